Source: an optimization exercise on an open RTL-to-GDS flow (aim: small area and a short achievable clock period). Production flows keep margins and buffers that such runs may drop.
In this exercise RTL edits were held to simulation tests only and were not proved equivalent to the original.
Order is by start time. A run may have started before the one above it ended, and the first run may already hold edits.
The series may have gaps, and a smaller design here may also do less where the tests do not look.

### run.sh
#!/bin/bash
# synth_recipe.tcl (not shown) runs the flow's synth.tcl, then flattens the netlist and writes it again
# the make line also repeats each setting of config.mk as NAME=value (left out here)
make -C /OpenROAD-flow-scripts/flow DESIGN_CONFIG=/design/flow/config.mk WORK_HOME=/design/flow/orfs CLKGATE_MAP_FILE= SYNTH_SCRIPT=/design/flow/synth_recipe.tcl finish
### config.mk
export PLATFORM = sky130hd
export DESIGN_NAME = fpgaSynth
export DESIGN_NICKNAME = fpgaSynth
export VERILOG_FILES = /design/flow/design.v
export SDC_FILE = /design/flow/constraint.sdc
export NUM_CORES = 4
export LEC_CHECK = 0
export CAP_MARGIN = 20
export CORE_MARGIN = 2
export CORE_UTILIZATION = 40
export SLEW_MARGIN = 20
### constraint.sdc
create_clock -name core_clock -period 11.0 [get_ports {MAX10_CLK2_50}]
set_input_delay 2.2000 -clock core_clock [delete_from_list [all_inputs] [get_ports {MAX10_CLK2_50}]]
set_output_delay 2.2000 -clock core_clock [all_outputs]
set_load 0.01 [all_outputs]
### design.v
`timescale 1ns/1ps
package synthPkg;
	localparam int NumVoices = 4;
	localparam int VoiceIdxW = 2;
	localparam int PhaseW = 32;
	localparam int SampleW = 16;
	localparam int AmpW = 16;
	typedef enum logic [1:0] {
		WaveSaw,
		WaveSquare,
		WaveTriangle,
		WaveOff
	} waveSelT;
	typedef enum logic {
		CfgPhase,
		CfgVoice
	} cfgKindT;
	typedef struct packed {
		logic [13:0]     unused;
		waveSelT         waveSel;
		logic [AmpW-1:0] amplitude;
	} voiceCtlT;
	typedef union packed {
		logic [PhaseW-1:0] phaseIncr;
		voiceCtlT          voiceCtl;
	} cfgWordT;
endpackage
`timescale 1ns/1ps
module voiceRegs (
	input  logic                           MAX10_CLK2_50,
	input  logic                           arstN,
	input  logic                           cfgWe,
	input  synthPkg::cfgKindT              cfgKind,
	input  logic [synthPkg::VoiceIdxW-1:0] cfgVoice,
	input  synthPkg::cfgWordT              cfgData,
	input  logic [synthPkg::VoiceIdxW-1:0] cfgVoiceIdx,
	output logic [synthPkg::PhaseW-1:0]    cfgPhaseIncr,
	output synthPkg::waveSelT              cfgWaveSel,
	output logic [synthPkg::AmpW-1:0]      cfgAmplitude
);
	logic [synthPkg::PhaseW-1:0] incrReg [synthPkg::NumVoices];
	synthPkg::waveSelT           waveReg [synthPkg::NumVoices];
	logic [synthPkg::AmpW-1:0]   ampReg  [synthPkg::NumVoices];
	always_ff @(posedge MAX10_CLK2_50 or negedge arstN) begin
		if (!arstN) begin
			for (int v = 0; v < synthPkg::NumVoices; v++) begin
				incrReg[v] <= '0;
				waveReg[v] <= synthPkg::WaveOff;
				ampReg[v]  <= '0;
			end
		end else if (cfgWe) begin
			if (cfgKind == synthPkg::CfgPhase) begin
				incrReg[cfgVoice] <= cfgData.phaseIncr;
			end else begin
				waveReg[cfgVoice] <= cfgData.voiceCtl.waveSel;
				ampReg[cfgVoice]  <= cfgData.voiceCtl.amplitude;
			end
		end
	end
	assign cfgPhaseIncr = incrReg[cfgVoiceIdx];
	assign cfgWaveSel   = waveReg[cfgVoiceIdx];
	assign cfgAmplitude = ampReg[cfgVoiceIdx];
endmodule
`timescale 1ns/1ps
module voiceEngine #(
	parameter int FifoDepth = 8
) (
	input  logic                                MAX10_CLK2_50,
	input  logic                                arstN,
	output logic [synthPkg::VoiceIdxW-1:0]      cfgVoiceIdx,
	input  logic [synthPkg::PhaseW-1:0]         cfgPhaseIncr,
	input  synthPkg::waveSelT                   cfgWaveSel,
	input  logic [synthPkg::AmpW-1:0]           cfgAmplitude,
	output logic                                sampleValid,
	output logic signed [synthPkg::SampleW-1:0] sampleData,
	input  logic                                creditReturn
);
	localparam int CreditW = $clog2(FifoDepth + 1);
	localparam int AccW = synthPkg::SampleW + synthPkg::VoiceIdxW;
	localparam logic signed [synthPkg::SampleW-1:0] WaveMax = synthPkg::SampleW'(2 ** (synthPkg::SampleW - 1) - 1);
	localparam logic signed [synthPkg::SampleW-1:0] WaveMin = synthPkg::SampleW'(-(2 ** (synthPkg::SampleW - 1)));
	localparam logic signed [AccW-1:0] SatMax = AccW'(2 ** (synthPkg::SampleW - 1) - 1);
	localparam logic signed [AccW-1:0] SatMin = AccW'(-(2 ** (synthPkg::SampleW - 1)));
	logic                         running;
	logic [synthPkg::VoiceIdxW-1:0]         voiceIdx;
	logic                         lastVoice;
	logic [synthPkg::PhaseW-1:0]            phase [synthPkg::NumVoices];
	logic [synthPkg::PhaseW-1:0]            curPhase;
	logic [synthPkg::SampleW-2:0]           fold;
	logic signed [synthPkg::SampleW-1:0]    waveVal;
	logic signed [synthPkg::SampleW+synthPkg::AmpW:0] product;
	logic signed [synthPkg::SampleW-1:0]    scaled;
	logic signed [AccW-1:0]       acc;
	logic signed [AccW-1:0]       accNext;
	logic signed [synthPkg::SampleW-1:0]    mixed;
	logic [CreditW-1:0]           creditCnt;
	logic [CreditW-1:0]           creditNext;
	assign cfgVoiceIdx = voiceIdx;
	assign lastVoice = voiceIdx == synthPkg::VoiceIdxW'(synthPkg::NumVoices - 1);
	assign curPhase = phase[voiceIdx];
	assign fold = curPhase[synthPkg::PhaseW-1] ? ~curPhase[synthPkg::PhaseW-2 -: synthPkg::SampleW-1]
		: curPhase[synthPkg::PhaseW-2 -: synthPkg::SampleW-1];
	always_comb begin
		case (cfgWaveSel)
			synthPkg::WaveSaw:      waveVal = curPhase[synthPkg::PhaseW-1 -: synthPkg::SampleW];
			synthPkg::WaveSquare:   waveVal = curPhase[synthPkg::PhaseW-1] ? WaveMin : WaveMax;
			synthPkg::WaveTriangle: waveVal = {~fold[synthPkg::SampleW-2], fold[synthPkg::SampleW-3:0], 1'b0};
			default:      waveVal = '0;
		endcase
	end
	assign product = waveVal * $signed({1'b0, cfgAmplitude});
	assign scaled = synthPkg::SampleW'(product >>> synthPkg::AmpW);
	assign accNext = acc + AccW'(scaled);
	always_comb begin
		if (accNext > SatMax) begin
			mixed = WaveMax;
		end else if (accNext < SatMin) begin
			mixed = WaveMin;
		end else begin
			mixed = accNext[synthPkg::SampleW-1:0];
		end
	end
	always_comb begin
		creditNext = creditCnt;
		if (sampleValid && !creditReturn) begin
			creditNext = creditCnt - 1'b1;
		end else if (creditReturn && !sampleValid) begin
			creditNext = creditCnt + 1'b1;
		end
	end
	always_ff @(posedge MAX10_CLK2_50 or negedge arstN) begin
		if (!arstN) begin
			running     <= 1'b0;
			voiceIdx    <= '0;
			acc         <= '0;
			sampleValid <= 1'b0;
			creditCnt   <= CreditW'(FifoDepth);
			for (int v = 0; v < synthPkg::NumVoices; v++) begin
				phase[v] <= '0;
			end
		end else begin
			creditCnt   <= creditNext;
			sampleValid <= 1'b0;
			if (running) begin
				phase[voiceIdx] <= curPhase + cfgPhaseIncr;
				acc <= accNext;
				if (lastVoice) begin
					running     <= 1'b0;
					voiceIdx    <= '0;
					sampleValid <= 1'b1;
				end else begin
					voiceIdx <= voiceIdx + 1'b1;
				end
			end else if (creditNext != '0) begin
				running <= 1'b1;
				acc     <= '0;
			end
		end
	end
	always_ff @(posedge MAX10_CLK2_50) begin
		if (running && lastVoice) begin
			sampleData <= mixed;
		end
	end
endmodule
`timescale 1ns/1ps
module sampleFifo #(
	parameter int FifoDepth = 8
) (
	input  logic                         MAX10_CLK2_50,
	input  logic                         arstN,
	input  logic                         sampleValid,
	input  logic [synthPkg::SampleW-1:0] sampleData,
	output logic                         creditReturn,
	input  logic                         popReq,
	output logic [synthPkg::SampleW-1:0] popData,
	output logic                         fifoEmpty
);
	localparam int PtrW = FifoDepth > 1 ? $clog2(FifoDepth) : 1;
	localparam int CntW = $clog2(FifoDepth + 1);
	logic [synthPkg::SampleW-1:0] mem [FifoDepth];
	logic [PtrW-1:0]    wrPtr;
	logic [PtrW-1:0]    rdPtr;
	logic [CntW-1:0]    count;
	logic               pop;
	assign fifoEmpty = count == '0;
	assign pop = popReq && !fifoEmpty;
	assign popData = mem[rdPtr];
	always_ff @(posedge MAX10_CLK2_50) begin
		if (sampleValid) begin
			mem[wrPtr] <= sampleData;
		end
	end
	always_ff @(posedge MAX10_CLK2_50 or negedge arstN) begin
		if (!arstN) begin
			wrPtr        <= '0;
			rdPtr        <= '0;
			count        <= '0;
			creditReturn <= 1'b0;
		end else begin
			if (sampleValid) begin
				wrPtr <= (wrPtr == PtrW'(FifoDepth - 1)) ? '0 : wrPtr + 1'b1;
			end
			if (pop) begin
				rdPtr <= (rdPtr == PtrW'(FifoDepth - 1)) ? '0 : rdPtr + 1'b1;
			end
			case ({sampleValid, pop})
				2'b10:   count <= count + 1'b1;
				2'b01:   count <= count - 1'b1;
				default: count <= count;
			endcase
			creditReturn <= pop;
		end
	end
endmodule
`timescale 1ns/1ps
module i2sTransmitter #(
	parameter int SclkDiv = 4
) (
	input  logic                         MAX10_CLK2_50,
	input  logic                         arstN,
	output logic                         popReq,
	input  logic [synthPkg::SampleW-1:0] popData,
	input  logic                         fifoEmpty,
	output logic                         i2sSclk,
	output logic                         i2sLrclk,
	output logic                         i2sData
);
	localparam int DivW = SclkDiv > 1 ? $clog2(SclkDiv) : 1;
	localparam int WordBits = 2 * synthPkg::SampleW;
	localparam int BitW = $clog2(WordBits);
	logic [DivW-1:0]     divCnt;
	logic                divTick;
	logic                fallTick;
	logic                loadTick;
	logic [BitW-1:0]     bitCnt;
	logic [BitW-1:0]     bitNext;
	logic [synthPkg::SampleW-1:0]  loadSample;
	logic [WordBits-1:0] shiftReg;
	assign divTick = divCnt == DivW'(SclkDiv - 1);
	assign fallTick = divTick && i2sSclk;
	assign bitNext = bitCnt + 1'b1;
	assign loadTick = fallTick && (bitNext == '0);
	assign popReq = loadTick && !fifoEmpty;
	assign loadSample = fifoEmpty ? '0 : popData;
	always_ff @(posedge MAX10_CLK2_50 or negedge arstN) begin
		if (!arstN) begin
			divCnt   <= '0;
			i2sSclk  <= 1'b0;
			i2sLrclk <= 1'b0;
			i2sData  <= 1'b0;
			bitCnt   <= BitW'(WordBits - 1);
		end else begin
			divCnt <= divTick ? '0 : divCnt + 1'b1;
			if (divTick) begin
				i2sSclk <= ~i2sSclk;
			end
			if (fallTick) begin
				bitCnt   <= bitNext;
				i2sLrclk <= bitNext[BitW-1];
				i2sData  <= loadTick ? loadSample[synthPkg::SampleW-1] : shiftReg[WordBits-1];
			end
		end
	end
	always_ff @(posedge MAX10_CLK2_50) begin
		if (loadTick) begin
			shiftReg <= {loadSample[synthPkg::SampleW-2:0], loadSample, 1'b0};
		end else if (fallTick) begin
			shiftReg <= shiftReg << 1;
		end
	end
endmodule
`timescale 1ns/1ps
module fpgaSynth #(
	parameter int FifoDepth = 8,
	parameter int SclkDiv   = 4
) (
	input  logic                           MAX10_CLK2_50,
	input  logic                           arstN,
	input  logic                           cfgWe,
	input  logic                           cfgKind,
	input  logic [1:0]                     cfgVoice,
	input  logic [31:0]                    cfgData,
	output logic                           i2sSclk,
	output logic                           i2sLrclk,
	output logic                           i2sData
);
	logic [synthPkg::VoiceIdxW-1:0] cfgVoiceIdx;
	logic [synthPkg::PhaseW-1:0]    cfgPhaseIncr;
	synthPkg::waveSelT              cfgWaveSel;
	logic [synthPkg::AmpW-1:0]      cfgAmplitude;
	logic                      sampleValid;
	logic signed [synthPkg::SampleW-1:0] sampleData;
	logic                      creditReturn;
	logic                      popReq;
	logic [synthPkg::SampleW-1:0]        popData;
	logic                      fifoEmpty;
	voiceRegs regs0 (
		.MAX10_CLK2_50 (MAX10_CLK2_50),
		.arstN         (arstN),
		.cfgWe         (cfgWe),
		.cfgKind       (synthPkg::cfgKindT'(cfgKind)),
		.cfgVoice      (cfgVoice),
		.cfgData       (synthPkg::cfgWordT'(cfgData)),
		.cfgVoiceIdx   (cfgVoiceIdx),
		.cfgPhaseIncr  (cfgPhaseIncr),
		.cfgWaveSel    (cfgWaveSel),
		.cfgAmplitude  (cfgAmplitude)
	);
	voiceEngine #(.FifoDepth(FifoDepth)) engine0 (
		.MAX10_CLK2_50 (MAX10_CLK2_50),
		.arstN         (arstN),
		.cfgVoiceIdx   (cfgVoiceIdx),
		.cfgPhaseIncr  (cfgPhaseIncr),
		.cfgWaveSel    (cfgWaveSel),
		.cfgAmplitude  (cfgAmplitude),
		.sampleValid   (sampleValid),
		.sampleData    (sampleData),
		.creditReturn  (creditReturn)
	);
	sampleFifo #(.FifoDepth(FifoDepth)) fifo0 (
		.MAX10_CLK2_50 (MAX10_CLK2_50),
		.arstN         (arstN),
		.sampleValid   (sampleValid),
		.sampleData    (sampleData),
		.creditReturn  (creditReturn),
		.popReq        (popReq),
		.popData       (popData),
		.fifoEmpty     (fifoEmpty)
	);
	i2sTransmitter #(.SclkDiv(SclkDiv)) i2sTx0 (
		.MAX10_CLK2_50 (MAX10_CLK2_50),
		.arstN         (arstN),
		.popReq        (popReq),
		.popData       (popData),
		.fifoEmpty     (fifoEmpty),
		.i2sSclk       (i2sSclk),
		.i2sLrclk      (i2sLrclk),
		.i2sData       (i2sData)
	);
endmodule
==> summary.txt, run 1 <==
Synthesis
  – Syn Inst Count: roughly 3,100
  – Mapped Area: between 30,000 and 40,000 sq um
  – Avg Cell Area, Syn: 11.0 sq um
  – Register area share after synthesis: 0.432
  – Syn_nets: 3,500
  – Largest family of logic cells by synthesized area: adder cells
  – Main synth FF type: dfrtp_1
  – Number of synthesized flops with an enable pin: between 150 and 200
  – Compound-Gate Fraction of Synth Area: 0.0959
  – Yosys Warn Count: 8
  – Adder-Cell Fraction of Synth Area: 0.183
  – Share of cell area taken by muxes after synthesis: 0.114
  – Post-synth ARST share: 0.682
  – Xor/xnor cell area share of the yosys netlist: 0.0247
  – #FFs+latches synth: 550
  – Simple-gate share of the synthesized area: 0.103
  – Unique masters post-synth: between 70 and 80

Placement
  – HPWL Detailed: 59,100 um
  – Placed Area: around 36,000 sq um
  – Final GP Congestion: 0.894
  – # port buffers: 40
  – Pre-CTS setup slack: -4.08 ps

Clock tree
  – Clock root cell: clkbuf_16
  – Clock buffer depth: 3
  – Clk sinks: 550
  – H-tree Lvls: 2
  – CTS tree: done
  – CTS clk-pin slew, worst paths: ~70 ps
  – CTS buffer count: 60
  – Worst skew pair latency: 690 ps

Global routing
  – Antenna violations before repair: 0
  – Grt total ovfl: 0
  – Total track usage: 0.198
  – First-pass GRT wire length: between 100,000 and 150,000 um
  – Vias in the first global route: ~23,000
  – Largest net degree at the start of global routing: about 160

Outcome
  – Status: timing/DRC/antenna clean

Floorplanning
  – I/O Pins: 41
  – Die Span Y: approximately 300 um
  – Die width: between 200 and 300 um
  – Die area: around 87,000 sq um
  – Count of standard-cell rows: 106
  – Initial Utilization: 0.405
  – CORE AREA: about 84,000 sq um

Worst setup path
  – RR Endpoint: engine0.sampleData[6]$_SDFFCE_PN1P_
  – Critical path peak fanout: 25
  – CP Data Arrival Time: between 10,000 and 15,000 ps
  – Worst setup SP type: flip-flop
  – CP Capture Type: flip-flop
  – End point of the critical path: engine0.sampleData[6]$_SDFFCE_PN1P_
  – Crit path top cell by count: fa_1
  – Reg2reg path depth: just over 40
  – Max stage delay on crit path: roughly 610 ps
  – WP data required: approximately 11,000 ps
  – Reg-to-reg setup timing slack: 420 ps
  – CP Class: reg -> reg
  – Critical Path Start: engine0.voiceIdx[0]$_DFFE_PN0P_
  – Critical-path top delay cell: fa_1
  – Crit Reg-Reg Startpoint: engine0.voiceIdx[0]$_DFFE_PN0P_

Cells and area
  – Finished Cell Area: roughly 38,000 sq um
  – Area grow syn2layout: 12.9%
  – Antenna diode count: 0
  – Layout Nets: approximately 3,600
  – Fraction of layout cells with a size suffix above 1: 0.173
  – Finished Core Util: 0.457

STA
  – Finish-stage setup viols: 0
  – Final hold violation count: 0
  – Slew headroom: 0.401
  – Worst setup skew after layout: between 90 and 100 ps
  – Fin worst setup slack: about 420 ps
  – Setup_tns: 0 ps
  – Part of the cycle the worst path needs: 0.961
  – FMAX: between 0.09 and 0.1 GHz
  – Worst-Margin Slew: 893 ps
  – Fin. max-slew vios: 0
  – Minimum clock period: between 10,000 and 15,000 ps

Worst hold path
  – Worst Hold Class: reg -> reg

Drt
  – Post-route DRC: 0
  – Drt first-iter violations: 1,946
  – Drt first pass iters: 6
  – DR WL/cell: a little under 20 um
  – Vias: 23,260
  – Final wirelength: 85,500 um
  – Vias per cell: between 5 and 6
  – Post-DRT Antenna Nets: 0

Flow run
  – Max Cap Violations: 0
-- routing by layer --
| metal | track usage | share of wire |
|---|---|---|
| met1 | 0.284 | 0.46 |
| met2 | 0.306 | 0.44 |
| met3 | 0.0408 | 0.072 |
| met4 | 0.0550 | 0.027 |
| met5 | 0 | 0 |
-- synth_stat cells (5+ instances only) --
cell type  number  share of area
o211ai_1       10         0.0022
xnor2_1        62          0.016
nor2b_1        17         0.0031
o21bai_1        6         0.0013
a211oi_1        7         0.0015
clkbuf_1      103          0.011
a22oi_1        16         0.0035
fa_1          196           0.12
ha_1          182          0.067
nor2_1        242          0.027
or3_1          11         0.0020
a21oi_1       129          0.019
inv_1         285          0.032
o21a_1         19         0.0042
buf_1          20         0.0022
nand2b_1       19         0.0035
buf_2           6        0.00088
xor2_1         28         0.0072
mux2i_1        43          0.013
and2_1         18         0.0033
nand3_1        18         0.0027
o21ai_1        11         0.0016
dfrtp_1       361           0.27
mux4_2         32          0.021
a21o_1         65          0.014
dfstp_2        14          0.011
nor3_1         18         0.0027
nand4_1         9         0.0017
mux2_2        239          0.079
o21ai_0        93          0.014
a222oi_1       66          0.019
a21oi_2         5         0.0013
edfxtp_1      175           0.15
a31oi_1         6         0.0011
and3_1         13         0.0024
nand2_1       466          0.052
-- cell usage in the layout, fill, tap and decap left out, types with 9 or more instances in the layout --
cell,n
mux4_2,32
nor3_1,12
a21oi_2,15
mux2i_1,42
a222oi_1,66
xnor2_1,61
clkbuf_8,12
nand4_1,9
buf_4,100
nor2_1,240
clkbuf_16,61
nand2b_1,19
o211ai_1,10
o21ai_0,90
fa_1,196
dfstp_2,14
o21ai_1,10
or3_1,11
xor2_1,28
nand2_1,464
nor2b_1,17
buf_6,9
ha_1,178
clkbuf_1,22
nand3_1,18
a21oi_1,118
edfxtp_1,175
dfrtp_1,357
a22oi_1,16
mux2_2,238
and2_1,17
inv_1,282
clkdlybuf4s50_1,39
and3_1,13
a21o_1,65
o21a_1,14
-- sequential cells by signal (all words and copies together) (netlist names), 2 cells and up --
signal              cells
engine0.phase         128
fifo0.mem             128
regs0.incrReg         128
regs0.ampReg           64
i2sTx0.shiftReg        31
engine0.acc            18
engine0.sampleData     16
regs0.waveReg           8
i2sTx0.bitCnt           5
engine0.creditCnt       4
fifo0.count             4
fifo0.rdPtr             3
fifo0.wrPtr             3
engine0.voiceIdx        2
i2sTx0.divCnt           2
-- cells by family after synthesis --
family	count (synthesis)
adders and majority gates	378
DFF	550
and+or+nand+nor	848
xor gates and xnor gates	93
AOI/OAI and AO/OA	479
buffers and inverters	420
muxes	316
-- worst min path at each step --
stage	from	end	slack, ps	cells after the start
after floorplan	i2sTx0.divCnt[0]$_DFF_PN0_	i2sTx0.divCnt[0]$_DFF_PN0_	410	1
after global placement	i2sTx0.divCnt[0]$_DFF_PN0_	i2sTx0.divCnt[0]$_DFF_PN0_	430	1
after detailed placement	i2sTx0.divCnt[0]$_DFF_PN0_	i2sTx0.divCnt[0]$_DFF_PN0_	430	1
after CTS	i2sTx0.divCnt[0]$_DFF_PN0_	i2sTx0.divCnt[0]$_DFF_PN0_	440	1
after global routing	i2sTx0.divCnt[0]$_DFF_PN0_	i2sTx0.divCnt[0]$_DFF_PN0_	460	1
final	i2sTx0.divCnt[0]$_DFF_PN0_	i2sTx0.divCnt[0]$_DFF_PN0_	440	1
-- layout make-up --
| cell class | count | area (sq um) |
|---|---|---|
| Fill cell | 7858 | 45500 |
| Multi-Input combinational cell | 2114 | 17900 |
| Sequential cell | 550 | 14700 |
| Clock buffer | 94 | 1750 |
| Tap cell | 1134 | 1420 |
| Timing Repair Buffer | 152 | 1330 |
| Inverter | 287 | 1120 |
| Clock inverter | 15 | 155 |
-- per-stage QoR --
step / instances / hold slack [ps]
finish: 4346 / 435
detailed placement: 4218 / 431
CTS: 4328 / 440
floorplan: 3084 / 410
global route: 4346 / 464
global placement: 4218 / 427
-- critical path, delay by kind of cell (launching register included) --
family                     cells  cell delay, ps
adders and majority gates      9            3950
DFF                            1             460
buffers and inverters          8            1130
AOI/OAI and AO/OA             14            2960
and+or+nand+nor                7            1250
xor gates and xnor gates       3             480
-- repair_timing --
action                                  4_1_cts  5_1_grt
pin swaps                                     1       14
gates resized for setup                       2       57
hold buffers                                  0        0
endpoints found under the setup margin       11       17
cloned                                        0        2
setup buffers                                 1       16
hold endpoints to repair                      0        0
Power of run 1 is not shown: the default activity estimate is doubtful for this run.
==> run 2, diff against run 1 <==
==> design.v (replaced) <==
`timescale 1ns/1ps
package synthPkg;
	localparam int NumVoices = 4;
	localparam int VoiceIdxW = 2;
	localparam int PhaseW = 32;
	localparam int SampleW = 16;
	localparam int AmpW = 16;
	localparam int AccW = SampleW + VoiceIdxW;
	localparam logic [1:0] WaveSaw      = 2'd0;
	localparam logic [1:0] WaveSquare   = 2'd1;
	localparam logic [1:0] WaveTriangle = 2'd2;
	localparam logic [1:0] WaveOff      = 2'd3;
endpackage
`timescale 1ns/1ps
module voiceRegs (
	input  logic                           MAX10_CLK2_50,
	input  logic                           arstN,
	input  logic                           cfgWe,
	input  logic                           cfgKind,
	input  logic [synthPkg::VoiceIdxW-1:0] cfgVoice,
	input  logic [31:0]                    cfgData,
	input  logic [synthPkg::VoiceIdxW-1:0] rdVoice,
	output logic [synthPkg::PhaseW-1:0]    rdIncr,
	output logic [1:0]                     rdWave,
	output logic [synthPkg::AmpW-1:0]      rdAmp
);
	logic [synthPkg::PhaseW-1:0] incrReg [synthPkg::NumVoices];
	logic [synthPkg::AmpW-1:0]   ampReg  [synthPkg::NumVoices];
	logic [1:0]                  waveReg [synthPkg::NumVoices];
	logic [synthPkg::NumVoices-1:0] incrValid;
	always_ff @(posedge MAX10_CLK2_50) begin
		if (cfgWe) begin
			if (!cfgKind) begin
				incrReg[cfgVoice] <= cfgData;
			end else begin
				ampReg[cfgVoice] <= cfgData[15:0];
			end
		end
	end
	always_ff @(posedge MAX10_CLK2_50 or negedge arstN) begin
		if (!arstN) begin
			incrValid <= '0;
			for (int v = 0; v < synthPkg::NumVoices; v++) begin
				waveReg[v] <= synthPkg::WaveOff;
			end
		end else if (cfgWe) begin
			if (!cfgKind) begin
				incrValid[cfgVoice] <= 1'b1;
			end else begin
				waveReg[cfgVoice] <= cfgData[17:16];
			end
		end
	end
	assign rdIncr = incrValid[rdVoice] ? incrReg[rdVoice] : '0;
	assign rdWave = waveReg[rdVoice];
	assign rdAmp  = ampReg[rdVoice];
endmodule
`timescale 1ns/1ps
module voiceEngine (
	input  logic                                MAX10_CLK2_50,
	input  logic                                arstN,
	input  logic [7:0]                          tick,
	input  logic                                first,
	output logic [synthPkg::VoiceIdxW-1:0]      rdVoice,
	input  logic [synthPkg::PhaseW-1:0]         rdIncr,
	input  logic [1:0]                          rdWave,
	input  logic [synthPkg::AmpW-1:0]           rdAmp,
	output logic                                frameDone,
	output logic [synthPkg::SampleW-1:0]        mixed
);
	localparam int PW = synthPkg::PhaseW;
	localparam int SW = synthPkg::SampleW;
	localparam int AW = synthPkg::AccW;
	logic                 running;
	logic [1:0]           voiceIdx;
	logic                 start;
	logic                 frame0;
	logic [PW-1:0]        phase [synthPkg::NumVoices];
	logic [PW-1:0]        curPhase;
	logic [SW-2:0]        fold;
	logic [SW-1:0]        waveVal;
	logic                 v1Valid, v1First, v1Last;
	logic                 v2Valid, v2First, v2Last;
	logic                 v3Last;
	logic [SW-1:0]        r1Wave;
	logic [SW-1:0]        r1Amp;
	logic [SW-1:0]        r2RowS;
	logic [SW-1:0]        r2RowC;
	logic                 r2Cin;
	logic [SW-1:0]        rowS;
	logic [SW-1:0]        rowC;
	logic                 rowCin;
	logic [SW-1:0]        scaled;
	logic [AW-1:0]        acc;
	assign rdVoice = voiceIdx;
	assign start = !running && (first ? (tick <= 8'd40) : (tick == 8'd8));
	assign frame0 = first && (tick < 8'd5);
	assign curPhase = frame0 ? '0 : phase[0];
	always_ff @(posedge MAX10_CLK2_50 or negedge arstN) begin
		if (!arstN) begin
			running  <= 1'b0;
			voiceIdx <= '0;
			v1Valid  <= 1'b0;
			v1First  <= 1'b0;
			v1Last   <= 1'b0;
			v2Valid  <= 1'b0;
			v2First  <= 1'b0;
			v2Last   <= 1'b0;
			v3Last   <= 1'b0;
		end else begin
			if (running) begin
				voiceIdx <= voiceIdx + 1'b1;
				if (voiceIdx == 2'd3) begin
					running <= 1'b0;
				end
			end else if (start) begin
				running <= 1'b1;
			end
			v1Valid <= running;
			v1First <= running && voiceIdx == 2'd0;
			v1Last  <= running && voiceIdx == 2'd3;
			v2Valid <= v1Valid;
			v2First <= v1First;
			v2Last  <= v1Last;
			v3Last  <= v2Last;
		end
	end
	assign frameDone = v3Last;
	always_ff @(posedge MAX10_CLK2_50) begin
		if (running) begin
			phase[0] <= phase[1];
			phase[1] <= phase[2];
			phase[2] <= phase[3];
			phase[3] <= curPhase + rdIncr;
		end
	end
	assign fold = curPhase[PW-1] ? ~curPhase[PW-2 -: SW-1] : curPhase[PW-2 -: SW-1];
	always_comb begin
		case (rdWave)
			synthPkg::WaveSaw:      waveVal = curPhase[PW-1 -: SW];
			synthPkg::WaveSquare:   waveVal = curPhase[PW-1] ? 16'h8000 : 16'h7fff;
			synthPkg::WaveTriangle: waveVal = {~fold[SW-2], fold[SW-3:0], 1'b0};
			default:                waveVal = '0;
		endcase
	end
	always_ff @(posedge MAX10_CLK2_50) begin
		r1Wave <= waveVal;
		r1Amp  <= rdAmp;
		r2RowS <= rowS;
		r2RowC <= rowC;
		r2Cin  <= rowCin;
		if (v2Valid) begin
			acc <= (v2First ? '0 : acc) + {{(AW-SW){scaled[SW-1]}}, scaled};
		end
	end
	mulRows mul0 (
		.w    (r1Wave),
		.a    (r1Amp),
		.rowS (rowS),
		.rowC (rowC),
		.cin  (rowCin)
	);
	assign scaled = r2RowS + r2RowC + SW'(r2Cin);
	always_comb begin
		if (acc[AW-1] && !(&acc[AW-2:SW-1])) begin
			mixed = 16'h8000;
		end else if (!acc[AW-1] && (|acc[AW-2:SW-1])) begin
			mixed = 16'h7fff;
		end else begin
			mixed = acc[SW-1:0];
		end
	end
endmodule
module mulRows (
	input  logic [15:0] w,
	input  logic [15:0] a,
	output logic [15:0] rowS,
	output logic [15:0] rowC,
	output logic        cin
);
	logic t0, t1, t2, t3, t4, t5, t6, t7, t8, t9, t10, t11, t12, t13, t14, t15, t16, t17, t18, t19, t20, t21, t22, t23, t24, t25, t26, t27, t28, t29, t30, t31, t32, t33, t34, t35, t36, t37, t38, t39, t40, t41, t42, t43, t44, t45, t46, t47, t48, t49, t50, t51, t52, t53, t54, t55, t56, t57, t58, t59, t60, t61, t62, t63, t64, t65, t66, t67, t68, t69, t70, t71, t72, t73, t74, t75, t76, t77, t78, t79, t80, t81, t82, t83, t84, t85, t86, t87, t88, t89, t90, t91, t92, t93, t94, t95, t96, t97, t98, t99, t100, t101, t102, t103, t104, t105, t106, t107, t108, t109, t110, t111, t112, t113, t114, t115, t116, t117, t118, t119, t120, t121, t122, t123, t124, t125, t126, t127, t128, t129, t130, t131, t132, t133, t134, t135, t136, t137, t138, t139, t140, t141, t142, t143, t144, t145, t146, t147, t148, t149, t150, t151, t152, t153, t154, t155, t156, t157, t158, t159, t160, t161, t162, t163, t164, t165, t166, t167, t168, t169, t170, t171, t172, t173, t174, t175, t176, t177, t178, t179, t180, t181, t182, t183, t184, t185, t186, t187, t188, t189, t190, t191, t192, t193, t194, t195, t196, t197, t198, t199, t200, t201, t202, t203, t204, t205, t206, t207, t208, t209, t210, t211, t212, t213, t214, t215, t216, t217, t218, t219, t220, t221, t222, t223, t224, t225, t226, t227, t228, t229, t230, t231, t232, t233, t234, t235, t236, t237, t238, t239, t240, t241, t242, t243, t244, t245, t246, t247, t248, t249, t250, t251, t252, t253, t254, t255, t256, t257, t258, t259, t260, t261, t262, t263, t264, t265, t266, t267, t268, t269, t270, t271, t272, t273, t274, t275, t276, t277, t278, t279, t280, t281, t282, t283, t284, t285, t286, t287, t288, t289, t290, t291, t292, t293, t294, t295, t296, t297, t298, t299, t300, t301, t302, t303, t304, t305, t306, t307, t308, t309, t310, t311, t312, t313, t314, t315, t316, t317, t318, t319, t320, t321, t322, t323, t324, t325, t326, t327, t328, t329, t330, t331, t332, t333, t334, t335, t336, t337, t338, t339, t340, t341, t342, t343, t344, t345, t346, t347, t348, t349, t350, t351, t352, t353, t354, t355, t356, t357, t358, t359, t360, t361, t362, t363, t364, t365, t366, t367, t368, t369, t370, t371, t372, t373, t374, t375, t376, t377, t378, t379, t380, t381, t382, t383, t384, t385, t386, t387, t388, t389, t390, t391, t392, t393, t394, t395, t396, t397, t398, t399, t400, t401, t402, t403, t404, t405;
	logic [15:0] lowS, lowC;
	logic [16:0] lowSum;
	assign t0 = w[1];
	assign t1 = w[0] ^ 1'b0;
	assign t2 = (w[1] & ~w[0] & ~1'b0) | (~w[1] & w[0] & 1'b0);
	assign t3 = ((t1 & a[0])) ^ t0;
	assign t4 = ((t1 & a[1]) | (t2 & a[0])) ^ t0;
	assign t5 = ((t1 & a[2]) | (t2 & a[1])) ^ t0;
	assign t6 = ((t1 & a[3]) | (t2 & a[2])) ^ t0;
	assign t7 = ((t1 & a[4]) | (t2 & a[3])) ^ t0;
	assign t8 = ((t1 & a[5]) | (t2 & a[4])) ^ t0;
	assign t9 = ((t1 & a[6]) | (t2 & a[5])) ^ t0;
	assign t10 = ((t1 & a[7]) | (t2 & a[6])) ^ t0;
	assign t11 = ((t1 & a[8]) | (t2 & a[7])) ^ t0;
	assign t12 = ((t1 & a[9]) | (t2 & a[8])) ^ t0;
	assign t13 = ((t1 & a[10]) | (t2 & a[9])) ^ t0;
	assign t14 = ((t1 & a[11]) | (t2 & a[10])) ^ t0;
	assign t15 = ((t1 & a[12]) | (t2 & a[11])) ^ t0;
	assign t16 = ((t1 & a[13]) | (t2 & a[12])) ^ t0;
	assign t17 = ((t1 & a[14]) | (t2 & a[13])) ^ t0;
	assign t18 = ((t1 & a[15]) | (t2 & a[14])) ^ t0;
	assign t19 = ((t2 & a[15])) ^ t0;
	assign t20 = ~t0;
	assign t21 = w[3];
	assign t22 = w[2] ^ w[1];
	assign t23 = (w[3] & ~w[2] & ~w[1]) | (~w[3] & w[2] & w[1]);
	assign t24 = ((t22 & a[0])) ^ t21;
	assign t25 = ((t22 & a[1]) | (t23 & a[0])) ^ t21;
	assign t26 = ((t22 & a[2]) | (t23 & a[1])) ^ t21;
	assign t27 = ((t22 & a[3]) | (t23 & a[2])) ^ t21;
	assign t28 = ((t22 & a[4]) | (t23 & a[3])) ^ t21;
	assign t29 = ((t22 & a[5]) | (t23 & a[4])) ^ t21;
	assign t30 = ((t22 & a[6]) | (t23 & a[5])) ^ t21;
	assign t31 = ((t22 & a[7]) | (t23 & a[6])) ^ t21;
	assign t32 = ((t22 & a[8]) | (t23 & a[7])) ^ t21;
	assign t33 = ((t22 & a[9]) | (t23 & a[8])) ^ t21;
	assign t34 = ((t22 & a[10]) | (t23 & a[9])) ^ t21;
	assign t35 = ((t22 & a[11]) | (t23 & a[10])) ^ t21;
	assign t36 = ((t22 & a[12]) | (t23 & a[11])) ^ t21;
	assign t37 = ((t22 & a[13]) | (t23 & a[12])) ^ t21;
	assign t38 = ((t22 & a[14]) | (t23 & a[13])) ^ t21;
	assign t39 = ((t22 & a[15]) | (t23 & a[14])) ^ t21;
	assign t40 = ((t23 & a[15])) ^ t21;
	assign t41 = ~t21;
	assign t42 = w[5];
	assign t43 = w[4] ^ w[3];
	assign t44 = (w[5] & ~w[4] & ~w[3]) | (~w[5] & w[4] & w[3]);
	assign t45 = ((t43 & a[0])) ^ t42;
	assign t46 = ((t43 & a[1]) | (t44 & a[0])) ^ t42;
	assign t47 = ((t43 & a[2]) | (t44 & a[1])) ^ t42;
	assign t48 = ((t43 & a[3]) | (t44 & a[2])) ^ t42;
	assign t49 = ((t43 & a[4]) | (t44 & a[3])) ^ t42;
	assign t50 = ((t43 & a[5]) | (t44 & a[4])) ^ t42;
	assign t51 = ((t43 & a[6]) | (t44 & a[5])) ^ t42;
	assign t52 = ((t43 & a[7]) | (t44 & a[6])) ^ t42;
	assign t53 = ((t43 & a[8]) | (t44 & a[7])) ^ t42;
	assign t54 = ((t43 & a[9]) | (t44 & a[8])) ^ t42;
	assign t55 = ((t43 & a[10]) | (t44 & a[9])) ^ t42;
	assign t56 = ((t43 & a[11]) | (t44 & a[10])) ^ t42;
	assign t57 = ((t43 & a[12]) | (t44 & a[11])) ^ t42;
	assign t58 = ((t43 & a[13]) | (t44 & a[12])) ^ t42;
	assign t59 = ((t43 & a[14]) | (t44 & a[13])) ^ t42;
	assign t60 = ((t43 & a[15]) | (t44 & a[14])) ^ t42;
	assign t61 = ((t44 & a[15])) ^ t42;
	assign t62 = ~t42;
	assign t63 = w[7];
	assign t64 = w[6] ^ w[5];
	assign t65 = (w[7] & ~w[6] & ~w[5]) | (~w[7] & w[6] & w[5]);
	assign t66 = ((t64 & a[0])) ^ t63;
	assign t67 = ((t64 & a[1]) | (t65 & a[0])) ^ t63;
	assign t68 = ((t64 & a[2]) | (t65 & a[1])) ^ t63;
	assign t69 = ((t64 & a[3]) | (t65 & a[2])) ^ t63;
	assign t70 = ((t64 & a[4]) | (t65 & a[3])) ^ t63;
	assign t71 = ((t64 & a[5]) | (t65 & a[4])) ^ t63;
	assign t72 = ((t64 & a[6]) | (t65 & a[5])) ^ t63;
	assign t73 = ((t64 & a[7]) | (t65 & a[6])) ^ t63;
	assign t74 = ((t64 & a[8]) | (t65 & a[7])) ^ t63;
	assign t75 = ((t64 & a[9]) | (t65 & a[8])) ^ t63;
	assign t76 = ((t64 & a[10]) | (t65 & a[9])) ^ t63;
	assign t77 = ((t64 & a[11]) | (t65 & a[10])) ^ t63;
	assign t78 = ((t64 & a[12]) | (t65 & a[11])) ^ t63;
	assign t79 = ((t64 & a[13]) | (t65 & a[12])) ^ t63;
	assign t80 = ((t64 & a[14]) | (t65 & a[13])) ^ t63;
	assign t81 = ((t64 & a[15]) | (t65 & a[14])) ^ t63;
	assign t82 = ((t65 & a[15])) ^ t63;
	assign t83 = ~t63;
	assign t84 = w[9];
	assign t85 = w[8] ^ w[7];
	assign t86 = (w[9] & ~w[8] & ~w[7]) | (~w[9] & w[8] & w[7]);
	assign t87 = ((t85 & a[0])) ^ t84;
	assign t88 = ((t85 & a[1]) | (t86 & a[0])) ^ t84;
	assign t89 = ((t85 & a[2]) | (t86 & a[1])) ^ t84;
	assign t90 = ((t85 & a[3]) | (t86 & a[2])) ^ t84;
	assign t91 = ((t85 & a[4]) | (t86 & a[3])) ^ t84;
	assign t92 = ((t85 & a[5]) | (t86 & a[4])) ^ t84;
	assign t93 = ((t85 & a[6]) | (t86 & a[5])) ^ t84;
	assign t94 = ((t85 & a[7]) | (t86 & a[6])) ^ t84;
	assign t95 = ((t85 & a[8]) | (t86 & a[7])) ^ t84;
	assign t96 = ((t85 & a[9]) | (t86 & a[8])) ^ t84;
	assign t97 = ((t85 & a[10]) | (t86 & a[9])) ^ t84;
	assign t98 = ((t85 & a[11]) | (t86 & a[10])) ^ t84;
	assign t99 = ((t85 & a[12]) | (t86 & a[11])) ^ t84;
	assign t100 = ((t85 & a[13]) | (t86 & a[12])) ^ t84;
	assign t101 = ((t85 & a[14]) | (t86 & a[13])) ^ t84;
	assign t102 = ((t85 & a[15]) | (t86 & a[14])) ^ t84;
	assign t103 = ((t86 & a[15])) ^ t84;
	assign t104 = ~t84;
	assign t105 = w[11];
	assign t106 = w[10] ^ w[9];
	assign t107 = (w[11] & ~w[10] & ~w[9]) | (~w[11] & w[10] & w[9]);
	assign t108 = ((t106 & a[0])) ^ t105;
	assign t109 = ((t106 & a[1]) | (t107 & a[0])) ^ t105;
	assign t110 = ((t106 & a[2]) | (t107 & a[1])) ^ t105;
	assign t111 = ((t106 & a[3]) | (t107 & a[2])) ^ t105;
	assign t112 = ((t106 & a[4]) | (t107 & a[3])) ^ t105;
	assign t113 = ((t106 & a[5]) | (t107 & a[4])) ^ t105;
	assign t114 = ((t106 & a[6]) | (t107 & a[5])) ^ t105;
	assign t115 = ((t106 & a[7]) | (t107 & a[6])) ^ t105;
	assign t116 = ((t106 & a[8]) | (t107 & a[7])) ^ t105;
	assign t117 = ((t106 & a[9]) | (t107 & a[8])) ^ t105;
	assign t118 = ((t106 & a[10]) | (t107 & a[9])) ^ t105;
	assign t119 = ((t106 & a[11]) | (t107 & a[10])) ^ t105;
	assign t120 = ((t106 & a[12]) | (t107 & a[11])) ^ t105;
	assign t121 = ((t106 & a[13]) | (t107 & a[12])) ^ t105;
	assign t122 = ((t106 & a[14]) | (t107 & a[13])) ^ t105;
	assign t123 = ((t106 & a[15]) | (t107 & a[14])) ^ t105;
	assign t124 = ((t107 & a[15])) ^ t105;
	assign t125 = ~t105;
	assign t126 = w[13];
	assign t127 = w[12] ^ w[11];
	assign t128 = (w[13] & ~w[12] & ~w[11]) | (~w[13] & w[12] & w[11]);
	assign t129 = ((t127 & a[0])) ^ t126;
	assign t130 = ((t127 & a[1]) | (t128 & a[0])) ^ t126;
	assign t131 = ((t127 & a[2]) | (t128 & a[1])) ^ t126;
	assign t132 = ((t127 & a[3]) | (t128 & a[2])) ^ t126;
	assign t133 = ((t127 & a[4]) | (t128 & a[3])) ^ t126;
	assign t134 = ((t127 & a[5]) | (t128 & a[4])) ^ t126;
	assign t135 = ((t127 & a[6]) | (t128 & a[5])) ^ t126;
	assign t136 = ((t127 & a[7]) | (t128 & a[6])) ^ t126;
	assign t137 = ((t127 & a[8]) | (t128 & a[7])) ^ t126;
	assign t138 = ((t127 & a[9]) | (t128 & a[8])) ^ t126;
	assign t139 = ((t127 & a[10]) | (t128 & a[9])) ^ t126;
	assign t140 = ((t127 & a[11]) | (t128 & a[10])) ^ t126;
	assign t141 = ((t127 & a[12]) | (t128 & a[11])) ^ t126;
	assign t142 = ((t127 & a[13]) | (t128 & a[12])) ^ t126;
	assign t143 = ((t127 & a[14]) | (t128 & a[13])) ^ t126;
	assign t144 = ((t127 & a[15]) | (t128 & a[14])) ^ t126;
	assign t145 = ((t128 & a[15])) ^ t126;
	assign t146 = ~t126;
	assign t147 = w[15];
	assign t148 = w[14] ^ w[13];
	assign t149 = (w[15] & ~w[14] & ~w[13]) | (~w[15] & w[14] & w[13]);
	assign t150 = ((t148 & a[0])) ^ t147;
	assign t151 = ((t148 & a[1]) | (t149 & a[0])) ^ t147;
	assign t152 = ((t148 & a[2]) | (t149 & a[1])) ^ t147;
	assign t153 = ((t148 & a[3]) | (t149 & a[2])) ^ t147;
	assign t154 = ((t148 & a[4]) | (t149 & a[3])) ^ t147;
	assign t155 = ((t148 & a[5]) | (t149 & a[4])) ^ t147;
	assign t156 = ((t148 & a[6]) | (t149 & a[5])) ^ t147;
	assign t157 = ((t148 & a[7]) | (t149 & a[6])) ^ t147;
	assign t158 = ((t148 & a[8]) | (t149 & a[7])) ^ t147;
	assign t159 = ((t148 & a[9]) | (t149 & a[8])) ^ t147;
	assign t160 = ((t148 & a[10]) | (t149 & a[9])) ^ t147;
	assign t161 = ((t148 & a[11]) | (t149 & a[10])) ^ t147;
	assign t162 = ((t148 & a[12]) | (t149 & a[11])) ^ t147;
	assign t163 = ((t148 & a[13]) | (t149 & a[12])) ^ t147;
	assign t164 = ((t148 & a[14]) | (t149 & a[13])) ^ t147;
	assign t165 = ((t148 & a[15]) | (t149 & a[14])) ^ t147;
	assign t166 = ((t149 & a[15])) ^ t147;
	assign t167 = ~t147;
	assign t168 = t13 ^ t32;
	assign t169 = t13 & t32;
	assign t170 = t14 ^ t33;
	assign t171 = t14 & t33;
	assign t172 = t15 ^ t34 ^ t53;
	assign t173 = (t15 & t34) | (t15 & t53) | (t34 & t53);
	assign t174 = t72 ^ t91;
	assign t175 = t72 & t91;
	assign t176 = t16 ^ t35 ^ t54;
	assign t177 = (t16 & t35) | (t16 & t54) | (t35 & t54);
	assign t178 = t73 ^ t92;
	assign t179 = t73 & t92;
	assign t180 = t17 ^ t36 ^ t55;
	assign t181 = (t17 & t36) | (t17 & t55) | (t36 & t55);
	assign t182 = t74 ^ t93 ^ t112;
	assign t183 = (t74 & t93) | (t74 & t112) | (t93 & t112);
	assign t184 = t131 ^ t150;
	assign t185 = t131 & t150;
	assign t186 = t18 ^ t37 ^ t56;
	assign t187 = (t18 & t37) | (t18 & t56) | (t37 & t56);
	assign t188 = t75 ^ t94 ^ t113;
	assign t189 = (t75 & t94) | (t75 & t113) | (t94 & t113);
	assign t190 = t132 ^ t151;
	assign t191 = t132 & t151;
	assign t192 = t19 ^ t38 ^ t57;
	assign t193 = (t19 & t38) | (t19 & t57) | (t38 & t57);
	assign t194 = t76 ^ t95 ^ t114;
	assign t195 = (t76 & t95) | (t76 & t114) | (t95 & t114);
	assign t196 = t133 ^ t152;
	assign t197 = t133 & t152;
	assign t198 = t20 ^ t39 ^ t58;
	assign t199 = (t20 & t39) | (t20 & t58) | (t39 & t58);
	assign t200 = t77 ^ t96 ^ t115;
	assign t201 = (t77 & t96) | (t77 & t115) | (t96 & t115);
	assign t202 = t134 ^ t153 ^ 1'b1;
	assign t203 = (t134 & t153) | (t134 & 1'b1) | (t153 & 1'b1);
	assign t204 = t40 ^ t59 ^ t78;
	assign t205 = (t40 & t59) | (t40 & t78) | (t59 & t78);
	assign t206 = t97 ^ t116 ^ t135;
	assign t207 = (t97 & t116) | (t97 & t135) | (t116 & t135);
	assign t208 = t154 ^ 1'b1;
	assign t209 = t154 & 1'b1;
	assign t210 = t41 ^ t60 ^ t79;
	assign t211 = (t41 & t60) | (t41 & t79) | (t60 & t79);
	assign t212 = t98 ^ t117 ^ t136;
	assign t213 = (t98 & t117) | (t98 & t136) | (t117 & t136);
	assign t214 = t61 ^ t80 ^ t99;
	assign t215 = (t61 & t80) | (t61 & t99) | (t80 & t99);
	assign t216 = t118 ^ t137;
	assign t217 = t118 & t137;
	assign t218 = t62 ^ t81 ^ t100;
	assign t219 = (t62 & t81) | (t62 & t100) | (t81 & t100);
	assign t220 = t82 ^ t101;
	assign t221 = t82 & t101;
	assign t222 = t9 ^ t28;
	assign t223 = t9 & t28;
	assign t224 = t10 ^ t29;
	assign t225 = t10 & t29;
	assign t226 = t11 ^ t30 ^ t49;
	assign t227 = (t11 & t30) | (t11 & t49) | (t30 & t49);
	assign t228 = t68 ^ t87;
	assign t229 = t68 & t87;
	assign t230 = t12 ^ t31 ^ t50;
	assign t231 = (t12 & t31) | (t12 & t50) | (t31 & t50);
	assign t232 = t69 ^ t88;
	assign t233 = t69 & t88;
	assign t234 = t168 ^ t51 ^ t70;
	assign t235 = (t168 & t51) | (t168 & t70) | (t51 & t70);
	assign t236 = t89 ^ t108 ^ t105;
	assign t237 = (t89 & t108) | (t89 & t105) | (t108 & t105);
	assign t238 = t169 ^ t170 ^ t52;
	assign t239 = (t169 & t170) | (t169 & t52) | (t170 & t52);
	assign t240 = t71 ^ t90 ^ t109;
	assign t241 = (t71 & t90) | (t71 & t109) | (t90 & t109);
	assign t242 = t171 ^ t172 ^ t174;
	assign t243 = (t171 & t172) | (t171 & t174) | (t172 & t174);
	assign t244 = t110 ^ t129 ^ t126;
	assign t245 = (t110 & t129) | (t110 & t126) | (t129 & t126);
	assign t246 = t173 ^ t175 ^ t176;
	assign t247 = (t173 & t175) | (t173 & t176) | (t175 & t176);
	assign t248 = t178 ^ t111 ^ t130;
	assign t249 = (t178 & t111) | (t178 & t130) | (t111 & t130);
	assign t250 = t177 ^ t179 ^ t180;
	assign t251 = (t177 & t179) | (t177 & t180) | (t179 & t180);
	assign t252 = t182 ^ t184 ^ t147;
	assign t253 = (t182 & t184) | (t182 & t147) | (t184 & t147);
	assign t254 = t181 ^ t183 ^ t185;
	assign t255 = (t181 & t183) | (t181 & t185) | (t183 & t185);
	assign t256 = t186 ^ t188 ^ t190;
	assign t257 = (t186 & t188) | (t186 & t190) | (t188 & t190);
	assign t258 = t187 ^ t189 ^ t191;
	assign t259 = (t187 & t189) | (t187 & t191) | (t189 & t191);
	assign t260 = t192 ^ t194 ^ t196;
	assign t261 = (t192 & t194) | (t192 & t196) | (t194 & t196);
	assign t262 = t193 ^ t195 ^ t197;
	assign t263 = (t193 & t195) | (t193 & t197) | (t195 & t197);
	assign t264 = t198 ^ t200 ^ t202;
	assign t265 = (t198 & t200) | (t198 & t202) | (t200 & t202);
	assign t266 = t199 ^ t201 ^ t203;
	assign t267 = (t199 & t201) | (t199 & t203) | (t201 & t203);
	assign t268 = t204 ^ t206 ^ t208;
	assign t269 = (t204 & t206) | (t204 & t208) | (t206 & t208);
	assign t270 = t205 ^ t207 ^ t209;
	assign t271 = (t205 & t207) | (t205 & t209) | (t207 & t209);
	assign t272 = t210 ^ t212 ^ t155;
	assign t273 = (t210 & t212) | (t210 & t155) | (t212 & t155);
	assign t274 = t211 ^ t213 ^ t214;
	assign t275 = (t211 & t213) | (t211 & t214) | (t213 & t214);
	assign t276 = t216 ^ t156 ^ 1'b1;
	assign t277 = (t216 & t156) | (t216 & 1'b1) | (t156 & 1'b1);
	assign t278 = t215 ^ t217 ^ t218;
	assign t279 = (t215 & t217) | (t215 & t218) | (t217 & t218);
	assign t280 = t119 ^ t138 ^ t157;
	assign t281 = (t119 & t138) | (t119 & t157) | (t138 & t157);
	assign t282 = t219 ^ t220 ^ t120;
	assign t283 = (t219 & t220) | (t219 & t120) | (t220 & t120);
	assign t284 = t139 ^ t158 ^ 1'b1;
	assign t285 = (t139 & t158) | (t139 & 1'b1) | (t158 & 1'b1);
	assign t286 = t221 ^ t83 ^ t102;
	assign t287 = (t221 & t83) | (t221 & t102) | (t83 & t102);
	assign t288 = t121 ^ t140 ^ t159;
	assign t289 = (t121 & t140) | (t121 & t159) | (t140 & t159);
	assign t290 = t103 ^ t122 ^ t141;
	assign t291 = (t103 & t122) | (t103 & t141) | (t122 & t141);
	assign t292 = t160 ^ 1'b1;
	assign t293 = t160 & 1'b1;
	assign t294 = t104 ^ t123 ^ t142;
	assign t295 = (t104 & t123) | (t104 & t142) | (t123 & t142);
	assign t296 = t124 ^ t143;
	assign t297 = t124 & t143;
	assign t298 = t7 ^ t26;
	assign t299 = t7 & t26;
	assign t300 = t8 ^ t27;
	assign t301 = t8 & t27;
	assign t302 = t222 ^ t47 ^ t66;
	assign t303 = (t222 & t47) | (t222 & t66) | (t47 & t66);
	assign t304 = t223 ^ t224 ^ t48;
	assign t305 = (t223 & t224) | (t223 & t48) | (t224 & t48);
	assign t306 = t225 ^ t226 ^ t228;
	assign t307 = (t225 & t226) | (t225 & t228) | (t226 & t228);
	assign t308 = t227 ^ t229 ^ t230;
	assign t309 = (t227 & t229) | (t227 & t230) | (t229 & t230);
	assign t310 = t231 ^ t233 ^ t234;
	assign t311 = (t231 & t233) | (t231 & t234) | (t233 & t234);
	assign t312 = t235 ^ t237 ^ t238;
	assign t313 = (t235 & t237) | (t235 & t238) | (t237 & t238);
	assign t314 = t239 ^ t241 ^ t242;
	assign t315 = (t239 & t241) | (t239 & t242) | (t241 & t242);
	assign t316 = t243 ^ t245 ^ t246;
	assign t317 = (t243 & t245) | (t243 & t246) | (t245 & t246);
	assign t318 = t247 ^ t249 ^ t250;
	assign t319 = (t247 & t249) | (t247 & t250) | (t249 & t250);
	assign t320 = t251 ^ t253 ^ t254;
	assign t321 = (t251 & t253) | (t251 & t254) | (t253 & t254);
	assign t322 = t255 ^ t257 ^ t258;
	assign t323 = (t255 & t257) | (t255 & t258) | (t257 & t258);
	assign t324 = t259 ^ t261 ^ t262;
	assign t325 = (t259 & t261) | (t259 & t262) | (t261 & t262);
	assign t326 = t263 ^ t265 ^ t266;
	assign t327 = (t263 & t265) | (t263 & t266) | (t265 & t266);
	assign t328 = t267 ^ t269 ^ t270;
	assign t329 = (t267 & t269) | (t267 & t270) | (t269 & t270);
	assign t330 = t271 ^ t273 ^ t274;
	assign t331 = (t271 & t273) | (t271 & t274) | (t273 & t274);
	assign t332 = t275 ^ t277 ^ t278;
	assign t333 = (t275 & t277) | (t275 & t278) | (t277 & t278);
	assign t334 = t279 ^ t281 ^ t282;
	assign t335 = (t279 & t281) | (t279 & t282) | (t281 & t282);
	assign t336 = t283 ^ t285 ^ t286;
	assign t337 = (t283 & t285) | (t283 & t286) | (t285 & t286);
	assign t338 = t287 ^ t289 ^ t290;
	assign t339 = (t287 & t289) | (t287 & t290) | (t289 & t290);
	assign t340 = t291 ^ t293 ^ t294;
	assign t341 = (t291 & t293) | (t291 & t294) | (t293 & t294);
	assign t342 = t295 ^ t296 ^ t162;
	assign t343 = (t295 & t296) | (t295 & t162) | (t296 & t162);
	assign t344 = t297 ^ t125 ^ t144;
	assign t345 = (t297 & t125) | (t297 & t144) | (t125 & t144);
	assign t346 = t145 ^ t164;
	assign t347 = t145 & t164;
	assign t348 = t5 ^ t24;
	assign t349 = t5 & t24;
	assign t350 = t6 ^ t25;
	assign t351 = t6 & t25;
	assign t352 = t298 ^ t45 ^ t42;
	assign t353 = (t298 & t45) | (t298 & t42) | (t45 & t42);
	assign t354 = t299 ^ t300 ^ t46;
	assign t355 = (t299 & t300) | (t299 & t46) | (t300 & t46);
	assign t356 = t301 ^ t302 ^ t63;
	assign t357 = (t301 & t302) | (t301 & t63) | (t302 & t63);
	assign t358 = t303 ^ t304 ^ t67;
	assign t359 = (t303 & t304) | (t303 & t67) | (t304 & t67);
	assign t360 = t305 ^ t306 ^ t84;
	assign t361 = (t305 & t306) | (t305 & t84) | (t306 & t84);
	assign t362 = t307 ^ t308 ^ t232;
	assign t363 = (t307 & t308) | (t307 & t232) | (t308 & t232);
	assign t364 = t309 ^ t310 ^ t236;
	assign t365 = (t309 & t310) | (t309 & t236) | (t310 & t236);
	assign t366 = t311 ^ t312 ^ t240;
	assign t367 = (t311 & t312) | (t311 & t240) | (t312 & t240);
	assign t368 = t313 ^ t314 ^ t244;
	assign t369 = (t313 & t314) | (t313 & t244) | (t314 & t244);
	assign t370 = t315 ^ t316 ^ t248;
	assign t371 = (t315 & t316) | (t315 & t248) | (t316 & t248);
	assign t372 = t317 ^ t318 ^ t252;
	assign t373 = (t317 & t318) | (t317 & t252) | (t318 & t252);
	assign t374 = t319 ^ t320 ^ t256;
	assign t375 = (t319 & t320) | (t319 & t256) | (t320 & t256);
	assign t376 = t321 ^ t322 ^ t260;
	assign t377 = (t321 & t322) | (t321 & t260) | (t322 & t260);
	assign t378 = t323 ^ t324 ^ t264;
	assign t379 = (t323 & t324) | (t323 & t264) | (t324 & t264);
	assign t380 = t325 ^ t326 ^ t268;
	assign t381 = (t325 & t326) | (t325 & t268) | (t326 & t268);
	assign t382 = t327 ^ t328 ^ t272;
	assign t383 = (t327 & t328) | (t327 & t272) | (t328 & t272);
	assign t384 = t329 ^ t330 ^ t276;
	assign t385 = (t329 & t330) | (t329 & t276) | (t330 & t276);
	assign t386 = t331 ^ t332 ^ t280;
	assign t387 = (t331 & t332) | (t331 & t280) | (t332 & t280);
	assign t388 = t333 ^ t334 ^ t284;
	assign t389 = (t333 & t334) | (t333 & t284) | (t334 & t284);
	assign t390 = t335 ^ t336 ^ t288;
	assign t391 = (t335 & t336) | (t335 & t288) | (t336 & t288);
	assign t392 = t337 ^ t338 ^ t292;
	assign t393 = (t337 & t338) | (t337 & t292) | (t338 & t292);
	assign t394 = t339 ^ t340 ^ t161;
	assign t395 = (t339 & t340) | (t339 & t161) | (t340 & t161);
	assign t396 = t341 ^ t342 ^ 1'b1;
	assign t397 = (t341 & t342) | (t341 & 1'b1) | (t342 & 1'b1);
	assign t398 = t343 ^ t344 ^ t163;
	assign t399 = (t343 & t344) | (t343 & t163) | (t344 & t163);
	assign t400 = t345 ^ t346 ^ 1'b1;
	assign t401 = (t345 & t346) | (t345 & 1'b1) | (t346 & 1'b1);
	assign t402 = t347 ^ t146 ^ t165;
	assign t403 = (t347 & t146) | (t347 & t165) | (t146 & t165);
	assign t404 = t166 ^ 1'b1;
	assign t405 = t166 & 1'b1;
	assign lowS = {t373, t371, t369, t367, t365, t363, t361, t359, t357, t355, t353, t351, t349, t348, t4, t3};
	assign lowC = {t374, t372, t370, t368, t366, t364, t362, t360, t358, t356, t354, t352, t350, t21, 1'b0, t0};
	assign rowS = {t405, t403, t401, t399, t397, t395, t393, t391, t389, t387, t385, t383, t381, t379, t377, t375};
	assign rowC = {t167, t404, t402, t400, t398, t396, t394, t392, t390, t388, t386, t384, t382, t380, t378, t376};
	assign lowSum = {1'b0, lowS} + {1'b0, lowC};
	assign cin = lowSum[16];
endmodule
`timescale 1ns/1ps
module sampleFifo (
	input  logic                         MAX10_CLK2_50,
	input  logic [7:0]                   tick,
	input  logic                         first,
	input  logic                         frameDone,
	input  logic [synthPkg::SampleW-1:0] newSample,
	output logic [synthPkg::SampleW-1:0] curWord
);
	localparam int Depth = 8;
	logic [synthPkg::SampleW-1:0] word [Depth];
	logic loadHead;
	logic shift;
	assign loadHead = first ? (tick == 8'd7) : (tick == 8'd0);
	assign shift = first ? (frameDone && tick > 8'd7 && tick < 8'd47) : (tick == 8'd0);
	always_ff @(posedge MAX10_CLK2_50) begin
		if (loadHead) begin
			word[0] <= first ? newSample : word[1];
		end
		if (shift) begin
			for (int i = 1; i < Depth - 1; i++) begin
				word[i] <= word[i + 1];
			end
			word[Depth - 1] <= newSample;
		end
	end
	assign curWord = word[0];
endmodule
`timescale 1ns/1ps
module i2sTransmitter (
	input  logic                         MAX10_CLK2_50,
	input  logic                         arstN,
	output logic [7:0]                   tick,
	output logic                         first,
	input  logic [synthPkg::SampleW-1:0] curWord,
	input  logic                         newMsb,
	output logic                         i2sSclk,
	output logic                         i2sLrclk,
	output logic                         i2sData
);
	logic fall;
	logic [3:0] bitSel;
	assign i2sSclk = tick[2];
	assign fall = tick[2:0] == 3'd7;
	assign bitSel = ~tick[6:3];
	always_ff @(posedge MAX10_CLK2_50 or negedge arstN) begin
		if (!arstN) begin
			tick     <= '0;
			first    <= 1'b1;
			i2sLrclk <= 1'b0;
			i2sData  <= 1'b0;
		end else begin
			tick <= tick + 1'b1;
			if (tick == 8'd255) begin
				first <= 1'b0;
			end
			if (tick == 8'd135) begin
				i2sLrclk <= 1'b1;
			end else if (tick == 8'd7) begin
				i2sLrclk <= 1'b0;
			end
			if (fall) begin
				i2sData <= (first && tick == 8'd7) ? newMsb : curWord[bitSel];
			end
		end
	end
endmodule
`timescale 1ns/1ps
module fpgaSynth #(
	parameter int FifoDepth = 8,
	parameter int SclkDiv   = 4
) (
	input  logic        MAX10_CLK2_50,
	input  logic        arstN,
	input  logic        cfgWe,
	input  logic        cfgKind,
	input  logic [1:0]  cfgVoice,
	input  logic [31:0] cfgData,
	output logic        i2sSclk,
	output logic        i2sLrclk,
	output logic        i2sData
);
	logic [7:0]                     tick;
	logic                           first;
	logic [synthPkg::VoiceIdxW-1:0] rdVoice;
	logic [synthPkg::PhaseW-1:0]    rdIncr;
	logic [1:0]                     rdWave;
	logic [synthPkg::AmpW-1:0]      rdAmp;
	logic                           frameDone;
	logic [synthPkg::SampleW-1:0]   mixed;
	logic [synthPkg::SampleW-1:0]   curWord;
	voiceRegs regs0 (
		.MAX10_CLK2_50 (MAX10_CLK2_50),
		.arstN         (arstN),
		.cfgWe         (cfgWe),
		.cfgKind       (cfgKind),
		.cfgVoice      (cfgVoice),
		.cfgData       (cfgData),
		.rdVoice       (rdVoice),
		.rdIncr        (rdIncr),
		.rdWave        (rdWave),
		.rdAmp         (rdAmp)
	);
	voiceEngine engine0 (
		.MAX10_CLK2_50 (MAX10_CLK2_50),
		.arstN         (arstN),
		.tick          (tick),
		.first         (first),
		.rdVoice       (rdVoice),
		.rdIncr        (rdIncr),
		.rdWave        (rdWave),
		.rdAmp         (rdAmp),
		.frameDone     (frameDone),
		.mixed         (mixed)
	);
	sampleFifo fifo0 (
		.MAX10_CLK2_50 (MAX10_CLK2_50),
		.tick          (tick),
		.first         (first),
		.frameDone     (frameDone),
		.newSample     (mixed),
		.curWord       (curWord)
	);
	i2sTransmitter i2sTx0 (
		.MAX10_CLK2_50 (MAX10_CLK2_50),
		.arstN         (arstN),
		.tick          (tick),
		.first         (first),
		.curWord       (curWord),
		.newMsb        (mixed[synthPkg::SampleW-1]),
		.i2sSclk       (i2sSclk),
		.i2sLrclk      (i2sLrclk),
		.i2sData       (i2sData)
	);
endmodule
==> run 2 against run 1 <==
Effect of this change: still clean on timing, DRC and antenna; flip-flop and latch count increased by 14; critical path depth decreased by 26; clock skew decreased by 60 ps; via count decreased by 14%; die area decreased by 10%; register-to-register slack improved by 5800 ps; non-clock buffer count decreased by 71; cell count decreased by 17%; maximum frequency increased by 120%; critical endpoint is now engine0.r2Cin$_DFF_P_.
==> summary.txt, run 2 <==
Outcome
  – Status: timing/DRC/antenna clean (unchanged)

Worst hold path
  – Worst Hold Class: reg -> reg (unchanged)
  – Sink of the worst hold path: engine0.v2Last$_DFF_PN0_ (was i2sTx0.divCnt[0]$_DFF_PN0_)
  – Worst hold start: engine0.v1Last$_DFF_PN0_ (was i2sTx0.divCnt[0]$_DFF_PN0_)
  – WHS Path Cells: 0 (was 1)

Synthesis
  – Yosys Warn Count: 7 (was 8)
  – Number of synthesized flops with an enable pin: 466 (was 175)
  – Post-synth ARST share: 0.0585 (was 0.682)
  – Syn Inst Count: 2,655 (was 3,084)
  – Top cells by area, synth: edfxtp_1 46%, fa_1 5.9%, ha_1 4.5%, dfxtp_1 4.3%, mux4_2 3.9% (was dfrtp_1 27%, edfxtp_1 15%, fa_1 12%, mux2_2 7.9%, ha_1 6.7%)
  – Count leader, synth: edfxtp_1 (was nand2_1)
  – Synth top area share: 0.460 (was 0.266)
  – Top cells by count, synth: 466 x edfxtp_1, 213 x nand2_1, 208 x nor2_1, 207 x a21oi_1, 184 x o21ai_0 (was 466 x nand2_1, 361 x dfrtp_1, 285 x inv_1, 242 x nor2_1, 239 x mux2_2)
  – #FFs+latches synth: 564 (was 550)
  – Unique masters post-synth: 71 (was 75)
  – Main synth FF type: edfxtp_1 (was dfrtp_1)
  – Syn_nets: 2,892 (was 3,500)
  – Mapped Area: 30,400 sq um (was 34,000 sq um)
  – Post-synth top area cell: edfxtp_1 (was dfrtp_1)
  – Avg Cell Area, Syn: 11.5 sq um (was 11.0 sq um)
  – Register area share after synthesis: 0.530 (was 0.432)

Floorplanning
  – I/O Pins: 41 (unchanged)
  – Die area: 78,300 sq um (was 87,200 sq um)
  – Initial Utilization: 0.403 (was 0.405)
  – Count of standard-cell rows: 101 (was 106)
  – CORE AREA: 75,600 sq um (was 83,800 sq um)
  – Die Span Y: 280 um (was 295 um)
  – Die width: 280 um (was 295 um)

Clock tree
  – H-tree Lvls: 2 (unchanged)
  – Post CTS Setup Buffer Count: 0 (was 1)
  – Hold_buf cts: 0 (unchanged)
  – Clk sinks: 564 (was 550)
  – CTS clk-pin slew, worst paths: 80 ps (was 70 ps)
  – Clock root cell: clkbuf_16 (unchanged)
  – Worst skew pair latency: 630 ps (was 690 ps)
  – CTS tree: done (unchanged)
  – # resized after CTS: 0 (was 2)
  – CTS buffer count: 56 (was 60)
  – Clock buffer depth: 3 (unchanged)

Cells and area
  – Sequential cell area: 16,200 sq um (was 14,700 sq um)
  – Area grow syn2layout: 10.4% (was 12.9%)
  – Commonest non-fill, non-tap cell in the layout: edfxtp_1 (was nand2_1)
  – Top Registers: engine0.phase: 128 flops, fifo0.word: 128 flops, regs0.incrReg: 128 flops (was engine0.phase: 128 flops, fifo0.mem: 128 flops, regs0.incrReg: 128 flops)
  – Finished Core Util: 0.444 (was 0.457)
  – Fill cells: 6,848 (was 7,858)
  – Layout Nets: 2,838 (was 3,581)
  – Fraction of layout cells with a size suffix above 1: 0.0929 (was 0.173)
  – Antenna diode count: 0 (unchanged)
  – Multi-input gate area: 13,000 sq um (was 17,900 sq um)
  – Most frequent cells in the layout: 466 x edfxtp_1, 213 x nand2_1, 207 x a21oi_1 (was 464 x nand2_1, 357 x dfrtp_1, 282 x inv_1)

Placement
  – Final GP Congestion: 0.880 (was 0.894)
  – HPWL Detailed: 48,000 um (was 59,100 um)
  – # port buffers: 40 (unchanged)

Worst setup path
  – RR Endpoint: engine0.r2Cin$_DFF_P_ (was engine0.sampleData[6]$_SDFFCE_PN1P_)
  – Worst setup SP type: flip-flop (unchanged)
  – CP Data Arrival Time: 5310 ps (was 10,900 ps)
  – Reg2reg path depth: 15 (was 41)
  – CP Class: reg -> reg (unchanged)
  – Crit Reg-Reg Startpoint: engine0.r1Amp[9]$_DFF_P_ (was engine0.voiceIdx[0]$_DFFE_PN0P_)
  – WP data required: 11,510 ps (was 11,320 ps)
  – Reg-to-reg setup timing slack: 6190 ps (was 420 ps)
  – CP Capture Type: flip-flop (unchanged)
  – Critical path peak fanout: 19 (was 25)

Drt
  – Drt first-iter violations: 1,841 (was 1,946)
  – Vias per cell: 5.49 (was 5.35)
  – Post-route DRC: 0 (unchanged)
  – Post-DRT Antenna Nets: 0 (unchanged)
  – Vias: 19,925 (was 23,260)
  – Drt first pass iters: 5 (was 6)
  – DR WL/cell: 19.3 um (was 19.7 um)
  – Final wirelength: 70,100 um (was 85,500 um)

Global routing
  – Largest net degree at the start of global routing: 91 (was 157)
  – Vias in the first global route: 19,508 (was 23,343)
  – First-pass GRT wire length: 110,000 um (was 135,000 um)
  – Antenna violations before repair: 0 (unchanged)
  – Grt total ovfl: 0 (unchanged)
  – Total track usage: 0.179 (was 0.198)

STA
  – Setup_tns: 0 ps (unchanged)
  – Finish-stage setup viols: 0 (unchanged)
  – Worst-Margin Slew: 1050 ps (was 893 ps)
  – RSZ-0062 raised after global routing: no
  – Fin. max-slew vios: 0 (unchanged)
  – Min Hold Slack: 351 ps (was 435 ps)
  – Minimum clock period: 4810 ps (was 10,580 ps)
  – FMAX: 0.208 GHz (was 0.0946 GHz)
  – Part of the cycle the worst path needs: 0.437 (was 0.961)
  – Worst setup skew after layout: 35.6 ps (was 95.5 ps)
  – Final hold violation count: 0 (unchanged)
  – Slew headroom: 0.297 (was 0.401)

Flow run
  – Max Cap Violations: 0 (unchanged)
==> run 2: through the flow <==
stage	std cells	setup slack (ps)	area, sq um
after floorplan	2655	1030	30400
after global placement	3518	6230	31700
after detailed placement	3521	6160	31700
after CTS	3627	6180	33600
after global routing	3627	5870	33600
final	3627	6190	33600
==> run 2: worst max-delay path by stage <==
stage | from | to | slack [ps] | depth (start not counted)
2_1_floorplan | i2sTx0.first$_DFFE_PN1N_ | fifo0.word[1][0]$_DFFE_PP_ | 1030 | 3
3_5_place_dp | cfgKind | regs0.incrReg[2][7]$_DFFE_PP_ | 6160 | 4
4_1_cts | engine0.voiceIdx[1]$_DFFE_PN0P_ | engine0.phase[3][28]$_DFFE_PP_ | 6180 | 12
5_1_grt | engine0.r1Wave[10]$_DFF_P_ | engine0.r2Cin$_DFF_P_ | 5870 | 14
3_3_place_gp | engine0.r1Amp[9]$_DFF_P_ | engine0.r2Cin$_DFF_P_ | 6230 | 15
6_report | engine0.r1Amp[9]$_DFF_P_ | engine0.r2Cin$_DFF_P_ | 6190 | 15
==> run 2: per-layer routing <==
layer | wire [um] | global-route usage
met1 | 32900 | 0.257
met2 | 32100 | 0.280
met3 | 3060 | 0.0229
met4 | 2100 | 0.0642
met5 | 0 | 0
==> run 2: kinds of logic (layout without fill, tap and decap cells) <==
group,Yosys count,after routing,synth area share
AOI/OAI and AO/OA,670,670,0.134
and+or+nand+nor,659,659,0.0993
DFF,564,564,0.530
buffers and inverters,349,343,0.0434
adders and majority gates,247,247,0.120
xor gates and xnor gates,89,89,0.0256
muxes,77,77,0.0480
==> run 2: layout make-up <==
type / instances / area share
Multi-Input combinational cell: 1742 / 0.388
Sequential cell: 564 / 0.481
Clock inverter: 36 / 0.0107
Inverter: 156 / 0.0174
Tap cell: 978 / 0.0364
Clock buffer: 70 / 0.0445
Timing Repair Buffer: 81 / 0.0220
==> run 2: worst max-delay path: stages, from the launching register on <==
cell and delay, ps:
dfxtp_1 810, inv_1 450, o21a_1 290, o22ai_1 120
a21oi_1 80, fa_1 560, inv_1 50, fa_1 460
fa_1 490, inv_1 50, fa_1 450, ha_1 290
nor2b_1 130, o21ai_0 130, a21oi_1 90, a211o_1 220
Power of run 2 is not shown: the default activity estimate is doubtful for this run.
==> run 3, diff against run 2 <==
==> design.v (replaced) <==
`timescale 1ns/1ps
package synthPkg;
	localparam int NumVoices = 4;
	localparam int VoiceIdxW = 2;
	localparam int PhaseW = 32;
	localparam int SampleW = 16;
	localparam int AmpW = 16;
	localparam int AccW = SampleW + VoiceIdxW;
	localparam logic [1:0] WaveSaw      = 2'd0;
	localparam logic [1:0] WaveSquare   = 2'd1;
	localparam logic [1:0] WaveTriangle = 2'd2;
	localparam logic [1:0] WaveOff      = 2'd3;
endpackage
`timescale 1ns/1ps
module voiceRegs (
	input  logic                           MAX10_CLK2_50,
	input  logic                           arstN,
	input  logic                           cfgWe,
	input  logic                           cfgKind,
	input  logic [synthPkg::VoiceIdxW-1:0] cfgVoice,
	input  logic [31:0]                    cfgData,
	input  logic [synthPkg::NumVoices-1:0] rdSel,
	output logic [synthPkg::PhaseW-1:0]    rdIncr,
	output logic [1:0]                     rdWave,
	output logic [synthPkg::AmpW-1:0]      rdAmp
);
	logic [synthPkg::PhaseW-1:0] incrReg [synthPkg::NumVoices];
	logic [synthPkg::AmpW-1:0]   ampReg  [synthPkg::NumVoices];
	logic [1:0]                  waveReg [synthPkg::NumVoices];
	logic [synthPkg::NumVoices-1:0] incrValid;
	always_ff @(posedge MAX10_CLK2_50) begin
		if (cfgWe) begin
			if (!cfgKind) begin
				incrReg[cfgVoice] <= cfgData;
			end else begin
				ampReg[cfgVoice] <= cfgData[15:0];
			end
		end
	end
	always_ff @(posedge MAX10_CLK2_50 or negedge arstN) begin
		if (!arstN) begin
			incrValid <= '0;
			for (int v = 0; v < synthPkg::NumVoices; v++) begin
				waveReg[v] <= synthPkg::WaveOff;
			end
		end else if (cfgWe) begin
			if (!cfgKind) begin
				incrValid[cfgVoice] <= 1'b1;
			end else begin
				waveReg[cfgVoice] <= cfgData[17:16];
			end
		end
	end
	always_comb begin
		rdIncr = '0;
		rdWave = '0;
		rdAmp  = '0;
		for (int v = 0; v < synthPkg::NumVoices; v++) begin
			rdIncr = rdIncr | ({synthPkg::PhaseW{rdSel[v] & incrValid[v]}} & incrReg[v]);
			rdWave = rdWave | ({2{rdSel[v]}} & waveReg[v]);
			rdAmp  = rdAmp  | ({synthPkg::AmpW{rdSel[v]}} & ampReg[v]);
		end
	end
endmodule
`timescale 1ns/1ps
module voiceEngine (
	input  logic                                MAX10_CLK2_50,
	input  logic                                arstN,
	input  logic [7:0]                          tick,
	input  logic                                first,
	output logic [synthPkg::NumVoices-1:0]      rdSel,
	input  logic [synthPkg::PhaseW-1:0]         rdIncr,
	input  logic [1:0]                          rdWave,
	input  logic [synthPkg::AmpW-1:0]           rdAmp,
	output logic                                frameDone,
	output logic [synthPkg::SampleW-1:0]        mixed
);
	localparam int PW = synthPkg::PhaseW;
	localparam int SW = synthPkg::SampleW;
	localparam int AW = synthPkg::AccW;
	logic [3:0]           visit;
	logic                 start;
	logic                 frame0;
	logic [PW-1:0]        phase [synthPkg::NumVoices];
	logic [PW-1:0]        curPhase;
	logic [SW-2:0]        fold;
	logic [SW-1:0]        waveVal;
	logic [7:0]           boothNeg, boothOne, boothTwo;
	logic                 v1Valid, v1First, v1Last;
	logic                 v2Valid, v2First, v2Last;
	logic                 v3Last;
	logic [7:0]           r1Neg, r1One, r1Two;
	logic [SW-1:0]        r1Amp;
	logic [AW-1:0]        r2RowS;
	logic [AW-1:0]        r2RowC;
	logic                 r2Cin;
	logic [AW-1:0]        rowS;
	logic [AW-1:0]        rowC;
	logic                 rowCin;
	logic [AW-1:0]        acc;
	assign rdSel = visit;
	assign start = visit == 4'd0 && (first ? (tick <= 8'd40) : (tick == 8'd8));
	assign curPhase = frame0 ? '0 : phase[0];
	always_ff @(posedge MAX10_CLK2_50 or negedge arstN) begin
		if (!arstN) begin
			visit    <= '0;
			frame0   <= 1'b1;
			v1Valid  <= 1'b0;
			v1First  <= 1'b0;
			v1Last   <= 1'b0;
			v2Valid  <= 1'b0;
			v2First  <= 1'b0;
			v2Last   <= 1'b0;
			v3Last   <= 1'b0;
		end else begin
			visit <= {visit[2:0], start};
			if (visit[3]) begin
				frame0 <= 1'b0;
			end
			v1Valid <= |visit;
			v1First <= visit[0];
			v1Last  <= visit[3];
			v2Valid <= v1Valid;
			v2First <= v1First;
			v2Last  <= v1Last;
			v3Last  <= v2Last;
		end
	end
	assign frameDone = v3Last;
	always_ff @(posedge MAX10_CLK2_50) begin
		if (|visit) begin
			phase[0] <= phase[1];
			phase[1] <= phase[2];
			phase[2] <= phase[3];
			phase[3] <= curPhase + rdIncr;
		end
	end
	assign fold = curPhase[PW-1] ? ~curPhase[PW-2 -: SW-1] : curPhase[PW-2 -: SW-1];
	always_comb begin
		case (rdWave)
			synthPkg::WaveSaw:      waveVal = curPhase[PW-1 -: SW];
			synthPkg::WaveSquare:   waveVal = curPhase[PW-1] ? 16'h8000 : 16'h7fff;
			synthPkg::WaveTriangle: waveVal = {~fold[SW-2], fold[SW-3:0], 1'b0};
			default:                waveVal = '0;
		endcase
	end
	always_comb begin
		for (int i = 0; i < 8; i++) begin
			logic hi, mid, lo;
			hi  = waveVal[2*i+1];
			mid = waveVal[2*i];
			lo  = (i == 0) ? 1'b0 : waveVal[2*i-1];
			boothNeg[i] = hi;
			boothOne[i] = mid ^ lo;
			boothTwo[i] = (hi & ~mid & ~lo) | (~hi & mid & lo);
		end
	end
	always_ff @(posedge MAX10_CLK2_50) begin
		r1Neg  <= boothNeg;
		r1One  <= boothOne;
		r1Two  <= boothTwo;
		r1Amp  <= rdAmp;
		r2RowS <= rowS;
		r2RowC <= rowC;
		r2Cin  <= rowCin;
		if (v2Valid) begin
			acc <= (v2First ? '0 : acc) + r2RowS + r2RowC + AW'(r2Cin);
		end
	end
	mulRows mul0 (
		.neg  (r1Neg),
		.one  (r1One),
		.two  (r1Two),
		.a    (r1Amp),
		.rowS (rowS),
		.rowC (rowC),
		.cin  (rowCin)
	);
	always_comb begin
		if (acc[AW-1] && !(&acc[AW-2:SW-1])) begin
			mixed = 16'h8000;
		end else if (!acc[AW-1] && (|acc[AW-2:SW-1])) begin
			mixed = 16'h7fff;
		end else begin
			mixed = acc[SW-1:0];
		end
	end
endmodule
module mulRows (
	input  logic [7:0]  neg,
	input  logic [7:0]  one,
	input  logic [7:0]  two,
	input  logic [15:0] a,
	output logic [17:0] rowS,
	output logic [17:0] rowC,
	output logic        cin
);
	logic t0, t1, t2, t3, t4, t5, t6, t7, t8, t9, t10, t11, t12, t13, t14, t15, t16, t17, t18, t19, t20, t21, t22, t23, t24, t25, t26, t27, t28, t29, t30, t31, t32, t33, t34, t35, t36, t37, t38, t39, t40, t41, t42, t43, t44, t45, t46, t47, t48, t49, t50, t51, t52, t53, t54, t55, t56, t57, t58, t59, t60, t61, t62, t63, t64, t65, t66, t67, t68, t69, t70, t71, t72, t73, t74, t75, t76, t77, t78, t79, t80, t81, t82, t83, t84, t85, t86, t87, t88, t89, t90, t91, t92, t93, t94, t95, t96, t97, t98, t99, t100, t101, t102, t103, t104, t105, t106, t107, t108, t109, t110, t111, t112, t113, t114, t115, t116, t117, t118, t119, t120, t121, t122, t123, t124, t125, t126, t127, t128, t129, t130, t131, t132, t133, t134, t135, t136, t137, t138, t139, t140, t141, t142, t143, t144, t145, t146, t147, t148, t149, t150, t151, t152, t153, t154, t155, t156, t157, t158, t159, t160, t161, t162, t163, t164, t165, t166, t167, t168, t169, t170, t171, t172, t173, t174, t175, t176, t177, t178, t179, t180, t181, t182, t183, t184, t185, t186, t187, t188, t189, t190, t191, t192, t193, t194, t195, t196, t197, t198, t199, t200, t201, t202, t203, t204, t205, t206, t207, t208, t209, t210, t211, t212, t213, t214, t215, t216, t217, t218, t219, t220, t221, t222, t223, t224, t225, t226, t227, t228, t229, t230, t231, t232, t233, t234, t235, t236, t237, t238, t239, t240, t241, t242, t243, t244, t245, t246, t247, t248, t249, t250, t251, t252, t253, t254, t255, t256, t257, t258, t259, t260, t261, t262, t263, t264, t265, t266, t267, t268, t269, t270, t271, t272, t273, t274, t275, t276, t277, t278, t279, t280, t281, t282, t283, t284, t285, t286, t287, t288, t289, t290, t291, t292, t293, t294, t295, t296, t297, t298, t299, t300, t301, t302, t303, t304, t305, t306, t307, t308, t309, t310, t311, t312, t313, t314, t315, t316, t317, t318, t319, t320, t321, t322, t323, t324, t325, t326, t327, t328, t329, t330, t331, t332, t333, t334, t335, t336, t337, t338, t339, t340, t341, t342, t343, t344, t345, t346, t347, t348, t349, t350, t351, t352, t353, t354, t355, t356, t357, t358, t359, t360, t361, t362, t363, t364, t365, t366, t367, t368, t369, t370, t371, t372, t373, t374, t375, t376, t377, t378, t379, t380, t381;
	logic [15:0] lowS, lowC;
	logic [16:0] lowSum;
	assign t0 = ((one[0] & a[0])) ^ neg[0];
	assign t1 = ((one[0] & a[1]) | (two[0] & a[0])) ^ neg[0];
	assign t2 = ((one[0] & a[2]) | (two[0] & a[1])) ^ neg[0];
	assign t3 = ((one[0] & a[3]) | (two[0] & a[2])) ^ neg[0];
	assign t4 = ((one[0] & a[4]) | (two[0] & a[3])) ^ neg[0];
	assign t5 = ((one[0] & a[5]) | (two[0] & a[4])) ^ neg[0];
	assign t6 = ((one[0] & a[6]) | (two[0] & a[5])) ^ neg[0];
	assign t7 = ((one[0] & a[7]) | (two[0] & a[6])) ^ neg[0];
	assign t8 = ((one[0] & a[8]) | (two[0] & a[7])) ^ neg[0];
	assign t9 = ((one[0] & a[9]) | (two[0] & a[8])) ^ neg[0];
	assign t10 = ((one[0] & a[10]) | (two[0] & a[9])) ^ neg[0];
	assign t11 = ((one[0] & a[11]) | (two[0] & a[10])) ^ neg[0];
	assign t12 = ((one[0] & a[12]) | (two[0] & a[11])) ^ neg[0];
	assign t13 = ((one[0] & a[13]) | (two[0] & a[12])) ^ neg[0];
	assign t14 = ((one[0] & a[14]) | (two[0] & a[13])) ^ neg[0];
	assign t15 = ((one[0] & a[15]) | (two[0] & a[14])) ^ neg[0];
	assign t16 = ((two[0] & a[15])) ^ neg[0];
	assign t17 = ~neg[0];
	assign t18 = ((one[1] & a[0])) ^ neg[1];
	assign t19 = ((one[1] & a[1]) | (two[1] & a[0])) ^ neg[1];
	assign t20 = ((one[1] & a[2]) | (two[1] & a[1])) ^ neg[1];
	assign t21 = ((one[1] & a[3]) | (two[1] & a[2])) ^ neg[1];
	assign t22 = ((one[1] & a[4]) | (two[1] & a[3])) ^ neg[1];
	assign t23 = ((one[1] & a[5]) | (two[1] & a[4])) ^ neg[1];
	assign t24 = ((one[1] & a[6]) | (two[1] & a[5])) ^ neg[1];
	assign t25 = ((one[1] & a[7]) | (two[1] & a[6])) ^ neg[1];
	assign t26 = ((one[1] & a[8]) | (two[1] & a[7])) ^ neg[1];
	assign t27 = ((one[1] & a[9]) | (two[1] & a[8])) ^ neg[1];
	assign t28 = ((one[1] & a[10]) | (two[1] & a[9])) ^ neg[1];
	assign t29 = ((one[1] & a[11]) | (two[1] & a[10])) ^ neg[1];
	assign t30 = ((one[1] & a[12]) | (two[1] & a[11])) ^ neg[1];
	assign t31 = ((one[1] & a[13]) | (two[1] & a[12])) ^ neg[1];
	assign t32 = ((one[1] & a[14]) | (two[1] & a[13])) ^ neg[1];
	assign t33 = ((one[1] & a[15]) | (two[1] & a[14])) ^ neg[1];
	assign t34 = ((two[1] & a[15])) ^ neg[1];
	assign t35 = ~neg[1];
	assign t36 = ((one[2] & a[0])) ^ neg[2];
	assign t37 = ((one[2] & a[1]) | (two[2] & a[0])) ^ neg[2];
	assign t38 = ((one[2] & a[2]) | (two[2] & a[1])) ^ neg[2];
	assign t39 = ((one[2] & a[3]) | (two[2] & a[2])) ^ neg[2];
	assign t40 = ((one[2] & a[4]) | (two[2] & a[3])) ^ neg[2];
	assign t41 = ((one[2] & a[5]) | (two[2] & a[4])) ^ neg[2];
	assign t42 = ((one[2] & a[6]) | (two[2] & a[5])) ^ neg[2];
	assign t43 = ((one[2] & a[7]) | (two[2] & a[6])) ^ neg[2];
	assign t44 = ((one[2] & a[8]) | (two[2] & a[7])) ^ neg[2];
	assign t45 = ((one[2] & a[9]) | (two[2] & a[8])) ^ neg[2];
	assign t46 = ((one[2] & a[10]) | (two[2] & a[9])) ^ neg[2];
	assign t47 = ((one[2] & a[11]) | (two[2] & a[10])) ^ neg[2];
	assign t48 = ((one[2] & a[12]) | (two[2] & a[11])) ^ neg[2];
	assign t49 = ((one[2] & a[13]) | (two[2] & a[12])) ^ neg[2];
	assign t50 = ((one[2] & a[14]) | (two[2] & a[13])) ^ neg[2];
	assign t51 = ((one[2] & a[15]) | (two[2] & a[14])) ^ neg[2];
	assign t52 = ((two[2] & a[15])) ^ neg[2];
	assign t53 = ~neg[2];
	assign t54 = ((one[3] & a[0])) ^ neg[3];
	assign t55 = ((one[3] & a[1]) | (two[3] & a[0])) ^ neg[3];
	assign t56 = ((one[3] & a[2]) | (two[3] & a[1])) ^ neg[3];
	assign t57 = ((one[3] & a[3]) | (two[3] & a[2])) ^ neg[3];
	assign t58 = ((one[3] & a[4]) | (two[3] & a[3])) ^ neg[3];
	assign t59 = ((one[3] & a[5]) | (two[3] & a[4])) ^ neg[3];
	assign t60 = ((one[3] & a[6]) | (two[3] & a[5])) ^ neg[3];
	assign t61 = ((one[3] & a[7]) | (two[3] & a[6])) ^ neg[3];
	assign t62 = ((one[3] & a[8]) | (two[3] & a[7])) ^ neg[3];
	assign t63 = ((one[3] & a[9]) | (two[3] & a[8])) ^ neg[3];
	assign t64 = ((one[3] & a[10]) | (two[3] & a[9])) ^ neg[3];
	assign t65 = ((one[3] & a[11]) | (two[3] & a[10])) ^ neg[3];
	assign t66 = ((one[3] & a[12]) | (two[3] & a[11])) ^ neg[3];
	assign t67 = ((one[3] & a[13]) | (two[3] & a[12])) ^ neg[3];
	assign t68 = ((one[3] & a[14]) | (two[3] & a[13])) ^ neg[3];
	assign t69 = ((one[3] & a[15]) | (two[3] & a[14])) ^ neg[3];
	assign t70 = ((two[3] & a[15])) ^ neg[3];
	assign t71 = ~neg[3];
	assign t72 = ((one[4] & a[0])) ^ neg[4];
	assign t73 = ((one[4] & a[1]) | (two[4] & a[0])) ^ neg[4];
	assign t74 = ((one[4] & a[2]) | (two[4] & a[1])) ^ neg[4];
	assign t75 = ((one[4] & a[3]) | (two[4] & a[2])) ^ neg[4];
	assign t76 = ((one[4] & a[4]) | (two[4] & a[3])) ^ neg[4];
	assign t77 = ((one[4] & a[5]) | (two[4] & a[4])) ^ neg[4];
	assign t78 = ((one[4] & a[6]) | (two[4] & a[5])) ^ neg[4];
	assign t79 = ((one[4] & a[7]) | (two[4] & a[6])) ^ neg[4];
	assign t80 = ((one[4] & a[8]) | (two[4] & a[7])) ^ neg[4];
	assign t81 = ((one[4] & a[9]) | (two[4] & a[8])) ^ neg[4];
	assign t82 = ((one[4] & a[10]) | (two[4] & a[9])) ^ neg[4];
	assign t83 = ((one[4] & a[11]) | (two[4] & a[10])) ^ neg[4];
	assign t84 = ((one[4] & a[12]) | (two[4] & a[11])) ^ neg[4];
	assign t85 = ((one[4] & a[13]) | (two[4] & a[12])) ^ neg[4];
	assign t86 = ((one[4] & a[14]) | (two[4] & a[13])) ^ neg[4];
	assign t87 = ((one[4] & a[15]) | (two[4] & a[14])) ^ neg[4];
	assign t88 = ((two[4] & a[15])) ^ neg[4];
	assign t89 = ~neg[4];
	assign t90 = ((one[5] & a[0])) ^ neg[5];
	assign t91 = ((one[5] & a[1]) | (two[5] & a[0])) ^ neg[5];
	assign t92 = ((one[5] & a[2]) | (two[5] & a[1])) ^ neg[5];
	assign t93 = ((one[5] & a[3]) | (two[5] & a[2])) ^ neg[5];
	assign t94 = ((one[5] & a[4]) | (two[5] & a[3])) ^ neg[5];
	assign t95 = ((one[5] & a[5]) | (two[5] & a[4])) ^ neg[5];
	assign t96 = ((one[5] & a[6]) | (two[5] & a[5])) ^ neg[5];
	assign t97 = ((one[5] & a[7]) | (two[5] & a[6])) ^ neg[5];
	assign t98 = ((one[5] & a[8]) | (two[5] & a[7])) ^ neg[5];
	assign t99 = ((one[5] & a[9]) | (two[5] & a[8])) ^ neg[5];
	assign t100 = ((one[5] & a[10]) | (two[5] & a[9])) ^ neg[5];
	assign t101 = ((one[5] & a[11]) | (two[5] & a[10])) ^ neg[5];
	assign t102 = ((one[5] & a[12]) | (two[5] & a[11])) ^ neg[5];
	assign t103 = ((one[5] & a[13]) | (two[5] & a[12])) ^ neg[5];
	assign t104 = ((one[5] & a[14]) | (two[5] & a[13])) ^ neg[5];
	assign t105 = ((one[5] & a[15]) | (two[5] & a[14])) ^ neg[5];
	assign t106 = ((two[5] & a[15])) ^ neg[5];
	assign t107 = ~neg[5];
	assign t108 = ((one[6] & a[0])) ^ neg[6];
	assign t109 = ((one[6] & a[1]) | (two[6] & a[0])) ^ neg[6];
	assign t110 = ((one[6] & a[2]) | (two[6] & a[1])) ^ neg[6];
	assign t111 = ((one[6] & a[3]) | (two[6] & a[2])) ^ neg[6];
	assign t112 = ((one[6] & a[4]) | (two[6] & a[3])) ^ neg[6];
	assign t113 = ((one[6] & a[5]) | (two[6] & a[4])) ^ neg[6];
	assign t114 = ((one[6] & a[6]) | (two[6] & a[5])) ^ neg[6];
	assign t115 = ((one[6] & a[7]) | (two[6] & a[6])) ^ neg[6];
	assign t116 = ((one[6] & a[8]) | (two[6] & a[7])) ^ neg[6];
	assign t117 = ((one[6] & a[9]) | (two[6] & a[8])) ^ neg[6];
	assign t118 = ((one[6] & a[10]) | (two[6] & a[9])) ^ neg[6];
	assign t119 = ((one[6] & a[11]) | (two[6] & a[10])) ^ neg[6];
	assign t120 = ((one[6] & a[12]) | (two[6] & a[11])) ^ neg[6];
	assign t121 = ((one[6] & a[13]) | (two[6] & a[12])) ^ neg[6];
	assign t122 = ((one[6] & a[14]) | (two[6] & a[13])) ^ neg[6];
	assign t123 = ((one[6] & a[15]) | (two[6] & a[14])) ^ neg[6];
	assign t124 = ((two[6] & a[15])) ^ neg[6];
	assign t125 = ~neg[6];
	assign t126 = ((one[7] & a[0])) ^ neg[7];
	assign t127 = ((one[7] & a[1]) | (two[7] & a[0])) ^ neg[7];
	assign t128 = ((one[7] & a[2]) | (two[7] & a[1])) ^ neg[7];
	assign t129 = ((one[7] & a[3]) | (two[7] & a[2])) ^ neg[7];
	assign t130 = ((one[7] & a[4]) | (two[7] & a[3])) ^ neg[7];
	assign t131 = ((one[7] & a[5]) | (two[7] & a[4])) ^ neg[7];
	assign t132 = ((one[7] & a[6]) | (two[7] & a[5])) ^ neg[7];
	assign t133 = ((one[7] & a[7]) | (two[7] & a[6])) ^ neg[7];
	assign t134 = ((one[7] & a[8]) | (two[7] & a[7])) ^ neg[7];
	assign t135 = ((one[7] & a[9]) | (two[7] & a[8])) ^ neg[7];
	assign t136 = ((one[7] & a[10]) | (two[7] & a[9])) ^ neg[7];
	assign t137 = ((one[7] & a[11]) | (two[7] & a[10])) ^ neg[7];
	assign t138 = ((one[7] & a[12]) | (two[7] & a[11])) ^ neg[7];
	assign t139 = ((one[7] & a[13]) | (two[7] & a[12])) ^ neg[7];
	assign t140 = ((one[7] & a[14]) | (two[7] & a[13])) ^ neg[7];
	assign t141 = ((one[7] & a[15]) | (two[7] & a[14])) ^ neg[7];
	assign t142 = ((two[7] & a[15])) ^ neg[7];
	assign t143 = ~neg[7];
	assign t144 = neg[5] ^ t10;
	assign t145 = neg[5] & t10;
	assign t146 = t11 ^ t27;
	assign t147 = t11 & t27;
	assign t148 = neg[6] ^ t108 ^ t12;
	assign t149 = (neg[6] & t108) | (neg[6] & t12) | (t108 & t12);
	assign t150 = t28 ^ t44;
	assign t151 = t28 & t44;
	assign t152 = t109 ^ t13 ^ t29;
	assign t153 = (t109 & t13) | (t109 & t29) | (t13 & t29);
	assign t154 = t45 ^ t61;
	assign t155 = t45 & t61;
	assign t156 = neg[7] ^ t110 ^ t126;
	assign t157 = (neg[7] & t110) | (neg[7] & t126) | (t110 & t126);
	assign t158 = t14 ^ t30 ^ t46;
	assign t159 = (t14 & t30) | (t14 & t46) | (t30 & t46);
	assign t160 = t62 ^ t78;
	assign t161 = t62 & t78;
	assign t162 = t111 ^ t127 ^ t15;
	assign t163 = (t111 & t127) | (t111 & t15) | (t127 & t15);
	assign t164 = t31 ^ t47 ^ t63;
	assign t165 = (t31 & t47) | (t31 & t63) | (t47 & t63);
	assign t166 = t79 ^ t95;
	assign t167 = t79 & t95;
	assign t168 = t112 ^ t128 ^ t16;
	assign t169 = (t112 & t128) | (t112 & t16) | (t128 & t16);
	assign t170 = t32 ^ t48 ^ t64;
	assign t171 = (t32 & t48) | (t32 & t64) | (t48 & t64);
	assign t172 = t80 ^ t96;
	assign t173 = t80 & t96;
	assign t174 = 1'b1 ^ t17 ^ t113;
	assign t175 = (1'b1 & t17) | (1'b1 & t113) | (t17 & t113);
	assign t176 = t129 ^ t33 ^ t49;
	assign t177 = (t129 & t33) | (t129 & t49) | (t33 & t49);
	assign t178 = t65 ^ t81 ^ t97;
	assign t179 = (t65 & t81) | (t65 & t97) | (t81 & t97);
	assign t180 = 1'b1 ^ t114 ^ t130;
	assign t181 = (1'b1 & t114) | (1'b1 & t130) | (t114 & t130);
	assign t182 = t34 ^ t50 ^ t66;
	assign t183 = (t34 & t50) | (t34 & t66) | (t50 & t66);
	assign t184 = t82 ^ t98;
	assign t185 = t82 & t98;
	assign t186 = t35 ^ t115 ^ t131;
	assign t187 = (t35 & t115) | (t35 & t131) | (t115 & t131);
	assign t188 = t51 ^ t67 ^ t83;
	assign t189 = (t51 & t67) | (t51 & t83) | (t67 & t83);
	assign t190 = 1'b1 ^ t100 ^ t116;
	assign t191 = (1'b1 & t100) | (1'b1 & t116) | (t100 & t116);
	assign t192 = t132 ^ t52;
	assign t193 = t132 & t52;
	assign t194 = t53 ^ t101 ^ t117;
	assign t195 = (t53 & t101) | (t53 & t117) | (t101 & t117);
	assign t196 = 1'b1 ^ t102;
	assign t197 = 1'b1 & t102;
	assign t198 = neg[3] ^ t22;
	assign t199 = neg[3] & t22;
	assign t200 = t23 ^ t39;
	assign t201 = t23 & t39;
	assign t202 = neg[4] ^ t24 ^ t40;
	assign t203 = (neg[4] & t24) | (neg[4] & t40) | (t24 & t40);
	assign t204 = t56 ^ t72;
	assign t205 = t56 & t72;
	assign t206 = t25 ^ t41 ^ t57;
	assign t207 = (t25 & t41) | (t25 & t57) | (t41 & t57);
	assign t208 = t73 ^ t9;
	assign t209 = t73 & t9;
	assign t210 = t26 ^ t42 ^ t58;
	assign t211 = (t26 & t42) | (t26 & t58) | (t42 & t58);
	assign t212 = t74 ^ t90 ^ t144;
	assign t213 = (t74 & t90) | (t74 & t144) | (t90 & t144);
	assign t214 = t43 ^ t59 ^ t75;
	assign t215 = (t43 & t59) | (t43 & t75) | (t59 & t75);
	assign t216 = t91 ^ t146 ^ t145;
	assign t217 = (t91 & t146) | (t91 & t145) | (t146 & t145);
	assign t218 = t60 ^ t76 ^ t92;
	assign t219 = (t60 & t76) | (t60 & t92) | (t76 & t92);
	assign t220 = t150 ^ t147 ^ t148;
	assign t221 = (t150 & t147) | (t150 & t148) | (t147 & t148);
	assign t222 = t77 ^ t93 ^ t154;
	assign t223 = (t77 & t93) | (t77 & t154) | (t93 & t154);
	assign t224 = t149 ^ t151 ^ t152;
	assign t225 = (t149 & t151) | (t149 & t152) | (t151 & t152);
	assign t226 = t94 ^ t160 ^ t153;
	assign t227 = (t94 & t160) | (t94 & t153) | (t160 & t153);
	assign t228 = t155 ^ t156 ^ t158;
	assign t229 = (t155 & t156) | (t155 & t158) | (t156 & t158);
	assign t230 = t166 ^ t157 ^ t159;
	assign t231 = (t166 & t157) | (t166 & t159) | (t157 & t159);
	assign t232 = t161 ^ t162 ^ t164;
	assign t233 = (t161 & t162) | (t161 & t164) | (t162 & t164);
	assign t234 = t172 ^ t163 ^ t165;
	assign t235 = (t172 & t163) | (t172 & t165) | (t163 & t165);
	assign t236 = t167 ^ t168 ^ t170;
	assign t237 = (t167 & t168) | (t167 & t170) | (t168 & t170);
	assign t238 = t169 ^ t171 ^ t173;
	assign t239 = (t169 & t171) | (t169 & t173) | (t171 & t173);
	assign t240 = t174 ^ t176 ^ t178;
	assign t241 = (t174 & t176) | (t174 & t178) | (t176 & t178);
	assign t242 = t184 ^ t175 ^ t177;
	assign t243 = (t184 & t175) | (t184 & t177) | (t175 & t177);
	assign t244 = t179 ^ t180 ^ t182;
	assign t245 = (t179 & t180) | (t179 & t182) | (t180 & t182);
	assign t246 = t99 ^ t181 ^ t183;
	assign t247 = (t99 & t181) | (t99 & t183) | (t181 & t183);
	assign t248 = t185 ^ t186 ^ t188;
	assign t249 = (t185 & t186) | (t185 & t188) | (t186 & t188);
	assign t250 = t68 ^ t84 ^ t192;
	assign t251 = (t68 & t84) | (t68 & t192) | (t84 & t192);
	assign t252 = t187 ^ t189 ^ t190;
	assign t253 = (t187 & t189) | (t187 & t190) | (t189 & t190);
	assign t254 = t133 ^ t69 ^ t85;
	assign t255 = (t133 & t69) | (t133 & t85) | (t69 & t85);
	assign t256 = t191 ^ t193 ^ t194;
	assign t257 = (t191 & t193) | (t191 & t194) | (t193 & t194);
	assign t258 = t118 ^ t134 ^ t70;
	assign t259 = (t118 & t134) | (t118 & t70) | (t134 & t70);
	assign t260 = t86 ^ t196 ^ t195;
	assign t261 = (t86 & t196) | (t86 & t195) | (t196 & t195);
	assign t262 = t71 ^ t103 ^ t119;
	assign t263 = (t71 & t103) | (t71 & t119) | (t103 & t119);
	assign t264 = t135 ^ t87 ^ t197;
	assign t265 = (t135 & t87) | (t135 & t197) | (t87 & t197);
	assign t266 = 1'b1 ^ t104 ^ t120;
	assign t267 = (1'b1 & t104) | (1'b1 & t120) | (t104 & t120);
	assign t268 = t136 ^ t88;
	assign t269 = t136 & t88;
	assign t270 = t89 ^ t105 ^ t121;
	assign t271 = (t89 & t105) | (t89 & t121) | (t105 & t121);
	assign t272 = 1'b1 ^ t106;
	assign t273 = 1'b1 & t106;
	assign t274 = neg[2] ^ t20;
	assign t275 = neg[2] & t20;
	assign t276 = t21 ^ t37;
	assign t277 = t21 & t37;
	assign t278 = t38 ^ t54 ^ t6;
	assign t279 = (t38 & t54) | (t38 & t6) | (t54 & t6);
	assign t280 = t55 ^ t7 ^ t200;
	assign t281 = (t55 & t7) | (t55 & t200) | (t7 & t200);
	assign t282 = t8 ^ t204 ^ t201;
	assign t283 = (t8 & t204) | (t8 & t201) | (t204 & t201);
	assign t284 = t208 ^ t203 ^ t205;
	assign t285 = (t208 & t203) | (t208 & t205) | (t203 & t205);
	assign t286 = t207 ^ t209 ^ t210;
	assign t287 = (t207 & t209) | (t207 & t210) | (t209 & t210);
	assign t288 = t211 ^ t214 ^ t213;
	assign t289 = (t211 & t214) | (t211 & t213) | (t214 & t213);
	assign t290 = t215 ^ t218 ^ t217;
	assign t291 = (t215 & t218) | (t215 & t217) | (t218 & t217);
	assign t292 = t219 ^ t222 ^ t221;
	assign t293 = (t219 & t222) | (t219 & t221) | (t222 & t221);
	assign t294 = t223 ^ t225 ^ t226;
	assign t295 = (t223 & t225) | (t223 & t226) | (t225 & t226);
	assign t296 = t227 ^ t229 ^ t230;
	assign t297 = (t227 & t229) | (t227 & t230) | (t229 & t230);
	assign t298 = t231 ^ t233 ^ t234;
	assign t299 = (t231 & t233) | (t231 & t234) | (t233 & t234);
	assign t300 = t235 ^ t237 ^ t238;
	assign t301 = (t235 & t237) | (t235 & t238) | (t237 & t238);
	assign t302 = t239 ^ t241 ^ t242;
	assign t303 = (t239 & t241) | (t239 & t242) | (t241 & t242);
	assign t304 = t243 ^ t245 ^ t246;
	assign t305 = (t243 & t245) | (t243 & t246) | (t245 & t246);
	assign t306 = t250 ^ t247 ^ t249;
	assign t307 = (t250 & t247) | (t250 & t249) | (t247 & t249);
	assign t308 = t254 ^ t251 ^ t253;
	assign t309 = (t254 & t251) | (t254 & t253) | (t251 & t253);
	assign t310 = t255 ^ t258 ^ t257;
	assign t311 = (t255 & t258) | (t255 & t257) | (t258 & t257);
	assign t312 = t259 ^ t262 ^ t261;
	assign t313 = (t259 & t262) | (t259 & t261) | (t262 & t261);
	assign t314 = t268 ^ t263 ^ t266;
	assign t315 = (t268 & t263) | (t268 & t266) | (t263 & t266);
	assign t316 = t137 ^ t267 ^ t269;
	assign t317 = (t137 & t267) | (t137 & t269) | (t267 & t269);
	assign t318 = t122 ^ t138 ^ t272;
	assign t319 = (t122 & t138) | (t122 & t272) | (t138 & t272);
	assign t320 = t107 ^ t123 ^ t139;
	assign t321 = (t107 & t123) | (t107 & t139) | (t123 & t139);
	assign t322 = 1'b1 ^ t124;
	assign t323 = 1'b1 & t124;
	assign t324 = neg[1] ^ t18;
	assign t325 = neg[1] & t18;
	assign t326 = t19 ^ t3;
	assign t327 = t19 & t3;
	assign t328 = t36 ^ t4 ^ t274;
	assign t329 = (t36 & t4) | (t36 & t274) | (t4 & t274);
	assign t330 = t5 ^ t276 ^ t275;
	assign t331 = (t5 & t276) | (t5 & t275) | (t276 & t275);
	assign t332 = t198 ^ t277 ^ t278;
	assign t333 = (t198 & t277) | (t198 & t278) | (t277 & t278);
	assign t334 = t199 ^ t279 ^ t280;
	assign t335 = (t199 & t279) | (t199 & t280) | (t279 & t280);
	assign t336 = t202 ^ t281 ^ t282;
	assign t337 = (t202 & t281) | (t202 & t282) | (t281 & t282);
	assign t338 = t206 ^ t283 ^ t284;
	assign t339 = (t206 & t283) | (t206 & t284) | (t283 & t284);
	assign t340 = t212 ^ t285 ^ t286;
	assign t341 = (t212 & t285) | (t212 & t286) | (t285 & t286);
	assign t342 = t287 ^ t216 ^ t288;
	assign t343 = (t287 & t216) | (t287 & t288) | (t216 & t288);
	assign t344 = t220 ^ t289 ^ t290;
	assign t345 = (t220 & t289) | (t220 & t290) | (t289 & t290);
	assign t346 = t224 ^ t291 ^ t292;
	assign t347 = (t224 & t291) | (t224 & t292) | (t291 & t292);
	assign t348 = t228 ^ t293 ^ t294;
	assign t349 = (t228 & t293) | (t228 & t294) | (t293 & t294);
	assign t350 = t232 ^ t295 ^ t296;
	assign t351 = (t232 & t295) | (t232 & t296) | (t295 & t296);
	assign t352 = t236 ^ t297 ^ t298;
	assign t353 = (t236 & t297) | (t236 & t298) | (t297 & t298);
	assign t354 = t240 ^ t299 ^ t300;
	assign t355 = (t240 & t299) | (t240 & t300) | (t299 & t300);
	assign t356 = t244 ^ t301 ^ t302;
	assign t357 = (t244 & t301) | (t244 & t302) | (t301 & t302);
	assign t358 = t248 ^ t303 ^ t304;
	assign t359 = (t248 & t303) | (t248 & t304) | (t303 & t304);
	assign t360 = t252 ^ t305 ^ t306;
	assign t361 = (t252 & t305) | (t252 & t306) | (t305 & t306);
	assign t362 = t256 ^ t307 ^ t308;
	assign t363 = (t256 & t307) | (t256 & t308) | (t307 & t308);
	assign t364 = t260 ^ t309 ^ t310;
	assign t365 = (t260 & t309) | (t260 & t310) | (t309 & t310);
	assign t366 = t264 ^ t311 ^ t312;
	assign t367 = (t264 & t311) | (t264 & t312) | (t311 & t312);
	assign t368 = t265 ^ t314 ^ t313;
	assign t369 = (t265 & t314) | (t265 & t313) | (t314 & t313);
	assign t370 = t270 ^ t315 ^ t316;
	assign t371 = (t270 & t315) | (t270 & t316) | (t315 & t316);
	assign t372 = t271 ^ t318 ^ t317;
	assign t373 = (t271 & t318) | (t271 & t317) | (t318 & t317);
	assign t374 = t273 ^ t320 ^ t319;
	assign t375 = (t273 & t320) | (t273 & t319) | (t320 & t319);
	assign t376 = t140 ^ t322 ^ t321;
	assign t377 = (t140 & t322) | (t140 & t321) | (t322 & t321);
	assign t378 = t125 ^ t141 ^ t323;
	assign t379 = (t125 & t141) | (t125 & t323) | (t141 & t323);
	assign t380 = 1'b1 ^ t142;
	assign t381 = 1'b1 & t142;
	assign lowS = {t349, t347, t345, t343, t341, t339, t337, t335, t333, t331, t329, t327, t325, t324, t1, neg[0]};
	assign lowC = {t350, t348, t346, t344, t342, t340, t338, t336, t334, t332, t330, t328, t326, t2, 1'b0, t0};
	assign rowS = {1'b1, 1'b1, t381, t379, t377, t375, t373, t371, t369, t367, t365, t363, t361, t359, t357, t355, t353, t351};
	assign rowC = {1'b0, 1'b0, t143, t380, t378, t376, t374, t372, t370, t368, t366, t364, t362, t360, t358, t356, t354, t352};
	assign lowSum = {1'b0, lowS} + {1'b0, lowC};
	assign cin = lowSum[16];
endmodule
`timescale 1ns/1ps
module sampleFifo (
	input  logic                         MAX10_CLK2_50,
	input  logic [7:0]                   tick,
	input  logic                         first,
	input  logic                         frameDone,
	input  logic [synthPkg::SampleW-1:0] newSample,
	output logic [synthPkg::SampleW-1:0] curWord
);
	localparam int Depth = 8;
	logic [synthPkg::SampleW-1:0] word [Depth];
	logic loadHead;
	logic shift;
	assign loadHead = first ? (tick == 8'd7) : (tick == 8'd0);
	assign shift = first ? (frameDone && tick > 8'd7 && tick < 8'd47) : (tick == 8'd0);
	always_ff @(posedge MAX10_CLK2_50) begin
		if (loadHead) begin
			word[0] <= first ? newSample : word[1];
		end
		if (shift) begin
			for (int i = 1; i < Depth - 1; i++) begin
				word[i] <= word[i + 1];
			end
			word[Depth - 1] <= newSample;
		end
	end
	assign curWord = word[0];
endmodule
`timescale 1ns/1ps
module i2sTransmitter (
	input  logic                         MAX10_CLK2_50,
	input  logic                         arstN,
	output logic [7:0]                   tick,
	output logic                         first,
	input  logic [synthPkg::SampleW-1:0] curWord,
	input  logic                         newMsb,
	output logic                         i2sSclk,
	output logic                         i2sLrclk,
	output logic                         i2sData
);
	logic fall;
	logic [3:0] bitSel;
	assign i2sSclk = tick[2];
	assign fall = tick[2:0] == 3'd7;
	assign bitSel = ~tick[6:3];
	always_ff @(posedge MAX10_CLK2_50 or negedge arstN) begin
		if (!arstN) begin
			tick     <= '0;
			first    <= 1'b1;
			i2sLrclk <= 1'b0;
			i2sData  <= 1'b0;
		end else begin
			tick <= tick + 1'b1;
			if (tick == 8'd255) begin
				first <= 1'b0;
			end
			if (tick == 8'd135) begin
				i2sLrclk <= 1'b1;
			end else if (tick == 8'd7) begin
				i2sLrclk <= 1'b0;
			end
			if (fall) begin
				i2sData <= (first && tick == 8'd7) ? newMsb : curWord[bitSel];
			end
		end
	end
endmodule
`timescale 1ns/1ps
module fpgaSynth #(
	parameter int FifoDepth = 8,
	parameter int SclkDiv   = 4
) (
	input  logic        MAX10_CLK2_50,
	input  logic        arstN,
	input  logic        cfgWe,
	input  logic        cfgKind,
	input  logic [1:0]  cfgVoice,
	input  logic [31:0] cfgData,
	output logic        i2sSclk,
	output logic        i2sLrclk,
	output logic        i2sData
);
	logic [7:0]                     tick;
	logic                           first;
	logic [synthPkg::NumVoices-1:0] rdSel;
	logic [synthPkg::PhaseW-1:0]    rdIncr;
	logic [1:0]                     rdWave;
	logic [synthPkg::AmpW-1:0]      rdAmp;
	logic                           frameDone;
	logic [synthPkg::SampleW-1:0]   mixed;
	logic [synthPkg::SampleW-1:0]   curWord;
	voiceRegs regs0 (
		.MAX10_CLK2_50 (MAX10_CLK2_50),
		.arstN         (arstN),
		.cfgWe         (cfgWe),
		.cfgKind       (cfgKind),
		.cfgVoice      (cfgVoice),
		.cfgData       (cfgData),
		.rdSel         (rdSel),
		.rdIncr        (rdIncr),
		.rdWave        (rdWave),
		.rdAmp         (rdAmp)
	);
	voiceEngine engine0 (
		.MAX10_CLK2_50 (MAX10_CLK2_50),
		.arstN         (arstN),
		.tick          (tick),
		.first         (first),
		.rdSel         (rdSel),
		.rdIncr        (rdIncr),
		.rdWave        (rdWave),
		.rdAmp         (rdAmp),
		.frameDone     (frameDone),
		.mixed         (mixed)
	);
	sampleFifo fifo0 (
		.MAX10_CLK2_50 (MAX10_CLK2_50),
		.tick          (tick),
		.first         (first),
		.frameDone     (frameDone),
		.newSample     (mixed),
		.curWord       (curWord)
	);
	i2sTransmitter i2sTx0 (
		.MAX10_CLK2_50 (MAX10_CLK2_50),
		.arstN         (arstN),
		.tick          (tick),
		.first         (first),
		.curWord       (curWord),
		.newMsb        (mixed[synthPkg::SampleW-1]),
		.i2sSclk       (i2sSclk),
		.i2sLrclk      (i2sLrclk),
		.i2sData       (i2sData)
	);
endmodule
==> run 3 against run 2 <==
Effect of this change: via count fell by 22%; final area fell by 9.6%; worst setup slack improved by 550 ps.
==> summary.txt, run 3 <==
Outcome
  – Status: timing/DRC/antenna clean (unchanged)

Cells and area
  – Layout Nets: 2,247 (was 2,838)
  – Post-route insts no fill: 2,936 (was 3,627)
  – Fraction of layout cells with a size suffix above 1: 0.0902 (was 0.0929)
  – Finished Cell Area: 30,400 sq um (was 33,600 sq um)
  – Area grow syn2layout: 11.1% (was 10.4%)
  – Finished Core Util: 0.451 (was 0.444)
  – Top Registers: engine0.phase: 128 flops, fifo0.word: 128 flops, regs0.incrReg: 128 flops (unchanged)
  – Most frequent cells in the layout: 466 x edfxtp_1, 214 x a22oi_1, 125 x inv_1 (was 466 x edfxtp_1, 213 x nand2_1, 207 x a21oi_1)
  – Commonest non-fill, non-tap cell in the layout: edfxtp_1 (unchanged)

Worst setup path
  – Max stage delay on crit path: 850 ps (was 810 ps)
  – Critical-path top delay cell: dfrtp_1 (was dfxtp_1)
  – WP data required: 11,360 ps (was 11,510 ps)
  – CP Data Arrival Time: 4620 ps (was 5310 ps)
  – Critical path peak fanout: 32 (was 19)
  – Worst setup SP type: flip-flop (unchanged)
  – Crit Reg-Reg Startpoint: engine0.visit[1]$_DFF_PN0_ (was engine0.r1Amp[9]$_DFF_P_)
  – CP Class: reg -> reg (unchanged)
  – Critical Path Start: engine0.visit[1]$_DFF_PN0_ (was engine0.r1Amp[9]$_DFF_P_)
  – CP Capture Type: flip-flop (unchanged)
  – Delay-heaviest family, CP: compound AO/OA/AOI/OAI gates (was adder cells)
  – Critical path, cell by cell: and2_1 > buf_4 > a22oi_1 > nand2_1 > ha_1 > a211oi_2 > o21bai_1 > o41ai_2 > nand3_2 > a221oi_4 > a21o_2 > o21ai_1 > xor2_1 (was inv_1 > o21a_1 > o22ai_1 > a21oi_1 > fa_1 > inv_1 > fa_1 > fa_1 > inv_1 > fa_1 > ha_1 > nor2b_1 > o21ai_0 > a21oi_1 > a211o_1)
  – Bufs and invs on worst path: 1 (was 3)

Clock tree
  – CTS tree: done (unchanged)
  – CTS clk-pin slew, worst paths: 60 ps (was 80 ps)
  – Hold_buf cts: 0 (unchanged)
  – H-tree Lvls: 2 (unchanged)
  – # resized after CTS: 0 (unchanged)
  – CTS buffer count: 58 (was 56)
  – Worst skew pair latency: 620 ps (was 630 ps)
  – Post CTS Setup Buffer Count: 0 (unchanged)
  – Clock buffer depth: 3 (unchanged)
  – Clock root cell: clkbuf_16 (unchanged)
  – Clk sinks: 572 (was 564)

STA
  – Slew headroom: 0.367 (was 0.297)
  – Fin. max-slew vios: 0 (unchanged)
  – Worst setup skew after layout: 44.8 ps (was 35.6 ps)
  – Setup_tns: 0 ps (unchanged)
  – Finish-stage setup viols: 0 (unchanged)
  – FMAX: 0.235 GHz (was 0.208 GHz)
  – Worst-Margin Slew: 948 ps (was 1050 ps)
  – Part of the cycle the worst path needs: 0.387 (was 0.437)
  – Minimum clock period: 4260 ps (was 4810 ps)
  – RSZ-0062 raised after global routing: no (unchanged)
  – Final hold violation count: 0 (unchanged)

Placement
  – Placed Area: 28,500 sq um (was 31,700 sq um)
  – # port buffers: 40 (unchanged)
  – HPWL Detailed: 38,300 um (was 48,000 um)
  – Final GP Congestion: 0.861 (was 0.880)
  – Dpl cells: 2,827 (was 3,521)

Synthesis
  – Count leader, synth: edfxtp_1 (unchanged)
  – Post-synth ARST share: 0.0577 (was 0.0585)
  – Top cells by count, synth: 466 x edfxtp_1, 214 x a22oi_1, 125 x inv_1, 124 x nand2_1, 117 x clkbuf_1 (was 466 x edfxtp_1, 213 x nand2_1, 208 x nor2_1, 207 x a21oi_1, 184 x o21ai_0)
  – Syn Inst Count: 2,022 (was 2,655)
  – Main synth FF type: edfxtp_1 (unchanged)
  – Synth top area share: 0.512 (was 0.460)
  – Mapped Area: 27,400 sq um (was 30,400 sq um)
  – Unique masters post-synth: 73 (was 71)
  – Avg Cell Area, Syn: 13.5 sq um (was 11.5 sq um)
  – Register area share after synthesis: 0.596 (was 0.530)
  – #FFs+latches synth: 572 (was 564)
  – Yosys Warn Count: 7 (unchanged)
  – Syn_nets: 2,254 (was 2,892)
  – Number of synthesized flops with an enable pin: 466 (unchanged)
  – Top cells by area, synth: edfxtp_1 51%, fa_1 7.9%, a22oi_1 5.9%, dfxtp_1 5.3%, ha_1 3.9% (was edfxtp_1 46%, fa_1 5.9%, ha_1 4.5%, dfxtp_1 4.3%, mux4_2 3.9%)
  – Post-synth top area cell: edfxtp_1 (unchanged)

Drt
  – Drt first-iter violations: 1,391 (was 1,841)
  – Post-DRT Antenna Nets: 0 (unchanged)
  – DR WL/cell: 19.2 um (was 19.3 um)
  – Final wirelength: 56,300 um (was 70,100 um)
  – Drt first pass iters: 5 (unchanged)
  – Post-route DRC: 0 (unchanged)
  – Vias: 15,604 (was 19,925)
  – Vias per cell: 5.31 (was 5.49)

Flow run
  – Max Cap Violations: 0 (unchanged)

Global routing
  – Vias in the first global route: 15,575 (was 19,508)
  – Total track usage: 0.160 (was 0.179)
  – Antenna violations before repair: 1 (was 0)
  – First-pass GRT wire length: 88,500 um (was 110,000 um)
  – Largest net degree at the start of global routing: 88 (was 91)
  – Grt total ovfl: 0 (unchanged)

Floorplanning
  – Die Span Y: 265 um (was 280 um)
  – Die width: 265 um (was 280 um)
  – Count of standard-cell rows: 95 (was 101)
  – CORE AREA: 67,400 sq um (was 75,600 sq um)
  – Die area: 70,500 sq um (was 78,300 sq um)
  – Initial Utilization: 0.406 (was 0.403)
  – I/O Pins: 41 (unchanged)

Worst hold path
  – Worst hold start: engine0.v1Valid$_DFF_PN0_ (was engine0.v1Last$_DFF_PN0_)
  – Worst Hold Class: reg -> reg (unchanged)
## run 3: through the flow
stage	hold slack (ps)	setup WS, ps
6_report	354	6740
5_1_grt	362	6470
4_1_cts	354	6750
3_5_place_dp	340	6670
3_3_place_gp	333	6750
2_1_floorplan	331	1440
## run 3: routing by layer
layer  wire length (um)  part of all wire  global-route usage  vias to the layer above
li1                   -                 -                   -                     7308
met1              26900              0.48               0.238                     7763
met3               2780             0.049              0.0232                       90
met5                  0                 0                   0                        -
met4               1360             0.024              0.0510                        0
met2              25300              0.45               0.244                      443
## run 3: kinds of logic (layout without fill, tap and decap cells)
logic type               Yosys count  count (layout)  share of synthesized area
flip-flops                       572             572                      0.596
XOR/XNOR                         192             192                     0.0615
multiplexers                      31              31                     0.0146
AO/OA/AOI/OAI                    438             438                      0.115
buffers and inverters            261             301                     0.0370
adder cells (fa/ha/maj)          194             194                      0.118
AND/OR/NAND/NOR                  334             334                     0.0575
other                              0               1                          0
## run 3: path summary, 6_finish.rpt
kind,end,slack (ps),depth (start not counted)
min in group asynchronous,i2sTx0.tick[3]$_DFF_PN0_,1700,1
max,engine0.phase[3][29]$_DFFE_PN_,6740,13
min,engine0.v2Valid$_DFF_PN0_,350,0
max in group asynchronous,engine0.visit[2]$_DFF_PN0_,8740,1
max reg2reg,engine0.phase[3][29]$_DFFE_PN_,6740,13
min reg2reg,engine0.v2Valid$_DFF_PN0_,350,0
## run 3: layout make-up
class                      count  area (sq um)
fill                        5880         37000
sequential                   572         16300
multi-input combinational   1189         10100
clock buffer                  71          1520
tap                          873          1090
timing repair buffer          66           611
inverter                     128           480
clock inverter                36           295
antenna                        1          2.50
Power of run 3 is not shown: the default activity estimate is doubtful for this run.
==> run 4, diff against run 3 <==
--- a/design.v
+++ b/design.v
@@ -84,4 +84,5 @@
 	logic [PW-1:0]        phase [synthPkg::NumVoices];
 	logic [PW-1:0]        curPhase;
+	logic                 phase3Carry;
 	logic [SW-2:0]        fold;
 	logic [SW-1:0]        waveVal;
@@ -94,8 +95,9 @@
 	logic [AW-1:0]        r2RowS;
 	logic [AW-1:0]        r2RowC;
-	logic                 r2Cin;
+	logic                 r2CLow, r2GHi, r2PHi;
 	logic [AW-1:0]        rowS;
 	logic [AW-1:0]        rowC;
-	logic                 rowCin;
+	logic                 rowCLow, rowGHi, rowPHi;
+	logic                 r2Cin;
 	logic [AW-1:0]        acc;
 	assign rdSel = visit;
@@ -132,6 +134,7 @@
 			phase[0] <= phase[1];
 			phase[1] <= phase[2];
-			phase[2] <= phase[3];
-			phase[3] <= curPhase + rdIncr;
+			phase[2] <= {phase[3][PW-1:PW/2] + (PW/2)'(phase3Carry), phase[3][PW/2-1:0]};
+			{phase3Carry, phase[3][PW/2-1:0]} <= {1'b0, curPhase[PW/2-1:0]} + {1'b0, rdIncr[PW/2-1:0]};
+			phase[3][PW-1:PW/2] <= curPhase[PW-1:PW/2] + rdIncr[PW-1:PW/2];
 		end
 	end
@@ -163,9 +166,12 @@
 		r2RowS <= rowS;
 		r2RowC <= rowC;
-		r2Cin  <= rowCin;
+		r2CLow <= rowCLow;
+		r2GHi  <= rowGHi;
+		r2PHi  <= rowPHi;
 		if (v2Valid) begin
 			acc <= (v2First ? '0 : acc) + r2RowS + r2RowC + AW'(r2Cin);
 		end
 	end
+	assign r2Cin = r2GHi | (r2PHi & r2CLow);
 	mulRows mul0 (
 		.neg  (r1Neg),
@@ -175,5 +181,7 @@
 		.rowS (rowS),
 		.rowC (rowC),
-		.cin  (rowCin)
+		.cLow (rowCLow),
+		.gHi  (rowGHi),
+		.pHi  (rowPHi)
 	);
 	always_comb begin
@@ -194,9 +202,12 @@
 	output logic [17:0] rowS,
 	output logic [17:0] rowC,
-	output logic        cin
+	output logic        cLow,
+	output logic        gHi,
+	output logic        pHi
 );
 	logic t0, t1, t2, t3, t4, t5, t6, t7, t8, t9, t10, t11, t12, t13, t14, t15, t16, t17, t18, t19, t20, t21, t22, t23, t24, t25, t26, t27, t28, t29, t30, t31, t32, t33, t34, t35, t36, t37, t38, t39, t40, t41, t42, t43, t44, t45, t46, t47, t48, t49, t50, t51, t52, t53, t54, t55, t56, t57, t58, t59, t60, t61, t62, t63, t64, t65, t66, t67, t68, t69, t70, t71, t72, t73, t74, t75, t76, t77, t78, t79, t80, t81, t82, t83, t84, t85, t86, t87, t88, t89, t90, t91, t92, t93, t94, t95, t96, t97, t98, t99, t100, t101, t102, t103, t104, t105, t106, t107, t108, t109, t110, t111, t112, t113, t114, t115, t116, t117, t118, t119, t120, t121, t122, t123, t124, t125, t126, t127, t128, t129, t130, t131, t132, t133, t134, t135, t136, t137, t138, t139, t140, t141, t142, t143, t144, t145, t146, t147, t148, t149, t150, t151, t152, t153, t154, t155, t156, t157, t158, t159, t160, t161, t162, t163, t164, t165, t166, t167, t168, t169, t170, t171, t172, t173, t174, t175, t176, t177, t178, t179, t180, t181, t182, t183, t184, t185, t186, t187, t188, t189, t190, t191, t192, t193, t194, t195, t196, t197, t198, t199, t200, t201, t202, t203, t204, t205, t206, t207, t208, t209, t210, t211, t212, t213, t214, t215, t216, t217, t218, t219, t220, t221, t222, t223, t224, t225, t226, t227, t228, t229, t230, t231, t232, t233, t234, t235, t236, t237, t238, t239, t240, t241, t242, t243, t244, t245, t246, t247, t248, t249, t250, t251, t252, t253, t254, t255, t256, t257, t258, t259, t260, t261, t262, t263, t264, t265, t266, t267, t268, t269, t270, t271, t272, t273, t274, t275, t276, t277, t278, t279, t280, t281, t282, t283, t284, t285, t286, t287, t288, t289, t290, t291, t292, t293, t294, t295, t296, t297, t298, t299, t300, t301, t302, t303, t304, t305, t306, t307, t308, t309, t310, t311, t312, t313, t314, t315, t316, t317, t318, t319, t320, t321, t322, t323, t324, t325, t326, t327, t328, t329, t330, t331, t332, t333, t334, t335, t336, t337, t338, t339, t340, t341, t342, t343, t344, t345, t346, t347, t348, t349, t350, t351, t352, t353, t354, t355, t356, t357, t358, t359, t360, t361, t362, t363, t364, t365, t366, t367, t368, t369, t370, t371, t372, t373, t374, t375, t376, t377, t378, t379, t380, t381;
 	logic [15:0] lowS, lowC;
-	logic [16:0] lowSum;
+	logic [12:0] lowSum;
+	logic [4:0] hiSum;
 	assign t0 = ((one[0] & a[0])) ^ neg[0];
 	assign t1 = ((one[0] & a[1]) | (two[0] & a[0])) ^ neg[0];
@@ -585,6 +596,9 @@
 	assign rowS = {1'b1, 1'b1, t381, t379, t377, t375, t373, t371, t369, t367, t365, t363, t361, t359, t357, t355, t353, t351};
 	assign rowC = {1'b0, 1'b0, t143, t380, t378, t376, t374, t372, t370, t368, t366, t364, t362, t360, t358, t356, t354, t352};
-	assign lowSum = {1'b0, lowS} + {1'b0, lowC};
-	assign cin = lowSum[16];
+	assign lowSum = {1'b0, lowS[11:0]} + {1'b0, lowC[11:0]};
+	assign cLow = lowSum[12];
+	assign hiSum = {1'b0, lowS[15:12]} + {1'b0, lowC[15:12]};
+	assign gHi = hiSum[4];
+	assign pHi = &(lowS[15:12] ^ lowC[15:12]);
 endmodule
 `timescale 1ns/1ps
==> flow/run.sh (new file) <==
#!/bin/bash
set -euo pipefail
MARGIN=$(cat flow/setup_margin.txt)
bash standard.sh "SETUP_SLACK_MARGIN=${MARGIN}" finish > run_standard.log 2>&1
==> flow/setup_margin.txt (new file) <==
7.5
==> standard.sh (new file) <==
#!/bin/bash
# synth_recipe.tcl (not shown) runs the flow's synth.tcl, then flattens the netlist and writes it again
# the make line also repeats each setting of config.mk as NAME=value (left out here)
make -C /OpenROAD-flow-scripts/flow DESIGN_CONFIG=/design/flow/config.mk WORK_HOME=/design/flow/orfs CLKGATE_MAP_FILE= SYNTH_SCRIPT=/design/flow/synth_recipe.tcl "${@:-finish}"
removed: run.sh
==> run 4 against run 3 <==
Effect of this change: flip-flop and latch count up 3; global-route usage down 0.094 points; worst hold slack better by 16 ps; via count up 2.5%; register-to-register slack better by 790 ps; cell count up 2.8%; non-clock buffer count up 17; final area up 3.5%; critical endpoint is now engine0.r2GHi$_DFF_P_; largest cell class unchanged; highest routed layer unchanged.
==> summary.txt, run 4 <==
Worst setup path
  – WP data required: 11,490 ps (was 11,360 ps)
  – Reg-to-reg setup timing slack: 7530 ps (was 6740 ps)
  – Delay-heaviest family, CP: adder cells (was compound AO/OA/AOI/OAI gates)
  – Crit path top cell by count: fa_1
  – CP Class: reg -> reg (unchanged)
  – Worst setup SP type: flip-flop (unchanged)
  – Critical path, cell by cell: inv_2 > xnor2_1 > fa_1 > fa_1 > inv_1 > fa_1 > fa_1 > ha_1 > nor2b_1 > o21ai_0 > nand2b_1 (was and2_1 > buf_4 > a22oi_1 > nand2_1 > ha_1 > a211oi_2 > o21bai_1 > o41ai_2 > nand3_2 > a221oi_4 > a21o_2 > o21ai_1 > xor2_1)
  – Max stage delay on crit path: 500 ps (was 850 ps)
  – CP Data Arrival Time: 3960 ps (was 4620 ps)
  – CP Capture Type: flip-flop (unchanged)
  – Bufs and invs on worst path: 2 (was 1)
  – Critical-path top delay cell: fa_1 (was dfrtp_1)
  – Critical path peak fanout: 10 (was 32)

Synthesis
  – Mapped Area: 27,600 sq um (was 27,400 sq um)
  – Unique masters post-synth: 66 (was 73)
  – Post-synth ARST share: 0.0574 (was 0.0577)
  – Top cells by area, synth: edfxtp_1 51%, fa_1 7.9%, a22oi_1 5.8%, dfxtp_1 5.4%, xnor2_1 4.3% (was edfxtp_1 51%, fa_1 7.9%, a22oi_1 5.9%, dfxtp_1 5.3%, ha_1 3.9%)
  – Avg Cell Area, Syn: 13.4 sq um (was 13.5 sq um)
  – Syn Inst Count: 2,063 (was 2,022)
  – Register area share after synthesis: 0.592 (was 0.596)
  – Syn_nets: 2,298 (was 2,254)
  – Post-synth top area cell: edfxtp_1 (unchanged)
  – Yosys Warn Count: 7 (unchanged)
  – Main synth FF type: edfxtp_1 (unchanged)
  – Number of synthesized flops with an enable pin: 467 (was 466)
  – Synth top area share: 0.507 (was 0.512)
  – Count leader, synth: edfxtp_1 (unchanged)
  – Top cells by count, synth: 467 x edfxtp_1, 215 x a22oi_1, 137 x xnor2_1, 136 x inv_1, 118 x nand2_1 (was 466 x edfxtp_1, 214 x a22oi_1, 125 x inv_1, 124 x nand2_1, 117 x clkbuf_1)
  – #FFs+latches synth: 575 (was 572)

STA
  – Setup_tns: 0 ps (unchanged)
  – FMAX: 0.288 GHz (was 0.235 GHz)
  – Worst-Margin Slew: 1010 ps (was 948 ps)
  – Minimum clock period: 3470 ps (was 4260 ps)
  – Fin. max-slew vios: 0 (unchanged)
  – Slew headroom: 0.325 (was 0.367)
  – Worst setup skew after layout: 81.1 ps (was 44.8 ps)
  – Final hold violation count: 0 (unchanged)
  – RSZ-0062 raised after global routing: yes (was no)
  – Finish-stage setup viols: 0 (unchanged)
  – Part of the cycle the worst path needs: 0.316 (was 0.387)

Floorplanning
  – Count of standard-cell rows: 96 (was 95)
  – Initial Utilization: 0.404 (was 0.406)
  – Die Span Y: 267 um (was 265 um)
  – Die width: 267 um (was 265 um)
  – I/O Pins: 41 (unchanged)
  – CORE AREA: 68,500 sq um (was 67,400 sq um)
  – Die area: 71,200 sq um (was 70,500 sq um)

Drt
  – Final wirelength: 56,600 um (was 56,300 um)
  – DR WL/cell: 18.7 um (was 19.2 um)
  – Drt first-iter violations: 1,120 (was 1,391)
  – Drt first pass iters: 6 (was 5)
  – Vias per cell: 5.30 (was 5.31)
  – Vias: 15,989 (was 15,604)
  – Post-DRT Antenna Nets: 0 (unchanged)
  – Post-route DRC: 0 (unchanged)

Worst hold path
  – Worst Hold Class: reg -> reg (unchanged)

Cells and area
  – Commonest non-fill, non-tap cell in the layout: edfxtp_1 (unchanged)
  – Fraction of layout cells with a size suffix above 1: 0.125 (was 0.0902)
  – Fill cells: 6,058 (was 5,880)
  – Top Registers: engine0.phase: 128 flops, fifo0.word: 128 flops, regs0.incrReg: 128 flops (unchanged)
  – Layout Nets: 2,319 (was 2,247)
  – Most frequent cells in the layout: 467 x edfxtp_1, 209 x a22oi_1, 137 x xnor2_1 (was 466 x edfxtp_1, 214 x a22oi_1, 125 x inv_1)
  – Antenna diode count: 0 (was 1)
  – Area grow syn2layout: 13.7% (was 11.1%)

Clock tree
  – Clk sinks: 575 (was 572)
  – H-tree Lvls: 2 (unchanged)
  – Clock root cell: clkbuf_16 (unchanged)
  – Worst skew pair latency: 670 ps (was 620 ps)
  – CTS clk-pin slew, worst paths: 60 ps (about the same)
  – CTS buffer count: 60 (was 58)
  – CTS tree: done (unchanged)
  – Clock buffer depth: 3 (unchanged)
  – Hold_buf cts: 0 (unchanged)

Placement
  – HPWL Detailed: 37,200 um (was 38,300 um)
  – Final GP Congestion: 0.826 (was 0.861)
  – # port buffers: 40 (unchanged)

Global routing
  – Total track usage: 0.160 (about the same)
  – Largest net degree at the start of global routing: 68 (was 88)
  – Vias in the first global route: 15,946 (was 15,575)
  – First-pass GRT wire length: 89,200 um (was 88,500 um)
  – Grt total ovfl: 0 (unchanged)
  – Antenna violations before repair: 0 (was 1)

Flow run
  – Max Cap Violations: 0 (unchanged)

Outcome
  – Status: timing/DRC/antenna clean (unchanged)
## run 4: cell count changes in the layout (fill, tap and decap cells not counted), moves of 9 or more
cell / change
a21oi_1: -29
dfxtp_1: -33
dfxtp_2: +10
dfxtp_4: +25
inv_1: +9
mux2i_1: +13
nand3_1: +15
nor2_1: +12
o221ai_1: -9
xnor2_1: +30
xor2_1: -12
## run 4: per-stage QoR
stage          cells  worst slack (ps)   util  instance area, sq um  hold slack, ps
2_1_floorplan   2063              6570      -                 27800             331
4_1_cts         2998              7310  0.454                 31100             369
3_3_place_gp    2876              6660  0.421                 28800             332
3_5_place_dp    2876              6590  0.421                 28800             338
6_report        3018              7530  0.459                 31400             370
5_1_grt         3018              7370  0.459                 31400             368
## run 4: path summary, 6_finish.rpt
kind,from,end,depth (start not counted)
setup / recovery,engine0.r1Neg[1]$_DFF_P_,engine0.r2GHi$_DFF_P_,11
hold / removal,engine0.v1Valid$_DFF_PN0_,engine0.v2Valid$_DFF_PN0_,0
setup reg to reg,engine0.r1Neg[1]$_DFF_P_,engine0.r2GHi$_DFF_P_,11
hold reg to reg,engine0.v1Valid$_DFF_PN0_,engine0.v2Valid$_DFF_PN0_,0
max in group asynchronous,arstN,i2sTx0.tick[2]$_DFF_PN0_,1
min in group asynchronous,arstN,i2sTx0.tick[6]$_DFF_PN0_,1
## run 4: timing repair
action | in CTS | in global routing
resized for setup | 54 | 58
pin swaps | 6 | 11
setup endpoints to repair | 155 | 76
setup buffers | 5 | 20
gates cloned | 3 | 0
## run 4: final cells by class
type / instances / area (sq um) / share of cell area
repair buffers: 83 / 808 / 0.0257
well taps: 882 / 1100 / 0.0351
inverters: 139 / 529 / 0.0168
flip-flops and latches: 575 / 16500 / 0.524
clock inverters: 40 / 485 / 0.0154
clock buffers: 74 / 1570 / 0.0501
multi-input cells: 1225 / 10500 / 0.333
## run 4: cells by family (layout without fill, tap and decap cells)
group	after synthesis	count (layout)	synth area share
flip-flops	575	575	0.592
AO/OA/AOI/OAI	401	401	0.102
AND/OR/NAND/NOR	368	371	0.0631
buffers and inverters	266	336	0.0379
XOR/XNOR	211	211	0.0668
adder cells (fa/ha/maj)	197	197	0.119
multiplexers	45	45	0.0200
## run 4: metal layers
layer	up-vias	track usage	routed length (um)
li1	7464	-	-
met1	8010	0.223	25100
met2	410	0.254	26900
met3	105	0.0267	3060
met4	0	0.0513	1480
met5	-	0	0
## run 4: worst register-to-register path: stages, from the launching register on
cell      delay, ps
dfxtp_4         440
inv_2           160
xnor2_1         180
fa_1            440
fa_1            500
inv_1            50
fa_1            500
fa_1            410
ha_1            290
nor2b_1         130
o21ai_0         140
nand2b_1         70
Power of run 4 is not shown: the default activity estimate is doubtful for this run.
==> run 5, diff against run 4 <==
--- a/config.mk
+++ b/config.mk
@@ -9,3 +9,5 @@
 export CORE_MARGIN = 2
 export CORE_UTILIZATION = 40
+export CTS_CLUSTER_DIAMETER = 100
+export CTS_CLUSTER_SIZE = 28
 export SLEW_MARGIN = 20
==> run 5 against run 4 <==
Effect of this change: critical endpoint unchanged; via count shrank 2.2%; die area is the same; maximum frequency shrank 0.34%.
==> summary.txt, run 5 <==
Outcome
  – Status: timing/DRC/antenna clean (unchanged)

Cells and area
  – Commonest non-fill, non-tap cell in the layout: edfxtp_1 (unchanged)
  – Fraction of layout cells with a size suffix above 1: 0.104 (was 0.125)
  – Top Registers: engine0.phase: 128 flops, fifo0.word: 128 flops, regs0.incrReg: 128 flops (unchanged)
  – Area grow syn2layout: 9.77% (was 13.7%)
  – Antenna diode count: 0 (unchanged)
  – Fill cells: 6,170 (was 6,058)
  – Most frequent cells in the layout: 467 x edfxtp_1, 209 x a22oi_1, 137 x xnor2_1 (unchanged)
  – Multi-input gate area: 10,400 sq um (was 10,500 sq um)
  – Layout Nets: 2,300 (was 2,319)
  – Sequential cell area: 16,500 sq um (about the same)
  – Post-route insts no fill: 2,967 (was 3,018)

Floorplanning
  – Initial Utilization: 0.404 (unchanged)
  – CORE AREA: 68,500 sq um (unchanged)
  – Die area: 71,200 sq um (unchanged)
  – Count of standard-cell rows: 96 (unchanged)
  – I/O Pins: 41 (unchanged)
  – Die Span Y: 267 um (unchanged)
  – Die width: 267 um (unchanged)

Placement
  – Final GP Congestion: 0.826 (unchanged)
  – HPWL Detailed: 37,200 um (unchanged)
  – Dpl cells: 2,876 (unchanged)
  – # port buffers: 40 (unchanged)

Synthesis
  – Unique masters post-synth: 66 (unchanged)
  – Largest family of logic cells by synthesized area: adder cells (unchanged)
  – Post-synth top area cell: edfxtp_1 (unchanged)
  – Main synth FF type: edfxtp_1 (unchanged)
  – Top cells by area, synth: edfxtp_1 51%, fa_1 7.9%, a22oi_1 5.8%, dfxtp_1 5.4%, xnor2_1 4.3% (unchanged)
  – Yosys Warn Count: 7 (unchanged)
  – Adder-Cell Fraction of Synth Area: 0.119 (unchanged)
  – Top cells by count, synth: 467 x edfxtp_1, 215 x a22oi_1, 137 x xnor2_1, 136 x inv_1, 118 x nand2_1 (unchanged)
  – Count leader, synth: edfxtp_1 (unchanged)
  – Compound-Gate Fraction of Synth Area: 0.102 (unchanged)
  – Number of synthesized flops with an enable pin: 467 (unchanged)
  – #FFs+latches synth: 575 (unchanged)
  – Simple-gate share of the synthesized area: 0.0631 (unchanged)
  – Post-synth ARST share: 0.0574 (unchanged)
  – Register area share after synthesis: 0.592 (unchanged)
  – Share of cell area taken by muxes after synthesis: 0.0200 (unchanged)
  – Mapped Area: 27,600 sq um (unchanged)
  – Syn_nets: 2,298 (unchanged)
  – Synth top area share: 0.507 (unchanged)
  – Syn Inst Count: 2,063 (unchanged)
  – Xor/xnor cell area share of the yosys netlist: 0.0668 (unchanged)
  – Avg Cell Area, Syn: 13.4 sq um (unchanged)

Worst setup path
  – Crit Reg-Reg Startpoint: engine0.r1Neg[1]$_DFF_P_ (unchanged)
  – CP Data Arrival Time: 3960 ps (about the same)
  – Critical Path Start: engine0.r1Neg[1]$_DFF_P_ (unchanged)
  – Critical path peak fanout: 10 (unchanged)
  – Reg-to-reg setup timing slack: 7520 ps (was 7530 ps)
  – CP Class: reg -> reg (unchanged)
  – CP Capture Type: flip-flop (unchanged)
  – Worst setup SP type: flip-flop (unchanged)
  – WP data required: 11,480 ps (was 11,490 ps)
  – RR Endpoint: engine0.r2GHi$_DFF_P_ (unchanged)
  – Reg2reg path depth: 11 (unchanged)
  – End point of the critical path: engine0.r2GHi$_DFF_P_ (unchanged)

STA
  – FMAX: 0.287 GHz (was 0.288 GHz)
  – Minimum clock period: 3480 ps (was 3470 ps)
  – Fin. max-slew vios: 0 (unchanged)
  – Worst-Margin Slew: 1010 ps (about the same)
  – Setup_tns: 0 ps (unchanged)
  – Part of the cycle the worst path needs: 0.317 (was 0.316)
  – Worst setup skew after layout: 55.8 ps (was 81.1 ps)
  – RSZ-0062 raised after global routing: yes (unchanged)
  – Slew headroom: 0.321 (was 0.325)
  – Finish-stage setup viols: 0 (unchanged)
  – Final hold violation count: 0 (unchanged)

Clock tree
  – CTS clk-pin slew, worst paths: 100 ps (was 60 ps)
  – Clock buffer depth: 3 (unchanged)
  – Clock root cell: clkbuf_16 (unchanged)
  – H-tree Lvls: 1 (was 2)
  – Clk sinks: 575 (unchanged)
  – Worst skew pair latency: 630 ps (was 670 ps)
  – CTS tree: done (unchanged)
  – CTS buffer count: 26 (was 60)

Drt
  – Vias: 15,643 (was 15,989)
  – DR WL/cell: 18.7 um (about the same)
  – Post-route DRC: 0 (unchanged)
  – Vias per cell: 5.27 (was 5.30)
  – Drt first-iter violations: 1,312 (was 1,120)
  – Final wirelength: 55,500 um (was 56,600 um)
  – Post-DRT Antenna Nets: 0 (unchanged)
  – Drt first pass iters: 5 (was 6)

Global routing
  – First-pass GRT wire length: 87,300 um (was 89,200 um)
  – Antenna violations before repair: 0 (unchanged)
  – Vias in the first global route: 15,513 (was 15,946)
  – Largest net degree at the start of global routing: 68 (unchanged)
  – Grt total ovfl: 0 (unchanged)
  – Total track usage: 0.155 (was 0.160)

Flow run
  – Max Cap Violations: 0 (unchanged)

Worst hold path
  – Worst Hold Class: reg -> reg (unchanged)
[run 5: cell counts after synthesis]
No cell type changed its count.
[run 5: final cells by class]
class	count	share of cell area
multi-input cells	1225	0.344
flip-flops and latches	575	0.543
repair buffers	98	0.0313
clock buffers	41	0.0233
well taps	882	0.0364
clock inverters	7	0.00441
inverters	139	0.0174
[run 5: worst min path at each step]
stage | from | endpoint | cells past startpoint
2_1_floorplan | engine0.v1Last$_DFF_PN0_ | engine0.v2Last$_DFF_PN0_ | 0
3_3_place_gp | engine0.v1Valid$_DFF_PN0_ | engine0.v2Valid$_DFF_PN0_ | 0
3_5_place_dp | engine0.v1Valid$_DFF_PN0_ | engine0.v2Valid$_DFF_PN0_ | 0
4_1_cts | engine0.v1Valid$_DFF_PN0_ | engine0.v2Valid$_DFF_PN0_ | 0
5_1_grt | engine0.v1Valid$_DFF_PN0_ | engine0.v2Valid$_DFF_PN0_ | 0
6_report | engine0.v1Valid$_DFF_PN0_ | engine0.v2Valid$_DFF_PN0_ | 0
[run 5: timing repair]
action                     CTS  global route
resized for setup           56            55
setup endpoints to repair  156            41
hold buffers                 0             0
hold endpoints to repair     0             0
cloned                       3             0
pin swaps                    5             9
setup buffers                6            34
[run 5: metrics by stage]
| stage | utilization | setup slack, ps | area (sq um) | hold WS, ps |
|---|---|---|---|---|
| after floorplan | - | 6570 | 27800 | 331 |
| after global placement | 0.421 | 6660 | 28800 | 332 |
| after detailed placement | 0.421 | 6590 | 28800 | 338 |
| after CTS | 0.437 | 7340 | 29900 | 362 |
| after global routing | 0.443 | 7350 | 30300 | 370 |
| final | 0.443 | 7520 | 30300 | 365 |
[run 5: critical path: stages (launching register included)]
cell	delay, ps
dfxtp_4	460
inv_2	160
xnor2_1	180
fa_1	440
fa_1	500
inv_1	50
fa_1	500
fa_1	410
ha_1	290
nor2b_1	130
o21ai_0	150
nand2b_1	70
[run 5: routing by layer]
| layer | up-vias | wire length, um | GRT usage |
|---|---|---|---|
| met5 | - | 0 | 0 |
| met4 | 0 | 1260 | 0.0396 |
| met3 | 67 | 2480 | 0.0214 |
| met2 | 333 | 26500 | 0.249 |
| met1 | 7858 | 25300 | 0.221 |
| li1 | 7385 | - | - |
[run 5: cell families (layout without fill, tap and decap cells)]
logic type,after synthesis,count (layout)
DFF,575,575
AOI/OAI and AO/OA,401,401
and+or+nand+nor,368,371
buffers and inverters,266,285
xor gates and xnor gates,211,211
adders and majority gates,197,197
muxes,45,45
Power of run 5 is not shown: the default activity estimate is doubtful for this run.
==> run 6, diff against run 5 <==
--- a/design.v
+++ b/design.v
@@ -25,14 +25,16 @@
 	output logic [synthPkg::AmpW-1:0]      rdAmp
 );
-	logic [synthPkg::PhaseW-1:0] incrReg [synthPkg::NumVoices];
-	logic [synthPkg::AmpW-1:0]   ampReg  [synthPkg::NumVoices];
-	logic [1:0]                  waveReg [synthPkg::NumVoices];
+	logic [synthPkg::NumVoices-1:0][synthPkg::PhaseW-1:0] incrReg;
+	logic [synthPkg::NumVoices-1:0][synthPkg::AmpW-1:0]   ampReg;
+	logic [synthPkg::NumVoices-1:0][1:0]                  waveReg;
 	logic [synthPkg::NumVoices-1:0] incrValid;
 	always_ff @(posedge MAX10_CLK2_50) begin
-		if (cfgWe) begin
-			if (!cfgKind) begin
-				incrReg[cfgVoice] <= cfgData;
-			end else begin
-				ampReg[cfgVoice] <= cfgData[15:0];
+		for (int v = 0; v < synthPkg::NumVoices; v++) begin
+			if (cfgWe && cfgVoice == v) begin
+				if (!cfgKind) begin
+					incrReg[v] <= cfgData;
+				end else begin
+					ampReg[v] <= cfgData[15:0];
+				end
 			end
 		end
@@ -44,9 +46,13 @@
 				waveReg[v] <= synthPkg::WaveOff;
 			end
-		end else if (cfgWe) begin
-			if (!cfgKind) begin
-				incrValid[cfgVoice] <= 1'b1;
-			end else begin
-				waveReg[cfgVoice] <= cfgData[17:16];
+		end else begin
+			for (int v = 0; v < synthPkg::NumVoices; v++) begin
+				if (cfgWe && cfgVoice == v) begin
+					if (!cfgKind) begin
+						incrValid[v] <= 1'b1;
+					end else begin
+						waveReg[v] <= cfgData[17:16];
+					end
+				end
 			end
 		end
@@ -82,5 +88,5 @@
 	logic                 start;
 	logic                 frame0;
-	logic [PW-1:0]        phase [synthPkg::NumVoices];
+	logic [synthPkg::NumVoices-1:0][PW-1:0] phase;
 	logic [PW-1:0]        curPhase;
 	logic                 phase3Carry;
@@ -98,4 +104,5 @@
 	logic [AW-1:0]        rowS;
 	logic [AW-1:0]        rowC;
+	logic [AW-1:0]        rowK;
 	logic                 rowCLow, rowGHi, rowPHi;
 	logic                 r2Cin;
@@ -170,5 +177,5 @@
 		r2PHi  <= rowPHi;
 		if (v2Valid) begin
-			acc <= (v2First ? '0 : acc) + r2RowS + r2RowC + AW'(r2Cin);
+			acc <= (v2First ? {rowK[AW-3:0], 2'b00} : acc) + r2RowS + r2RowC + AW'(r2Cin);
 		end
 	end
@@ -181,4 +188,5 @@
 		.rowS (rowS),
 		.rowC (rowC),
+		.rowK (rowK),
 		.cLow (rowCLow),
 		.gHi  (rowGHi),
@@ -202,9 +210,10 @@
 	output logic [17:0] rowS,
 	output logic [17:0] rowC,
+	output logic [17:0] rowK,
 	output logic        cLow,
 	output logic        gHi,
 	output logic        pHi
 );
-	logic t0, t1, t2, t3, t4, t5, t6, t7, t8, t9, t10, t11, t12, t13, t14, t15, t16, t17, t18, t19, t20, t21, t22, t23, t24, t25, t26, t27, t28, t29, t30, t31, t32, t33, t34, t35, t36, t37, t38, t39, t40, t41, t42, t43, t44, t45, t46, t47, t48, t49, t50, t51, t52, t53, t54, t55, t56, t57, t58, t59, t60, t61, t62, t63, t64, t65, t66, t67, t68, t69, t70, t71, t72, t73, t74, t75, t76, t77, t78, t79, t80, t81, t82, t83, t84, t85, t86, t87, t88, t89, t90, t91, t92, t93, t94, t95, t96, t97, t98, t99, t100, t101, t102, t103, t104, t105, t106, t107, t108, t109, t110, t111, t112, t113, t114, t115, t116, t117, t118, t119, t120, t121, t122, t123, t124, t125, t126, t127, t128, t129, t130, t131, t132, t133, t134, t135, t136, t137, t138, t139, t140, t141, t142, t143, t144, t145, t146, t147, t148, t149, t150, t151, t152, t153, t154, t155, t156, t157, t158, t159, t160, t161, t162, t163, t164, t165, t166, t167, t168, t169, t170, t171, t172, t173, t174, t175, t176, t177, t178, t179, t180, t181, t182, t183, t184, t185, t186, t187, t188, t189, t190, t191, t192, t193, t194, t195, t196, t197, t198, t199, t200, t201, t202, t203, t204, t205, t206, t207, t208, t209, t210, t211, t212, t213, t214, t215, t216, t217, t218, t219, t220, t221, t222, t223, t224, t225, t226, t227, t228, t229, t230, t231, t232, t233, t234, t235, t236, t237, t238, t239, t240, t241, t242, t243, t244, t245, t246, t247, t248, t249, t250, t251, t252, t253, t254, t255, t256, t257, t258, t259, t260, t261, t262, t263, t264, t265, t266, t267, t268, t269, t270, t271, t272, t273, t274, t275, t276, t277, t278, t279, t280, t281, t282, t283, t284, t285, t286, t287, t288, t289, t290, t291, t292, t293, t294, t295, t296, t297, t298, t299, t300, t301, t302, t303, t304, t305, t306, t307, t308, t309, t310, t311, t312, t313, t314, t315, t316, t317, t318, t319, t320, t321, t322, t323, t324, t325, t326, t327, t328, t329, t330, t331, t332, t333, t334, t335, t336, t337, t338, t339, t340, t341, t342, t343, t344, t345, t346, t347, t348, t349, t350, t351, t352, t353, t354, t355, t356, t357, t358, t359, t360, t361, t362, t363, t364, t365, t366, t367, t368, t369, t370, t371, t372, t373, t374, t375, t376, t377, t378, t379, t380, t381;
+	logic t0, t1, t2, t3, t4, t5, t6, t7, t8, t9, t10, t11, t12, t13, t14, t15, t16, t17, t18, t19, t20, t21, t22, t23, t24, t25, t26, t27, t28, t29, t30, t31, t32, t33, t34, t35, t36, t37, t38, t39, t40, t41, t42, t43, t44, t45, t46, t47, t48, t49, t50, t51, t52, t53, t54, t55, t56, t57, t58, t59, t60, t61, t62, t63, t64, t65, t66, t67, t68, t69, t70, t71, t72, t73, t74, t75, t76, t77, t78, t79, t80, t81, t82, t83, t84, t85, t86, t87, t88, t89, t90, t91, t92, t93, t94, t95, t96, t97, t98, t99, t100, t101, t102, t103, t104, t105, t106, t107, t108, t109, t110, t111, t112, t113, t114, t115, t116, t117, t118, t119, t120, t121, t122, t123, t124, t125, t126, t127, t128, t129, t130, t131, t132, t133, t134, t135, t136, t137, t138, t139, t140, t141, t142, t143, t144, t145, t146, t147, t148, t149, t150, t151, t152, t153, t154, t155, t156, t157, t158, t159, t160, t161, t162, t163, t164, t165, t166, t167, t168, t169, t170, t171, t172, t173, t174, t175, t176, t177, t178, t179, t180, t181, t182, t183, t184, t185, t186, t187, t188, t189, t190, t191, t192, t193, t194, t195, t196, t197, t198, t199, t200, t201, t202, t203, t204, t205, t206, t207, t208, t209, t210, t211, t212, t213, t214, t215, t216, t217, t218, t219, t220, t221, t222, t223, t224, t225, t226, t227, t228, t229, t230, t231, t232, t233, t234, t235, t236, t237, t238, t239, t240, t241, t242, t243, t244, t245, t246, t247, t248, t249, t250, t251, t252, t253, t254, t255, t256, t257, t258, t259, t260, t261, t262, t263, t264, t265, t266, t267, t268, t269, t270, t271, t272, t273, t274, t275, t276, t277, t278, t279, t280, t281, t282, t283, t284, t285, t286, t287, t288, t289, t290, t291, t292, t293, t294, t295, t296, t297, t298, t299, t300, t301, t302, t303, t304, t305, t306, t307, t308, t309, t310, t311, t312, t313, t314, t315, t316, t317, t318, t319, t320, t321, t322, t323, t324, t325, t326, t327, t328, t329, t330, t331, t332, t333, t334, t335, t336, t337, t338, t339, t340, t341, t342, t343, t344, t345, t346, t347, t348, t349, t350, t351, t352, t353, t354, t355, t356, t357, t358, t359, t360, t361, t362, t363, t364, t365, t366, t367;
 	logic [15:0] lowS, lowC;
 	logic [12:0] lowSum;
@@ -384,216 +393,203 @@
 	assign t172 = t80 ^ t96;
 	assign t173 = t80 & t96;
-	assign t174 = 1'b1 ^ t17 ^ t113;
-	assign t175 = (1'b1 & t17) | (1'b1 & t113) | (t17 & t113);
-	assign t176 = t129 ^ t33 ^ t49;
-	assign t177 = (t129 & t33) | (t129 & t49) | (t33 & t49);
-	assign t178 = t65 ^ t81 ^ t97;
-	assign t179 = (t65 & t81) | (t65 & t97) | (t81 & t97);
-	assign t180 = 1'b1 ^ t114 ^ t130;
-	assign t181 = (1'b1 & t114) | (1'b1 & t130) | (t114 & t130);
-	assign t182 = t34 ^ t50 ^ t66;
-	assign t183 = (t34 & t50) | (t34 & t66) | (t50 & t66);
-	assign t184 = t82 ^ t98;
-	assign t185 = t82 & t98;
-	assign t186 = t35 ^ t115 ^ t131;
-	assign t187 = (t35 & t115) | (t35 & t131) | (t115 & t131);
-	assign t188 = t51 ^ t67 ^ t83;
-	assign t189 = (t51 & t67) | (t51 & t83) | (t67 & t83);
-	assign t190 = 1'b1 ^ t100 ^ t116;
-	assign t191 = (1'b1 & t100) | (1'b1 & t116) | (t100 & t116);
-	assign t192 = t132 ^ t52;
-	assign t193 = t132 & t52;
-	assign t194 = t53 ^ t101 ^ t117;
-	assign t195 = (t53 & t101) | (t53 & t117) | (t101 & t117);
-	assign t196 = 1'b1 ^ t102;
-	assign t197 = 1'b1 & t102;
-	assign t198 = neg[3] ^ t22;
-	assign t199 = neg[3] & t22;
-	assign t200 = t23 ^ t39;
-	assign t201 = t23 & t39;
-	assign t202 = neg[4] ^ t24 ^ t40;
-	assign t203 = (neg[4] & t24) | (neg[4] & t40) | (t24 & t40);
-	assign t204 = t56 ^ t72;
-	assign t205 = t56 & t72;
-	assign t206 = t25 ^ t41 ^ t57;
-	assign t207 = (t25 & t41) | (t25 & t57) | (t41 & t57);
-	assign t208 = t73 ^ t9;
-	assign t209 = t73 & t9;
-	assign t210 = t26 ^ t42 ^ t58;
-	assign t211 = (t26 & t42) | (t26 & t58) | (t42 & t58);
-	assign t212 = t74 ^ t90 ^ t144;
-	assign t213 = (t74 & t90) | (t74 & t144) | (t90 & t144);
-	assign t214 = t43 ^ t59 ^ t75;
-	assign t215 = (t43 & t59) | (t43 & t75) | (t59 & t75);
-	assign t216 = t91 ^ t146 ^ t145;
-	assign t217 = (t91 & t146) | (t91 & t145) | (t146 & t145);
-	assign t218 = t60 ^ t76 ^ t92;
-	assign t219 = (t60 & t76) | (t60 & t92) | (t76 & t92);
-	assign t220 = t150 ^ t147 ^ t148;
-	assign t221 = (t150 & t147) | (t150 & t148) | (t147 & t148);
-	assign t222 = t77 ^ t93 ^ t154;
-	assign t223 = (t77 & t93) | (t77 & t154) | (t93 & t154);
-	assign t224 = t149 ^ t151 ^ t152;
-	assign t225 = (t149 & t151) | (t149 & t152) | (t151 & t152);
-	assign t226 = t94 ^ t160 ^ t153;
-	assign t227 = (t94 & t160) | (t94 & t153) | (t160 & t153);
-	assign t228 = t155 ^ t156 ^ t158;
-	assign t229 = (t155 & t156) | (t155 & t158) | (t156 & t158);
-	assign t230 = t166 ^ t157 ^ t159;
-	assign t231 = (t166 & t157) | (t166 & t159) | (t157 & t159);
-	assign t232 = t161 ^ t162 ^ t164;
-	assign t233 = (t161 & t162) | (t161 & t164) | (t162 & t164);
-	assign t234 = t172 ^ t163 ^ t165;
-	assign t235 = (t172 & t163) | (t172 & t165) | (t163 & t165);
-	assign t236 = t167 ^ t168 ^ t170;
-	assign t237 = (t167 & t168) | (t167 & t170) | (t168 & t170);
-	assign t238 = t169 ^ t171 ^ t173;
-	assign t239 = (t169 & t171) | (t169 & t173) | (t171 & t173);
-	assign t240 = t174 ^ t176 ^ t178;
-	assign t241 = (t174 & t176) | (t174 & t178) | (t176 & t178);
-	assign t242 = t184 ^ t175 ^ t177;
-	assign t243 = (t184 & t175) | (t184 & t177) | (t175 & t177);
-	assign t244 = t179 ^ t180 ^ t182;
-	assign t245 = (t179 & t180) | (t179 & t182) | (t180 & t182);
-	assign t246 = t99 ^ t181 ^ t183;
-	assign t247 = (t99 & t181) | (t99 & t183) | (t181 & t183);
-	assign t248 = t185 ^ t186 ^ t188;
-	assign t249 = (t185 & t186) | (t185 & t188) | (t186 & t188);
-	assign t250 = t68 ^ t84 ^ t192;
-	assign t251 = (t68 & t84) | (t68 & t192) | (t84 & t192);
-	assign t252 = t187 ^ t189 ^ t190;
-	assign t253 = (t187 & t189) | (t187 & t190) | (t189 & t190);
-	assign t254 = t133 ^ t69 ^ t85;
-	assign t255 = (t133 & t69) | (t133 & t85) | (t69 & t85);
-	assign t256 = t191 ^ t193 ^ t194;
-	assign t257 = (t191 & t193) | (t191 & t194) | (t193 & t194);
-	assign t258 = t118 ^ t134 ^ t70;
-	assign t259 = (t118 & t134) | (t118 & t70) | (t134 & t70);
-	assign t260 = t86 ^ t196 ^ t195;
-	assign t261 = (t86 & t196) | (t86 & t195) | (t196 & t195);
-	assign t262 = t71 ^ t103 ^ t119;
-	assign t263 = (t71 & t103) | (t71 & t119) | (t103 & t119);
-	assign t264 = t135 ^ t87 ^ t197;
-	assign t265 = (t135 & t87) | (t135 & t197) | (t87 & t197);
-	assign t266 = 1'b1 ^ t104 ^ t120;
-	assign t267 = (1'b1 & t104) | (1'b1 & t120) | (t104 & t120);
-	assign t268 = t136 ^ t88;
-	assign t269 = t136 & t88;
-	assign t270 = t89 ^ t105 ^ t121;
-	assign t271 = (t89 & t105) | (t89 & t121) | (t105 & t121);
-	assign t272 = 1'b1 ^ t106;
-	assign t273 = 1'b1 & t106;
-	assign t274 = neg[2] ^ t20;
-	assign t275 = neg[2] & t20;
-	assign t276 = t21 ^ t37;
-	assign t277 = t21 & t37;
-	assign t278 = t38 ^ t54 ^ t6;
-	assign t279 = (t38 & t54) | (t38 & t6) | (t54 & t6);
-	assign t280 = t55 ^ t7 ^ t200;
-	assign t281 = (t55 & t7) | (t55 & t200) | (t7 & t200);
-	assign t282 = t8 ^ t204 ^ t201;
-	assign t283 = (t8 & t204) | (t8 & t201) | (t204 & t201);
-	assign t284 = t208 ^ t203 ^ t205;
-	assign t285 = (t208 & t203) | (t208 & t205) | (t203 & t205);
-	assign t286 = t207 ^ t209 ^ t210;
-	assign t287 = (t207 & t209) | (t207 & t210) | (t209 & t210);
-	assign t288 = t211 ^ t214 ^ t213;
-	assign t289 = (t211 & t214) | (t211 & t213) | (t214 & t213);
-	assign t290 = t215 ^ t218 ^ t217;
-	assign t291 = (t215 & t218) | (t215 & t217) | (t218 & t217);
-	assign t292 = t219 ^ t222 ^ t221;
-	assign t293 = (t219 & t222) | (t219 & t221) | (t222 & t221);
-	assign t294 = t223 ^ t225 ^ t226;
-	assign t295 = (t223 & t225) | (t223 & t226) | (t225 & t226);
-	assign t296 = t227 ^ t229 ^ t230;
-	assign t297 = (t227 & t229) | (t227 & t230) | (t229 & t230);
-	assign t298 = t231 ^ t233 ^ t234;
-	assign t299 = (t231 & t233) | (t231 & t234) | (t233 & t234);
-	assign t300 = t235 ^ t237 ^ t238;
-	assign t301 = (t235 & t237) | (t235 & t238) | (t237 & t238);
-	assign t302 = t239 ^ t241 ^ t242;
-	assign t303 = (t239 & t241) | (t239 & t242) | (t241 & t242);
-	assign t304 = t243 ^ t245 ^ t246;
-	assign t305 = (t243 & t245) | (t243 & t246) | (t245 & t246);
-	assign t306 = t250 ^ t247 ^ t249;
-	assign t307 = (t250 & t247) | (t250 & t249) | (t247 & t249);
-	assign t308 = t254 ^ t251 ^ t253;
-	assign t309 = (t254 & t251) | (t254 & t253) | (t251 & t253);
-	assign t310 = t255 ^ t258 ^ t257;
-	assign t311 = (t255 & t258) | (t255 & t257) | (t258 & t257);
-	assign t312 = t259 ^ t262 ^ t261;
-	assign t313 = (t259 & t262) | (t259 & t261) | (t262 & t261);
-	assign t314 = t268 ^ t263 ^ t266;
-	assign t315 = (t268 & t263) | (t268 & t266) | (t263 & t266);
-	assign t316 = t137 ^ t267 ^ t269;
-	assign t317 = (t137 & t267) | (t137 & t269) | (t267 & t269);
-	assign t318 = t122 ^ t138 ^ t272;
-	assign t319 = (t122 & t138) | (t122 & t272) | (t138 & t272);
-	assign t320 = t107 ^ t123 ^ t139;
-	assign t321 = (t107 & t123) | (t107 & t139) | (t123 & t139);
-	assign t322 = 1'b1 ^ t124;
-	assign t323 = 1'b1 & t124;
-	assign t324 = neg[1] ^ t18;
-	assign t325 = neg[1] & t18;
-	assign t326 = t19 ^ t3;
-	assign t327 = t19 & t3;
-	assign t328 = t36 ^ t4 ^ t274;
-	assign t329 = (t36 & t4) | (t36 & t274) | (t4 & t274);
-	assign t330 = t5 ^ t276 ^ t275;
-	assign t331 = (t5 & t276) | (t5 & t275) | (t276 & t275);
-	assign t332 = t198 ^ t277 ^ t278;
-	assign t333 = (t198 & t277) | (t198 & t278) | (t277 & t278);
-	assign t334 = t199 ^ t279 ^ t280;
-	assign t335 = (t199 & t279) | (t199 & t280) | (t279 & t280);
-	assign t336 = t202 ^ t281 ^ t282;
-	assign t337 = (t202 & t281) | (t202 & t282) | (t281 & t282);
-	assign t338 = t206 ^ t283 ^ t284;
-	assign t339 = (t206 & t283) | (t206 & t284) | (t283 & t284);
-	assign t340 = t212 ^ t285 ^ t286;
-	assign t341 = (t212 & t285) | (t212 & t286) | (t285 & t286);
-	assign t342 = t287 ^ t216 ^ t288;
-	assign t343 = (t287 & t216) | (t287 & t288) | (t216 & t288);
-	assign t344 = t220 ^ t289 ^ t290;
-	assign t345 = (t220 & t289) | (t220 & t290) | (t289 & t290);
-	assign t346 = t224 ^ t291 ^ t292;
-	assign t347 = (t224 & t291) | (t224 & t292) | (t291 & t292);
-	assign t348 = t228 ^ t293 ^ t294;
-	assign t349 = (t228 & t293) | (t228 & t294) | (t293 & t294);
-	assign t350 = t232 ^ t295 ^ t296;
-	assign t351 = (t232 & t295) | (t232 & t296) | (t295 & t296);
-	assign t352 = t236 ^ t297 ^ t298;
-	assign t353 = (t236 & t297) | (t236 & t298) | (t297 & t298);
-	assign t354 = t240 ^ t299 ^ t300;
-	assign t355 = (t240 & t299) | (t240 & t300) | (t299 & t300);
-	assign t356 = t244 ^ t301 ^ t302;
-	assign t357 = (t244 & t301) | (t244 & t302) | (t301 & t302);
-	assign t358 = t248 ^ t303 ^ t304;
-	assign t359 = (t248 & t303) | (t248 & t304) | (t303 & t304);
-	assign t360 = t252 ^ t305 ^ t306;
-	assign t361 = (t252 & t305) | (t252 & t306) | (t305 & t306);
-	assign t362 = t256 ^ t307 ^ t308;
-	assign t363 = (t256 & t307) | (t256 & t308) | (t307 & t308);
-	assign t364 = t260 ^ t309 ^ t310;
-	assign t365 = (t260 & t309) | (t260 & t310) | (t309 & t310);
-	assign t366 = t264 ^ t311 ^ t312;
-	assign t367 = (t264 & t311) | (t264 & t312) | (t311 & t312);
-	assign t368 = t265 ^ t314 ^ t313;
-	assign t369 = (t265 & t314) | (t265 & t313) | (t314 & t313);
-	assign t370 = t270 ^ t315 ^ t316;
-	assign t371 = (t270 & t315) | (t270 & t316) | (t315 & t316);
-	assign t372 = t271 ^ t318 ^ t317;
-	assign t373 = (t271 & t318) | (t271 & t317) | (t318 & t317);
-	assign t374 = t273 ^ t320 ^ t319;
-	assign t375 = (t273 & t320) | (t273 & t319) | (t320 & t319);
-	assign t376 = t140 ^ t322 ^ t321;
-	assign t377 = (t140 & t322) | (t140 & t321) | (t322 & t321);
-	assign t378 = t125 ^ t141 ^ t323;
-	assign t379 = (t125 & t141) | (t125 & t323) | (t141 & t323);
-	assign t380 = 1'b1 ^ t142;
-	assign t381 = 1'b1 & t142;
-	assign lowS = {t349, t347, t345, t343, t341, t339, t337, t335, t333, t331, t329, t327, t325, t324, t1, neg[0]};
-	assign lowC = {t350, t348, t346, t344, t342, t340, t338, t336, t334, t332, t330, t328, t326, t2, 1'b0, t0};
-	assign rowS = {1'b1, 1'b1, t381, t379, t377, t375, t373, t371, t369, t367, t365, t363, t361, t359, t357, t355, t353, t351};
-	assign rowC = {1'b0, 1'b0, t143, t380, t378, t376, t374, t372, t370, t368, t366, t364, t362, t360, t358, t356, t354, t352};
+	assign t174 = t17 ^ t113 ^ t129;
+	assign t175 = (t17 & t113) | (t17 & t129) | (t113 & t129);
+	assign t176 = t33 ^ t49 ^ t65;
+	assign t177 = (t33 & t49) | (t33 & t65) | (t49 & t65);
+	assign t178 = t81 ^ t97;
+	assign t179 = t81 & t97;
+	assign t180 = t114 ^ t130 ^ t34;
+	assign t181 = (t114 & t130) | (t114 & t34) | (t130 & t34);
+	assign t182 = t50 ^ t66 ^ t82;
+	assign t183 = (t50 & t66) | (t50 & t82) | (t66 & t82);
+	assign t184 = t35 ^ t115 ^ t131;
+	assign t185 = (t35 & t115) | (t35 & t131) | (t115 & t131);
+	assign t186 = t51 ^ t67;
+	assign t187 = t51 & t67;
+	assign t188 = t100 ^ t116 ^ t132;
+	assign t189 = (t100 & t116) | (t100 & t132) | (t116 & t132);
+	assign t190 = t53 ^ t101;
+	assign t191 = t53 & t101;
+	assign t192 = neg[3] ^ t22;
+	assign t193 = neg[3] & t22;
+	assign t194 = t23 ^ t39;
+	assign t195 = t23 & t39;
+	assign t196 = neg[4] ^ t24 ^ t40;
+	assign t197 = (neg[4] & t24) | (neg[4] & t40) | (t24 & t40);
+	assign t198 = t56 ^ t72;
+	assign t199 = t56 & t72;
+	assign t200 = t25 ^ t41 ^ t57;
+	assign t201 = (t25 & t41) | (t25 & t57) | (t41 & t57);
+	assign t202 = t73 ^ t9;
+	assign t203 = t73 & t9;
+	assign t204 = t26 ^ t42 ^ t58;
+	assign t205 = (t26 & t42) | (t26 & t58) | (t42 & t58);
+	assign t206 = t74 ^ t90 ^ t144;
+	assign t207 = (t74 & t90) | (t74 & t144) | (t90 & t144);
+	assign t208 = t43 ^ t59 ^ t75;
+	assign t209 = (t43 & t59) | (t43 & t75) | (t59 & t75);
+	assign t210 = t91 ^ t146 ^ t145;
+	assign t211 = (t91 & t146) | (t91 & t145) | (t146 & t145);
+	assign t212 = t60 ^ t76 ^ t92;
+	assign t213 = (t60 & t76) | (t60 & t92) | (t76 & t92);
+	assign t214 = t150 ^ t147 ^ t148;
+	assign t215 = (t150 & t147) | (t150 & t148) | (t147 & t148);
+	assign t216 = t77 ^ t93 ^ t154;
+	assign t217 = (t77 & t93) | (t77 & t154) | (t93 & t154);
+	assign t218 = t149 ^ t151 ^ t152;
+	assign t219 = (t149 & t151) | (t149 & t152) | (t151 & t152);
+	assign t220 = t94 ^ t160 ^ t153;
+	assign t221 = (t94 & t160) | (t94 & t153) | (t160 & t153);
+	assign t222 = t155 ^ t156 ^ t158;
+	assign t223 = (t155 & t156) | (t155 & t158) | (t156 & t158);
+	assign t224 = t166 ^ t157 ^ t159;
+	assign t225 = (t166 & t157) | (t166 & t159) | (t157 & t159);
+	assign t226 = t161 ^ t162 ^ t164;
+	assign t227 = (t161 & t162) | (t161 & t164) | (t162 & t164);
+	assign t228 = t172 ^ t163 ^ t165;
+	assign t229 = (t172 & t163) | (t172 & t165) | (t163 & t165);
+	assign t230 = t167 ^ t168 ^ t170;
+	assign t231 = (t167 & t168) | (t167 & t170) | (t168 & t170);
+	assign t232 = t178 ^ t169 ^ t171;
+	assign t233 = (t178 & t169) | (t178 & t171) | (t169 & t171);
+	assign t234 = t173 ^ t174 ^ t176;
+	assign t235 = (t173 & t174) | (t173 & t176) | (t174 & t176);
+	assign t236 = t98 ^ t175 ^ t177;
+	assign t237 = (t98 & t175) | (t98 & t177) | (t175 & t177);
+	assign t238 = t179 ^ t180 ^ t182;
+	assign t239 = (t179 & t180) | (t179 & t182) | (t180 & t182);
+	assign t240 = t83 ^ t99 ^ t186;
+	assign t241 = (t83 & t99) | (t83 & t186) | (t99 & t186);
+	assign t242 = t181 ^ t183 ^ t184;
+	assign t243 = (t181 & t183) | (t181 & t184) | (t183 & t184);
+	assign t244 = t52 ^ t68 ^ t84;
+	assign t245 = (t52 & t68) | (t52 & t84) | (t68 & t84);
+	assign t246 = t185 ^ t187 ^ t188;
+	assign t247 = (t185 & t187) | (t185 & t188) | (t187 & t188);
+	assign t248 = t117 ^ t133 ^ t69;
+	assign t249 = (t117 & t133) | (t117 & t69) | (t133 & t69);
+	assign t250 = t85 ^ t190 ^ t189;
+	assign t251 = (t85 & t190) | (t85 & t189) | (t190 & t189);
+	assign t252 = t102 ^ t118 ^ t134;
+	assign t253 = (t102 & t118) | (t102 & t134) | (t118 & t134);
+	assign t254 = t70 ^ t86 ^ t191;
+	assign t255 = (t70 & t86) | (t70 & t191) | (t86 & t191);
+	assign t256 = t71 ^ t103 ^ t119;
+	assign t257 = (t71 & t103) | (t71 & t119) | (t103 & t119);
+	assign t258 = t135 ^ t87;
+	assign t259 = t135 & t87;
+	assign t260 = t104 ^ t120 ^ t136;
+	assign t261 = (t104 & t120) | (t104 & t136) | (t120 & t136);
+	assign t262 = t89 ^ t105;
+	assign t263 = t89 & t105;
+	assign t264 = neg[2] ^ t20;
+	assign t265 = neg[2] & t20;
+	assign t266 = t21 ^ t37;
+	assign t267 = t21 & t37;
+	assign t268 = t38 ^ t54 ^ t6;
+	assign t269 = (t38 & t54) | (t38 & t6) | (t54 & t6);
+	assign t270 = t55 ^ t7 ^ t194;
+	assign t271 = (t55 & t7) | (t55 & t194) | (t7 & t194);
+	assign t272 = t8 ^ t198 ^ t195;
+	assign t273 = (t8 & t198) | (t8 & t195) | (t198 & t195);
+	assign t274 = t202 ^ t197 ^ t199;
+	assign t275 = (t202 & t197) | (t202 & t199) | (t197 & t199);
+	assign t276 = t201 ^ t203 ^ t204;
+	assign t277 = (t201 & t203) | (t201 & t204) | (t203 & t204);
+	assign t278 = t205 ^ t208 ^ t207;
+	assign t279 = (t205 & t208) | (t205 & t207) | (t208 & t207);
+	assign t280 = t209 ^ t212 ^ t211;
+	assign t281 = (t209 & t212) | (t209 & t211) | (t212 & t211);
+	assign t282 = t213 ^ t216 ^ t215;
+	assign t283 = (t213 & t216) | (t213 & t215) | (t216 & t215);
+	assign t284 = t217 ^ t219 ^ t220;
+	assign t285 = (t217 & t219) | (t217 & t220) | (t219 & t220);
+	assign t286 = t221 ^ t223 ^ t224;
+	assign t287 = (t221 & t223) | (t221 & t224) | (t223 & t224);
+	assign t288 = t225 ^ t227 ^ t228;
+	assign t289 = (t225 & t227) | (t225 & t228) | (t227 & t228);
+	assign t290 = t229 ^ t231 ^ t232;
+	assign t291 = (t229 & t231) | (t229 & t232) | (t231 & t232);
+	assign t292 = t233 ^ t235 ^ t236;
+	assign t293 = (t233 & t235) | (t233 & t236) | (t235 & t236);
+	assign t294 = t240 ^ t237 ^ t239;
+	assign t295 = (t240 & t237) | (t240 & t239) | (t237 & t239);
+	assign t296 = t244 ^ t241 ^ t243;
+	assign t297 = (t244 & t241) | (t244 & t243) | (t241 & t243);
+	assign t298 = t245 ^ t248 ^ t247;
+	assign t299 = (t245 & t248) | (t245 & t247) | (t248 & t247);
+	assign t300 = t249 ^ t252 ^ t251;
+	assign t301 = (t249 & t252) | (t249 & t251) | (t252 & t251);
+	assign t302 = t258 ^ t253 ^ t256;
+	assign t303 = (t258 & t253) | (t258 & t256) | (t253 & t256);
+	assign t304 = t88 ^ t257 ^ t259;
+	assign t305 = (t88 & t257) | (t88 & t259) | (t257 & t259);
+	assign t306 = t121 ^ t137 ^ t262;
+	assign t307 = (t121 & t137) | (t121 & t262) | (t137 & t262);
+	assign t308 = t106 ^ t122 ^ t138;
+	assign t309 = (t106 & t122) | (t106 & t138) | (t122 & t138);
+	assign t310 = t107 ^ t123;
+	assign t311 = t107 & t123;
+	assign t312 = neg[1] ^ t18;
+	assign t313 = neg[1] & t18;
+	assign t314 = t19 ^ t3;
+	assign t315 = t19 & t3;
+	assign t316 = t36 ^ t4 ^ t264;
+	assign t317 = (t36 & t4) | (t36 & t264) | (t4 & t264);
+	assign t318 = t5 ^ t266 ^ t265;
+	assign t319 = (t5 & t266) | (t5 & t265) | (t266 & t265);
+	assign t320 = t192 ^ t267 ^ t268;
+	assign t321 = (t192 & t267) | (t192 & t268) | (t267 & t268);
+	assign t322 = t193 ^ t269 ^ t270;
+	assign t323 = (t193 & t269) | (t193 & t270) | (t269 & t270);
+	assign t324 = t196 ^ t271 ^ t272;
+	assign t325 = (t196 & t271) | (t196 & t272) | (t271 & t272);
+	assign t326 = t200 ^ t273 ^ t274;
+	assign t327 = (t200 & t273) | (t200 & t274) | (t273 & t274);
+	assign t328 = t206 ^ t275 ^ t276;
+	assign t329 = (t206 & t275) | (t206 & t276) | (t275 & t276);
+	assign t330 = t277 ^ t210 ^ t278;
+	assign t331 = (t277 & t210) | (t277 & t278) | (t210 & t278);
+	assign t332 = t214 ^ t279 ^ t280;
+	assign t333 = (t214 & t279) | (t214 & t280) | (t279 & t280);
+	assign t334 = t218 ^ t281 ^ t282;
+	assign t335 = (t218 & t281) | (t218 & t282) | (t281 & t282);
+	assign t336 = t222 ^ t283 ^ t284;
+	assign t337 = (t222 & t283) | (t222 & t284) | (t283 & t284);
+	assign t338 = t226 ^ t285 ^ t286;
+	assign t339 = (t226 & t285) | (t226 & t286) | (t285 & t286);
+	assign t340 = t230 ^ t287 ^ t288;
+	assign t341 = (t230 & t287) | (t230 & t288) | (t287 & t288);
+	assign t342 = t234 ^ t289 ^ t290;
+	assign t343 = (t234 & t289) | (t234 & t290) | (t289 & t290);
+	assign t344 = t238 ^ t291 ^ t292;
+	assign t345 = (t238 & t291) | (t238 & t292) | (t291 & t292);
+	assign t346 = t242 ^ t293 ^ t294;
+	assign t347 = (t242 & t293) | (t242 & t294) | (t293 & t294);
+	assign t348 = t246 ^ t295 ^ t296;
+	assign t349 = (t246 & t295) | (t246 & t296) | (t295 & t296);
+	assign t350 = t250 ^ t297 ^ t298;
+	assign t351 = (t250 & t297) | (t250 & t298) | (t297 & t298);
+	assign t352 = t254 ^ t299 ^ t300;
+	assign t353 = (t254 & t299) | (t254 & t300) | (t299 & t300);
+	assign t354 = t255 ^ t302 ^ t301;
+	assign t355 = (t255 & t302) | (t255 & t301) | (t302 & t301);
+	assign t356 = t260 ^ t303 ^ t304;
+	assign t357 = (t260 & t303) | (t260 & t304) | (t303 & t304);
+	assign t358 = t261 ^ t306 ^ t305;
+	assign t359 = (t261 & t306) | (t261 & t305) | (t306 & t305);
+	assign t360 = t263 ^ t308 ^ t307;
+	assign t361 = (t263 & t308) | (t263 & t307) | (t308 & t307);
+	assign t362 = t139 ^ t310 ^ t309;
+	assign t363 = (t139 & t310) | (t139 & t309) | (t310 & t309);
+	assign t364 = t124 ^ t140 ^ t311;
+	assign t365 = (t124 & t140) | (t124 & t311) | (t140 & t311);
+	assign t366 = t125 ^ t141;
+	assign t367 = t125 & t141;
+	assign lowS = {t337, t335, t333, t331, t329, t327, t325, t323, t321, t319, t317, t315, t313, t312, t1, neg[0]};
+	assign lowC = {t338, t336, t334, t332, t330, t328, t326, t324, t322, t320, t318, t316, t314, t2, 1'b0, t0};
+	assign rowS = {1'b0, 1'b0, t143, t367, t365, t363, t361, t359, t357, t355, t353, t351, t349, t347, t345, t343, t341, t339};
+	assign rowK = 18'h35556;
+	assign rowC = {1'b0, 1'b0, 1'b0, t142, t366, t364, t362, t360, t358, t356, t354, t352, t350, t348, t346, t344, t342, t340};
 	assign lowSum = {1'b0, lowS[11:0]} + {1'b0, lowC[11:0]};
 	assign cLow = lowSum[12];
@@ -612,5 +608,5 @@
 );
 	localparam int Depth = 8;
-	logic [synthPkg::SampleW-1:0] word [Depth];
+	logic [Depth-1:0][synthPkg::SampleW-1:0] word;
 	logic loadHead;
 	logic shift;
==> flow/run.sh (replaced) <==
#!/bin/bash
set -euo pipefail
mapfile -t ARGS < flow/make_args.txt
bash standard.sh "${ARGS[@]}" finish > run_standard.log 2>&1
==> flow/make_args.txt (new file) <==
SETUP_SLACK_MARGIN=7.5
BUFFER_PORTS_ARGS=-buffer_cell sky130_fd_sc_hd__buf_2
removed: flow/setup_margin.txt
==> run 6 against run 5 <==
Effect of this change: still clean on timing, DRC and antenna; final area decreased by 0.75%; global-route usage hardly changed; critical endpoint unchanged; worst hold slack got worse by 2.7 ps; non-clock buffer count increased by 1; flip-flop and latch count is 1 lower; critical path depth unchanged; cell count up 0.91%; clock skew grew 8.1 ps; routed wire length increased by 0.98%.
==> summary.txt, run 6 <==
Worst setup path
  – Crit path top cell by count: fa_1 (unchanged)
  – Bufs and invs on worst path: 1 (was 2)
  – CP Class: reg -> reg (unchanged)
  – CP Data Arrival Time: 3970 ps (was 3960 ps)
  – CP Capture Type: flip-flop (unchanged)
  – WP data required: 11,470 ps (was 11,480 ps)
  – Max stage delay on crit path: 570 ps (was 500 ps)
  – Delay-heaviest family, CP: adder cells (unchanged)
  – Critical-path top delay cell: fa_1 (unchanged)
  – Worst setup SP type: flip-flop (unchanged)
  – Critical path peak fanout: 15 (was 10)
  – Critical path, cell by cell: a22oi_2 > xor2_2 > fa_1 > fa_1 > inv_1 > fa_1 > fa_1 > ha_4 > nor2b_1 > o21ai_1 > nand2b_1 (was inv_2 > xnor2_1 > fa_1 > fa_1 > inv_1 > fa_1 > fa_1 > ha_1 > nor2b_1 > o21ai_0 > nand2b_1)

Floorplanning
  – Die area: 71,100 sq um (was 71,200 sq um)
  – I/O Pins: 41 (unchanged)
  – Die Span Y: 267 um (about the same)
  – Die width: 267 um (about the same)
  – Count of standard-cell rows: 96 (unchanged)
  – CORE AREA: 68,500 sq um (unchanged)
  – Initial Utilization: 0.403 (was 0.404)

Cells and area
  – Commonest non-fill, non-tap cell in the layout: edfxtp_1 (unchanged)
  – Most frequent cells in the layout: 467 x edfxtp_1, 202 x a22oi_1, 164 x xnor2_1 (was 467 x edfxtp_1, 209 x a22oi_1, 137 x xnor2_1)
  – Sequential cell area: 16,500 sq um (about the same)
  – Layout Nets: 2,325 (was 2,300)
  – Multi-input gate area: 10,400 sq um (about the same)
  – Area grow syn2layout: 9.14% (was 9.77%)
  – Fraction of layout cells with a size suffix above 1: 0.128 (was 0.104)
  – Fill cells: 6,210 (was 6,170)
  – Antenna diode count: 0 (unchanged)
  – Top Registers: engine0.phase: 128 flops, fifo0.word: 128 flops, regs0.incrReg: 128 flops (unchanged)

Synthesis
  – Yosys Warn Count: 4 (was 7)
  – Count leader, synth: edfxtp_1 (unchanged)
  – Synth top area share: 0.508 (was 0.507)
  – Main synth FF type: edfxtp_1 (unchanged)
  – Number of synthesized flops with an enable pin: 467 (unchanged)
  – Avg Cell Area, Syn: 13.2 sq um (was 13.4 sq um)
  – Post-synth ARST share: 0.0575 (was 0.0574)
  – Top cells by count, synth: 467 x edfxtp_1, 213 x a22oi_1, 166 x xnor2_1, 152 x inv_1, 124 x nand2_1 (was 467 x edfxtp_1, 215 x a22oi_1, 137 x xnor2_1, 136 x inv_1, 118 x nand2_1)
  – Register area share after synthesis: 0.592 (about the same)
  – #FFs+latches synth: 574 (was 575)
  – Syn Inst Count: 2,095 (was 2,063)
  – Top cells by area, synth: edfxtp_1 51%, fa_1 7.7%, a22oi_1 5.8%, dfxtp_1 5.4%, xnor2_1 5.3% (was edfxtp_1 51%, fa_1 7.9%, a22oi_1 5.8%, dfxtp_1 5.4%, xnor2_1 4.3%)
  – Unique masters post-synth: 65 (was 66)
  – Post-synth top area cell: edfxtp_1 (unchanged)
  – Mapped Area: 27,600 sq um (about the same)
  – Syn_nets: 2,328 (was 2,298)

Global routing
  – Vias in the first global route: 15,249 (was 15,513)
  – First-pass GRT wire length: 86,800 um (was 87,300 um)
  – Antenna violations before repair: 0 (unchanged)
  – Total track usage: 0.155 (about the same)
  – Grt total ovfl: 0 (unchanged)
  – Largest net degree at the start of global routing: 67 (was 68)

Clock tree
  – CTS buffer count: 26 (unchanged)
  – Clk sinks: 574 (was 575)
  – H-tree Lvls: 1 (unchanged)
  – Worst skew pair latency: 630 ps (about the same)
  – Clock root cell: clkbuf_16 (unchanged)
  – Clock buffer depth: 3 (unchanged)
  – CTS tree: done (unchanged)
  – CTS clk-pin slew, worst paths: 100 ps (about the same)

Drt
  – Post-DRT Antenna Nets: 0 (unchanged)
  – Drt first pass iters: 5 (unchanged)
  – DR WL/cell: 18.7 um (about the same)
  – Drt first-iter violations: 1,163 (was 1,312)
  – Vias per cell: 5.28 (was 5.27)
  – Final wirelength: 56,100 um (was 55,500 um)
  – Post-route DRC: 0 (unchanged)
  – Vias: 15,798 (was 15,643)

STA
  – Worst-Margin Slew: 1080 ps (was 1010 ps)
  – Final hold violation count: 0 (unchanged)
  – Minimum clock period: 3500 ps (was 3480 ps)
  – FMAX: 0.286 GHz (was 0.287 GHz)
  – Part of the cycle the worst path needs: 0.318 (was 0.317)
  – Worst setup skew after layout: 63.9 ps (was 55.8 ps)
  – Finish-stage setup viols: 0 (unchanged)
  – Fin. max-slew vios: 0 (unchanged)
  – Slew headroom: 0.279 (was 0.321)
  – Setup_tns: 0 ps (unchanged)
  – RSZ-0062 raised after global routing: yes (unchanged)

Placement
  – HPWL Detailed: 38,600 um (was 37,200 um)
  – # port buffers: 40 (unchanged)
  – Final GP Congestion: 0.886 (was 0.826)

Worst hold path
  – Worst Hold Class: reg -> reg (unchanged)

Outcome
  – Status: timing/DRC/antenna clean (unchanged)

Flow run
  – Max Cap Violations: 0 (unchanged)
[run 6: path summary, 6_finish.rpt]
path,from,end,slack [ps],cells past startpoint
worst max-delay path,engine0.r1Amp[12]$_DFF_P_,engine0.r2GHi$_DFF_P_,7500,11
worst min-delay path,engine0.v2Last$_DFF_PN0_,engine0.v3Last$_DFF_PN0_,360,0
worst max register to register,engine0.r1Amp[12]$_DFF_P_,engine0.r2GHi$_DFF_P_,7500,11
worst min register to register,engine0.v2Last$_DFF_PN0_,engine0.v3Last$_DFF_PN0_,360,0
max in group asynchronous,arstN,engine0.visit[0]$_DFF_PN0_,8640,1
min in group asynchronous,arstN,engine0.v1Valid$_DFF_PN0_,1690,1
[run 6: through the flow]
stage	cells	utilization	hold slack, ps	setup WS [ps]	instance area [sq um]
2_1_floorplan	2095	-	331	7390	27700
3_3_place_gp	2901	0.417	333	7020	28600
3_5_place_dp	2901	0.417	336	6950	28600
4_1_cts	2954	0.432	364	7500	29600
5_1_grt	2994	0.440	369	7410	30100
6_report	2994	0.440	362	7500	30100
[run 6: cell families (layout without fill, tap and decap cells)]
family                   count (synthesis)  in the layout  share of synthesized area
buffers and inverters                  286            302                     0.0399
flip-flops                             574            574                      0.592
AND/OR/NAND/NOR                        382            383                     0.0652
adder cells (fa/ha/maj)                195            195                      0.117
XOR/XNOR                               210            210                     0.0666
multiplexers                            28             28                     0.0133
AO/OA/AOI/OAI                          420            420                      0.106
[run 6: cell type report]
cell class / instances / area share
multi-input combinational: 1236 / 0.346
clock inverter: 7 / 0.00349
sequential: 574 / 0.547
inverter: 155 / 0.0196
timing repair buffer: 99 / 0.0228
clock buffer: 41 / 0.0242
tap: 882 / 0.0366
[run 6: timing repair]
action	4_1_cts	5_1_grt
gates cloned	0	1
gates resized for setup	72	51
pin swaps	1	22
hold buffers	0	0
setup buffers	5	38
setup endpoints to repair	22	19
[run 6: worst register-to-register path: cells and delay by family, from the launching register on]
kind                       cells  cell delay, ps
and+or+nand+nor                2             180
AOI/OAI and AO/OA              2             250
buffers and inverters          1              60
xor gates and xnor gates       1             170
DFF                            1             480
adders and majority gates      5            2220
[run 6: per-layer routing]
layer / vias to the layer above / global-route usage / wire length (um)
li1: 7435 / - / -
met1: 7951 / 0.223 / 26000
met2: 349 / 0.252 / 26300
met3: 63 / 0.0204 / 2780
met4: 0 / 0.0320 / 976
met5: - / 0 / 0
Power of run 6 is not shown: the default activity estimate is doubtful for this run.
==> run 7, diff against run 6 <==
==> flow/make_args.txt (replaced) <==
SETUP_SLACK_MARGIN=7.7
BUFFER_PORTS_ARGS=-buffer_cell sky130_fd_sc_hd__buf_2
--- a/config.mk
+++ b/config.mk
@@ -11,3 +11,4 @@
 export CTS_CLUSTER_DIAMETER = 100
 export CTS_CLUSTER_SIZE = 28
+export PLACE_DENSITY = 0.7
 export SLEW_MARGIN = 20
==> run 7 against run 6 <==
Effect of this change: critical path depth is 10 lower; non-clock buffer count is 16 higher; clock skew is 40 ps lower; final area is 0.73% higher; highest routed layer unchanged; synthesized cell count stayed put; clock-buffer cell count is 1 higher; first-iteration DRC count is 30% higher; still clean on timing, DRC and antenna; via count is 1.4% higher.
==> summary.txt, run 7 <==
Drt
  – Vias: 16,012 (was 15,798)
  – Final wirelength: 54,900 um (was 56,100 um)
  – Vias per cell: 5.32 (was 5.28)
  – DR WL/cell: 18.3 um (was 18.7 um)
  – Post-route DRC: 0 (unchanged)
  – Post-DRT Antenna Nets: 0 (unchanged)
  – Drt first-iter violations: 1,512 (was 1,163)
  – Drt first pass iters: 6 (was 5)

Worst setup path
  – CP Capture Type: output pin (was flip-flop)
  – CP Class: reg -> out (was reg -> reg)
  – Critical path, cell by cell: buf_6 (was a22oi_2 > xor2_2 > fa_1 > fa_1 > inv_1 > fa_1 > fa_1 > ha_4 > nor2b_1 > o21ai_1 > nand2b_1)
  – Critical path peak fanout: 2 (was 15)
  – Max stage delay on crit path: 420 ps (was 570 ps)
  – Bufs and invs on worst path: 1 (unchanged)
  – Worst setup SP type: flip-flop (unchanged)
  – Delay-heaviest family, CP: flip-flops (was adder cells)
  – WP data required: 8800 ps (was 11,470 ps)
  – Critical-path top delay cell: dfrtp_2 (was fa_1)
  – CP Data Arrival Time: 1150 ps (was 3970 ps)

Placement
  – # port buffers: 40 (unchanged)
  – HPWL Detailed: 36,800 um (was 38,600 um)
  – Final GP Congestion: 0.858 (was 0.886)

Synthesis
  – Avg Cell Area, Syn: 13.2 sq um (unchanged)
  – #FFs+latches synth: 574 (unchanged)
  – Post-synth top area cell: edfxtp_1 (unchanged)
  – Unique masters post-synth: 65 (unchanged)
  – Count leader, synth: edfxtp_1 (unchanged)
  – Main synth FF type: edfxtp_1 (unchanged)
  – Yosys Warn Count: 4 (unchanged)
  – Top cells by area, synth: edfxtp_1 51%, fa_1 7.7%, a22oi_1 5.8%, dfxtp_1 5.4%, xnor2_1 5.3% (unchanged)
  – Post-synth ARST share: 0.0575 (unchanged)
  – Synth top area share: 0.508 (unchanged)
  – Number of synthesized flops with an enable pin: 467 (unchanged)
  – Top cells by count, synth: 467 x edfxtp_1, 213 x a22oi_1, 166 x xnor2_1, 152 x inv_1, 124 x nand2_1 (unchanged)
  – Syn_nets: 2,328 (unchanged)
  – Mapped Area: 27,600 sq um (unchanged)
  – Syn Inst Count: 2,095 (unchanged)
  – Register area share after synthesis: 0.592 (unchanged)

Outcome
  – Status: timing/DRC/antenna clean (unchanged)

Cells and area
  – Fill cells: 6,028 (was 6,210)
  – Top Registers: engine0.phase: 128 flops, fifo0.word: 128 flops, regs0.incrReg: 128 flops (unchanged)
  – Area grow syn2layout: 9.94% (was 9.14%)
  – Layout Nets: 2,340 (was 2,325)
  – Fraction of layout cells with a size suffix above 1: 0.140 (was 0.128)
  – Commonest non-fill, non-tap cell in the layout: edfxtp_1 (unchanged)
  – Most frequent cells in the layout: 467 x edfxtp_1, 198 x a22oi_1, 163 x xnor2_1 (was 467 x edfxtp_1, 202 x a22oi_1, 164 x xnor2_1)
  – Antenna diode count: 0 (unchanged)

STA
  – Setup_tns: 0 ps (unchanged)
  – Worst setup skew after layout: 23.6 ps (was 63.9 ps)
  – FMAX: 0.298 GHz (was 0.286 GHz)
  – Fin. max-slew vios: 0 (unchanged)
  – Worst-Margin Slew: 1010 ps (was 1080 ps)
  – Final hold violation count: 0 (unchanged)
  – Finish-stage setup viols: 0 (unchanged)
  – RSZ-0062 raised after global routing: yes (unchanged)
  – Slew headroom: 0.323 (was 0.279)
  – Minimum clock period: 3350 ps (was 3500 ps)
  – Part of the cycle the worst path needs: 0.305 (was 0.318)

Clock tree
  – CTS tree: done (unchanged)
  – Worst skew pair latency: 610 ps (was 630 ps)
  – Clock root cell: clkbuf_16 (unchanged)
  – H-tree Lvls: 1 (unchanged)
  – Clk sinks: 574 (unchanged)
  – CTS clk-pin slew, worst paths: 100 ps (about the same)
  – Clock buffer depth: 3 (unchanged)
  – CTS buffer count: 25 (was 26)
  – Hold_buf cts: 0 (unchanged)

Global routing
  – Largest net degree at the start of global routing: 69 (was 67)
  – First-pass GRT wire length: 83,600 um (was 86,800 um)
  – Antenna violations before repair: 0 (unchanged)
  – Vias in the first global route: 15,588 (was 15,249)
  – Grt total ovfl: 0 (unchanged)
  – Total track usage: 0.147 (was 0.155)

Floorplanning
  – Count of standard-cell rows: 96 (unchanged)
  – CORE AREA: 68,500 sq um (unchanged)
  – Initial Utilization: 0.403 (unchanged)
  – Die width: 267 um (unchanged)
  – Die Span Y: 267 um (unchanged)
  – I/O Pins: 41 (unchanged)
  – Die area: 71,100 sq um (unchanged)

Worst hold path
  – Worst Hold Class: reg -> reg (unchanged)

Flow run
  – Max Cap Violations: 0 (unchanged)
[run 7: final cells by class]
type,count,area [sq um],area share
multi-input cells,1236,10500,0.346
clock inverters,4,75.1,0.00247
well taps,882,1100,0.0364
clock buffers,42,689,0.0227
inverters,155,597,0.0197
flip-flops and latches,574,16500,0.544
repair buffers,115,895,0.0295
[run 7: per-layer routing]
layer,up-vias,track usage,wire length (um)
met5,-,0,0
met4,0,0.0472,1730
met3,94,0.0173,2810
met2,481,0.241,26400
met1,7970,0.206,24000
li1,7467,-,-
[run 7: timing repair]
item	in CTS	in global routing
gates resized for setup	82	54
endpoints found under the setup margin	36	31
cloned	1	3
setup buffers	13	46
pin swaps	6	25
[run 7: cell families (layout without fill, tap and decap cells)]
| family | after synthesis | in the layout | share of synthesized area |
|---|---|---|---|
| AOI/OAI and AO/OA | 420 | 420 | 0.106 |
| xor gates and xnor gates | 210 | 210 | 0.0666 |
| adders and majority gates | 195 | 195 | 0.117 |
| buffers and inverters | 286 | 316 | 0.0399 |
| DFF | 574 | 574 | 0.592 |
| muxes | 28 | 28 | 0.0133 |
| and+or+nand+nor | 382 | 383 | 0.0652 |
[run 7: stage by stage]
stage	hold WS (ps)	instances	util	worst slack, ps	cell area (sq um)
CTS	359	2959	0.434	7620	29700
global placement	332	2899	0.418	7140	28600
floorplan	331	2095	-	7390	28000
detailed placement	336	2899	0.418	7100	28600
global route	368	3008	0.443	7600	30300
finish	356	3008	0.443	7650	30300
[run 7: path summary, 6_finish.rpt]
| check | start | endpoint | slack, ps | cells past startpoint |
|---|---|---|---|---|
| setup / recovery | i2sTx0.tick[2]$_DFF_PN0_ | i2sSclk | 7650 | 1 |
| max in group asynchronous | arstN | engine0.visit[1]$_DFF_PN0_ | 8660 | 1 |
| hold / removal | engine0.v1Valid$_DFF_PN0_ | engine0.v2Valid$_DFF_PN0_ | 360 | 0 |
| min in group asynchronous | arstN | engine0.v2Last$_DFF_PN0_ | 1690 | 1 |
| hold reg to reg | engine0.v1Valid$_DFF_PN0_ | engine0.v2Valid$_DFF_PN0_ | 360 | 0 |
| setup reg to reg | engine0.r1Amp[11]$_DFF_P_ | engine0.r2GHi$_DFF_P_ | 7700 | 11 |
Power of run 7 is not shown: the default activity estimate is doubtful for this run.
==> run 8, diff against run 7 <==
--- a/config.mk
+++ b/config.mk
@@ -9,5 +9,5 @@
 export CORE_MARGIN = 2
 export CORE_UTILIZATION = 40
-export CTS_CLUSTER_DIAMETER = 100
+export CTS_CLUSTER_DIAMETER = 200
 export CTS_CLUSTER_SIZE = 28
 export PLACE_DENSITY = 0.7
==> run 8 against run 7 <==
Effect of this change: clock skew rose by 17 ps; final area is 0.52% lower; non-clock buffer count is 6 lower; flip-flop and latch count unchanged; clock-buffer cell count shrank 1; worst hold slack gained 0.99 ps; global-route usage shrank 0.090 points; synthesized cell count is the same; first-iteration DRC count down 7.7%; area after synthesis is the same; via count is 0.34% lower.
==> summary.txt, run 8 <==
Outcome
  – Status: timing/DRC/antenna clean (unchanged)

Clock tree
  – Clk sinks: 574 (unchanged)
  – Clock buffer depth: 3 (unchanged)
  – Worst skew pair latency: 620 ps (was 610 ps)
  – Clock root cell: clkbuf_16 (unchanged)
  – CTS buffer count: 24 (was 25)
  – CTS clk-pin slew, worst paths: 100 ps (about the same)
  – Hold_buf cts: 0 (unchanged)
  – CTS tree: done (unchanged)
  – H-tree Lvls: 1 (unchanged)

STA
  – Fin. max-slew vios: 0 (unchanged)
  – Minimum clock period: 3330 ps (was 3350 ps)
  – Final hold violation count: 0 (unchanged)
  – Worst setup skew after layout: 40.7 ps (was 23.6 ps)
  – Worst-Margin Slew: 1020 ps (was 1010 ps)
  – FMAX: 0.301 GHz (was 0.298 GHz)
  – Slew headroom: 0.319 (was 0.323)
  – Setup_tns: 0 ps (unchanged)
  – Fin worst setup slack: 7670 ps (was 7650 ps)
  – RSZ-0062 raised after global routing: yes (unchanged)
  – Part of the cycle the worst path needs: 0.302 (was 0.305)
  – Finish-stage setup viols: 0 (unchanged)

Cells and area
  – Most frequent cells in the layout: 467 x edfxtp_1, 200 x a22oi_1, 164 x xnor2_1 (was 467 x edfxtp_1, 198 x a22oi_1, 163 x xnor2_1)
  – Area grow syn2layout: 9.37% (was 9.94%)
  – Antenna diode count: 0 (unchanged)
  – Fill cells: 6,047 (was 6,028)
  – Top Registers: engine0.phase: 128 flops, fifo0.word: 128 flops, regs0.incrReg: 128 flops (unchanged)
  – Fraction of layout cells with a size suffix above 1: 0.133 (was 0.140)
  – Post-route insts no fill: 3,000 (was 3,008)
  – Finished Core Util: 0.441 (was 0.443)
  – Layout Nets: 2,333 (was 2,340)
  – Sequential cell area: 16,500 sq um (unchanged)
  – Multi-input gate area: 10,400 sq um (was 10,500 sq um)
  – Commonest non-fill, non-tap cell in the layout: edfxtp_1 (unchanged)

Worst setup path
  – Critical path, cell by cell: buf_6 (unchanged)
  – CP Class: reg -> out (unchanged)
  – Reg2reg path depth: 11 (unchanged)
  – Critical path peak fanout: 2 (unchanged)
  – Critical-path top delay cell: dfrtp_2 (unchanged)
  – Reg-to-reg setup timing slack: 7690 ps (was 7700 ps)
  – RR Endpoint: engine0.r2GHi$_DFF_P_ (unchanged)
  – Max stage delay on crit path: 420 ps (about the same)
  – Delay-heaviest family, CP: flip-flops (unchanged)
  – Crit Reg-Reg Startpoint: engine0.r1One[6]$_DFF_P_ (was engine0.r1Amp[11]$_DFF_P_)
  – CP Data Arrival Time: 1130 ps (was 1150 ps)
  – CP Capture Type: output pin (unchanged)
  – Worst setup SP type: flip-flop (unchanged)
  – Bufs and invs on worst path: 1 (unchanged)
  – WP data required: 8800 ps (about the same)

Synthesis
  – #FFs+latches synth: 574 (unchanged)
  – Post-synth top area cell: edfxtp_1 (unchanged)
  – Synth top area share: 0.508 (unchanged)
  – Main synth FF type: edfxtp_1 (unchanged)
  – Number of synthesized flops with an enable pin: 467 (unchanged)
  – Top cells by area, synth: edfxtp_1 51%, fa_1 7.7%, a22oi_1 5.8%, dfxtp_1 5.4%, xnor2_1 5.3% (unchanged)
  – Count leader, synth: edfxtp_1 (unchanged)
  – Register area share after synthesis: 0.592 (unchanged)
  – Avg Cell Area, Syn: 13.2 sq um (unchanged)
  – Top cells by count, synth: 467 x edfxtp_1, 213 x a22oi_1, 166 x xnor2_1, 152 x inv_1, 124 x nand2_1 (unchanged)
  – Yosys Warn Count: 4 (unchanged)
  – Syn Inst Count: 2,095 (unchanged)
  – Unique masters post-synth: 65 (unchanged)
  – Syn_nets: 2,328 (unchanged)
  – Post-synth ARST share: 0.0575 (unchanged)
  – Mapped Area: 27,600 sq um (unchanged)

Floorplanning
  – I/O Pins: 41 (unchanged)
  – Count of standard-cell rows: 96 (unchanged)
  – Die width: 267 um (unchanged)
  – Die Span Y: 267 um (unchanged)
  – Die area: 71,100 sq um (unchanged)
  – Initial Utilization: 0.403 (unchanged)
  – CORE AREA: 68,500 sq um (unchanged)

Drt
  – DR WL/cell: 18.0 um (was 18.3 um)
  – Vias per cell: 5.32 (about the same)
  – Final wirelength: 54,100 um (was 54,900 um)
  – Drt first-iter violations: 1,396 (was 1,512)
  – Post-DRT Antenna Nets: 0 (unchanged)
  – Vias: 15,957 (was 16,012)
  – Drt first pass iters: 6 (unchanged)
  – Post-route DRC: 0 (unchanged)

Global routing
  – Total track usage: 0.147 (about the same)
  – Largest net degree at the start of global routing: 69 (unchanged)
  – Antenna violations before repair: 1 (was 0)
  – Grt total ovfl: 0 (unchanged)
  – Vias in the first global route: 15,539 (was 15,588)
  – First-pass GRT wire length: 83,100 um (was 83,600 um)

Worst hold path
  – Sink of the worst hold path: engine0.v2Valid$_DFF_PN0_ (unchanged)
  – Worst hold start: engine0.v1Valid$_DFF_PN0_ (unchanged)
  – WHS Path Cells: 0 (unchanged)
  – Worst Hold Class: reg -> reg (unchanged)

Placement
  – HPWL Detailed: 36,800 um (unchanged)
  – Final GP Congestion: 0.858 (unchanged)
  – # port buffers: 40 (unchanged)
  – Pre-CTS setup slack: 7100 ps (unchanged)
  – Dpl cells: 2,899 (unchanged)

Flow run
  – Max Cap Violations: 0 (unchanged)
## run 8: cell counts after synthesis
No cell type changed its count.
## run 8: worst max-delay path by stage
stage	startpoint	to	slack (ps)	cells after the start
after floorplan	cfgVoice[0]	regs0.incrReg[0]$_DFFE_PP_	7390	2
after global placement	cfgVoice[0]	regs0.waveReg[1]$_DFFE_PN1P_	7140	4
after global routing	engine0.r1Amp[9]$_DFF_P_	engine0.r2GHi$_DFF_P_	7580	13
final	i2sTx0.tick[2]$_DFF_PN0_	i2sSclk	7670	1
after CTS	engine0.r1Two[3]$_DFF_P_	engine0.r2GHi$_DFF_P_	7610	13
after detailed placement	cfgVoice[0]	regs0.waveReg[0]$_DFFE_PN1P_	7100	4
## run 8: metal layers
layer  global-route usage  vias to the layer above  part of all wire
li1                     -                     7448                 -
met1                0.203                     7928              0.44
met2                0.240                      484              0.48
met3               0.0182                       97             0.054
met4               0.0487                        0             0.031
met5                    0                        -                 0
## run 8: what timing repair did
action | CTS | global route
cloned | 1 | 2
setup buffers | 11 | 43
hold endpoints to repair | 0 | 0
setup endpoints to repair | 39 | 27
pin swaps | 7 | 21
resized for setup | 84 | 41
## run 8: logic make-up after synthesis
logic type      Yosys count  share of synthesized area
compound gates          420                      0.106
xor+xnor                210                     0.0666
fa+ha+maj               195                      0.117
buf+inv                 286                     0.0399
flops                   574                      0.592
mux                      28                     0.0133
simple gates            382                     0.0652
## run 8: area by class of cell
cell class | instances | area share
clock buffers | 41 | 0.0220
clock inverters | 3 | 0.00158
inverters | 155 | 0.0198
multi-input cells | 1236 | 0.346
flip-flops and latches | 574 | 0.546
well taps | 882 | 0.0366
repair buffers | 109 | 0.0277
## run 8: stage by stage
stage	cell area, sq um	hold slack [ps]
3_3_place_gp	28600	332
2_1_floorplan	28000	331
5_1_grt	30200	368
4_1_cts	29700	359
3_5_place_dp	28600	336
6_report	30200	357
## run 8: worst reg2reg max path: stages, from the launching register on
cell      delay [ps]
dfxtp_4          410
a22oi_2          220
xnor2_2          130
fa_2             410
fa_1             480
inv_1             50
fa_1             490
fa_1             420
ha_1             300
nor2b_1          130
o21ai_1          110
nand2b_1          60
Power of run 8 is not shown: the default activity estimate is doubtful for this run.

-- separate check: timing with driven ports --
How much do the figures lean on ideal ports? The routed layouts below were timed once more, with nothing changed but the port constraints. Step 1 sets driving cells, clkbuf_16 on the clock port and buf_2 on the other inputs (assumed; they add their load-dependent delay and slew). Step 2 moves the port delays by t, midway between the first and last clock arrival at a register: inputs arrive t later, outputs are due t later. That takes back most of the time a late clock gives input paths. a / b / c = ideal / step 1 / step 2; a / b = the first two.
run	shift t [ns]	slack for setup (ns)	worst setup path at the end	worst register clock-pin slew, ns	worst slew at a driven data input, ns
run 1	0.701	0.424 / 0.424 / 0.424	register to register	0.07 / 0.07	0.07
run 2	0.671	6.195 / 6.195 / 6.195	register to register	0.08 / 0.08	0.07
run 3	0.655	6.743 / 6.743 / 6.694	input to register	0.07 / 0.07	0.08
run 4	0.685	7.528 / 7.528 / 6.907	input to register	0.07 / 0.07	0.06
run 5	0.665	7.516 / 7.516 / 6.895	input to register	0.11 / 0.11	0.05
run 6	0.661	7.501 / 7.501 / 7.162	input to register	0.11 / 0.11	0.04
run 7	0.667	7.650 / 7.585 / 7.267	input to register	0.11 / 0.11	0.04
run 8	0.651	7.673 / 7.615 / 7.273	input to register	0.11 / 0.11	0.04
After both steps every run listed still meets setup and hold.
